Context: an optimization exercise on an open-source flow, tuned for small area, a short achievable clock period and few clock cycles per item. The choices shown serve that exercise and are no tape-out recipe. At most, simulation tests tie the RTL to the original design; equivalence was not proved. Order is by start time. A run may have started before the one above it ended, and the first run may already hold edits. The series may have gaps, and a smaller design here may also do less where the tests do not look. Function not checked in runs 1, 2, 5 and 6: the RTL went through the layout flow alone. Power figures rest on the tool's default switching activity, not on a simulated workload.

==> flow/design.v <==
package rau_pkg;
    localparam int NUM_W = 32;    
    localparam int DEN_W = 31;    
    localparam int RES_W = 64;    
endpackage
module rau_front (
    input  logic         i_clk,
    input  logic         i_rst_n,
    input  logic         i_push,
    output logic         o_full,
    input  logic [1:0]   i_kind,
    input  logic [31:0]  i_a_num,
    input  logic [30:0]  i_a_den,
    input  logic [31:0]  i_b_num,
    input  logic [30:0]  i_b_den,
    input  logic         i_take,      
    output logic         o_ready,     
    output logic [62:0]  o_u,         
    output logic [61:0]  o_v,         
    output logic         o_neg,       
    output logic         o_bad,       
    output logic         o_zero       
);
    logic        r_busy;
    logic [4:0]  r_cnt;
    logic [1:0]  r_kind;
    logic [31:0] r_an;
    logic [30:0] r_ad;
    logic [31:0] r_bn;
    logic [30:0] r_bd;
    logic [63:0] r_u;
    logic [61:0] r_v;
    logic        r_neg;
    logic        r_sen;       
    logic [32:0] r_sx;        
    logic [4:0]  r_sd;        
    logic        r_ssub;      
    logic        r_sshl;      
    logic        r_sclr;      
    logic        r_sv;        
    logic        r_sfix;      
    logic        take_word;
    logic        sel_step;    
    logic        ph_v;        
    logic        odd;         
    logic [2:0]  dsel;        
    logic        k01;
    logic        k3;
    logic [31:0] dsrc;
    logic        dsgn;        
    logic [32:0] mx;
    logic [3:0]  dig;
    logic [4:0]  dig5;
    logic        sub;
    logic        inv;
    logic signed [37:0] pp;
    logic [63:0] opa;
    logic [63:0] opb;
    logic [63:0] sum;
    assign o_ready   = r_busy && (r_cnt == 5'd26);
    assign o_full    = r_busy && !(o_ready && i_take);
    assign take_word = i_push && !o_full;
    assign sel_step  = r_busy && (r_cnt <= 5'd24);
    assign k01  = !r_kind[1];
    assign k3   = (r_kind == 2'd3);
    assign ph_v = r_cnt[4];
    assign odd  = r_cnt[0] && !ph_v;
    assign dsel = ph_v ? ~r_cnt[2:0] : ~r_cnt[3:1];
    always_comb begin
        if (ph_v) begin
            mx   = {2'b00, r_ad};
            dsrc = k3 ? r_bn : {1'b0, r_bd};
            dsgn = k3;
            sub  = k3 && r_bn[31];
        end else if (odd) begin
            mx   = {r_bn[31], r_bn};
            dsrc = {1'b0, r_ad};
            dsgn = 1'b0;
            sub  = (r_kind == 2'd1);
        end else begin
            mx   = {r_an[31], r_an};
            dsrc = (r_kind == 2'd2) ? r_bn : {1'b0, r_bd};
            dsgn = (r_kind == 2'd2);
            sub  = k3 && r_bn[31];
        end
        dig  = dsrc[dsel*4 +: 4];
        dig5 = {dsgn && (dsel == 3'd7) && dig[3], dig};
    end
    always_ff @(posedge i_clk) begin
        if (!i_rst_n) begin
            r_sen <= 1'b0;
        end else begin
            r_sen <= sel_step;
        end
    end
    always_ff @(posedge i_clk) begin
        if (sel_step) begin
            r_sx   <= mx;
            r_sd   <= (r_cnt == 5'd24) ? 5'd0 : dig5;
            r_ssub <= sub && (r_cnt != 5'd24);
            r_sshl <= !odd && (r_cnt != 5'd24);
            r_sclr <= (r_cnt == 5'd0) || (r_cnt == 5'd16);
            r_sv   <= ph_v && (r_cnt != 5'd24);
            r_sfix <= (r_cnt == 5'd24);
        end
    end
    always_comb begin
        logic [63:0] acc;
        pp  = $signed(r_sx) * $signed(r_sd);
        inv = r_sfix && r_u[63];
        acc = r_sv ? {2'b00, r_v} : r_u;
        if (r_sclr)      opa = '0;
        else if (r_sshl) opa = acc << 4;
        else             opa = acc;
        opa = opa ^ {64{inv}};
        opb = {{26{pp[37]}}, pp} ^ {64{r_ssub}};
        sum = opa + opb + {63'd0, r_ssub | inv};
    end
    always_ff @(posedge i_clk) begin
        if (!i_rst_n) begin
            r_busy <= 1'b0;
        end else if (take_word) begin
            r_busy <= 1'b1;
        end else if (o_ready && i_take) begin
            r_busy <= 1'b0;
        end
    end
    always_ff @(posedge i_clk) begin
        if (take_word) begin
            r_cnt <= 5'd0;
        end else if (r_busy && !o_ready) begin
            r_cnt <= r_cnt + ((!ph_v && !k01) ? 5'd2 : 5'd1);
        end
    end
    always_ff @(posedge i_clk) begin
        if (take_word) begin
            r_kind <= i_kind;
            r_an   <= i_a_num;
            r_ad   <= i_a_den;
            r_bn   <= i_b_num;
            r_bd   <= i_b_den;
        end
    end
    always_ff @(posedge i_clk) begin
        if (r_sen) begin
            if (r_sv) begin
                r_v <= sum[61:0];
            end else begin
                r_u <= sum;
            end
            if (r_sfix) begin
                r_neg <= r_u[63];
            end
        end
    end
    assign o_u    = r_u[62:0];
    assign o_v    = r_v;
    assign o_neg  = r_neg;
    assign o_bad  = (r_ad == '0) || (k3 ? (r_bn == '0) : (r_bd == '0));
    assign o_zero = (r_u == '0);
endmodule
module rau_back (
    input  logic         i_clk,
    input  logic         i_rst_n,
    input  logic         i_ready,     
    output logic         o_take,
    input  logic [62:0]  i_u,
    input  logic [61:0]  i_v,
    input  logic         i_neg,
    input  logic         i_bad,
    input  logic         i_zero,
    input  logic         i_pop,
    output logic         o_empty,
    output logic [63:0]  o_res_num,
    output logic [62:0]  o_res_den,
    output logic         o_valid_res
);
    logic        r_run;
    logic        r_done;
    logic        r_ok;
    logic [62:0] r_a;
    logic [62:0] r_b;
    logic [63:0] r_p0;
    logic [61:0] r_p1;
    logic [63:0] r_q0;
    logic [61:0] r_q1;
    logic        free;
    logic        ea;
    logic        eb;
    logic        m_c;
    logic        m_a;
    logic        m_b;
    logic        m_s;
    logic [63:0] dab;
    logic [63:0] dba;
    logic        ge;
    logic        eq;
    logic [62:0] xin;
    logic [2:0]  sh;
    logic [62:0] a_nx;
    logic [62:0] b_nx;
    logic [63:0] s0;
    logic [61:0] s1;
    logic [63:0] t0;
    logic [61:0] t1;
    assign free   = !r_run && (!r_done || i_pop);
    assign o_take = free && i_ready;
    assign ea  = !r_a[0];
    assign eb  = !r_b[0];
    assign m_c = ea && eb;
    assign m_a = ea && !eb;
    assign m_b = !ea && eb;
    assign m_s = !ea && !eb;
    assign dab = {1'b0, r_a} - {1'b0, r_b};
    assign dba = {1'b0, r_b} - {1'b0, r_a};
    assign ge  = !dab[63];
    assign eq  = (r_a == r_b);
    always_comb begin
        if (m_s)      xin = ge ? dab[62:0] : dba[62:0];
        else if (m_b) xin = r_b;
        else          xin = r_a;
        if (m_c || xin[1]) sh = 3'd1;
        else if (xin[2])   sh = 3'd2;
        else if (xin[3])   sh = 3'd3;
        else if (xin[4])   sh = 3'd4;
        else if (xin[5])   sh = 3'd5;
        else if (xin[6])   sh = 3'd6;
        else               sh = 3'd7;
        a_nx = xin >> sh;
        if (m_c)                    b_nx = r_b >> 1;
        else if (m_b || (m_s && !ge)) b_nx = r_a;
        else                        b_nx = r_b;
    end
    always_comb begin
        logic sel_q;
        sel_q = m_b || (m_s && !ge);
        s0 = (sel_q ? r_q0 : r_p0) << sh;
        s1 = (sel_q ? r_q1 : r_p1) << sh;
        if (m_s) begin
            t0 = r_p0 + r_q0;
            t1 = r_p1 + r_q1;
        end else if (m_b) begin
            t0 = r_p0;
            t1 = r_p1;
        end else begin
            t0 = r_q0;
            t1 = r_q1;
        end
    end
    always_ff @(posedge i_clk) begin
        if (!i_rst_n) begin
            r_run  <= 1'b0;
            r_done <= 1'b0;
        end else if (o_take) begin
            r_run  <= !(i_bad || i_zero);
            r_done <= i_bad || i_zero;
        end else if (r_run) begin
            if (m_s && eq) begin
                r_run  <= 1'b0;
                r_done <= 1'b1;
            end
        end else if (i_pop) begin
            r_done <= 1'b0;
        end
    end
    always_ff @(posedge i_clk) begin
        if (o_take) begin
            r_ok <= !i_bad;
            r_a  <= i_u;
            r_b  <= {1'b0, i_v};
            r_p0 <= i_neg ? {64{1'b1}} : 64'd1;
            r_p1 <= '0;
            r_q0 <= '0;
            r_q1 <= 62'd1;
        end else if (r_run) begin
            r_a <= a_nx;
            r_b <= b_nx;
            if (!m_c) begin
                r_p0 <= s0;
                r_p1 <= s1;
                r_q0 <= t0;
                r_q1 <= t1;
            end
        end
    end
    assign o_empty     = !r_done;
    assign o_res_num   = r_q0;
    assign o_res_den   = {1'b0, r_q1};
    assign o_valid_res = r_ok;
endmodule
module rational_arith_unit #(
    parameter int OPERAND_WIDTH = 32
) (
    input  logic                              i_clk,
    input  logic                              i_rst_n,
    input  logic                              push,
    output logic                              full,
    input  logic [1:0]                        i_kind,
    input  logic signed [rau_pkg::NUM_W-1:0]  i_a_num,
    input  logic [rau_pkg::DEN_W-1:0]         i_a_den,
    input  logic signed [rau_pkg::NUM_W-1:0]  i_b_num,
    input  logic [rau_pkg::DEN_W-1:0]         i_b_den,
    output logic                              empty,
    input  logic                              pop,
    output logic signed [rau_pkg::RES_W-1:0]  o_res_num,
    output logic [rau_pkg::RES_W-2:0]         o_res_den,
    output logic                              o_valid_res
);
    logic        take;
    logic        ready;
    logic [62:0] u;
    logic [61:0] v;
    logic        neg;
    logic        bad;
    logic        zero;
    rau_front u_front (
        .i_clk   (i_clk),
        .i_rst_n (i_rst_n),
        .i_push  (push),
        .o_full  (full),
        .i_kind  (i_kind),
        .i_a_num (i_a_num),
        .i_a_den (i_a_den),
        .i_b_num (i_b_num),
        .i_b_den (i_b_den),
        .i_take  (take),
        .o_ready (ready),
        .o_u     (u),
        .o_v     (v),
        .o_neg   (neg),
        .o_bad   (bad),
        .o_zero  (zero)
    );
    rau_back u_back (
        .i_clk       (i_clk),
        .i_rst_n     (i_rst_n),
        .i_ready     (ready),
        .o_take      (take),
        .i_u         (u),
        .i_v         (v),
        .i_neg       (neg),
        .i_bad       (bad),
        .i_zero      (zero),
        .i_pop       (pop),
        .o_empty     (empty),
        .o_res_num   (o_res_num),
        .o_res_den   (o_res_den),
        .o_valid_res (o_valid_res)
    );
endmodule
==> flow/run.sh <==
#!/bin/bash
# synth_recipe.tcl (not shown) runs the flow's synth.tcl, then flattens the netlist and writes it again
# the make line also repeats each setting of config.mk as NAME=value (left out here)
make -C /OpenROAD-flow-scripts/flow DESIGN_CONFIG=/design/flow/config.mk WORK_HOME=/design/flow/orfs CLKGATE_MAP_FILE= SYNTH_SCRIPT=/design/flow/synth_recipe.tcl finish
==> flow/config.mk <==
export PLATFORM = sky130hd
export DESIGN_NAME = rational_arith_unit
export DESIGN_NICKNAME = rational_arith_unit
export VERILOG_FILES = /design/flow/design.v
export SDC_FILE = /design/flow/constraint.sdc
export NUM_CORES = 4
export LEC_CHECK = 0
export ABC_CLOCK_PERIOD_IN_PS = 5000
export CAP_MARGIN = 20
export CORE_MARGIN = 2
export CORE_UTILIZATION = 40
export SLEW_MARGIN = 20
==> flow/constraint.sdc <==
create_clock -name core_clock -period 10.5 [get_ports {i_clk}]
set_input_delay 2.1000 -clock core_clock [delete_from_list [all_inputs] [get_ports {i_clk}]]
set_output_delay 2.1000 -clock core_clock [all_outputs]
set_load 0.01 [all_outputs]
==> notes.md, run 1 <==
Setup path
The worst setup path is of the reg -> reg kind. The delay of the slowest cell on the worst path is 0.51 ns. The arrival time reported for the critical path endpoint is 9.27 ns.

STA classifies the critical path startpoint as a register. On the critical path, the stage with the largest delay is an instance of sky130_fd_sc_hd__fa_1. STA classifies the critical path endpoint as a register. At the worst endpoint, the required time is 10.92 ns. In this run the worst path has a maximum fanout of 32.

Pwr
Across the VDD grid, the largest voltage drop is 0.2426 mV. The cell leakage power is 27.76 nW. The total power per unit cell area is 233.6 nW/µm². The total power draw is 16.21 mW.

Clocking
The source-to-sink clock delay at the later pin of the worst-skew pair is 0.70 ns. The TritonCTS clock tree is built. After clock tree synthesis, the setup repair step added 0 buffers. The post-cts hold buffer count is 0. In this run, post-CTS repair resized a total of 0 instances. Clock-pin slew was measured on the worst setup and hold paths at 0.06 ns. The clock drives 685 sinks.

In this run the clock root is driven by a sky130_fd_sc_hd__clkbuf_16. TritonCTS created 82 clock buffers. The clock tree synthesis step divided the H-tree into 3 levels. The clock passes through at most 3 buffers.

Placed design
Before CTS, the worst setup slack after placement is 1.638 ns. During placement, the flow inserted port buffers numbering 260. The congestion estimate from routability-driven global placement came to 0.9562. After detailed placement, the total cell area comes to 66770 µm².

The post-detailed-placement half-perimeter wirelength is 160400 µm.

Logic synthesis
The share of flip-flops with an asynchronous set or reset after synthesis is 0. Counting every net in the synthesized netlist gives 7711. By area the synthesized netlist is led by sky130_fd_sc_hd__edfxtp_1 (23%), sky130_fd_sc_hd__mux2i_1 (8.9%), sky130_fd_sc_hd__ha_1 (7.6%), sky130_fd_sc_hd__dfxtp_1 (6.3%), sky130_fd_sc_hd__a21oi_1 (4.8%). The biggest area consumer among synthesized cells is sky130_fd_sc_hd__edfxtp_1.

The mean instance size in the synthesized netlist is 8.841 µm². The total of warnings raised by yosys is 2. The synthesized design contains 487 enable-type register cells. The gate count after technology mapping is 7092. The share of synthesized area in the top cell type comes to 0.2332. After synthesis, the netlist uses 108 different library cells. For this run, the leading register cell type out of synthesis is sky130_fd_sc_hd__edfxtp_1. By count the netlist is led by sky130_fd_sc_hd__nand2_1 (611), sky130_fd_sc_hd__a21oi_1 (601), sky130_fd_sc_hd__mux2i_1 (555). Summing every instance area after synthesis gives 62700 µm². The most common cell in the synthesized netlist is sky130_fd_sc_hd__nand2_1. The number of storage elements in the synthesis netlist is 685.

The sequential cell area fraction in the yosys report is 0.2965.

Finish
The number of nets in the layout is 7664. The finished cells cover 69390 µm². The fraction of layout cells with a size suffix above 1 is 0.05512.

The growth of design area from synthesis to finish is 10.67%.

Flow run
Max-cap violations in this run came to 0.

Timing
The worst clock skew on the final layout is 0.05227 ns. Setup repair after global routing left no endpoint under its margin. Headroom to the max-slew limit came out at 0.2719. The number of slew-limit violations in the final report is 0. The clock period minus final worst setup slack is 8.857 ns. The final worst-path setup slack is 1.643 ns. The final hold violation count is 0.

Setup violations remaining at the end of the flow were counted as 0. The upper clock frequency limit is 112.9 MHz. Dividing the final minimum period by the clock period gives 0.8435. At the pin with the least slew margin, the transition time is 1.092 ns. The setup TNS after final layout is 0 ns.

Global route
The first global-routing pass estimated 324900 µm of wire. Entering global routing, the biggest net connects 106 pins. The global-route usage over all layers is 0.2577. The number of antenna violations at the first check in global routing was 2.

Summed over all layers, the global routing overflow is 0. The via count of the first global-routing pass is 53259.

Floorplan
The core area is 156000 µm². The total I/O pin count is 262. The die span in x is 399.9 µm. The initial utilization of the core area, before any placement, comes to 0.4019. The vertical die dimension is 399.9 µm.

The floorplan has 145 rows. The area of the die is 159900 µm².

Route
The detailed-routing iteration count for the pre-antenna-repair pass is 10. The average wire per cell in the routed design is 23.22 µm. The number of DRC markers after the initial detailed-route iteration is 5813.

The detailed router placed 55846 vias in this run. The number of design rule violations left after detail routing is 0. In the routed layout, each cell is associated on average with a via count of 6.089. Once detail routing completed, the nets flagged for antenna violations numbered 0. Summed over all layers, the routed wires come to 213000 µm.

Status
The flow ran to the end and the layout has no timing, DRC or antenna violations.

Worst hold path
The class of the worst hold path is reg -> reg.
## through the flow
stage / cells / hold slack [ns] / util
2_1_floorplan: 7092 / 0.4434 / -
3_3_place_gp: 9018 / 0.4558 / 0.4279
3_5_place_dp: 9018 / 0.4803 / 0.4279
4_1_cts: 9169 / 0.5015 / 0.4445
5_1_grt: 9170 / 0.5316 / 0.4447
6_report: 9171 / 0.5001 / 0.4448
## placed cells by master (no fill, tap or decap), drive strengths merged, types with 23 or more instances in the layout
master,n
a211oi,140
o211a,23
buf,85
a21o,190
o221ai,168
or3,33
nor2,434
o21a,44
mux2,42
o22ai,37
nand2,612
fa,107
o21bai,78
a22oi,39
a21oi,603
or2,29
and2,150
dfxtp,198
xnor2,272
o21ai,432
mux2i,556
nand2b,54
and3,60
o211ai,64
ha,380
nor3,106
a221oi,39
a31oi,56
nor2b,85
clkbuf,104
mux4,50
nand3,91
a222oi,56
inv,423
edfxtp,487
nor4,59
clkdlybuf4s50,260
clkinv,32
xor2,92
nand4,78
## where the power goes
group | switching [mW] | total (mW) | internal, mW
clock network | 1.24 | 2.79 | 1.54
registers | 0.425 | 4.38 | 3.95
logic | 5.27 | 9.05 | 3.78
## registers in the layout, indices dropped and copies added, names as in the netlist, 2 cells and up
name	cells
u_back.r_p0	64
u_back.r_q0	64
u_front.r_u	64
u_back.r_a	63
u_back.r_b	63
u_back.r_p1	62
u_back.r_q1	62
u_front.r_v	62
u_front.r_an	32
u_front.r_bn	32
u_front.r_sx	32
u_front.r_ad	31
u_front.r_bd	31
u_front.r_cnt	5
u_front.r_sd	5
u_front.r_kind	2
## path summary, 6_finish.rpt
path / cells after the start / slack [ns] / to / start
worst max-delay path: 37 / 1.64 / u_front.r_u[63]$_DFFE_PP_ / u_front.r_sd[4]$_SDFFCE_PP0P_
worst min-delay path: 2 / 0.50 / u_back.r_done$_SDFFE_PN0P_ / u_back.r_done$_SDFFE_PN0P_
worst max register to register: 37 / 1.64 / u_front.r_u[63]$_DFFE_PP_ / u_front.r_sd[4]$_SDFFCE_PP0P_
worst min register to register: 2 / 0.50 / u_back.r_done$_SDFFE_PN0P_ / u_back.r_done$_SDFFE_PN0P_
## critical path, delay by kind of cell, from the launching register on
| kind | cells | cell delay [ns] |
|---|---|---|
| AOI/OAI and AO/OA | 20 | 4.54 |
| xor gates and xnor gates | 2 | 0.27 |
| adders and majority gates | 5 | 2.11 |
| buffers and inverters | 4 | 0.50 |
| DFF | 1 | 0.38 |
| and+or+nand+nor | 6 | 0.78 |
## routing by layer
metal / global-route usage / part of all wire / up-vias
met5: 0 / 0 / -
met4: 0.07772 / 0.031 / 0
met3: 0.03246 / 0.067 / 321
met2: 0.4025 / 0.44 / 2182
met1: 0.3703 / 0.46 / 27072
li1: - / - / 26271
## layout make-up
cell class	instances	area (µm²)
Tap cell	2058	2575
Multi-Input combinational cell	5513	40750
Timing Repair Buffer	345	3311
Antenna cell	1	2.502
Sequential cell	685	18590
Clock inverter	47	399.1
Clock buffer	104	2186
Fill cell	15237	86630
Inverter	418	1579
## kinds of logic (layout without fill, tap and decap cells)
| logic type | Yosys count | after routing | synth area share |
|---|---|---|---|
| adders and majority gates | 487 | 487 | 0.1100 |
| AOI/OAI and AO/OA | 2176 | 2176 | 0.2312 |
| muxes | 648 | 648 | 0.1143 |
| DFF | 685 | 685 | 0.2965 |
| buffers and inverters | 894 | 914 | 0.05705 |
| xor gates and xnor gates | 366 | 366 | 0.05156 |
| and+or+nand+nor | 1835 | 1835 | 0.1394 |
| other | 1 | 2 | 0.00005981 |
==> run 2: changes to the inputs <==
--- a/flow/config.mk
+++ b/flow/config.mk
@@ -9,4 +9,5 @@
 export CAP_MARGIN = 20
 export CORE_MARGIN = 2
 export CORE_UTILIZATION = 40
+export SETUP_SLACK_MARGIN = 4.5
 export SLEW_MARGIN = 20
==> notes.md, run 2 <==
Finish
The largest registers in the layout are u_back.r_p0 x64, u_back.r_q0 x64, u_front.r_u x64. The library cells used most frequently in the layout, excluding fill and tap cells, are sky130_fd_sc_hd__nand2_1 (600), sky130_fd_sc_hd__a21oi_1 (569), sky130_fd_sc_hd__mux2i_1 (554). The number of nets in the layout was 7778 (+1.5%). The diode insertion count for antenna repair came to 0 (-1). The final core utilization is 0.4607 (+0.01597). The area growth from synthesis to layout is 14.65%.

The fraction of layout cells with a size suffix above 1 is 0.09503 (+0.03992). The final non-filler cell total is 9287 (+1.3%). Leaving out fill and tap cells, the most frequent cell in the layout is sky130_fd_sc_hd__nand2_1.

Logic synthesis
The most common cell in the synthesized netlist is sky130_fd_sc_hd__nand2_1. The count of flip-flops with a built-in enable after synthesis came to 487 (unchanged). The mean instance size in the synthesized netlist was 8.841 µm² (unchanged).

The sequential cell area fraction in the yosys report was 0.2965 (unchanged). The gate count after technology mapping is 7092 (unchanged). The total of warnings raised by yosys is 2 (unchanged). Ranked by instance count, the synthesized netlist is headed by sky130_fd_sc_hd__nand2_1 (611), sky130_fd_sc_hd__a21oi_1 (601), sky130_fd_sc_hd__mux2i_1 (555). The fraction of synthesized cell area taken by the top area cell type was 0.2332 (unchanged). For this run, the leading register cell type out of synthesis is sky130_fd_sc_hd__edfxtp_1.

The number of unique standard cell types used by synthesis is 108 (unchanged). The biggest area consumer among synthesized cells is sky130_fd_sc_hd__edfxtp_1. The synthesized area is 62700 µm² (unchanged). The share of flip-flops with an asynchronous set or reset after synthesis came to 0 (unchanged). The number of storage elements in the synthesis netlist was 685 (unchanged). Sorting the synthesized cells by area gives the leading types as sky130_fd_sc_hd__edfxtp_1 (23%), sky130_fd_sc_hd__mux2i_1 (8.9%), sky130_fd_sc_hd__ha_1 (7.6%), sky130_fd_sc_hd__dfxtp_1 (6.3%), sky130_fd_sc_hd__a21oi_1 (4.8%). The synthesized net count is 7711 (unchanged).

Route
The wire length reported by the detailed router is 218700 µm (+2.7%). The detailed-routing iteration count for the pre-antenna-repair pass came to 8 (-2). The number of DRC markers after the initial detailed-route iteration is 5318 (-8.5%).

The average wire per cell in the routed design came to 23.55 µm (+1.4%). The number of design rule violations left after detail routing came to 0 (unchanged). The number of vias per cell was 6.115 (+0.42%). The number of nets still failing antenna checks after routing is 0 (unchanged). The vias after detailed routing is 56788 (+1.7%).

Global route
The first-pass GRT wire length was 328800 µm (+1.2%). The global-route usage over all layers was 0.2614 (+0.003716). The number of antenna violations at the first check in global routing is 1 (-1).

The overall overflow remaining after global route is 0 (unchanged). The via count of the first global-routing pass is 54141 (+1.7%). The largest net degree at the start of global routing is 190 (+79%).

Clocking
The clock edge transition at the registers on the reported setup and hold paths is 0.06 ns (about the same). Clock tree synthesis selected as its root buffer the cell sky130_fd_sc_hd__clkbuf_16. The maximum level of the CTS H-tree is 3 (unchanged). The TritonCTS clock tree is built. The deepest clock path buffer count is 3 (unchanged). The source-to-sink clock delay at the later pin of the worst-skew pair is 0.71 ns (about the same). The number of sinks on the clock net was 685 (unchanged). The TritonCTS buffer count is 83 (+1.2%).

Floorplan
The number of placement rows was 145 (unchanged). The die span in x is 399.9 µm (unchanged). The total I/O pin count was 262 (unchanged). The vertical die dimension is 399.9 µm (unchanged).

The core area was 156000 µm² (unchanged). The area of the die was 159900 µm² (unchanged). The initial standard-cell utilization of the core is 0.4019 (unchanged).

Setup path
Among all stages on the critical path, the largest delay is contributed by sky130_fd_sc_hd__fa_1. The arrival time reported for the critical path endpoint is 8.26 ns (-1.01 ns). The worst setup path is captured at a register.

The required time of the critical path is 10.93 ns (about the same). The critical-path maximum fanout was 6 (-81%). The delay of the slowest cell on the worst path was 0.49 ns (-0.02 ns). The critical path launch point type is a register. The worst setup path is of the reg -> reg kind.

Timing
The setup TNS after final layout is 0 ns (unchanged). The upper clock frequency limit is 127.8 MHz (+13%). The setup-violating endpoint count in the final report is 0 (unchanged). The worst clock skew on the final layout is 0.04528 ns (-0.006992 ns). The worst slew margin relative to its limit is 0.2644 (-0.007549). The final period utilization is 0.7451 (-0.09834). The clock period minus final worst setup slack is 7.824 ns (-1.033 ns). The number of slew-limit violations in the final report was 0 (unchanged). The worst slack on hold paths came to 0.4804 ns (-0.01969 ns). Setup repair after global routing could not meet its margin everywhere. The final hold violation count came to 0 (unchanged). The transition time of the tightest slew-check pin was 1.093 ns (+0.001241 ns).

Placed design
The post-detailed-placement half-perimeter wirelength is 159600 µm (-0.49%). The number of cells after detailed placement is 9017 (-0.011%). The last weighted congestion value of the routability-driven placer is 0.9404 (-1.7%). The count of input and output buffers is 260 (unchanged).

Flow run
The number of max-cap violations is 0 (unchanged).

Pwr
The total power per unit cell area is 262.9 nW/µm² (+13%). The cell leakage power is 28.80 nW (+3.8%). The maximum vdd drop is 0.2559 mV (+5.5%).

Worst hold path
The class of the worst hold path is reg -> reg.

Status
The run finished with no timing, DRC or antenna violations.
-- run 2: cell counts after synthesis --
No cell type changed its count.
-- run 2: what timing repair did --
action / 4_1_cts / 5_1_grt
pin swaps: 72 / 70
setup endpoints to repair: 284 / 267
setup buffers: 62 / 46
hold buffers: 0 / 0
resized for setup: 132 / 108
cloned: 2 / 4
-- run 2: worst max-delay path: cells and delay by family, from the launching register on --
family	cells	cell delay (ns)
XOR/XNOR	2	0.33
adder cells (fa/ha/maj)	5	2.18
buffers and inverters	5	0.52
flip-flops	1	0.41
AND/OR/NAND/NOR	9	1.05
AO/OA/AOI/OAI	15	3.06
-- run 2: report_power, final --
| part | total (mW) | switching (mW) | internal, mW |
|---|---|---|---|
| logic | 11.5 | 6.25 | 5.20 |
| clock network | 3.07 | 1.28 | 1.79 |
| registers | 4.37 | 0.421 | 3.95 |
-- run 2: metrics by stage --
stage	instance area [µm²]	worst slack (ns)	total power, mW
4_1_cts	70960	2.752	17.91
6_report	71890	2.676	18.90
5_1_grt	71890	2.342	20.07
3_5_place_dp	66940	1.786	13.51
2_1_floorplan	62900	3.150	11.37
3_3_place_gp	66920	1.943	13.35
-- run 2: logic make-up (layout without fill, tap and decap cells) --
| group | after synthesis | count (layout) | share of synthesized area |
|---|---|---|---|
| buffers and inverters | 894 | 1027 | 0.05705 |
| adder cells (fa/ha/maj) | 487 | 487 | 0.1100 |
| AO/OA/AOI/OAI | 2176 | 2178 | 0.2312 |
| other | 1 | 1 | 0.00005981 |
| XOR/XNOR | 366 | 366 | 0.05156 |
| AND/OR/NAND/NOR | 1835 | 1837 | 0.1394 |
| flip-flops | 685 | 685 | 0.2965 |
| multiplexers | 648 | 648 | 0.1143 |
-- run 2: layout make-up --
| type | count | area (µm²) |
|---|---|---|
| multi-input combinational | 5517 | 41880 |
| tap | 2058 | 2575 |
| fill | 15040 | 84140 |
| sequential | 685 | 18590 |
| clock buffer | 99 | 2240 |
| clock inverter | 56 | 639.4 |
| timing repair buffer | 454 | 4380 |
| inverter | 418 | 1584 |
-- run 2: path summary, 6_finish.rpt --
path / from / to / slack, ns / depth (start not counted)
min: u_back.r_done$_SDFFE_PN0P_ / u_back.r_done$_SDFFE_PN0P_ / 0.48 / 2
max: u_front.r_sd[3]$_SDFFCE_PP0P_ / u_front.r_u[63]$_DFFE_PP_ / 2.68 / 36
max reg2reg: u_front.r_sd[3]$_SDFFCE_PP0P_ / u_front.r_u[63]$_DFFE_PP_ / 2.68 / 36
min reg2reg: u_back.r_done$_SDFFE_PN0P_ / u_back.r_done$_SDFFE_PN0P_ / 0.48 / 2
-- run 2: metal layers --
| layer | global-route usage | up-vias | wire (µm) |
|---|---|---|---|
| met3 | 0.03502 | 337 | 15400 |
| met2 | 0.4147 | 2274 | 99010 |
| met1 | 0.3640 | 27653 | 96780 |
| met4 | 0.09183 | 2 | 7494 |
| li1 | - | 26522 | - |
| met5 | 0 | - | 20 |
==> run 3: changes to the inputs <==
--- a/flow/design.v
+++ b/flow/design.v
@@ -33,8 +33,8 @@
     logic        r_neg;
     logic        r_sen;       
     logic [32:0] r_sx;        
-    logic [4:0]  r_sd;        
-    logic        r_ssub;      
+    logic [2:0]  r_sl;        
+    logic [2:0]  r_sh;        
     logic        r_sshl;      
     logic        r_sclr;      
     logic        r_sv;        
@@ -47,16 +47,28 @@
     logic        k01;
     logic        k3;
     logic [31:0] dsrc;
-    logic        dsgn;        
     logic [32:0] mx;
-    logic [3:0]  dig;
-    logic [4:0]  dig5;
+    logic [4:0]  dig;         
+    logic [2:0]  bl;
+    logic [2:0]  bh;
     logic        sub;
     logic        inv;
-    logic signed [37:0] pp;
     logic [63:0] opa;
-    logic [63:0] opb;
+    logic [63:0] xe;
+    logic [63:0] yl;
+    logic [63:0] yh;
+    logic [63:0] rl;
+    logic [63:0] rh;
+    logic [63:0] s1;
+    logic [63:0] c1;
     logic [63:0] sum;
+    function automatic logic [2:0] booth(input logic [2:0] b, input logic ng);
+        logic one;
+        logic two;
+        one   = b[1] ^ b[0];
+        two   = (b[2] & !b[1] & !b[0]) | (!b[2] & b[1] & b[0]);
+        booth = {(b[2] ^ ng) & (one | two), two, one};
+    endfunction
     assign o_ready   = r_busy && (r_cnt == 5'd26);
     assign o_full    = r_busy && !(o_ready && i_take);
     assign take_word = i_push && !o_full;
@@ -70,21 +82,19 @@
         if (ph_v) begin
             mx   = {2'b00, r_ad};
             dsrc = k3 ? r_bn : {1'b0, r_bd};
-            dsgn = k3;
             sub  = k3 && r_bn[31];
         end else if (odd) begin
             mx   = {r_bn[31], r_bn};
             dsrc = {1'b0, r_ad};
-            dsgn = 1'b0;
             sub  = (r_kind == 2'd1);
         end else begin
             mx   = {r_an[31], r_an};
             dsrc = (r_kind == 2'd2) ? r_bn : {1'b0, r_bd};
-            dsgn = (r_kind == 2'd2);
             sub  = k3 && r_bn[31];
         end
-        dig  = dsrc[dsel*4 +: 4];
-        dig5 = {dsgn && (dsel == 3'd7) && dig[3], dig};
+        dig = {dsrc, 1'b0} >> (dsel*4);
+        bl  = booth(dig[2:0], sub);
+        bh  = booth(dig[4:2], sub);
     end
     always_ff @(posedge i_clk) begin
         if (!i_rst_n) begin
@@ -96,8 +106,8 @@
     always_ff @(posedge i_clk) begin
         if (sel_step) begin
             r_sx   <= mx;
-            r_sd   <= (r_cnt == 5'd24) ? 5'd0 : dig5;
-            r_ssub <= sub && (r_cnt != 5'd24);
+            r_sl   <= (r_cnt == 5'd24) ? 3'd0 : bl;
+            r_sh   <= (r_cnt == 5'd24) ? 3'd0 : bh;
             r_sshl <= !odd && (r_cnt != 5'd24);
             r_sclr <= (r_cnt == 5'd0) || (r_cnt == 5'd16);
             r_sv   <= ph_v && (r_cnt != 5'd24);
@@ -106,16 +116,26 @@
     end
     always_comb begin
         logic [63:0] acc;
-        pp  = $signed(r_sx) * $signed(r_sd);
         inv = r_sfix && r_u[63];
         acc = r_sv ? {2'b00, r_v} : r_u;
         if (r_sclr)      opa = '0;
         else if (r_sshl) opa = acc << 4;
         else             opa = acc;
         opa = opa ^ {64{inv}};
-        opb = {{26{pp[37]}}, pp} ^ {64{r_ssub}};
-        sum = opa + opb + {63'd0, r_ssub | inv};
-    end
+        xe  = {{31{r_sx[32]}}, r_sx};
+        yl  = r_sl[1] ? (xe << 1) : (r_sl[0] ? xe : '0);
+        yh  = r_sh[1] ? (xe << 1) : (r_sh[0] ? xe : '0);
+        rl  = yl ^ {64{r_sl[2]}};
+        rh  = ((yh ^ {64{r_sh[2]}}) << 2) | {62'd0, r_sh[2], r_sh[2]};
+        s1  = opa ^ rl ^ rh;
+        c1  = (opa & rl) | (opa & rh) | (rl & rh);
+    end
+    rau_add #(.W(64)) u_add (
+        .i_a (s1),
+        .i_b ({c1[62:0], r_sl[2]}),
+        .i_c (r_sh[2] | inv),
+        .o_s (sum)
+    );
     always_ff @(posedge i_clk) begin
         if (!i_rst_n) begin
             r_busy <= 1'b0;
@@ -159,6 +179,37 @@
     assign o_bad  = (r_ad == '0) || (k3 ? (r_bn == '0) : (r_bd == '0));
     assign o_zero = (r_u == '0);
 endmodule
+module rau_add #(
+    parameter int W = 64
+) (
+    input  logic [W-1:0] i_a,
+    input  logic [W-1:0] i_b,
+    input  logic         i_c,
+    output logic [W-1:0] o_s
+);
+    localparam int L = 6;         
+    logic [W-1:0] p;
+    logic [W-1:0] g [L+1];
+    logic [W-1:0] t [L+1];
+    always_comb begin
+        p    = i_a ^ i_b;
+        g[0] = i_a & i_b;
+        t[0] = p;
+        g[0][0] = g[0][0] | (p[0] & i_c);
+        for (int l = 1; l <= L; l++) begin
+            for (int i = 0; i < W; i++) begin
+                if ((i >> (l - 1)) & 1) begin
+                    g[l][i] = g[l-1][i] | (t[l-1][i] & g[l-1][((i >> (l - 1)) << (l - 1)) - 1]);
+                    t[l][i] = t[l-1][i] & t[l-1][((i >> (l - 1)) << (l - 1)) - 1];
+                end else begin
+                    g[l][i] = g[l-1][i];
+                    t[l][i] = t[l-1][i];
+                end
+            end
+        end
+        o_s = p ^ {g[L][W-2:0], i_c};
+    end
+endmodule
 module rau_back (
     input  logic         i_clk,
     input  logic         i_rst_n,
@@ -201,6 +252,8 @@
     logic [62:0] b_nx;
     logic [63:0] s0;
     logic [61:0] s1;
+    logic [63:0] pq0;
+    logic [61:0] pq1;
     logic [63:0] t0;
     logic [61:0] t1;
     assign free   = !r_run && (!r_done || i_pop);
@@ -211,8 +264,10 @@
     assign m_a = ea && !eb;
     assign m_b = !ea && eb;
     assign m_s = !ea && !eb;
-    assign dab = {1'b0, r_a} - {1'b0, r_b};
-    assign dba = {1'b0, r_b} - {1'b0, r_a};
+    rau_add #(.W(64)) u_dab (.i_a({1'b0, r_a}), .i_b({1'b1, ~r_b}), .i_c(1'b1), .o_s(dab));
+    rau_add #(.W(64)) u_dba (.i_a({1'b0, r_b}), .i_b({1'b1, ~r_a}), .i_c(1'b1), .o_s(dba));
+    rau_add #(.W(64)) u_s0  (.i_a(r_p0), .i_b(r_q0), .i_c(1'b0), .o_s(pq0));
+    rau_add #(.W(62)) u_s1  (.i_a(r_p1), .i_b(r_q1), .i_c(1'b0), .o_s(pq1));
     assign ge  = !dab[63];
     assign eq  = (r_a == r_b);
     always_comb begin
@@ -234,11 +289,11 @@
     always_comb begin
         logic sel_q;
         sel_q = m_b || (m_s && !ge);
-        s0 = (sel_q ? r_q0 : r_p0) << sh;
-        s1 = (sel_q ? r_q1 : r_p1) << sh;
+        s0 = (sel_q ? r_q0 : r_p0) << (m_c ? 3'd0 : sh);
+        s1 = (sel_q ? r_q1 : r_p1) << (m_c ? 3'd0 : sh);
         if (m_s) begin
-            t0 = r_p0 + r_q0;
-            t1 = r_p1 + r_q1;
+            t0 = pq0;
+            t1 = pq1;
         end else if (m_b) begin
             t0 = r_p0;
             t1 = r_p1;
@@ -265,22 +320,25 @@
     end
     always_ff @(posedge i_clk) begin
         if (o_take) begin
-            r_ok <= !i_bad;
             r_a  <= i_u;
             r_b  <= {1'b0, i_v};
             r_p0 <= i_neg ? {64{1'b1}} : 64'd1;
             r_p1 <= '0;
+        end else begin
+            r_a  <= a_nx;
+            r_b  <= b_nx;
+            r_p0 <= s0;
+            r_p1 <= s1;
+        end
+    end
+    always_ff @(posedge i_clk) begin
+        if (o_take) begin
+            r_ok <= !i_bad;
             r_q0 <= '0;
             r_q1 <= 62'd1;
         end else if (r_run) begin
-            r_a <= a_nx;
-            r_b <= b_nx;
-            if (!m_c) begin
-                r_p0 <= s0;
-                r_p1 <= s1;
-                r_q0 <= t0;
-                r_q1 <= t1;
-            end
+            r_q0 <= t0;
+            r_q1 <= t1;
         end
     end
     assign o_empty     = !r_done;
--- a/flow/config.mk
+++ b/flow/config.mk
@@ -5,9 +5,8 @@
 export SDC_FILE = /design/flow/constraint.sdc
 export NUM_CORES = 4
 export LEC_CHECK = 0
-export ABC_CLOCK_PERIOD_IN_PS = 5000
 export CAP_MARGIN = 20
 export CORE_MARGIN = 2
 export CORE_UTILIZATION = 40
-export SETUP_SLACK_MARGIN = 4.5
+export SETUP_SLACK_MARGIN = 5
 export SLEW_MARGIN = 20
==> notes.md, run 3 <==
Finish
The fraction of layout cells with a size suffix above 1 came to 0.1015 (+0.006444). In the final layout, the registers with the most flip-flops are u_back.r_p0 x64, u_back.r_q0 x64, u_front.r_u x64. The library cells used most frequently in the layout, excluding fill and tap cells, are sky130_fd_sc_hd__nand2_1 (581), sky130_fd_sc_hd__nor2_1 (380), sky130_fd_sc_hd__edfxtp_1 (362). The library cell used most frequently in the layout, excluding fill and tap cells, is sky130_fd_sc_hd__nand2_1. Compared with the post-synthesis result, the final layout area differs by 17.22%. The number of nets in the layout is 6559 (-16%).

Setup path
The signal on the critical path passes through inv_1 > ha_2 > and3_4 > and2_4 > a221o_1 > a221o_1 > nor4_4 > o21a_4 > buf_12 > a21boi_2 > or3_4 > o211a_4 > a2111oi_4 > or2_4 > buf_12 > buf_12 > buf_16 > mux2_4 > a21oi_4 > o22ai_1 > or3_1. The arrival time reported for the critical path endpoint is 6.04 ns (-2.22 ns). The worst setup path is captured at a register. The critical path's top delay family is compound AO/OA/AOI/OAI gates. The setup path with the least slack is of type reg -> reg.

The critical-path maximum fanout came to 8 (+2). The required time of the critical path is 11.10 ns (+0.17 ns). The worst reg-to-reg path cell count is 21 (-42%).

The delay of the slowest cell on the worst path is 0.47 ns (-0.02 ns). The highest-delay cell along the critical path is sky130_fd_sc_hd__a2111oi_4. The worst setup path is launched from a register. The terminus of the critical flop-to-flop path is u_back.r_p0[30]$_DFF_P_. In this run the critical register-to-register path is launched from u_back.r_b[28]$_DFFE_PP_. Counting stages on the worst path, the most repeated cell is sky130_fd_sc_hd__buf_12. The number of buffer and inverter instances along the worst setup path was 5 (unchanged).

The setup slack on the worst flop-to-flop path came to 5.06 ns (+2.38 ns).

Route
The sum of met3 wire segment lengths after detailed routing came to 12510 µm (-19%). The met1 wire length is 74410 µm (-23%). The number of DRC markers after the initial detailed-route iteration came to 4745 (-11%). The vias after detailed routing is 47413 (-17%). The sum of met2 wire segment lengths after detailed routing is 82980 µm (-16%). The wire length reported by the detailed router is 177700 µm (-19%). The highest metal layer carrying signal wires in the routed design is met4. The number of design rule violations left after detail routing was 0 (unchanged).

The detailed-routing iteration count for the pre-antenna-repair pass came to 8 (unchanged). The number of nets still failing antenna checks after routing is 0 (unchanged). The number of vias per cell is 6.043 (-1.2%). The average wire per cell in the routed design is 22.65 µm (-3.8%).

Logic synthesis
The gate count after technology mapping came to 5884 (-17%). The mean instance size in the synthesized netlist is 9.010 µm² (+1.9%). The multiplexer share of the synthesized area is 0.1030 (-0.01133).

The synthesized area was 53020 µm² (-15%). sky130_fd_sc_hd__nand2_1 is the most common cell in the netlist. The total of warnings raised by yosys came to 8 (+6). The count of flip-flops with a built-in enable after synthesis came to 362 (-26%). In the synthesized netlist the dominant register cell turns out to be sky130_fd_sc_hd__edfxtp_1. The xor-xnor portion of the synthesized cell area came to 0.05286 (+0.001300).

The share of flip-flops with an asynchronous set or reset after synthesis was 0 (unchanged). The synthesized net count came to 6422 (-17%). The simple-gate portion of the synthesized area is 0.1387 (-0.0006210). The biggest area contributor in the post-synthesis netlist is sky130_fd_sc_hd__edfxtp_1. The area share of fa/ha/maj cells after synthesis was 0.1093 (-0.0007237). The number of unique standard cell types used by synthesis is 94 (-13%).

The area fraction in compound gates after synthesis is 0.2129 (-0.01828). Ranked by total cell area, the synthesized netlist is headed by sky130_fd_sc_hd__edfxtp_1 (21%), sky130_fd_sc_hd__dfxtp_1 (12%), sky130_fd_sc_hd__ha_1 (7.3%), sky130_fd_sc_hd__mux2i_1 (7.0%), sky130_fd_sc_hd__nand2_1 (4.1%). After synthesis, the largest family of logic cells by area is compound AO/OA/AOI/OAI gates. The sequential cell area fraction in the yosys report is 0.3270 (+0.03055). The number of storage elements in the synthesis netlist is 685 (unchanged).

Counting instances in the post-synthesis netlist gives the leading cell types as sky130_fd_sc_hd__nand2_1 (585), sky130_fd_sc_hd__nor2_1 (392), sky130_fd_sc_hd__mux2i_1 (370). The fraction of synthesized cell area taken by the top area cell type was 0.2050 (-0.02820).

Clocking
TritonCTS built the clock tree. The number of sinks on the clock net is 685 (unchanged). In this run the clock root is driven by a sky130_fd_sc_hd__clkbuf_16. The deepest clock path buffer count is 3 (unchanged).

The source-to-sink clock delay at the later pin of the worst-skew pair came to 0.72 ns (about the same). The clock edge transition at the registers on the reported setup and hold paths came to 0.06 ns (about the same). The TritonCTS buffer count came to 84 (+1.2%). The maximum level of the CTS H-tree came to 3 (unchanged).

The post-cts hold buffer count is 0 (unchanged).

Global route
The global-route usage over all layers is 0.2481 (-0.01327). The first-pass GRT wire length was 267800 µm (-19%). The number of antenna violations at the first check in global routing is 1 (unchanged). The largest net degree at the start of global routing was 162 (-15%).

The overall overflow remaining after global route is 0 (unchanged). The via count of the first global-routing pass is 44783 (-17%).

Floorplan
The number of placement rows came to 133 (-8.3%). The core area was 131500 µm² (-16%). The die span in x came to 368.1 µm (-8.0%).

The area of the die is 135500 µm² (-15%). The vertical die dimension is 368.1 µm (-8.0%). The total I/O pin count is 262 (unchanged).

The initial standard-cell utilization of the core is 0.4033 (+0.001415).

Timing
The final period utilization is 0.5182 (-0.2269). Setup repair after global routing could not meet its margin everywhere. The final hold violation count is 0 (unchanged). The setup-violating endpoint count in the final report was 0 (unchanged). The worst clock skew on the final layout was 0.04048 ns (-0.004805 ns).

The transition time of the tightest slew-check pin came to 1.054 ns (-0.03982 ns). The worst slew margin relative to its limit is 0.2976 (+0.03327). The number of slew-limit violations in the final report was 0 (unchanged).

The upper clock frequency limit came to 183.8 MHz (+44%). The clock period minus final worst setup slack is 5.441 ns (-2.383 ns). The setup TNS after final layout is 0 ns (unchanged).

Status
The run finished with no timing, DRC or antenna violations.

Placed design
The count of input and output buffers is 260 (unchanged). The post-detailed-placement half-perimeter wirelength was 118300 µm (-26%). The last weighted congestion value of the routability-driven placer is 0.9446 (+0.45%).

Worst hold path
The start point of the worst min-delay path is u_back.r_done$_SDFFE_PN0P_. The worst hold path terminates at u_back.r_done$_SDFFE_PN0P_. The worst hold path stage count is 2 (unchanged). The class of the worst hold path is reg -> reg.

Flow run
The number of max-cap violations came to 0 (unchanged).
run 3: cell types whose count changed after synthesis, sizes merged, moves of 118 or more:
cell	delta
a21oi	-232
and2	-120
dfxtp	+125
edfxtp	-125
mux2i	-186
o221ai	-118
run 3: worst min-delay path, cell delays in order (launching register included):
cell	delay [ns]
sky130_fd_sc_hd__dfxtp_1	0.33
sky130_fd_sc_hd__a21oi_1	0.04
sky130_fd_sc_hd__nor2_1	0.09
run 3: area by class of cell:
type                            instances  area, µm²
Multi-Input combinational cell       4458      33850
Tap cell                             1755       2196
Antenna cell                            1      2.502
Clock buffer                          116       2366
Fill cell                           12391      69320
Clock inverter                         39      402.9
Timing Repair Buffer                  444       4672
Sequential cell                       685      17340
Inverter                              348       1316
run 3: routing by layer:
metal  GRT usage  up-vias
met4      0.1028        0
met3     0.03703      405
li1            -    21940
met5           0        -
met1      0.3272    23016
met2      0.4054     2052
run 3: metrics by stage:
stage | setup slack [ns] | area (µm²) | cells | utilization | hold WS, ns
2_1_floorplan | 5.022 | 53070 | 5884 | - | 0.4516
3_3_place_gp | 3.265 | 57020 | 7576 | 0.4338 | 0.4711
3_5_place_dp | 3.074 | 57030 | 7576 | 0.4338 | 0.4836
4_1_cts | 5.002 | 60850 | 7781 | 0.4629 | 0.4972
5_1_grt | 4.892 | 62140 | 7845 | 0.4727 | 0.5573
6_report | 5.059 | 62150 | 7846 | 0.4727 | 0.4919
run 3: cells by family after synthesis:
| group | count (synthesis) |
|---|---|
| AOI/OAI and AO/OA | 1664 |
| and+or+nand+nor | 1585 |
| buffers and inverters | 748 |
| DFF | 685 |
| muxes | 474 |
| adders and majority gates | 406 |
| xor gates and xnor gates | 320 |
| other | 2 |
run 3: how the worst max path moves through the flow:
| stage | startpoint | end | slack, ns | cells past startpoint |
|---|---|---|---|---|
| finish | u_back.r_b[28]$_DFFE_PP_ | u_back.r_p0[30]$_DFF_P_ | 5.06 | 21 |
| detailed placement | u_back.r_b[29]$_DFFE_PP_ | u_back.r_a[39]$_DFF_P_ | 3.07 | 19 |
| global placement | u_back.r_b[29]$_DFFE_PP_ | u_back.r_p0[31]$_DFF_P_ | 3.27 | 19 |
| CTS | u_back.r_b[28]$_DFFE_PP_ | u_back.r_p0[40]$_DFF_P_ | 5.00 | 20 |
| global route | u_back.r_b[28]$_DFFE_PP_ | u_back.r_p0[30]$_DFF_P_ | 4.89 | 21 |
| floorplan | u_front.r_sl[1]$_SDFFCE_PP0P_ | u_front.r_u[52]$_DFFE_PP_ | 5.02 | 20 |
run 3: what timing repair did:
item                                    4_1_cts  5_1_grt
gates cloned                                 14       11
endpoints found under the setup margin      254      268
pin swaps                                    20       42
resized for setup                           104      139
setup buffers                                36       53
Testbench counts for the RTL of run 3, summed over its fixed seeds: cycles 153,329, items 4,000.
Power of run 3 is not shown: default switching activity piles up to over one toggle a cycle in this logic, so the estimate is an artifact.
==> run 4: changes to the inputs <==
--- a/flow/design.v
+++ b/flow/design.v
@@ -39,6 +39,7 @@
     logic        r_sclr;      
     logic        r_sv;        
     logic        r_sfix;      
+    logic        r_sinv;      
     logic        take_word;
     logic        sel_step;    
     logic        ph_v;        
@@ -112,11 +113,12 @@
             r_sclr <= (r_cnt == 5'd0) || (r_cnt == 5'd16);
             r_sv   <= ph_v && (r_cnt != 5'd24);
             r_sfix <= (r_cnt == 5'd24);
+            r_sinv <= (r_cnt == 5'd24) && r_u[63];
         end
     end
     always_comb begin
         logic [63:0] acc;
-        inv = r_sfix && r_u[63];
+        inv = r_sinv;
         acc = r_sv ? {2'b00, r_v} : r_u;
         if (r_sclr)      opa = '0;
         else if (r_sshl) opa = acc << 4;
@@ -243,10 +245,11 @@
     logic        m_b;
     logic        m_s;
     logic [63:0] dab;
-    logic [63:0] dba;
     logic        ge;
     logic        eq;
-    logic [62:0] xin;
+    logic        lowz;
+    logic [63:0] xin;
+    logic [63:0] sx;
     logic [2:0]  sh;
     logic [62:0] a_nx;
     logic [62:0] b_nx;
@@ -265,36 +268,49 @@
     assign m_b = !ea && eb;
     assign m_s = !ea && !eb;
     rau_add #(.W(64)) u_dab (.i_a({1'b0, r_a}), .i_b({1'b1, ~r_b}), .i_c(1'b1), .o_s(dab));
-    rau_add #(.W(64)) u_dba (.i_a({1'b0, r_b}), .i_b({1'b1, ~r_a}), .i_c(1'b1), .o_s(dba));
     rau_add #(.W(64)) u_s0  (.i_a(r_p0), .i_b(r_q0), .i_c(1'b0), .o_s(pq0));
     rau_add #(.W(62)) u_s1  (.i_a(r_p1), .i_b(r_q1), .i_c(1'b0), .o_s(pq1));
     assign ge  = !dab[63];
     assign eq  = (r_a == r_b);
     always_comb begin
-        if (m_s)      xin = ge ? dab[62:0] : dba[62:0];
-        else if (m_b) xin = r_b;
-        else          xin = r_a;
-        if (m_c || xin[1]) sh = 3'd1;
-        else if (xin[2])   sh = 3'd2;
-        else if (xin[3])   sh = 3'd3;
-        else if (xin[4])   sh = 3'd4;
-        else if (xin[5])   sh = 3'd5;
-        else if (xin[6])   sh = 3'd6;
-        else               sh = 3'd7;
-        a_nx = xin >> sh;
-        if (m_c)                    b_nx = r_b >> 1;
+        logic [7:1] xl;
+        if (m_s)      xl = dab[7:1];
+        else if (m_b) xl = r_b[7:1];
+        else          xl = r_a[7:1];
+        lowz = m_s && (xl == '0);
+        if (m_c || xl[1]) sh = 3'd1;
+        else if (xl[2])   sh = 3'd2;
+        else if (xl[3])   sh = 3'd3;
+        else if (xl[4])   sh = 3'd4;
+        else if (xl[5])   sh = 3'd5;
+        else if (xl[6])   sh = 3'd6;
+        else if (xl[7])   sh = 3'd7;
+        else if (lowz)    sh = 3'd0;
+        else              sh = 3'd7;
+    end
+    always_comb begin
+        if (m_s)      xin = dab;
+        else if (m_b) xin = {1'b0, r_b};
+        else          xin = {1'b0, r_a};
+        sx = $signed(xin) >>> sh;
+        if (!(m_s && !ge)) a_nx = sx[62:0];
+        else if (lowz)     a_nx = r_b;
+        else               a_nx = ~sx[62:0] | 63'd1;
+        if (m_c)                      b_nx = r_b >> 1;
         else if (m_b || (m_s && !ge)) b_nx = r_a;
-        else                        b_nx = r_b;
+        else                          b_nx = r_b;
     end
     always_comb begin
-        logic sel_q;
+        logic       sel_q;
+        logic [2:0] shp;
         sel_q = m_b || (m_s && !ge);
-        s0 = (sel_q ? r_q0 : r_p0) << (m_c ? 3'd0 : sh);
-        s1 = (sel_q ? r_q1 : r_p1) << (m_c ? 3'd0 : sh);
-        if (m_s) begin
+        shp   = m_c ? 3'd0 : sh;
+        s0 = sel_q ? (r_q0 << shp) : (r_p0 << shp);
+        s1 = sel_q ? (r_q1 << shp) : (r_p1 << shp);
+        if (m_s && !(lowz && !ge)) begin
             t0 = pq0;
             t1 = pq1;
-        end else if (m_b) begin
+        end else if (m_s || m_b) begin
             t0 = r_p0;
             t1 = r_p1;
         end else begin
==> notes.md, run 4 <==
Finish
The summed area of non-filler cells in the final layout was 60340 µm² (-2.9%). The growth of design area from synthesis to finish is 14.35%. The fraction of layout cells with a size suffix above 1 is 0.08547 (-0.01601).

The final non-filler cell total is 7652 (-2.5%). The most common cell after layout, fill and taps aside is sky130_fd_sc_hd__nand2_1. The number of nets in the layout is 6301 (-3.9%). The library cells used most frequently in the layout, excluding fill and tap cells, are sky130_fd_sc_hd__nand2_1 (630), sky130_fd_sc_hd__mux2i_1 (554), sky130_fd_sc_hd__edfxtp_1 (363). The largest registers in the layout are u_back.r_p0 x64, u_back.r_q0 x64, u_front.r_u x64.

The diode insertion count for antenna repair is 0 (-1).

Setup path
On the critical path, the stage with the largest delay is an instance of sky130_fd_sc_hd__or4b_4. The critical path's top delay family is simple AND/OR/NAND/NOR gates. The type of element capturing the critical path is an output pin. The worst reg-to-reg path cell count is 20 (-4.8%).

In this run the critical register-to-register path is launched from u_front.r_sshl$_DFFE_PP_. The arrival time reported for the critical path endpoint is 3.33 ns (-2.71 ns). The most numerous cell type found on the critical path is sky130_fd_sc_hd__dlygate4sd2_1.

The number of buffer and inverter instances along the worst setup path is 2 (-3). STA classifies the critical path startpoint as an input port. In this run the critical register-to-register path is captured at u_front.r_u[63]$_DFFE_PP_. The most critical setup path has its startpoint at pop. The required time of the critical path came to 8.40 ns (-2.70 ns). The critical path goes through dlygate4sd2_1 > nor2_1 > or4b_4 > and2_4 > dlygate4sd2_1. The setup slack on the worst flop-to-flop path is 5.21 ns (+0.15 ns). The delay of the slowest cell on the worst path was 0.51 ns (+0.04 ns).

The type of the worst setup path is in -> out. The critical-path maximum fanout was 2 (-6).

Flow run
The number of max-cap violations is 0 (unchanged).

Route
The number of nets still failing antenna checks after routing is 0 (unchanged). The number of design rule violations left after detail routing is 0 (unchanged). The detailed-routing iteration count for the pre-antenna-repair pass is 6 (-2). The number of DRC markers after the initial detailed-route iteration is 4268 (-10%). The wire length reported by the detailed router is 167200 µm (-5.9%). The average wire per cell in the routed design came to 21.85 µm (-3.6%). The vias after detailed routing was 45794 (-3.4%).

The number of vias per cell came to 5.985 (-0.97%).

Global route
The global-route usage over all layers is 0.2377 (-0.01043). The largest net degree at the start of global routing is 131 (-19%). The number of antenna violations at the first check in global routing is 2 (+1). The overall overflow remaining after global route is 0 (unchanged).

The via count of the first global-routing pass was 43761 (-2.3%). The first-pass GRT wire length is 256900 µm (-4.1%).

Clocking
The deepest clock path buffer count is 3 (unchanged). The TritonCTS buffer count is 84 (unchanged). The tree is rooted in a sky130_fd_sc_hd__clkbuf_16.

TritonCTS built the clock tree. The source-to-sink clock delay at the later pin of the worst-skew pair came to 0.72 ns (about the same). The clock edge transition at the registers on the reported setup and hold paths is 0.06 ns (about the same). The post-cts hold buffer count is 0 (unchanged).

The number of sinks on the clock net is 686 (+0.15%). The maximum level of the CTS H-tree came to 3 (unchanged).

Placed design
The last weighted congestion value of the routability-driven placer was 0.9133 (-3.3%). The count of input and output buffers was 260 (unchanged). The number of cells after detailed placement was 7473 (-1.4%). The post-placement cell area is 56840 µm² (-0.34%). The post-detailed-placement half-perimeter wirelength is 117200 µm (-0.97%).

Worst hold path
The startpoint identified for the worst hold timing path is u_back.r_done$_SDFFE_PN0P_. The worst hold path stage count came to 2 (unchanged). The end point of the most critical hold path is u_back.r_done$_SDFFE_PN0P_.

The class of the worst hold path is reg -> reg.

Logic synthesis
The number of unique standard cell types used by synthesis is 102 (+8.5%). The fraction of synthesized cell area taken by the top area cell type came to 0.2066 (+0.001541). The sequential cell area fraction in the yosys report came to 0.3291 (+0.002120). After synthesis, the cell types taking the most area are sky130_fd_sc_hd__edfxtp_1 (21%), sky130_fd_sc_hd__dfxtp_1 (12%), sky130_fd_sc_hd__mux2i_1 (11%), sky130_fd_sc_hd__ha_1 (6.0%), sky130_fd_sc_hd__nand2_1 (4.5%). The mean instance size in the synthesized netlist was 9.143 µm² (+1.5%).

The gate count after technology mapping came to 5771 (-1.9%). The commonest cells after synthesis are sky130_fd_sc_hd__nand2_1 (633), sky130_fd_sc_hd__mux2i_1 (555), sky130_fd_sc_hd__edfxtp_1 (363). The total of warnings raised by yosys came to 8 (unchanged). The biggest area contributor in the post-synthesis netlist is sky130_fd_sc_hd__edfxtp_1. The count of flip-flops with a built-in enable after synthesis is 363 (+0.28%). The number of storage elements in the synthesis netlist is 686 (+0.15%). The synthesized area is 52770 µm² (-0.47%). The flip-flop cell with the highest count after synthesis is sky130_fd_sc_hd__edfxtp_1. The share of flip-flops with an asynchronous set or reset after synthesis was 0 (unchanged). The most common cell in the synthesized netlist is sky130_fd_sc_hd__nand2_1. The synthesized net count was 6243 (-2.8%).

Timing
The final hold violation count is 0 (unchanged). The clock period minus final worst setup slack is 5.431 ns (-0.01054 ns). The worst slew margin relative to its limit is 0.2289 (-0.06874). Setup repair after global routing could not meet its margin everywhere. The upper clock frequency limit is 184.1 MHz (+0.19%). The setup-violating endpoint count in the final report is 0 (unchanged). The number of slew-limit violations in the final report is 0 (unchanged). The worst slack on hold paths is 0.4646 ns (-0.02730 ns). The transition time of the tightest slew-check pin is 1.154 ns (+0.1007 ns). The worst clock skew on the final layout is 0.03650 ns (-0.003979 ns). The setup TNS after final layout came to 0 ns (unchanged).

The final period utilization came to 0.5172 (-0.001004).

Floorplan
The area of the die is 134800 µm² (-0.47%). The vertical die dimension came to 367.2 µm (-0.23%). The total I/O pin count came to 262 (unchanged). The number of placement rows came to 133 (unchanged). The die span in x is 367.2 µm (-0.23%). The core area was 131100 µm² (-0.25%). The initial standard-cell utilization of the core was 0.4024 (-0.0008848).

Status
The run finished with no timing, DRC or antenna violations.
[run 4: changes by cell type after synthesis, moves of 60 or more]
cell / before / now
sky130_fd_sc_hd__a311oi_1: 15 / 76
sky130_fd_sc_hd__xor2_1: 123 / 58
sky130_fd_sc_hd__ha_1: 311 / 251
sky130_fd_sc_hd__a21oi_1: 355 / 288
sky130_fd_sc_hd__a22oi_1: 155 / 74
sky130_fd_sc_hd__mux2i_1: 370 / 555
sky130_fd_sc_hd__inv_1: 347 / 267
sky130_fd_sc_hd__nand2b_1: 91 / 31
[run 4: worst max-delay path by stage]
stage	slack, ns	cells past startpoint	endpoint
floorplan	5.02	19	u_front.r_u[44]$_DFFE_PP_
global placement	4.10	19	u_front.r_u[44]$_DFFE_PP_
detailed placement	4.04	17	u_front.r_u[44]$_DFFE_PP_
CTS	5.02	20	u_front.r_u[63]$_DFFE_PP_
global route	4.90	19	u_back.r_a[4]$_DFF_P_
finish	5.07	5	full
[run 4: metrics by stage]
| step | utilization | setup slack [ns] |
|---|---|---|
| floorplan | - | 5.024 |
| global placement | 0.4334 | 4.098 |
| detailed placement | 0.4334 | 4.038 |
| CTS | 0.4579 | 5.016 |
| global route | 0.4601 | 4.904 |
| finish | 0.4601 | 5.069 |
[run 4: area by class of cell]
| class | instances | area, µm² |
|---|---|---|
| clock buffer | 112 | 2307 |
| timing repair buffer | 358 | 3612 |
| inverter | 270 | 1021 |
| clock inverter | 42 | 610.6 |
| sequential | 686 | 17370 |
| multi-input combinational | 4429 | 33220 |
| fill | 12614 | 70790 |
| tap | 1755 | 2196 |
[run 4: cell families after synthesis]
group	count (synthesis)	share of synthesized area
AOI/OAI and AO/OA	1525	0.1945
xor gates and xnor gates	286	0.04747
adders and majority gates	340	0.09328
buffers and inverters	659	0.04896
DFF	686	0.3291
muxes	694	0.1458
other	2	0.0001423
and+or+nand+nor	1579	0.1407
[run 4: what timing repair did]
action,in CTS,in global routing
cloned,3,3
gates resized for setup,38,52
setup endpoints to repair,274,209
pin swaps,4,7
setup buffers,13,6
[run 4: worst min-delay path, stage by stage (launching register included)]
cell and delay, ns:
sky130_fd_sc_hd__dfxtp_1 0.31, sky130_fd_sc_hd__nand2_1 0.05, sky130_fd_sc_hd__a21boi_0 0.06
[run 4: per-layer routing]
metal	GRT usage	part of all wire	wire length [µm]
met3	0.02719	0.060	9948
met4	0.08142	0.034	5627
met2	0.3907	0.47	77870
met1	0.3234	0.44	73730
met5	0	0.000060	10
Testbench counts for the RTL of run 4, summed over its fixed seeds: cycles 154,589, items 4,000.
Power of run 4 is left out for the same reason.
==> run 5: changes to the inputs <==
--- a/flow/design.v
+++ b/flow/design.v
@@ -32,9 +32,10 @@
     logic [61:0] r_v;
     logic        r_neg;
     logic        r_sen;       
-    logic [32:0] r_sx;        
-    logic [2:0]  r_sl;        
-    logic [2:0]  r_sh;        
+    logic [34:0] r_rl;        
+    logic [34:0] r_rh;        
+    logic        r_nl;        
+    logic        r_nh;        
     logic        r_sshl;      
     logic        r_sclr;      
     logic        r_sv;        
@@ -55,9 +56,6 @@
     logic        sub;
     logic        inv;
     logic [63:0] opa;
-    logic [63:0] xe;
-    logic [63:0] yl;
-    logic [63:0] yh;
     logic [63:0] rl;
     logic [63:0] rh;
     logic [63:0] s1;
@@ -70,8 +68,13 @@
         two   = (b[2] & !b[1] & !b[0]) | (!b[2] & b[1] & b[0]);
         booth = {(b[2] ^ ng) & (one | two), two, one};
     endfunction
+    function automatic logic [34:0] row(input logic [32:0] x, input logic [2:0] d);
+        logic [34:0] xe;
+        xe  = {{2{x[32]}}, x};
+        row = (d[1] ? (xe << 1) : (d[0] ? xe : 35'd0)) ^ {35{d[2]}};
+    endfunction
     assign o_ready   = r_busy && (r_cnt == 5'd26);
-    assign o_full    = r_busy && !(o_ready && i_take);
+    assign o_full    = r_busy;
     assign take_word = i_push && !o_full;
     assign sel_step  = r_busy && (r_cnt <= 5'd24);
     assign k01  = !r_kind[1];
@@ -106,9 +109,10 @@
     end
     always_ff @(posedge i_clk) begin
         if (sel_step) begin
-            r_sx   <= mx;
-            r_sl   <= (r_cnt == 5'd24) ? 3'd0 : bl;
-            r_sh   <= (r_cnt == 5'd24) ? 3'd0 : bh;
+            r_rl   <= (r_cnt == 5'd24) ? 35'd0 : row(mx, bl);
+            r_rh   <= (r_cnt == 5'd24) ? 35'd0 : row(mx, bh);
+            r_nl   <= (r_cnt != 5'd24) && bl[2];
+            r_nh   <= (r_cnt != 5'd24) && bh[2];
             r_sshl <= !odd && (r_cnt != 5'd24);
             r_sclr <= (r_cnt == 5'd0) || (r_cnt == 5'd16);
             r_sv   <= ph_v && (r_cnt != 5'd24);
@@ -124,18 +128,15 @@
         else if (r_sshl) opa = acc << 4;
         else             opa = acc;
         opa = opa ^ {64{inv}};
-        xe  = {{31{r_sx[32]}}, r_sx};
-        yl  = r_sl[1] ? (xe << 1) : (r_sl[0] ? xe : '0);
-        yh  = r_sh[1] ? (xe << 1) : (r_sh[0] ? xe : '0);
-        rl  = yl ^ {64{r_sl[2]}};
-        rh  = ((yh ^ {64{r_sh[2]}}) << 2) | {62'd0, r_sh[2], r_sh[2]};
+        rl  = {{29{r_rl[34]}}, r_rl};
+        rh  = {{27{r_rh[34]}}, r_rh, r_nh, r_nh};
         s1  = opa ^ rl ^ rh;
         c1  = (opa & rl) | (opa & rh) | (rl & rh);
     end
     rau_add #(.W(64)) u_add (
         .i_a (s1),
-        .i_b ({c1[62:0], r_sl[2]}),
-        .i_c (r_sh[2] | inv),
+        .i_b ({c1[62:0], r_nl}),
+        .i_c (r_nh | inv),
         .o_s (sum)
     );
     always_ff @(posedge i_clk) begin
@@ -274,7 +275,7 @@
     assign eq  = (r_a == r_b);
     always_comb begin
         logic [7:1] xl;
-        if (m_s)      xl = dab[7:1];
+        if (m_s)      xl = r_a[7:1] ^ r_b[7:1];
         else if (m_b) xl = r_b[7:1];
         else          xl = r_a[7:1];
         lowz = m_s && (xl == '0);
==> notes.md, run 5 <==
Timing
The worst clock skew on the final layout is 0.08408 ns (+0.04759 ns). The transition time of the tightest slew-check pin is 1.317 ns (+0.1629 ns). The clock period minus final worst setup slack is 5.397 ns (-0.03383 ns).

The setup TNS after final layout is 0 ns (unchanged). The upper clock frequency limit is 185.3 MHz (+0.63%). The final hold violation count is 0 (unchanged). The worst slew margin relative to its limit was 0.1144 (-0.1145). The final period utilization is 0.5140 (-0.003222). Setup repair after global routing could not meet its margin everywhere.

The number of slew-limit violations in the final report is 0 (unchanged). The setup-violating endpoint count in the final report was 0 (unchanged).

Route
The number of design rule violations left after detail routing is 0 (unchanged). The average wire per cell in the routed design came to 22.92 µm (+4.9%). The number of nets still failing antenna checks after routing is 0 (unchanged). The number of vias per cell is 6.041 (+0.94%). The wire length reported by the detailed router is 189100 µm (+13%).

The detailed-routing iteration count for the pre-antenna-repair pass is 6 (unchanged). The number of DRC markers after the initial detailed-route iteration is 4828 (+13%). The vias after detailed routing is 49829 (+8.8%).

Floorplan
The die span in x is 377.8 µm (+2.9%). The initial standard-cell utilization of the core is 0.4021 (about the same). The vertical die dimension is 377.8 µm (+2.9%). The number of placement rows is 137 (+3.0%).

The area of the die is 142700 µm² (+5.9%). The total I/O pin count was 262 (unchanged). The core area is 139000 µm² (+6.0%).

Setup path
The critical path launch point type is a register. The terminus of the critical flop-to-flop path is u_front.r_u[63]$_DFFE_PP_. The required time of the critical path is 10.97 ns (+2.57 ns). The worst setup path is captured at a register. The worst reg-to-reg path cell count came to 22 (+10%). The type of the worst setup path is reg -> reg. The arrival time reported for the critical path endpoint came to 5.87 ns (+2.54 ns). The critical-path maximum fanout was 8 (+6). The worst register-to-register path begins at u_front.r_sshl$_DFFE_PP_. The setup slack on the worst flop-to-flop path came to 5.10 ns (-0.11 ns).

Flow run
The number of max-cap violations was 0 (unchanged).

Placed design
The count of input and output buffers is 260 (unchanged). The last weighted congestion value of the routability-driven placer was 0.9296 (+1.8%). The post-detailed-placement half-perimeter wirelength is 132900 µm (+13%).

Logic synthesis
The xor-xnor portion of the synthesized cell area came to 0.03714 (-0.01033). The mean instance size in the synthesized netlist came to 8.896 µm² (-2.7%). The gate count after technology mapping is 6283 (+8.9%). The total of warnings raised by yosys is 8 (unchanged). The fraction of synthesized cell area taken by the top area cell type is 0.2111 (+0.004566).

The area share of fa/ha/maj cells after synthesis is 0.08807 (-0.005216). The synthesized area is 55890 µm² (+5.9%). The multiplexer share of the synthesized area was 0.1225 (-0.02331). The count of flip-flops with a built-in enable after synthesis came to 393 (+8.3%). The share of flip-flops with an asynchronous set or reset after synthesis was 0 (unchanged). The number of storage elements in the synthesis netlist is 716 (+4.4%).

The biggest area consumer among synthesized cells is sky130_fd_sc_hd__edfxtp_1. The simple-gate portion of the synthesized area is 0.1408 (about the same). The sequential cell area fraction in the yosys report is 0.3268 (-0.002287). The area fraction in compound gates after synthesis came to 0.2278 (+0.03327). Ranked by total cell area, the synthesized netlist is headed by sky130_fd_sc_hd__edfxtp_1 (21%), sky130_fd_sc_hd__dfxtp_1 (12%), sky130_fd_sc_hd__mux2i_1 (8.2%), sky130_fd_sc_hd__ha_1 (5.6%), sky130_fd_sc_hd__nand2_1 (4.5%). In the synthesized netlist the dominant register cell turns out to be sky130_fd_sc_hd__edfxtp_1. Counting instances in the post-synthesis netlist gives the leading cell types as sky130_fd_sc_hd__nand2_1 (670), sky130_fd_sc_hd__mux2i_1 (460), sky130_fd_sc_hd__o21ai_0 (411). In the post-synthesis netlist, the cell with the most instances is sky130_fd_sc_hd__nand2_1. The number of unique standard cell types used by synthesis was 98 (-3.9%). The synthesized net count is 6755 (+8.2%).

By area, the combinational part of the netlist is dominated by compound AO/OA/AOI/OAI gates.

Finish
The multi-input logic area is 35070 µm² (+5.6%). The number of nets in the layout is 6769 (+7.4%). Compared with the post-synthesis result, the final layout area differs by 13.96%. The fraction of layout cells with a size suffix above 1 is 0.08209 (-0.003376). In the layout the commonest cells are sky130_fd_sc_hd__nand2_1 (661), sky130_fd_sc_hd__mux2i_1 (459), sky130_fd_sc_hd__o21ai_0 (408). The library cell used most frequently in the layout, excluding fill and tap cells, is sky130_fd_sc_hd__nand2_1. The final core utilization is 0.4582 (-0.001973). In the final layout, the registers with the most flip-flops are u_back.r_p0 x64, u_back.r_q0 x64, u_front.r_u x64. The sequential cell area is 18270 µm² (+5.2%). The number of fillers in the final layout was 13251 (+5.0%).

Worst hold path
The startpoint identified for the worst hold timing path is u_back.r_q1[58]$_SDFFE_PP0P_. The worst hold path stage count came to 2 (unchanged). The min-delay analysis places its worst path in the category reg -> reg. The end point of the most critical hold path is u_back.r_q1[58]$_SDFFE_PP0P_.

Clocking
The maximum level of the CTS H-tree is 3 (unchanged). The TritonCTS buffer count is 88 (+4.8%). The root buffer cell chosen for the clock tree is sky130_fd_sc_hd__clkbuf_16.

The deepest clock path buffer count is 3 (unchanged). The source-to-sink clock delay at the later pin of the worst-skew pair was 0.76 ns (+0.04 ns). The number of sinks on the clock net is 716 (+4.4%). The clock edge transition at the registers on the reported setup and hold paths came to 0.06 ns (about the same). The TritonCTS clock tree is built.

Global route
The via count of the first global-routing pass is 48091 (+9.9%). The number of antenna violations at the first check in global routing came to 2 (unchanged). The first-pass GRT wire length came to 289400 µm (+13%). The largest net degree at the start of global routing is 104 (-21%).

The overall overflow remaining after global route is 0 (unchanged). The global-route usage over all layers was 0.2578 (+0.02008).

Status
The run finished with no timing, DRC or antenna violations.
==> run 5: cell count changes after synthesis, sizes merged, moves of 48 or more <==
cell	delta
mux2	-48
xnor2	-58
a21oi	+83
o221ai	+63
mux2i	-94
a22oi	-56
o22ai	+115
o21ai	+51
nor2	+67
inv	+76
==> run 5: layer usage <==
metal  track usage  vias to the layer above  routed length, µm
met5             0                        -                  0
met4        0.1320                        0              10090
met3       0.03392                      404              13050
met2        0.4164                     2094              86680
met1        0.3370                    23869              79260
li1              -                    23462                  -
==> run 5: critical path, stage by stage, from the launching register on <==
cell,delay [ns]
sky130_fd_sc_hd__edfxtp_1,0.44
sky130_fd_sc_hd__buf_12,0.19
sky130_fd_sc_hd__buf_4,0.14
sky130_fd_sc_hd__inv_1,0.36
sky130_fd_sc_hd__o211a_1,0.22
sky130_fd_sc_hd__a211oi_1,0.06
sky130_fd_sc_hd__xnor2_1,0.19
sky130_fd_sc_hd__fa_1,0.55
sky130_fd_sc_hd__inv_1,0.04
sky130_fd_sc_hd__ha_1,0.32
sky130_fd_sc_hd__o21ai_0,0.08
sky130_fd_sc_hd__and3b_2,0.27
sky130_fd_sc_hd__o211ai_1,0.10
sky130_fd_sc_hd__buf_4,0.16
sky130_fd_sc_hd__a311o_2,0.41
sky130_fd_sc_hd__a2111oi_4,0.35
sky130_fd_sc_hd__buf_4,0.19
sky130_fd_sc_hd__o21ai_4,0.06
sky130_fd_sc_hd__a311oi_2,0.37
sky130_fd_sc_hd__a211o_1,0.20
sky130_fd_sc_hd__o31a_1,0.20
sky130_fd_sc_hd__a21oi_2,0.08
sky130_fd_sc_hd__xnor2_1,0.11
==> run 5: how the worst max path moves through the flow <==
| stage | start | endpoint | cells past startpoint |
|---|---|---|---|
| finish | u_front.r_sshl$_DFFE_PP_ | u_front.r_u[63]$_DFFE_PP_ | 22 |
| global route | u_back.r_a[0]$_DFFE_PP_ | u_back.r_b[39]$_DFFE_PP_ | 15 |
| CTS | u_front.r_sshl$_DFFE_PP_ | u_front.r_u[63]$_DFFE_PP_ | 21 |
| detailed placement | u_front.r_sv$_DFFE_PP_ | u_front.r_u[63]$_DFFE_PP_ | 19 |
| global placement | u_front.r_sv$_DFFE_PP_ | u_front.r_u[63]$_DFFE_PP_ | 19 |
| floorplan | u_front.r_sshl$_DFFE_PP_ | u_front.r_u[63]$_DFFE_PP_ | 20 |
==> run 5: final cells by class <==
cell class | instances | area share
multi-input cells | 4769 | 0.5507
flip-flops and latches | 716 | 0.2869
repair buffers | 376 | 0.05783
clock buffers | 113 | 0.03766
well taps | 1876 | 0.03685
inverters | 346 | 0.02051
clock inverters | 51 | 0.009508
diodes | 2 | 0.00007858
==> run 5: metrics by stage <==
step	cells	worst slack, ns	cell area [µm²]	hold slack, ns
floorplan	6283	5.012	55910	0.4516
global placement	8052	4.069	59940	0.4826
detailed placement	8053	4.015	59960	0.4786
CTS	8230	4.854	63180	0.4907
global route	8247	4.812	63690	0.5224
finish	8249	5.103	63690	0.4929
==> run 5: cell families (layout without fill, tap and decap cells) <==
| group | after synthesis | in the layout |
|---|---|---|
| fa+ha+maj | 340 | 340 |
| simple gates | 1708 | 1709 |
| flops | 716 | 716 |
| xor+xnor | 237 | 237 |
| buf+inv | 800 | 886 |
| compound gates | 1900 | 1901 |
| mux | 580 | 580 |
| other cells | 2 | 4 |
==> run 5: what timing repair did <==
action	4_1_cts	5_1_grt
pin swaps	0	33
gates resized for setup	20	74
endpoints found under the setup margin	173	252
gates cloned	2	3
hold buffers	0	0
setup buffers	11	14
Power of run 5 is left out for the same reason.
==> run 6: changes to the inputs <==
--- a/flow/design.v
+++ b/flow/design.v
@@ -230,7 +230,12 @@
     output logic         o_valid_res
 );
     logic        r_run;
+    logic        r_fin;       
     logic        r_done;
+    logic        r_cq;        
+    logic [2:0]  r_csh;       
+    logic        r_cadd;      
+    logic        r_cpq;       
     logic        r_ok;
     logic [62:0] r_a;
     logic [62:0] r_b;
@@ -260,7 +265,7 @@
     logic [61:0] pq1;
     logic [63:0] t0;
     logic [61:0] t1;
-    assign free   = !r_run && (!r_done || i_pop);
+    assign free   = !r_run && !r_fin && (!r_done || i_pop);
     assign o_take = free && i_ready;
     assign ea  = !r_a[0];
     assign eb  = !r_b[0];
@@ -302,16 +307,12 @@
         else                          b_nx = r_b;
     end
     always_comb begin
-        logic       sel_q;
-        logic [2:0] shp;
-        sel_q = m_b || (m_s && !ge);
-        shp   = m_c ? 3'd0 : sh;
-        s0 = sel_q ? (r_q0 << shp) : (r_p0 << shp);
-        s1 = sel_q ? (r_q1 << shp) : (r_p1 << shp);
-        if (m_s && !(lowz && !ge)) begin
+        s0 = (r_cq ? r_q0 : r_p0) << r_csh;
+        s1 = (r_cq ? r_q1 : r_p1) << r_csh;
+        if (r_cadd) begin
             t0 = pq0;
             t1 = pq1;
-        end else if (m_s || m_b) begin
+        end else if (r_cpq) begin
             t0 = r_p0;
             t1 = r_p1;
         end else begin
@@ -320,40 +321,50 @@
         end
     end
     always_ff @(posedge i_clk) begin
+        r_cq   <= r_run && (m_b || (m_s && !ge));
+        r_csh  <= (r_run && !m_c) ? sh : 3'd0;
+        r_cadd <= r_run && m_s && !(lowz && !ge);
+        r_cpq  <= r_run && (m_b || (m_s && lowz && !ge));
+    end
+    always_ff @(posedge i_clk) begin
         if (!i_rst_n) begin
             r_run  <= 1'b0;
+            r_fin  <= 1'b0;
             r_done <= 1'b0;
         end else if (o_take) begin
             r_run  <= !(i_bad || i_zero);
             r_done <= i_bad || i_zero;
         end else if (r_run) begin
             if (m_s && eq) begin
-                r_run  <= 1'b0;
-                r_done <= 1'b1;
+                r_run <= 1'b0;
+                r_fin <= 1'b1;
             end
+        end else if (r_fin) begin
+            r_fin  <= 1'b0;
+            r_done <= 1'b1;
         end else if (i_pop) begin
             r_done <= 1'b0;
         end
     end
     always_ff @(posedge i_clk) begin
         if (o_take) begin
-            r_a  <= i_u;
-            r_b  <= {1'b0, i_v};
-            r_p0 <= i_neg ? {64{1'b1}} : 64'd1;
-            r_p1 <= '0;
+            r_a <= i_u;
+            r_b <= {1'b0, i_v};
         end else begin
-            r_a  <= a_nx;
-            r_b  <= b_nx;
-            r_p0 <= s0;
-            r_p1 <= s1;
+            r_a <= a_nx;
+            r_b <= b_nx;
         end
     end
     always_ff @(posedge i_clk) begin
         if (o_take) begin
             r_ok <= !i_bad;
+            r_p0 <= i_neg ? {64{1'b1}} : 64'd1;
+            r_p1 <= '0;
             r_q0 <= '0;
             r_q1 <= 62'd1;
-        end else if (r_run) begin
+        end else begin
+            r_p0 <= s0;
+            r_p1 <= s1;
             r_q0 <= t0;
             r_q1 <= t1;
         end
==> notes.md, run 6 <==
Logic synthesis
The most common cell in the synthesized netlist is sky130_fd_sc_hd__nand2_1. The synthesized area is 55660 µm² (-0.41%). The sequential cell area fraction in the yosys report is 0.3307 (+0.003869). The number of unique standard cell types used by synthesis is 119 (+21%). The share of flip-flops with an asynchronous set or reset after synthesis is 0 (unchanged). The fraction of synthesized cell area taken by the top area cell type was 0.2120 (+0.0008733).

The synthesized net count is 6188 (-8.4%). The gate count after technology mapping was 5716 (-9.0%). The commonest cells after synthesis are sky130_fd_sc_hd__nand2_1 (423), sky130_fd_sc_hd__edfxtp_1 (393), sky130_fd_sc_hd__nor2_1 (359). Sorting the synthesized cells by area gives the leading types as sky130_fd_sc_hd__edfxtp_1 (21%), sky130_fd_sc_hd__dfxtp_1 (12%), sky130_fd_sc_hd__mux4_2 (9.8%), sky130_fd_sc_hd__ha_1 (5.6%), sky130_fd_sc_hd__mux2i_1 (5.3%). The mean instance size in the synthesized netlist is 9.738 µm² (+9.5%).

The number of storage elements in the synthesis netlist is 723 (+0.98%). The count of flip-flops with a built-in enable after synthesis was 393 (unchanged). The biggest area consumer among synthesized cells is sky130_fd_sc_hd__edfxtp_1. The flip-flop cell with the highest count after synthesis is sky130_fd_sc_hd__edfxtp_1. The total of warnings raised by yosys is 8 (unchanged).

Timing
Setup repair after global routing could not meet its margin everywhere. The worst clock skew on the final layout was 0.04335 ns (-0.04074 ns). The final hold violation count came to 0 (unchanged). The worst slew margin relative to its limit is 0.2697 (+0.1554). The clock period minus final worst setup slack is 5.295 ns (-0.1018 ns). The setup-violating endpoint count in the final report is 0 (unchanged).

The number of slew-limit violations in the final report is 0 (unchanged). The final period utilization is 0.5043 (-0.009690). The setup TNS after final layout was 0 ns (unchanged).

The upper clock frequency limit is 188.9 MHz (+1.9%). The transition time of the tightest slew-check pin is 1.085 ns (-0.2318 ns).

Global route
The met3 track utilization from global routing was 0.03496 (+0.001045). The number of antenna violations at the first check in global routing is 4 (+2). The global-route usage over all layers came to 0.2408 (-0.01692). The global-route track usage on met1 is 0.3404 (+0.003407). The global routing usage on met2 is 0.3764 (-0.04002).

The via count of the first global-routing pass is 44454 (-7.6%). The overall overflow remaining after global route came to 0 (unchanged). The layer with the highest usage is met2. The first-pass GRT wire length was 270700 µm (-6.5%).

The largest net degree at the start of global routing is 111 (+6.7%).

Clocking
The clock edge transition at the registers on the reported setup and hold paths came to 0.06 ns (about the same). The tree is rooted in a sky130_fd_sc_hd__clkbuf_16. The deepest clock path buffer count is 3 (unchanged). The number of sinks on the clock net is 723 (+0.98%). The maximum level of the CTS H-tree is 3 (unchanged).

The post-cts hold buffer count was 0 (unchanged). The source-to-sink clock delay at the later pin of the worst-skew pair is 0.70 ns (-0.06 ns). The TritonCTS buffer count is 87 (-1.1%). TritonCTS built the clock tree.

Route
The detailed-routing iteration count for the pre-antenna-repair pass came to 5 (-1). The average wire per cell in the routed design is 22.89 µm (-0.15%). The wire length reported by the detailed router is 174100 µm (-7.9%).

The number of vias per cell is 6.076 (+0.58%). The vias after detailed routing came to 46206 (-7.3%). The number of nets still failing antenna checks after routing is 0 (unchanged). The number of design rule violations left after detail routing was 0 (unchanged).

The number of DRC markers after the initial detailed-route iteration came to 4387 (-9.1%).

Setup path
The worst reg-to-reg path cell count was 14 (-36%). The arrival time reported for the critical path endpoint is 5.89 ns (+0.02 ns). The number of buffer and inverter instances along the worst setup path is 4 (-2). The required time of the critical path was 11.10 ns (+0.13 ns). The type of element capturing the critical path is a register. In this run the critical register-to-register path is launched from u_back.r_a[0]$_DFFE_PP_. The most repeated library cell on the critical path is sky130_fd_sc_hd__a21oi_1. Among cell families on the critical path, the largest total delay comes from buffers and inverters.

The critical-path maximum fanout was 110 (+102). The terminus of the critical flop-to-flop path is u_back.r_b[26]$_DFFE_PP_. The largest individual stage delay along the critical path comes from the cell sky130_fd_sc_hd__or4b_4. STA classifies the critical path startpoint as an input port. The delay of the slowest cell on the worst path is 0.83 ns (+0.28 ns). The critical path goes through clkdlybuf4s50_1 > inv_1 > a21oi_1 > or4b_4 > clkinv_8 > buf_4 > nor2_1 > o211ai_1 > a21oi_1 > a211oi_1. The setup slack on the worst flop-to-flop path is 5.22 ns (+0.12 ns). The worst setup path is of the in -> reg kind.

Flow run
The number of max-cap violations is 0 (unchanged).

Finish
From synthesis to final layout, the design area changed by 12.65%. The sequential cell area is 18440 µm² (+0.89%). The number of fillers in the final layout was 13024 (-1.7%). The multi-input logic area is 34610 µm² (-1.3%). The library cells used most frequently in the layout, excluding fill and tap cells, are sky130_fd_sc_hd__nand2_1 (420), sky130_fd_sc_hd__edfxtp_1 (393), sky130_fd_sc_hd__nor2_1 (356). The summed area of non-filler cells in the final layout is 62700 µm² (-1.6%). The number of nets in the layout was 6216 (-8.2%).

In the final layout, the registers with the most flip-flops are u_back.r_p0 x64, u_back.r_q0 x64, u_front.r_u x64. The most common cell after layout, fill and taps aside is sky130_fd_sc_hd__nand2_1. The diode insertion count for antenna repair came to 0 (-2). The fraction of layout cells with a size suffix above 1 is 0.1120 (+0.02994).

Placed design
The count of input and output buffers came to 260 (unchanged). The last weighted congestion value of the routability-driven placer was 0.9084 (-2.3%). The post-detailed-placement half-perimeter wirelength was 124800 µm (-6.1%).

The post-placement cell area is 59600 µm² (-0.59%).

Worst hold path
The path class of the tightest hold or removal check is reg -> reg. For hold timing, the worst endpoint is u_back.r_fin$_SDFFE_PN0P_. The worst hold path stage count is 2 (unchanged). In this run the most critical hold path is launched from u_back.r_fin$_SDFFE_PN0P_.

Status
The flow ran to the end and the layout has no timing, DRC or antenna violations.

Floorplan
The core area is 137800 µm² (-0.85%). The total I/O pin count is 262 (unchanged). The number of placement rows was 136 (-0.73%).

The die span in x was 377.0 µm (-0.20%). The vertical die dimension is 377.0 µm (-0.20%). The area of the die came to 142200 µm² (-0.41%). The initial standard-cell utilization of the core is 0.4038 (+0.001786).
==> run 6: final cells by class <==
type                    count  share of cell area
clock buffers             123             0.03879
multi-input cells        4263              0.5521
inverters                 334             0.02019
repair buffers            335             0.05344
clock inverters            33            0.005707
flip-flops and latches    723              0.2940
well taps                1794             0.03580
==> run 6: how the worst max path moves through the flow <==
| stage | cells past startpoint | startpoint | end |
|---|---|---|---|
| 2_1_floorplan | 19 | u_front.r_sshl$_DFFE_PP_ | u_front.r_u[58]$_DFFE_PP_ |
| 3_3_place_gp | 19 | u_front.r_sshl$_DFFE_PP_ | u_front.r_u[58]$_DFFE_PP_ |
| 3_5_place_dp | 19 | u_front.r_sshl$_DFFE_PP_ | u_front.r_v[58]$_DFFE_PP_ |
| 4_1_cts | 21 | u_front.r_sv$_DFFE_PP_ | u_front.r_u[63]$_DFFE_PP_ |
| 5_1_grt | 14 | u_back.r_a[0]$_DFFE_PP_ | u_back.r_b[24]$_DFFE_PP_ |
| 6_report | 10 | pop | u_back.r_a[58]$_DFF_P_ |
==> run 6: per-layer routing <==
metal,routed length (µm),part of all wire
met3,11700,0.067
met2,78150,0.45
met4,5914,0.034
met1,78260,0.45
met5,37,0.00021
==> run 6: per-stage QoR <==
| step | hold slack, ns | utilization | cells | setup WS, ns |
|---|---|---|---|---|
| 6_report | 0.4906 | 0.4549 | 7605 | 5.205 |
| 5_1_grt | 0.5103 | 0.4549 | 7605 | 4.985 |
| 4_1_cts | 0.4887 | 0.4538 | 7601 | 5.015 |
| 3_5_place_dp | 0.4749 | 0.4324 | 7441 | 4.100 |
| 3_3_place_gp | 0.4635 | 0.4324 | 7441 | 4.137 |
| 2_1_floorplan | 0.4411 | - | 5716 | 5.169 |
==> run 6: kinds of logic (layout without fill, tap and decap cells) <==
group                    count (synthesis)  count (layout)  share of synthesized area
buffers and inverters                  731             825                    0.05197
AO/OA/AOI/OAI                         1657            1657                     0.2021
multiplexers                           616             616                     0.1672
AND/OR/NAND/NOR                       1411            1412                     0.1224
adder cells (fa/ha/maj)                340             340                    0.08843
other                                    2               2                  0.0001349
XOR/XNOR                               236             236                    0.03713
flip-flops                             723             723                     0.3307
==> run 6: worst register-to-register path, cell delays in order (launching register included) <==
cell and delay, ns:
sky130_fd_sc_hd__edfxtp_1 0.51, sky130_fd_sc_hd__inv_1 0.17, sky130_fd_sc_hd__ha_1 0.16, sky130_fd_sc_hd__inv_1 0.06, sky130_fd_sc_hd__fa_1 0.50, sky130_fd_sc_hd__a211oi_2 0.30, sky130_fd_sc_hd__or3_4 0.20, sky130_fd_sc_hd__a21boi_4 0.12
sky130_fd_sc_hd__o21ai_4 0.40, sky130_fd_sc_hd__and3_1 0.29, sky130_fd_sc_hd__o31ai_1 0.17, sky130_fd_sc_hd__nor3_2 0.89, sky130_fd_sc_hd__nor2_1 0.22, sky130_fd_sc_hd__nand2_2 0.12, sky130_fd_sc_hd__buf_4 0.69
==> run 6: timing repair <==
item / 4_1_cts / 5_1_grt
gates resized for setup: 16 / 16
hold endpoints to repair: 0 / 0
cloned: 3 / 2
setup endpoints to repair: 100 / 72
pin swaps: 0 / 3
setup buffers: 1 / 1
Power of run 6 is not shown: the default activity estimate is doubtful for this run.
==> run 7: changes to the inputs <==
--- a/flow/design.v
+++ b/flow/design.v
@@ -32,10 +32,9 @@
     logic [61:0] r_v;
     logic        r_neg;
     logic        r_sen;       
-    logic [34:0] r_rl;        
-    logic [34:0] r_rh;        
-    logic        r_nl;        
-    logic        r_nh;        
+    logic [32:0] r_sx;        
+    logic [2:0]  r_sl;        
+    logic [2:0]  r_sh;        
     logic        r_sshl;      
     logic        r_sclr;      
     logic        r_sv;        
@@ -56,6 +55,9 @@
     logic        sub;
     logic        inv;
     logic [63:0] opa;
+    logic [63:0] xe;
+    logic [63:0] yl;
+    logic [63:0] yh;
     logic [63:0] rl;
     logic [63:0] rh;
     logic [63:0] s1;
@@ -68,11 +70,6 @@
         two   = (b[2] & !b[1] & !b[0]) | (!b[2] & b[1] & b[0]);
         booth = {(b[2] ^ ng) & (one | two), two, one};
     endfunction
-    function automatic logic [34:0] row(input logic [32:0] x, input logic [2:0] d);
-        logic [34:0] xe;
-        xe  = {{2{x[32]}}, x};
-        row = (d[1] ? (xe << 1) : (d[0] ? xe : 35'd0)) ^ {35{d[2]}};
-    endfunction
     assign o_ready   = r_busy && (r_cnt == 5'd26);
     assign o_full    = r_busy;
     assign take_word = i_push && !o_full;
@@ -109,10 +106,9 @@
     end
     always_ff @(posedge i_clk) begin
         if (sel_step) begin
-            r_rl   <= (r_cnt == 5'd24) ? 35'd0 : row(mx, bl);
-            r_rh   <= (r_cnt == 5'd24) ? 35'd0 : row(mx, bh);
-            r_nl   <= (r_cnt != 5'd24) && bl[2];
-            r_nh   <= (r_cnt != 5'd24) && bh[2];
+            r_sx   <= mx;
+            r_sl   <= (r_cnt == 5'd24) ? 3'd0 : bl;
+            r_sh   <= (r_cnt == 5'd24) ? 3'd0 : bh;
             r_sshl <= !odd && (r_cnt != 5'd24);
             r_sclr <= (r_cnt == 5'd0) || (r_cnt == 5'd16);
             r_sv   <= ph_v && (r_cnt != 5'd24);
@@ -128,15 +124,18 @@
         else if (r_sshl) opa = acc << 4;
         else             opa = acc;
         opa = opa ^ {64{inv}};
-        rl  = {{29{r_rl[34]}}, r_rl};
-        rh  = {{27{r_rh[34]}}, r_rh, r_nh, r_nh};
+        xe  = {{31{r_sx[32]}}, r_sx};
+        yl  = r_sl[1] ? (xe << 1) : (r_sl[0] ? xe : '0);
+        yh  = r_sh[1] ? (xe << 1) : (r_sh[0] ? xe : '0);
+        rl  = yl ^ {64{r_sl[2]}};
+        rh  = ((yh ^ {64{r_sh[2]}}) << 2) | {62'd0, r_sh[2], r_sh[2]};
         s1  = opa ^ rl ^ rh;
         c1  = (opa & rl) | (opa & rh) | (rl & rh);
     end
     rau_add #(.W(64)) u_add (
         .i_a (s1),
-        .i_b ({c1[62:0], r_nl}),
-        .i_c (r_nh | inv),
+        .i_b ({c1[62:0], r_sl[2]}),
+        .i_c (r_sh[2] | inv),
         .o_s (sum)
     );
     always_ff @(posedge i_clk) begin
@@ -230,12 +229,7 @@
     output logic         o_valid_res
 );
     logic        r_run;
-    logic        r_fin;       
     logic        r_done;
-    logic        r_cq;        
-    logic [2:0]  r_csh;       
-    logic        r_cadd;      
-    logic        r_cpq;       
     logic        r_ok;
     logic [62:0] r_a;
     logic [62:0] r_b;
@@ -265,7 +259,7 @@
     logic [61:0] pq1;
     logic [63:0] t0;
     logic [61:0] t1;
-    assign free   = !r_run && !r_fin && (!r_done || i_pop);
+    assign free   = !r_run && (!r_done || i_pop);
     assign o_take = free && i_ready;
     assign ea  = !r_a[0];
     assign eb  = !r_b[0];
@@ -307,12 +301,16 @@
         else                          b_nx = r_b;
     end
     always_comb begin
-        s0 = (r_cq ? r_q0 : r_p0) << r_csh;
-        s1 = (r_cq ? r_q1 : r_p1) << r_csh;
-        if (r_cadd) begin
+        logic       sel_q;
+        logic [2:0] shp;
+        sel_q = m_b || (m_s && !ge);
+        shp   = m_c ? 3'd0 : sh;
+        s0 = sel_q ? (r_q0 << shp) : (r_p0 << shp);
+        s1 = sel_q ? (r_q1 << shp) : (r_p1 << shp);
+        if (m_s && !(lowz && !ge)) begin
             t0 = pq0;
             t1 = pq1;
-        end else if (r_cpq) begin
+        end else if (m_s || m_b) begin
             t0 = r_p0;
             t1 = r_p1;
         end else begin
@@ -321,50 +319,40 @@
         end
     end
     always_ff @(posedge i_clk) begin
-        r_cq   <= r_run && (m_b || (m_s && !ge));
-        r_csh  <= (r_run && !m_c) ? sh : 3'd0;
-        r_cadd <= r_run && m_s && !(lowz && !ge);
-        r_cpq  <= r_run && (m_b || (m_s && lowz && !ge));
-    end
-    always_ff @(posedge i_clk) begin
         if (!i_rst_n) begin
             r_run  <= 1'b0;
-            r_fin  <= 1'b0;
             r_done <= 1'b0;
         end else if (o_take) begin
             r_run  <= !(i_bad || i_zero);
             r_done <= i_bad || i_zero;
         end else if (r_run) begin
             if (m_s && eq) begin
-                r_run <= 1'b0;
-                r_fin <= 1'b1;
+                r_run  <= 1'b0;
+                r_done <= 1'b1;
             end
-        end else if (r_fin) begin
-            r_fin  <= 1'b0;
-            r_done <= 1'b1;
         end else if (i_pop) begin
             r_done <= 1'b0;
         end
     end
     always_ff @(posedge i_clk) begin
         if (o_take) begin
-            r_a <= i_u;
-            r_b <= {1'b0, i_v};
+            r_a  <= i_u;
+            r_b  <= {1'b0, i_v};
+            r_p0 <= i_neg ? {64{1'b1}} : 64'd1;
+            r_p1 <= '0;
         end else begin
-            r_a <= a_nx;
-            r_b <= b_nx;
+            r_a  <= a_nx;
+            r_b  <= b_nx;
+            r_p0 <= s0;
+            r_p1 <= s1;
         end
     end
     always_ff @(posedge i_clk) begin
         if (o_take) begin
             r_ok <= !i_bad;
-            r_p0 <= i_neg ? {64{1'b1}} : 64'd1;
-            r_p1 <= '0;
             r_q0 <= '0;
             r_q1 <= 62'd1;
-        end else begin
-            r_p0 <= s0;
-            r_p1 <= s1;
+        end else if (r_run) begin
             r_q0 <= t0;
             r_q1 <= t1;
         end
==> notes.md, run 7 <==
Status
The run finished with no timing, DRC or antenna violations.

Logic synthesis
The synthesized area is 52700 µm² (-5.3%). The count of flip-flops with a built-in enable after synthesis came to 363 (-7.6%). The biggest area contributor in the post-synthesis netlist is sky130_fd_sc_hd__edfxtp_1. The multiplexer share of the synthesized area is 0.1340 (-0.03318). The xor-xnor portion of the synthesized cell area is 0.05119 (+0.01405). For this run, the leading register cell type out of synthesis is sky130_fd_sc_hd__edfxtp_1. The area share of fa/ha/maj cells after synthesis is 0.09340 (+0.004967). The fraction of synthesized cell area taken by the top area cell type is 0.2068 (-0.005184). In the post-synthesis netlist, the cell with the most instances is sky130_fd_sc_hd__nand2_1. The share of flip-flops with an asynchronous set or reset after synthesis is 0 (unchanged). The number of unique standard cell types used by synthesis was 105 (-12%). Ranked by instance count, the synthesized netlist is headed by sky130_fd_sc_hd__nand2_1 (680), sky130_fd_sc_hd__mux2i_1 (487), sky130_fd_sc_hd__a21oi_1 (373). The main combinational cell family by area after synthesis is compound AO/OA/AOI/OAI gates. The number of storage elements in the synthesis netlist came to 686 (-5.1%).

The simple-gate portion of the synthesized area is 0.1413 (+0.01894). The area fraction in compound gates after synthesis was 0.2052 (+0.003183). The mean instance size in the synthesized netlist is 9.115 µm² (-6.4%).

The sequential cell area fraction in the yosys report is 0.3295 (-0.001177). In the post-synthesis netlist, the biggest area contributors are sky130_fd_sc_hd__edfxtp_1 (21%), sky130_fd_sc_hd__dfxtp_1 (12%), sky130_fd_sc_hd__mux2i_1 (9.2%), sky130_fd_sc_hd__ha_1 (6.0%), sky130_fd_sc_hd__nand2_1 (4.8%). The total of warnings raised by yosys is 8 (unchanged). The gate count after technology mapping was 5782 (+1.2%). The synthesized net count is 6254 (+1.1%).

Placed design
The post-placement cell area was 56650 µm² (-4.9%). The count of input and output buffers was 260 (unchanged). The last weighted congestion value of the routability-driven placer is 0.9404 (+3.5%). The post-detailed-placement half-perimeter wirelength came to 124400 µm (-0.34%).

Finish
The largest registers in the layout are u_back.r_p0 x64, u_back.r_q0 x64, u_front.r_u x64. In the layout the commonest cells are sky130_fd_sc_hd__nand2_1 (675), sky130_fd_sc_hd__mux2i_1 (486), sky130_fd_sc_hd__a21oi_1 (371). The growth of design area from synthesis to finish is 13.78%. The final core utilization is 0.4573 (+0.002362).

The summed area of non-filler cells in the final layout is 59960 µm² (-4.4%). The fraction of layout cells with a size suffix above 1 is 0.08207 (-0.02996). The most common cell after layout, fill and taps aside is sky130_fd_sc_hd__nand2_1. The number of nets in the layout is 6291 (+1.2%).

Timing
The worst slack on hold paths came to 0.4730 ns (-0.01762 ns). The setup TNS after final layout is 0 ns (unchanged). The setup-violating endpoint count in the final report is 0 (unchanged). The transition time of the tightest slew-check pin is 1.096 ns (+0.01086 ns). The final period utilization is 0.5068 (+0.002530). The worst slew margin relative to its limit came to 0.2612 (-0.008557).

The number of slew-limit violations in the final report is 0 (unchanged). Setup repair after global routing left no endpoint under its margin. The final hold violation count is 0 (unchanged). The upper clock frequency limit is 187.9 MHz (-0.50%).

The worst clock skew on the final layout came to 0.05513 ns (+0.01178 ns). The clock period minus final worst setup slack was 5.322 ns (+0.02656 ns).

Setup path
STA classifies the critical path endpoint as a register. The worst reg-to-reg path cell count was 13 (-1). The type of the worst setup path is reg -> reg. The largest individual stage delay along the critical path comes from the cell sky130_fd_sc_hd__a221oi_4. The critical register-to-register path startpoint is u_back.r_a[0]$_DFFE_PP_.

The critical path startpoint is u_back.r_a[0]$_DFFE_PP_. The critical-path maximum fanout is 47 (-57%). The cell that appears most often on the critical path is sky130_fd_sc_hd__mux2i_1. The arrival time reported for the critical path endpoint is 5.89 ns (about the same). The signal on the critical path passes through ha_4 > clkinv_2 > buf_6 > mux2i_1 > a221oi_4 > and2_4 > nor2_1 > buf_4 > a222oi_1 > mux2i_1 > and3_1 > a211oi_1 > o21ai_1. The worst register-to-register path ends at u_back.r_a[47]$_DFF_P_.

The setup slack on the worst flop-to-flop path is 5.18 ns (-0.04 ns). The number of buffer and inverter instances along the worst setup path is 3 (-1). The number of stages on the worst setup path came to 13 (+3). The critical path's top delay family is compound AO/OA/AOI/OAI gates.

The delay of the slowest cell on the worst path is 0.64 ns (-0.19 ns). The required time of the critical path is 11.07 ns (-0.03 ns). The critical path launch point type is a register.

Route
The vias after detailed routing was 45896 (-0.67%). The average wire per cell in the routed design is 22.99 µm (+0.47%). The wire length reported by the detailed router is 175700 µm (+0.94%). The detailed-routing iteration count for the pre-antenna-repair pass is 9 (+4).

The number of DRC markers after the initial detailed-route iteration is 4319 (-1.6%). The number of nets still failing antenna checks after routing is 0 (unchanged). The number of design rule violations left after detail routing is 0 (unchanged). The number of vias per cell is 6.007 (-1.1%).

Floorplan
The vertical die dimension is 367.0 µm (-2.7%). The initial standard-cell utilization of the core is 0.4019 (-0.001937). The die span in x is 367.0 µm (-2.7%). The total I/O pin count is 262 (unchanged). The core area was 131100 µm² (-4.9%). The area of the die is 134700 µm² (-5.3%). The number of placement rows was 133 (-2.2%).

Clocking
The TritonCTS clock tree is built. Clock tree synthesis selected as its root buffer the cell sky130_fd_sc_hd__clkbuf_16. The clock edge transition at the registers on the reported setup and hold paths came to 0.06 ns (about the same). The maximum level of the CTS H-tree is 3 (unchanged).

The deepest clock path buffer count came to 3 (unchanged). The source-to-sink clock delay at the later pin of the worst-skew pair is 0.71 ns (about the same). The number of sinks on the clock net came to 686 (-5.1%). The TritonCTS buffer count was 83 (-4.6%).

Flow run
The number of max-cap violations is 0 (unchanged).

Worst hold path
The worst hold path stage count is 2 (unchanged). For hold timing, the worst endpoint is u_back.r_done$_SDFFE_PN0P_. The startpoint identified for the worst hold timing path is u_back.r_done$_SDFFE_PN0P_. The class of the worst hold path is reg -> reg.

Global route
The number of antenna violations at the first check in global routing is 0 (-4). The global-route usage over all layers came to 0.2515 (+0.01064). The largest net degree at the start of global routing is 187 (+68%). The overall overflow remaining after global route is 0 (unchanged). The via count of the first global-routing pass came to 43983 (-1.1%). The first-pass GRT wire length is 268400 µm (-0.84%).
==> run 7: changes by cell type after synthesis, sizes merged, moves of 51 or more <==
cell,before,now
mux2i,299,488
inv,334,185
nand2,425,681
mux4,241,56
a21oi,308,378
xnor2,169,222
a211oi,240,89
nor2b,136,47
o21a,83,31
and2,84,29
a311oi,10,61
==> run 7: final cells by class <==
class / count / area, µm²
Fill cell: 12654 / 71170
Multi-Input combinational cell: 4511 / 33330
Sequential cell: 686 / 17370
Timing Repair Buffer: 350 / 3478
Clock buffer: 105 / 2325
Tap cell: 1755 / 2196
Inverter: 187 / 714.4
Clock inverter: 46 / 550.5
Antenna cell: 1 / 2.502
==> run 7: routing by layer <==
metal,global-route usage,up-vias,part of all wire
li1,-,21598,-
met1,0.3481,22167,0.44
met2,0.3820,1797,0.44
met3,0.05090,334,0.082
met4,0.1021,0,0.042
met5,0,-,0
==> run 7: worst max path at each step <==
stage / endpoint
after floorplan: u_front.r_u[52]$_DFFE_PP_
after global placement: u_front.r_u[52]$_DFFE_PP_
after detailed placement: u_front.r_u[52]$_DFFE_PP_
after CTS: u_back.r_a[22]$_DFF_P_
after global routing: u_front.r_u[52]$_DFFE_PP_
final: u_back.r_a[47]$_DFF_P_
==> run 7: worst register-to-register path, cell delays in order (launching register included) <==
cell and delay (ns):
sky130_fd_sc_hd__edfxtp_1 0.49, sky130_fd_sc_hd__ha_4 0.42, sky130_fd_sc_hd__clkinv_2 0.32, sky130_fd_sc_hd__buf_6 0.33, sky130_fd_sc_hd__mux2i_1 0.28, sky130_fd_sc_hd__a221oi_4 0.64
sky130_fd_sc_hd__and2_4 0.53, sky130_fd_sc_hd__nor2_1 0.22, sky130_fd_sc_hd__buf_4 0.25, sky130_fd_sc_hd__a222oi_1 0.63, sky130_fd_sc_hd__mux2i_1 0.29, sky130_fd_sc_hd__and3_1 0.26
sky130_fd_sc_hd__a211oi_1 0.42, sky130_fd_sc_hd__o21ai_1 0.14
==> run 7: logic make-up (layout without fill, tap and decap cells) <==
group / after synthesis / after routing
buffers and inverters: 586 / 688
muxes: 625 / 625
xor gates and xnor gates: 308 / 308
adders and majority gates: 340 / 340
AOI/OAI and AO/OA: 1613 / 1613
other: 2 / 3
DFF: 686 / 686
and+or+nand+nor: 1622 / 1623
==> run 7: timing repair <==
action	in CTS	in global routing
setup endpoints to repair	169	198
hold buffers	0	0
pin swaps	3	7
setup buffers	4	8
resized for setup	22	32
gates cloned	2	3
==> run 7: per-stage QoR <==
step,cells,setup WS [ns]
after global placement,7472,4.003
after floorplan,5782,5.001
after global routing,7640,4.966
final,7641,5.178
after detailed placement,7472,3.928
after CTS,7629,5.000
Testbench counts for the RTL of run 7, summed over its fixed seeds: cycles 154,956, items 4,000.
Power of run 7 is not shown: default switching activity piles up to over one toggle a cycle in this logic, so the estimate is an artifact.
==> run 8: changes to the inputs <==
==> flow/flow/run.sh (new file) <==
#!/bin/bash
set -euo pipefail
bash standard.sh SETUP_SLACK_MARGIN=7 TNS_END_PERCENT=10 finish > flow_make.log 2>&1
==> flow/standard.sh (new file) <==
#!/bin/bash
# synth_recipe.tcl (not shown) runs the flow's synth.tcl, then flattens the netlist and writes it again
# the make line also repeats each setting of config.mk as NAME=value (left out here)
make -C /OpenROAD-flow-scripts/flow DESIGN_CONFIG=/design/flow/config.mk WORK_HOME=/design/flow/orfs CLKGATE_MAP_FILE= SYNTH_SCRIPT=/design/flow/synth_recipe.tcl "${@:-finish}"
--- a/flow/config.mk
+++ b/flow/config.mk
@@ -8,5 +8,4 @@
 export CAP_MARGIN = 20
 export CORE_MARGIN = 2
 export CORE_UTILIZATION = 40
-export SETUP_SLACK_MARGIN = 5
 export SLEW_MARGIN = 20
removed: flow/run.sh
==> notes.md, run 8 <==
Clocking
The TritonCTS buffer count came to 84 (+1.2%). The clock root buffer is sky130_fd_sc_hd__clkbuf_16. The deepest clock path buffer count is 3 (unchanged). The source-to-sink clock delay at the later pin of the worst-skew pair is 0.73 ns (+0.02 ns).

The maximum level of the CTS H-tree is 3 (unchanged). The clock edge transition at the registers on the reported setup and hold paths is 0.06 ns (about the same). TritonCTS built the clock tree. The number of sinks on the clock net is 686 (unchanged).

Finish
In the final layout, the registers with the most flip-flops are u_back.r_p0 x64, u_back.r_q0 x64, u_front.r_u x64. The sequential cell area is 17370 µm² (about the same). The number of nets in the layout is 6509 (+3.5%). The growth of design area from synthesis to finish is 22.09%. The multi-input logic area is 35170 µm² (+5.5%). The number of fillers in the final layout was 12168 (-3.8%). The most common cell after layout, fill and taps aside is sky130_fd_sc_hd__nand2_1. The final core utilization is 0.4907 (+0.03342). The fraction of layout cells with a size suffix above 1 is 0.1549 (+0.07286). The library cells used most frequently in the layout, excluding fill and tap cells, are sky130_fd_sc_hd__nand2_1 (658), sky130_fd_sc_hd__mux2i_1 (473), sky130_fd_sc_hd__edfxtp_1 (363).

Route
The wire length reported by the detailed router is 193900 µm (+10%). The vias after detailed routing is 48619 (+5.9%). The number of nets still failing antenna checks after routing is 0 (unchanged). The number of design rule violations left after detail routing was 0 (unchanged). The average wire per cell in the routed design is 24.66 µm (+7.3%).

The number of DRC markers after the initial detailed-route iteration is 5217 (+21%). The detailed-routing iteration count for the pre-antenna-repair pass is 7 (-2). The number of vias per cell came to 6.182 (+2.9%).

Logic synthesis
The most common cell in the synthesized netlist is sky130_fd_sc_hd__nand2_1. The synthesized area is 52700 µm² (unchanged). The flip-flop cell with the highest count after synthesis is sky130_fd_sc_hd__edfxtp_1. The gate count after technology mapping is 5782 (unchanged). The biggest area consumer among synthesized cells is sky130_fd_sc_hd__edfxtp_1.

The total of warnings raised by yosys was 8 (unchanged). By area the synthesized netlist is led by sky130_fd_sc_hd__edfxtp_1 (21%), sky130_fd_sc_hd__dfxtp_1 (12%), sky130_fd_sc_hd__mux2i_1 (9.2%), sky130_fd_sc_hd__ha_1 (6.0%), sky130_fd_sc_hd__nand2_1 (4.8%). The commonest cells after synthesis are sky130_fd_sc_hd__nand2_1 (680), sky130_fd_sc_hd__mux2i_1 (487), sky130_fd_sc_hd__a21oi_1 (373). The mean instance size in the synthesized netlist is 9.115 µm² (unchanged). The fraction of synthesized cell area taken by the top area cell type is 0.2068 (unchanged). The number of storage elements in the synthesis netlist is 686 (unchanged). The synthesized net count is 6254 (unchanged).

The share of flip-flops with an asynchronous set or reset after synthesis is 0 (unchanged). The count of flip-flops with a built-in enable after synthesis is 363 (unchanged). The sequential cell area fraction in the yosys report is 0.3295 (unchanged). The number of unique standard cell types used by synthesis is 105 (unchanged).

Setup path
The worst setup path is launched from a register. By startpoint and endpoint, the worst setup path is classified as reg -> reg. The setup slack on the worst flop-to-flop path came to 5.59 ns (+0.42 ns). The critical-path maximum fanout was 6 (-87%).

The startpoint identified for the worst register-to-register timing path is u_front.r_sshl$_DFFE_PP_. STA classifies the critical path endpoint as a register. The required time of the critical path is 10.96 ns (-0.11 ns). The critical path startpoint is u_front.r_sshl$_DFFE_PP_. The arrival time reported for the critical path endpoint is 5.37 ns (-0.52 ns).

Status
The run finished with no timing, DRC or antenna violations.

Timing
The setup-violating endpoint count in the final report is 0 (unchanged). The setup TNS after final layout is 0 ns (unchanged). The final hold violation count is 0 (unchanged).

The final period utilization is 0.4672 (-0.03958). The transition time of the tightest slew-check pin is 1.101 ns (+0.004837 ns). The clock period minus final worst setup slack is 4.906 ns (-0.4156 ns). The worst slew margin relative to its limit came to 0.2579 (-0.003259). The upper clock frequency limit was 203.8 MHz (+8.5%).

The worst clock skew on the final layout is 0.04038 ns (-0.01475 ns). The number of slew-limit violations in the final report was 0 (unchanged). Setup repair after global routing could not meet its margin everywhere.

Global route
The number of antenna violations at the first check in global routing is 1 (+1). The via count of the first global-routing pass is 45201 (+2.8%). The first-pass GRT wire length is 278100 µm (+3.6%). The overall overflow remaining after global route is 0 (unchanged). The largest net degree at the start of global routing was 139 (-26%). The global-route usage over all layers is 0.2615 (+0.01003).

Worst hold path
The start point of the worst min-delay path is u_back.r_done$_SDFFE_PN0P_. In this run the worst hold path is classified as reg -> reg.

Floorplan
The die span in x is 367.0 µm (unchanged). The total I/O pin count is 262 (unchanged). The initial standard-cell utilization of the core came to 0.4019 (unchanged).

The area of the die was 134700 µm² (unchanged). The number of placement rows came to 133 (unchanged). The core area is 131100 µm² (unchanged). The vertical die dimension came to 367.0 µm (unchanged).

Placed design
The count of input and output buffers is 260 (unchanged). The post-detailed-placement half-perimeter wirelength is 125000 µm (+0.46%). The last weighted congestion value of the routability-driven placer came to 0.9529 (+1.3%).

Flow run
The number of max-cap violations came to 0 (unchanged).
run 8: changes by cell type in the layout (fill, tap and decap cells not counted), sizes merged, moves of 2 or more:
cell	previous run	this run
buf	86	277
clkbuf	108	127
diode	1	3
clkinv	28	30
nor2	346	348
bufbuf	1	9
bufinv	9	6
run 8: cell families (layout without fill, tap and decap cells):
kind of cell	after synthesis	in the layout	share of synthesized area
flip-flops	686	686	0.3295
other	2	5	0.0001425
AND/OR/NAND/NOR	1622	1627	0.1413
buffers and inverters	586	903	0.04518
multiplexers	625	625	0.1340
AO/OA/AOI/OAI	1613	1615	0.2052
adder cells (fa/ha/maj)	340	340	0.09340
XOR/XNOR	308	308	0.05119
run 8: layout make-up:
| class | instances | area share |
|---|---|---|
| repair inverters | 2 | 0.0003500 |
| multi-input cells | 4517 | 0.5466 |
| diodes | 3 | 0.0001167 |
| inverters | 187 | 0.01182 |
| well taps | 1755 | 0.03413 |
| repair buffers | 559 | 0.09262 |
| clock inverters | 41 | 0.007467 |
| clock buffers | 114 | 0.03695 |
| flip-flops and latches | 686 | 0.2700 |
run 8: path summary, 6_finish.rpt:
check                                                   to  cells past startpoint
worst max-delay path             u_front.r_u[52]$_DFFE_PP_                     20
worst min-delay path            u_back.r_done$_SDFFE_PN0P_                      2
worst max register to register   u_front.r_u[52]$_DFFE_PP_                     20
worst min register to register  u_back.r_done$_SDFFE_PN0P_                      2
run 8: worst max-delay path, stage by stage, from the launching register on:
cell	delay [ns]
sky130_fd_sc_hd__edfxtp_1	0.36
sky130_fd_sc_hd__buf_4	0.17
sky130_fd_sc_hd__buf_12	0.12
sky130_fd_sc_hd__mux4_2	0.51
sky130_fd_sc_hd__nor2b_1	0.16
sky130_fd_sc_hd__xnor2_1	0.17
sky130_fd_sc_hd__fa_1	0.52
sky130_fd_sc_hd__inv_1	0.04
sky130_fd_sc_hd__ha_1	0.35
sky130_fd_sc_hd__a21o_1	0.20
sky130_fd_sc_hd__a21o_1	0.18
sky130_fd_sc_hd__a21oi_2	0.17
sky130_fd_sc_hd__o21ai_0	0.15
sky130_fd_sc_hd__a21oi_2	0.21
sky130_fd_sc_hd__o211ai_1	0.12
sky130_fd_sc_hd__a221o_1	0.34
sky130_fd_sc_hd__a31o_4	0.25
sky130_fd_sc_hd__and2_4	0.18
sky130_fd_sc_hd__a31o_4	0.22
sky130_fd_sc_hd__a21oi_2	0.12
sky130_fd_sc_hd__xnor2_1	0.09
run 8: metrics by stage:
step	hold WS [ns]	instances	setup WS (ns)	instance area, µm²
floorplan	0.4434	5782	5.519	52840
global placement	0.4556	7477	4.123	56760
detailed placement	0.4704	7477	4.112	56760
CTS	0.4605	7721	5.554	61340
global route	0.5034	7861	5.416	64340
finish	0.4730	7864	5.594	64350
run 8: routing by layer:
layer  track usage  vias up  part of all wire
met1        0.3599    23533              0.42
met3       0.04396      513             0.091
met5             0        -                 0
met4        0.1081        0             0.049
met2        0.4058     2493              0.44
li1              -    22080                 -
run 8: timing repair:
action / 4_1_cts / 5_1_grt
setup buffers: 74 / 119
cloned: 15 / 21
gates resized for setup: 171 / 362
hold buffers: 0 / 0
pin swaps: 50 / 123
setup endpoints to repair: 787 / 781
Power of run 8 is left out for the same reason.
==> run 9: changes to the inputs <==
--- a/flow/design.v
+++ b/flow/design.v
@@ -28,8 +28,8 @@
     logic [30:0] r_ad;
     logic [31:0] r_bn;
     logic [30:0] r_bd;
-    logic [63:0] r_u;
-    logic [61:0] r_v;
+    logic [63:0] r_acc;       
+    logic [63:0] r_u;         
     logic        r_neg;
     logic        r_sen;       
     logic [32:0] r_sx;        
@@ -37,11 +37,11 @@
     logic [2:0]  r_sh;        
     logic        r_sshl;      
     logic        r_sclr;      
-    logic        r_sv;        
+    logic        r_scopy;     
     logic        r_sfix;      
-    logic        r_sinv;      
     logic        take_word;
     logic        sel_step;    
+    logic        fix;         
     logic        ph_v;        
     logic        odd;         
     logic [2:0]  dsel;        
@@ -74,11 +74,12 @@
     assign o_full    = r_busy;
     assign take_word = i_push && !o_full;
     assign sel_step  = r_busy && (r_cnt <= 5'd24);
+    assign fix       = (r_cnt == 5'd16);
     assign k01  = !r_kind[1];
     assign k3   = (r_kind == 2'd3);
-    assign ph_v = r_cnt[4];
-    assign odd  = r_cnt[0] && !ph_v;
-    assign dsel = ph_v ? ~r_cnt[2:0] : ~r_cnt[3:1];
+    assign ph_v = r_cnt[4] && !fix;
+    assign odd  = r_cnt[0] && !r_cnt[4];
+    assign dsel = ph_v ? ~(r_cnt[2:0] - 3'd1) : ~r_cnt[3:1];
     always_comb begin
         if (ph_v) begin
             mx   = {2'b00, r_ad};
@@ -105,24 +106,19 @@
         end
     end
     always_ff @(posedge i_clk) begin
-        if (sel_step) begin
-            r_sx   <= mx;
-            r_sl   <= (r_cnt == 5'd24) ? 3'd0 : bl;
-            r_sh   <= (r_cnt == 5'd24) ? 3'd0 : bh;
-            r_sshl <= !odd && (r_cnt != 5'd24);
-            r_sclr <= (r_cnt == 5'd0) || (r_cnt == 5'd16);
-            r_sv   <= ph_v && (r_cnt != 5'd24);
-            r_sfix <= (r_cnt == 5'd24);
-            r_sinv <= (r_cnt == 5'd24) && r_u[63];
-        end
+        r_sx    <= mx;
+        r_sl    <= fix ? 3'd0 : bl;
+        r_sh    <= fix ? 3'd0 : bh;
+        r_sshl  <= !odd && !fix;
+        r_sclr  <= (r_cnt == 5'd0) || (r_cnt == 5'd17);
+        r_scopy <= (r_cnt == 5'd17);
+        r_sfix  <= fix;
     end
     always_comb begin
-        logic [63:0] acc;
-        inv = r_sinv;
-        acc = r_sv ? {2'b00, r_v} : r_u;
+        inv = r_sfix && r_acc[63];
         if (r_sclr)      opa = '0;
-        else if (r_sshl) opa = acc << 4;
-        else             opa = acc;
+        else if (r_sshl) opa = r_acc << 4;
+        else             opa = r_acc;
         opa = opa ^ {64{inv}};
         xe  = {{31{r_sx[32]}}, r_sx};
         yl  = r_sl[1] ? (xe << 1) : (r_sl[0] ? xe : '0);
@@ -151,7 +147,7 @@
         if (take_word) begin
             r_cnt <= 5'd0;
         end else if (r_busy && !o_ready) begin
-            r_cnt <= r_cnt + ((!ph_v && !k01) ? 5'd2 : 5'd1);
+            r_cnt <= r_cnt + ((!r_cnt[4] && !k01) ? 5'd2 : 5'd1);
         end
     end
     always_ff @(posedge i_clk) begin
@@ -165,18 +161,17 @@
     end
     always_ff @(posedge i_clk) begin
         if (r_sen) begin
-            if (r_sv) begin
-                r_v <= sum[61:0];
-            end else begin
-                r_u <= sum;
+            r_acc <= sum;
+            if (r_scopy) begin
+                r_u <= r_acc;
             end
             if (r_sfix) begin
-                r_neg <= r_u[63];
+                r_neg <= r_acc[63];
             end
         end
     end
     assign o_u    = r_u[62:0];
-    assign o_v    = r_v;
+    assign o_v    = r_acc[61:0];
     assign o_neg  = r_neg;
     assign o_bad  = (r_ad == '0) || (k3 ? (r_bn == '0) : (r_bd == '0));
     assign o_zero = (r_u == '0);
==> flow/run.sh (new file) <==
#!/bin/bash
# synth_recipe.tcl (not shown) runs the flow's synth.tcl, then flattens the netlist and writes it again
# the make line also repeats each setting of config.mk as NAME=value (left out here)
make -C /OpenROAD-flow-scripts/flow DESIGN_CONFIG=/design/flow/config.mk WORK_HOME=/design/flow/orfs CLKGATE_MAP_FILE= SYNTH_SCRIPT=/design/flow/synth_recipe.tcl finish
--- a/flow/config.mk
+++ b/flow/config.mk
@@ -8,4 +8,5 @@
 export CAP_MARGIN = 20
 export CORE_MARGIN = 2
 export CORE_UTILIZATION = 40
+export SETUP_SLACK_MARGIN = 5
 export SLEW_MARGIN = 20
removed: flow/flow/run.sh
removed: flow/standard.sh
==> notes.md, run 9 <==
Logic synthesis
The gate count after technology mapping was 5809 (+0.47%). The simple-gate portion of the synthesized area came to 0.1500 (+0.008621). By area, the combinational part of the netlist is dominated by compound AO/OA/AOI/OAI gates. The most common cell in the synthesized netlist is sky130_fd_sc_hd__nand2_1.

The fraction of synthesized cell area taken by the top area cell type is 0.1894 (-0.01748). The flip-flop cell with the highest count after synthesis is sky130_fd_sc_hd__dfxtp_1. The synthesized area came to 51070 µm² (-3.1%). The mean instance size in the synthesized netlist is 8.791 µm² (-3.6%). Ranked by total cell area, the synthesized netlist is headed by sky130_fd_sc_hd__edfxtp_1 (19%), sky130_fd_sc_hd__dfxtp_1 (14%), sky130_fd_sc_hd__mux2i_1 (7.4%), sky130_fd_sc_hd__ha_1 (6.2%), sky130_fd_sc_hd__nand2_1 (6.0%). The count of flip-flops with a built-in enable after synthesis is 322 (-11%). The multiplexer share of the synthesized area is 0.09142 (-0.04258). The synthesized net count is 6285 (+0.50%).

The commonest cells after synthesis are sky130_fd_sc_hd__nand2_1 (816), sky130_fd_sc_hd__nor2_1 (405), sky130_fd_sc_hd__mux2i_1 (376). The sequential cell area fraction in the yosys report was 0.3324 (+0.002916). The largest total area in the synthesized netlist belongs to sky130_fd_sc_hd__edfxtp_1. The area fraction in compound gates after synthesis is 0.2254 (+0.02015).

The area share of fa/ha/maj cells after synthesis is 0.09737 (+0.003973). The number of unique standard cell types used by synthesis is 110 (+4.8%). The number of storage elements in the synthesis netlist was 687 (+0.15%). The xor-xnor portion of the synthesized cell area is 0.05231 (+0.001126). The total of warnings raised by yosys was 8 (unchanged).

The share of flip-flops with an asynchronous set or reset after synthesis is 0 (unchanged).

Finish
The summed area of non-filler cells in the final layout is 58000 µm² (-9.9%). The growth of design area from synthesis to finish is 13.57%. The final non-filler cell total came to 7570 (-3.7%). The fraction of layout cells with a size suffix above 1 came to 0.06821 (-0.08672). The multi-input logic area is 31910 µm² (-9.3%). Leaving out fill and tap cells, the most frequent cell in the layout is sky130_fd_sc_hd__nand2_1. The diode insertion count for antenna repair is 0 (-3). The number of nets in the layout is 6317 (-2.9%). The top cell types in the final layout, fill and taps aside, are sky130_fd_sc_hd__nand2_1 (809), sky130_fd_sc_hd__nor2_1 (390), sky130_fd_sc_hd__mux2i_1 (375). The sequential cell area is 16990 µm² (-2.2%). The number of fillers in the final layout is 12214 (+0.38%).

Placed design
The post-placement cell area is 54920 µm² (-3.2%). The post-detailed-placement half-perimeter wirelength is 114000 µm (-8.7%). The count of input and output buffers is 260 (unchanged). The last weighted congestion value of the routability-driven placer is 0.9019 (-5.4%). The number of cells after detailed placement was 7410 (-0.90%).

Timing
The number of slew-limit violations in the final report was 0 (unchanged). The final period utilization was 0.5119 (+0.04462). The setup-violating endpoint count in the final report is 0 (unchanged). The setup TNS after final layout came to 0 ns (unchanged). Setup repair after global routing left no endpoint under its margin. The upper clock frequency limit is 186.1 MHz (-8.7%). The clock period minus final worst setup slack is 5.375 ns (+0.4685 ns). The transition time of the tightest slew-check pin was 1.086 ns (-0.01469 ns).

The worst slew margin relative to its limit is 0.2732 (+0.01526). The worst clock skew on the final layout is 0.04030 ns (-0.00008690 ns). The final hold violation count came to 0 (unchanged).

Setup path
The critical-path maximum fanout was 56 (+50). The arrival time reported for the critical path endpoint is 5.94 ns (+0.57 ns). The critical path startpoint is u_back.r_a[0]$_DFFE_PP_. The critical register-to-register path startpoint is u_back.r_a[0]$_DFFE_PP_. STA classifies the critical path endpoint as a register. The required time of the critical path was 11.06 ns (+0.10 ns).

The type of the worst setup path is reg -> reg. The worst setup path is launched from a register.

Floorplan
The number of placement rows was 131 (-1.5%). The total I/O pin count is 262 (unchanged). The die span in x came to 361.3 µm (-1.5%). The vertical die dimension was 361.3 µm (-1.5%).

The core area is 127200 µm² (-3.0%). The area of the die is 130500 µm² (-3.1%). The initial standard-cell utilization of the core is 0.4015 (-0.0004211).

Clocking
The source-to-sink clock delay at the later pin of the worst-skew pair is 0.70 ns (-0.03 ns). The deepest clock path buffer count came to 3 (unchanged). The TritonCTS buffer count was 81 (-3.6%). The post-cts hold buffer count was 0 (unchanged). TritonCTS built the clock tree. The number of sinks on the clock net is 687 (+0.15%). The clock edge transition at the registers on the reported setup and hold paths came to 0.07 ns (about the same). The maximum level of the CTS H-tree is 3 (unchanged). CTS placed an instance of sky130_fd_sc_hd__clkbuf_16 at the clock tree root.

Worst hold path
The class of the worst hold path is reg -> reg. The start point of the worst min-delay path is u_front.r_acc[62]$_DFFE_PP_.

Route
The number of vias per cell is 5.996 (-3.0%). The average wire per cell in the routed design came to 21.74 µm (-12%). The detailed-routing iteration count for the pre-antenna-repair pass is 6 (-1). The vias after detailed routing is 45387 (-6.6%). The wire length reported by the detailed router is 164600 µm (-15%). The number of design rule violations left after detail routing is 0 (unchanged). The number of DRC markers after the initial detailed-route iteration is 4165 (-20%). The number of nets still failing antenna checks after routing is 0 (unchanged).

Global route
The number of antenna violations at the first check in global routing is 0 (-1). The global-route usage over all layers is 0.2431 (-0.01842). The largest net degree at the start of global routing came to 107 (-23%). The via count of the first global-routing pass is 43590 (-3.6%). The first-pass GRT wire length is 254400 µm (-8.5%). The overall overflow remaining after global route was 0 (unchanged).

Flow run
The number of max-cap violations is 0 (unchanged).

Status
The flow ran to the end and the layout has no timing, DRC or antenna violations.
-- run 9: repair_timing --
item | in CTS | in global routing
endpoints found under the setup margin | 286 | 242
gates resized for setup | 30 | 43
gates cloned | 3 | 1
pin swaps | 5 | 5
setup buffers | 0 | 5
-- run 9: cell type report --
class,count,share of cell area
Sequential cell,687,0.2930
Clock inverter,40,0.007357
Tap cell,1662,0.03586
Inverter,252,0.01653
Timing Repair Buffer,337,0.05806
Multi-Input combinational cell,4482,0.5501
Clock buffer,110,0.03907
-- run 9: metal layers --
layer	vias to the layer above	wire length, µm	share of wire	global-route usage
met5	-	0	0	0
met4	0	5540	0.034	0.08652
met3	310	9866	0.060	0.02880
met2	1668	77170	0.47	0.4060
met1	21937	72000	0.44	0.3240
li1	21472	-	-	-
-- run 9: worst max-delay path: stages, from the launching register on --
cell                       delay [ns]
sky130_fd_sc_hd__edfxtp_1        0.49
sky130_fd_sc_hd__ha_4            0.39
sky130_fd_sc_hd__inv_6           0.37
sky130_fd_sc_hd__buf_4           0.40
sky130_fd_sc_hd__mux2i_2         0.58
sky130_fd_sc_hd__or2_2           0.29
sky130_fd_sc_hd__nor2_1          0.13
sky130_fd_sc_hd__o21ai_4         0.51
sky130_fd_sc_hd__buf_4           0.54
sky130_fd_sc_hd__a221oi_1        0.17
sky130_fd_sc_hd__a311oi_1        0.44
sky130_fd_sc_hd__mux2i_1         0.24
sky130_fd_sc_hd__a221o_1         0.39
sky130_fd_sc_hd__a22o_1          0.18
-- run 9: worst paths after layout --
kind                                to  slack, ns  cells after the start
min          u_front.r_u[62]$_DFFE_PP_       0.45                      0
max reg2reg     u_back.r_a[24]$_DFF_P_       5.13                     13
max             u_back.r_a[24]$_DFF_P_       5.13                     13
min reg2reg  u_front.r_u[62]$_DFFE_PP_       0.45                      0
-- run 9: cells by family (layout without fill, tap and decap cells) --
family,count (synthesis),after routing
AOI/OAI and AO/OA,1670,1673
xor gates and xnor gates,305,305
adders and majority gates,344,344
buffers and inverters,643,739
DFF,687,687
muxes,430,430
other,2,2
and+or+nand+nor,1728,1728
-- run 9: per-stage QoR --
stage	utilization	hold WS (ns)	worst slack [ns]
finish	0.4560	0.4523	5.125
global route	0.4560	0.4692	5.005
CTS	0.4543	0.4568	5.023
detailed placement	0.4318	0.4413	4.108
global placement	0.4317	0.4306	4.134
floorplan	-	0.4257	5.239
Testbench counts for the RTL of run 9, summed over its fixed seeds: cycles 154,956, items 4,000.
Power of run 9 is left out for the same reason.
==> run 10: changes to the inputs <==
==> flow/flow/run.sh (new file) <==
#!/bin/bash
set -euo pipefail
bash standard.sh SETUP_SLACK_MARGIN=6 finish > flow_make.log 2>&1
==> flow/standard.sh (new file) <==
#!/bin/bash
# synth_recipe.tcl (not shown) runs the flow's synth.tcl, then flattens the netlist and writes it again
# the make line also repeats each setting of config.mk as NAME=value (left out here)
make -C /OpenROAD-flow-scripts/flow DESIGN_CONFIG=/design/flow/config.mk WORK_HOME=/design/flow/orfs CLKGATE_MAP_FILE= SYNTH_SCRIPT=/design/flow/synth_recipe.tcl "${@:-finish}"
--- a/flow/config.mk
+++ b/flow/config.mk
@@ -7,6 +7,6 @@
 export LEC_CHECK = 0
 export CAP_MARGIN = 20
 export CORE_MARGIN = 2
-export CORE_UTILIZATION = 40
-export SETUP_SLACK_MARGIN = 5
+export CORE_UTILIZATION = 60
 export SLEW_MARGIN = 20
+export TNS_END_PERCENT = 5
removed: flow/run.sh
==> notes.md, run 10 <==
Status
The flow ran to the end and the layout has no timing, DRC or antenna violations.

Route
The number of design rule violations left after detail routing is 0 (unchanged). The sum of met3 wire segment lengths after detailed routing came to 15790 µm (+60%). The detailed-routing iteration count for the pre-antenna-repair pass is 8 (+2). The wire length reported by the detailed router is 169500 µm (+3.0%). The met1 wire length is 68370 µm (-5.0%). The number of DRC markers after the initial detailed-route iteration was 5234 (+26%).

The number of nets still failing antenna checks after routing came to 0 (unchanged). The average wire per cell in the routed design is 23.78 µm (+9.4%). The vias after detailed routing is 47234 (+4.1%). The topmost layer with routed signal wires is met4. The number of vias per cell is 6.626 (+11%). The sum of met2 wire segment lengths after detailed routing is 78460 µm (+1.7%).

Finish
The area growth from synthesis to layout is 15.09%. Leaving out fill and tap cells, the most frequent cells in the layout are sky130_fd_sc_hd__nand2_1 (808), sky130_fd_sc_hd__nor2_1 (389), sky130_fd_sc_hd__mux2i_1 (375). The fraction of layout cells with a size suffix above 1 is 0.08566 (+0.01744). The library cell used most frequently in the layout, excluding fill and tap cells, is sky130_fd_sc_hd__nand2_1. The number of nets in the layout is 6402 (+1.3%).

Setup path
The arrival time reported for the critical path endpoint came to 5.28 ns (-0.66 ns). The critical path launch point type is a register. STA classifies the critical path endpoint as a register. The critical-path maximum fanout was 3 (-95%). The type of the worst setup path is reg -> reg.

The required time of the critical path came to 10.90 ns (-0.16 ns).

Timing
The upper clock frequency limit is 204.9 MHz (+10%). The final hold violation count was 0 (unchanged). The setup-violating endpoint count in the final report is 0 (unchanged). The setup TNS after final layout came to 0 ns (unchanged). The worst clock skew on the final layout is 0.03245 ns (-0.007845 ns). The worst slack on hold paths is 0.4591 ns (+0.006809 ns). The worst slew margin relative to its limit came to 0.1873 (-0.08589). The transition time of the tightest slew-check pin is 1.215 ns (+0.1287 ns). The number of slew-limit violations in the final report was 0 (unchanged). The final period utilization was 0.4647 (-0.04717).

The clock period minus final worst setup slack is 4.879 ns (-0.4953 ns). Setup repair after global routing could not meet its margin everywhere.

Logic synthesis
The sequential cell area fraction in the yosys report is 0.3324 (unchanged). The biggest area consumer among synthesized cells is sky130_fd_sc_hd__edfxtp_1. The synthesized net count was 6285 (unchanged). Among all flip-flop cells after synthesis, the most frequent one is sky130_fd_sc_hd__dfxtp_1. The commonest cells after synthesis are sky130_fd_sc_hd__nand2_1 (816), sky130_fd_sc_hd__nor2_1 (405), sky130_fd_sc_hd__mux2i_1 (376).

The count of flip-flops with a built-in enable after synthesis was 322 (unchanged). The gate count after technology mapping came to 5809 (unchanged). The number of unique standard cell types used by synthesis came to 110 (unchanged). The mean instance size in the synthesized netlist is 8.791 µm² (unchanged).

The fraction of synthesized cell area taken by the top area cell type is 0.1894 (unchanged). The synthesized area is 51070 µm² (unchanged). The total of warnings raised by yosys is 8 (unchanged).

The most common cell in the synthesized netlist is sky130_fd_sc_hd__nand2_1. The share of flip-flops with an asynchronous set or reset after synthesis is 0 (unchanged). The number of storage elements in the synthesis netlist came to 687 (unchanged). By area the synthesized netlist is led by sky130_fd_sc_hd__edfxtp_1 (19%), sky130_fd_sc_hd__dfxtp_1 (14%), sky130_fd_sc_hd__mux2i_1 (7.4%), sky130_fd_sc_hd__ha_1 (6.2%), sky130_fd_sc_hd__nand2_1 (6.0%).

Clocking
The source-to-sink clock delay at the later pin of the worst-skew pair is 0.65 ns (-0.05 ns). The number of sinks on the clock net is 687 (unchanged). The clock root buffer is sky130_fd_sc_hd__clkbuf_16. The maximum level of the CTS H-tree is 3 (unchanged). The deepest clock path buffer count is 3 (unchanged). The clock edge transition at the registers on the reported setup and hold paths is 0.06 ns (about the same). TritonCTS built the clock tree. The TritonCTS buffer count came to 78 (-3.7%).

Flow run
The number of max-cap violations is 0 (unchanged).

Global route
The number of antenna violations at the first check in global routing is 3 (+3). The overall overflow remaining after global route is 0 (unchanged). The largest net degree at the start of global routing came to 93 (-13%). The global-route usage over all layers is 0.3722 (+0.1291). The via count of the first global-routing pass was 43977 (+0.89%).

The first-pass GRT wire length is 255800 µm (+0.56%).

Floorplan
The core area is 83950 µm² (-34%). The number of placement rows was 106 (-19%). The initial standard-cell utilization of the core is 0.6083 (+0.2068).

The die span in x is 295.7 µm (-18%). The total I/O pin count is 262 (unchanged). The area of the die is 87460 µm² (-33%). The vertical die dimension is 295.7 µm (-18%).

Placed design
The post-detailed-placement half-perimeter wirelength is 109800 µm (-3.7%). The last weighted congestion value of the routability-driven placer is 0.9699 (+7.5%). The count of input and output buffers is 260 (unchanged).

Worst hold path
The class of the worst hold path is reg -> reg.
## run 10: cell types whose count changed in the layout (fill, tap and decap cells not counted), sizes merged, moves of 2 or more
cell,delta
buf,+80
diode,+6
bufbuf,+5
clkinv,-5
bufinv,+3
inv,-3
clkbuf,-2
nor2,+2
## run 10: final timing paths
check	from	to	slack [ns]	cells past startpoint
setup reg to reg	u_front.r_sl[1]$_SDFF_PP0_	u_front.r_acc[44]$_DFFE_PP_	5.62	24
hold / removal	u_front.r_acc[62]$_DFFE_PP_	u_front.r_u[62]$_DFFE_PP_	0.46	0
hold reg to reg	u_front.r_acc[62]$_DFFE_PP_	u_front.r_u[62]$_DFFE_PP_	0.46	0
setup / recovery	u_front.r_sl[1]$_SDFF_PP0_	u_front.r_acc[44]$_DFFE_PP_	5.62	24
## run 10: worst max-delay path: stages, from the launching register on
cell and delay [ns]:
sky130_fd_sc_hd__dfxtp_4 0.35, sky130_fd_sc_hd__buf_12 0.13, sky130_fd_sc_hd__nor2b_4 0.15, sky130_fd_sc_hd__buf_12 0.14, sky130_fd_sc_hd__nand2_4 0.05, sky130_fd_sc_hd__xnor2_2 0.14
sky130_fd_sc_hd__fa_1 0.47, sky130_fd_sc_hd__inv_2 0.08, sky130_fd_sc_hd__fa_2 0.19, sky130_fd_sc_hd__inv_2 0.04, sky130_fd_sc_hd__fa_2 0.39, sky130_fd_sc_hd__a211oi_2 0.23
sky130_fd_sc_hd__o21bai_2 0.12, sky130_fd_sc_hd__o2111a_2 0.29, sky130_fd_sc_hd__o211ai_1 0.17, sky130_fd_sc_hd__buf_4 0.17, sky130_fd_sc_hd__a21oi_4 0.09, sky130_fd_sc_hd__or2_4 0.26
sky130_fd_sc_hd__a21o_1 0.20, sky130_fd_sc_hd__and2_4 0.15, sky130_fd_sc_hd__o21a_1 0.19, sky130_fd_sc_hd__o21a_1 0.22, sky130_fd_sc_hd__o21a_1 0.23, sky130_fd_sc_hd__nor2_2 0.11
sky130_fd_sc_hd__xnor2_1 0.06
## run 10: area by class of cell
cell class	instances	area (µm²)
Clock buffer	108	2217
Multi-Input combinational cell	4484	32200
Clock inverter	35	446.7
Tap cell	1134	1419
Antenna cell	6	15.01
Timing Repair inverter	1	8.758
Inverter	252	962.2
Sequential cell	687	16990
Timing Repair Buffer	422	4509
Fill cell	6742	25180
## run 10: logic make-up after synthesis
| family | Yosys count | share of synthesized area |
|---|---|---|
| AO/OA/AOI/OAI | 1670 | 0.2254 |
| XOR/XNOR | 305 | 0.05231 |
| adder cells (fa/ha/maj) | 344 | 0.09737 |
| buffers and inverters | 643 | 0.05096 |
| flip-flops | 687 | 0.3324 |
| multiplexers | 430 | 0.09142 |
| other | 2 | 0.0001471 |
| AND/OR/NAND/NOR | 1728 | 0.1500 |
## run 10: through the flow
stage          std cells    util  instance area, µm²  setup WS [ns]
2_1_floorplan       5809       -               51100          4.864
3_3_place_gp        6889  0.6469               54310          4.696
3_5_place_dp        6889  0.6469               54310          4.557
4_1_cts             7092  0.6938               58250          5.595
5_1_grt             7126  0.6999               58760          5.450
6_report            7129  0.7000               58770          5.621
## run 10: metal layers
layer | track usage | up-vias
met5 | 0 | -
met2 | 0.5983 | 2460
met1 | 0.5015 | 22611
li1 | - | 21668
met3 | 0.06131 | 495
met4 | 0.1475 | 0
## run 10: repair_timing
action                                 in CTS  in global routing
gates cloned                               16                  3
pin swaps                                  27                 32
hold buffers                                0                  0
endpoints found under the hold margin       0                  0
setup endpoints to repair                 476                349
resized for setup                         115                 53
setup buffers                              44                 28
Power of run 10 is left out for the same reason.
==> run 11: changes to the inputs <==
--- a/flow/design.v
+++ b/flow/design.v
@@ -31,10 +31,13 @@
     logic [63:0] r_acc;       
     logic [63:0] r_u;         
     logic        r_neg;
-    logic        r_sen;       
+    logic        r_den;       
     logic [32:0] r_sx;        
     logic [2:0]  r_sl;        
     logic [2:0]  r_sh;        
+    logic [3:0]  r_dctl;      
+    logic        r_sen;       
+    logic [37:0] r_pp;        
     logic        r_sshl;      
     logic        r_sclr;      
     logic        r_scopy;     
@@ -55,13 +58,9 @@
     logic        sub;
     logic        inv;
     logic [63:0] opa;
-    logic [63:0] xe;
-    logic [63:0] yl;
-    logic [63:0] yh;
-    logic [63:0] rl;
-    logic [63:0] rh;
-    logic [63:0] s1;
-    logic [63:0] c1;
+    logic [34:0] rl;
+    logic [36:0] rh;
+    logic [37:0] pp;
     logic [63:0] sum;
     function automatic logic [2:0] booth(input logic [2:0] b, input logic ng);
         logic one;
@@ -70,7 +69,12 @@
         two   = (b[2] & !b[1] & !b[0]) | (!b[2] & b[1] & b[0]);
         booth = {(b[2] ^ ng) & (one | two), two, one};
     endfunction
-    assign o_ready   = r_busy && (r_cnt == 5'd26);
+    function automatic logic [34:0] row(input logic [32:0] x, input logic [2:0] d);
+        logic [34:0] xe;
+        xe  = {{2{x[32]}}, x};
+        row = (d[1] ? (xe << 1) : (d[0] ? xe : 35'd0)) ^ {35{d[2]}};
+    endfunction
+    assign o_ready   = r_busy && (r_cnt == 5'd27);
     assign o_full    = r_busy;
     assign take_word = i_push && !o_full;
     assign sel_step  = r_busy && (r_cnt <= 5'd24);
@@ -100,19 +104,25 @@
     end
     always_ff @(posedge i_clk) begin
         if (!i_rst_n) begin
+            r_den <= 1'b0;
             r_sen <= 1'b0;
         end else begin
-            r_sen <= sel_step;
+            r_den <= sel_step;
+            r_sen <= r_den;
         end
     end
     always_ff @(posedge i_clk) begin
         r_sx    <= mx;
         r_sl    <= fix ? 3'd0 : bl;
         r_sh    <= fix ? 3'd0 : bh;
-        r_sshl  <= !odd && !fix;
-        r_sclr  <= (r_cnt == 5'd0) || (r_cnt == 5'd17);
-        r_scopy <= (r_cnt == 5'd17);
-        r_sfix  <= fix;
+        r_dctl  <= {!odd && !fix, (r_cnt == 5'd0) || (r_cnt == 5'd17), r_cnt == 5'd17, fix};
+        r_pp    <= pp;
+        {r_sshl, r_sclr, r_scopy, r_sfix} <= r_dctl;
+    end
+    always_comb begin
+        rl = row(r_sx, r_sl);
+        rh = {row(r_sx, r_sh), r_sh[2], r_sh[2]};
+        pp = {rh[36], rh} + {{3{rl[34]}}, rl} + {37'd0, r_sh[2]} + {37'd0, r_sl[2]};
     end
     always_comb begin
         inv = r_sfix && r_acc[63];
@@ -120,18 +130,11 @@
         else if (r_sshl) opa = r_acc << 4;
         else             opa = r_acc;
         opa = opa ^ {64{inv}};
-        xe  = {{31{r_sx[32]}}, r_sx};
-        yl  = r_sl[1] ? (xe << 1) : (r_sl[0] ? xe : '0);
-        yh  = r_sh[1] ? (xe << 1) : (r_sh[0] ? xe : '0);
-        rl  = yl ^ {64{r_sl[2]}};
-        rh  = ((yh ^ {64{r_sh[2]}}) << 2) | {62'd0, r_sh[2], r_sh[2]};
-        s1  = opa ^ rl ^ rh;
-        c1  = (opa & rl) | (opa & rh) | (rl & rh);
     end
     rau_add #(.W(64)) u_add (
-        .i_a (s1),
-        .i_b ({c1[62:0], r_sl[2]}),
-        .i_c (r_sh[2] | inv),
+        .i_a (opa),
+        .i_b ({{26{r_pp[37]}}, r_pp}),
+        .i_c (inv),
         .o_s (sum)
     );
     always_ff @(posedge i_clk) begin
==> notes.md, run 11 <==
Setup path
The worst setup path is of the in -> reg kind. The critical-path maximum fanout was 148 (+145). The required time of the critical path came to 11.06 ns (+0.16 ns).

The arrival time reported for the critical path endpoint was 5.09 ns (-0.19 ns). The type of element capturing the critical path is a register. The setup slack on the worst flop-to-flop path came to 5.97 ns (+0.35 ns). The critical path launch point type is an input port.

Logic synthesis
The sequential cell area fraction in the yosys report came to 0.3377 (+0.005265). The number of storage elements in the synthesis netlist is 730 (+6.3%). Among all flip-flop cells after synthesis, the most frequent one is sky130_fd_sc_hd__dfxtp_1. The most common cell in the synthesized netlist is sky130_fd_sc_hd__nand2_1. After synthesis, the most frequently instantiated cells are sky130_fd_sc_hd__nand2_1 (858), sky130_fd_sc_hd__nor2_1 (568), sky130_fd_sc_hd__mux2i_1 (432). The fraction of synthesized cell area taken by the top area cell type was 0.1831 (-0.006284).

The synthesized net count was 6628 (+5.5%). The gate count after technology mapping was 6148 (+5.8%). The synthesized area is 52820 µm² (+3.4%). The biggest area consumer among synthesized cells is sky130_fd_sc_hd__edfxtp_1. By area the synthesized netlist is led by sky130_fd_sc_hd__edfxtp_1 (18%), sky130_fd_sc_hd__dfxtp_1 (15%), sky130_fd_sc_hd__mux2i_1 (8.2%), sky130_fd_sc_hd__ha_1 (7.7%), sky130_fd_sc_hd__nand2_1 (6.1%).

The count of flip-flops with a built-in enable after synthesis is 322 (unchanged). The mean instance size in the synthesized netlist is 8.591 µm² (-2.3%). The number of unique standard cell types used by synthesis is 102 (-7.3%).

The share of flip-flops with an asynchronous set or reset after synthesis was 0 (unchanged). The total of warnings raised by yosys is 8 (unchanged).

Route
The number of vias per cell is 6.500 (-1.9%). The number of design rule violations left after detail routing is 0 (unchanged). The vias after detailed routing is 48497 (+2.7%). The number of nets still failing antenna checks after routing is 0 (unchanged).

The average wire per cell in the routed design is 22.26 µm (-6.4%). The number of DRC markers after the initial detailed-route iteration was 5257 (+0.44%). The wire length reported by the detailed router is 166100 µm (-2.0%). The detailed-routing iteration count for the pre-antenna-repair pass is 12 (+4).

Clocking
The maximum level of the CTS H-tree is 3 (unchanged). The number of sinks on the clock net is 730 (+6.3%). The clock edge transition at the registers on the reported setup and hold paths is 0.06 ns (about the same). The TritonCTS buffer count is 82 (+5.1%). The tree is rooted in a sky130_fd_sc_hd__clkbuf_16.

The TritonCTS clock tree is built. The source-to-sink clock delay at the later pin of the worst-skew pair came to 0.68 ns (+0.03 ns). The deepest clock path buffer count came to 3 (unchanged).

Worst hold path
The min-delay analysis places its worst path in the category reg -> reg.

Floorplan
The area of the die was 90420 µm² (+3.4%). The number of placement rows was 108 (+1.9%). The initial standard-cell utilization of the core is 0.6069 (-0.001318). The core area is 87020 µm² (+3.7%).

The total I/O pin count is 262 (unchanged). The vertical die dimension came to 300.7 µm (+1.7%). The die span in x was 300.7 µm (+1.7%).

Placed design
The last weighted congestion value of the routability-driven placer is 0.9418 (-2.9%). The count of input and output buffers was 260 (unchanged). The post-detailed-placement half-perimeter wirelength was 107100 µm (-2.4%).

Timing
Setup repair after global routing could not meet its margin everywhere. The worst clock skew on the final layout came to 0.02396 ns (-0.008492 ns). The worst slew margin relative to its limit is 0.2691 (+0.08182). The final hold violation count is 0 (unchanged). The final period utilization is 0.4322 (-0.03250).

The transition time of the tightest slew-check pin is 1.096 ns (-0.1188 ns). The number of slew-limit violations in the final report is 0 (unchanged). The setup TNS after final layout came to 0 ns (unchanged).

The setup-violating endpoint count in the final report was 0 (unchanged). The clock period minus final worst setup slack came to 4.538 ns (-0.3412 ns). The upper clock frequency limit is 220.4 MHz (+7.5%).

Finish
The fraction of layout cells with a size suffix above 1 is 0.08627 (+0.0006100). The number of nets in the layout came to 6717 (+4.9%). The most common cell after layout, fill and taps aside is sky130_fd_sc_hd__nand2_1.

The growth of design area from synthesis to finish is 15.10% (about the same). The number of fillers in the final layout is 7046 (+4.5%). The diode insertion count for antenna repair is 0 (-6). The final core utilization is 0.6986 (-0.001407). In the layout the commonest cells are sky130_fd_sc_hd__nand2_1 (852), sky130_fd_sc_hd__nor2_1 (562), sky130_fd_sc_hd__mux2i_1 (425).

Global route
The global-route usage over all layers was 0.3464 (-0.02583). The via count of the first global-routing pass is 45000 (+2.3%). The overall overflow remaining after global route is 0 (unchanged). The first-pass GRT wire length came to 252300 µm (-1.4%). The number of antenna violations at the first check in global routing is 1 (-2). The largest net degree at the start of global routing is 182 (+96%).

Flow run
The number of max-cap violations is 0 (unchanged).

Status
The run finished with no timing, DRC or antenna violations.
## run 11: cell types whose count changed after synthesis, moves of 43 or more
cell,before,now
sky130_fd_sc_hd__nand3_1,78,125
sky130_fd_sc_hd__fa_1,89,25
sky130_fd_sc_hd__o221ai_1,93,10
sky130_fd_sc_hd__ha_1,255,323
sky130_fd_sc_hd__xnor2_1,174,257
sky130_fd_sc_hd__a22oi_1,146,67
sky130_fd_sc_hd__dfxtp_1,365,408
sky130_fd_sc_hd__nor2_1,405,568
sky130_fd_sc_hd__nor3_1,79,124
sky130_fd_sc_hd__mux2i_1,376,432
sky130_fd_sc_hd__inv_1,249,163
sky130_fd_sc_hd__xor2_1,131,82
sky130_fd_sc_hd__mux2_2,27,76
## run 11: cell type report
class | instances | area [µm²] | share of cell area
Multi-Input combinational cell | 4853 | 33590 | 0.5525
Clock buffer | 114 | 2366 | 0.03892
Tap cell | 1155 | 1445 | 0.02377
Inverter | 165 | 639.4 | 0.01052
Clock inverter | 39 | 486.7 | 0.008006
Sequential cell | 730 | 17860 | 0.2938
Timing Repair Buffer | 405 | 4408 | 0.07250
## run 11: routing by layer
metal | global-route usage | part of all wire
met1 | 0.4698 | 0.41
met2 | 0.5496 | 0.46
met3 | 0.06494 | 0.090
met4 | 0.1298 | 0.039
met5 | 0 | 0
## run 11: what timing repair did
| item | in CTS | in global routing |
|---|---|---|
| gates cloned | 16 | 11 |
| setup endpoints to repair | 430 | 313 |
| hold buffers | 0 | 0 |
| gates resized for setup | 118 | 93 |
| setup buffers | 19 | 44 |
| pin swaps | 20 | 36 |
## run 11: worst paths after layout
check,end,startpoint,cells past startpoint
setup / recovery,u_back.r_run$_SDFF_PN0_,pop,7
hold / removal,u_front.r_sfix$_DFF_P_,u_front.r_dctl[0]$_DFF_P_,0
setup reg to reg,u_back.r_p0[8]$_DFF_P_,u_back.r_b[32]$_DFFE_PP_,15
hold reg to reg,u_front.r_sfix$_DFF_P_,u_front.r_dctl[0]$_DFF_P_,0
## run 11: cell families (layout without fill, tap and decap cells)
group | after synthesis | count (layout) | share of synthesized area
XOR/XNOR | 339 | 339 | 0.05621
multiplexers | 526 | 526 | 0.1044
other | 2 | 2 | 0.0001422
AND/OR/NAND/NOR | 1991 | 1994 | 0.1643
flip-flops | 730 | 730 | 0.3377
adder cells (fa/ha/maj) | 348 | 348 | 0.08599
AO/OA/AOI/OAI | 1636 | 1644 | 0.2079
buffers and inverters | 576 | 723 | 0.04333
## run 11: metrics by stage
step,instances,setup WS (ns),cell area (µm²),hold WS (ns)
floorplan,6148,5.031,52830,0.3096
global placement,7218,4.589,55960,0.3136
detailed placement,7218,4.447,55960,0.3132
CTS,7406,5.959,59850,0.3262
global route,7461,5.843,60800,0.3339
finish,7461,5.962,60800,0.3242
## run 11: critical path, cell delays in order
cell and delay (ns):
sky130_fd_sc_hd__clkdlybuf4s50_1 0.48, sky130_fd_sc_hd__nor2_1 0.04, sky130_fd_sc_hd__or4_4 0.59, sky130_fd_sc_hd__inv_8 0.51, sky130_fd_sc_hd__buf_12 0.56, sky130_fd_sc_hd__o41ai_1 0.34
sky130_fd_sc_hd__and3_1 0.25
Testbench counts for the RTL of run 11, summed over its fixed seeds: cycles 155,380, items 4,000.
Power of run 11 is left out for the same reason.
==> run 12: changes to the inputs <==
--- a/flow/design.v
+++ b/flow/design.v
@@ -257,6 +257,15 @@
     logic [61:0] pq1;
     logic [63:0] t0;
     logic [61:0] t1;
+    function automatic logic [2:0] ctz7(input logic [7:1] x);
+        if (x[1])      ctz7 = 3'd1;
+        else if (x[2]) ctz7 = 3'd2;
+        else if (x[3]) ctz7 = 3'd3;
+        else if (x[4]) ctz7 = 3'd4;
+        else if (x[5]) ctz7 = 3'd5;
+        else if (x[6]) ctz7 = 3'd6;
+        else           ctz7 = 3'd7;
+    endfunction
     assign free   = !r_run && (!r_done || i_pop);
     assign o_take = free && i_ready;
     assign ea  = !r_a[0];
@@ -271,20 +280,17 @@
     assign ge  = !dab[63];
     assign eq  = (r_a == r_b);
     always_comb begin
-        logic [7:1] xl;
-        if (m_s)      xl = r_a[7:1] ^ r_b[7:1];
-        else if (m_b) xl = r_b[7:1];
-        else          xl = r_a[7:1];
-        lowz = m_s && (xl == '0);
-        if (m_c || xl[1]) sh = 3'd1;
-        else if (xl[2])   sh = 3'd2;
-        else if (xl[3])   sh = 3'd3;
-        else if (xl[4])   sh = 3'd4;
-        else if (xl[5])   sh = 3'd5;
-        else if (xl[6])   sh = 3'd6;
-        else if (xl[7])   sh = 3'd7;
-        else if (lowz)    sh = 3'd0;
-        else              sh = 3'd7;
+        logic [2:0] sh_s;
+        logic [2:0] sh_a;
+        logic [2:0] sh_b;
+        lowz = m_s && ((r_a[7:1] ^ r_b[7:1]) == '0);
+        sh_s = lowz ? 3'd0 : ctz7(r_a[7:1] ^ r_b[7:1]);
+        sh_a = ctz7(r_a[7:1]);
+        sh_b = ctz7(r_b[7:1]);
+        if (!r_a[0] && !r_b[0]) sh = 3'd1;
+        else if (!r_a[0])       sh = sh_a;
+        else if (!r_b[0])       sh = sh_b;
+        else                    sh = sh_s;
     end
     always_comb begin
         if (m_s)      xin = dab;
==> flow/flow/run.sh (replaced) <==
#!/bin/bash
set -euo pipefail
bash standard.sh SETUP_SLACK_MARGIN=6 "BUFFER_PORTS_ARGS=-buffer_cell sky130_fd_sc_hd__buf_1" finish > flow_make.log 2>&1
==> notes.md, run 12 <==
Timing
The final worst-path setup slack is 5.947 ns (-0.01480 ns). The setup-violating endpoint count in the final report is 0 (unchanged). The final hold violation count was 0 (unchanged). The final period utilization is 0.4336 (+0.001410). The worst slew margin relative to its limit is 0.1559 (-0.1132). The worst clock skew on the final layout is 0.02631 ns (+0.002349 ns). Setup repair after global routing could not meet its margin everywhere.

The transition time of the tightest slew-check pin is 1.255 ns (+0.1582 ns). The clock period minus final worst setup slack was 4.553 ns (+0.01480 ns). The number of slew-limit violations in the final report came to 0 (unchanged).

The upper clock frequency limit is 219.6 MHz (-0.33%). The setup TNS after final layout came to 0 ns (unchanged).

Setup path
The setup slack on the worst flop-to-flop path is 5.95 ns (-0.02 ns). The number of buffer and inverter instances along the worst setup path came to 4 (+1). Counting stages on the worst path, the most repeated cell is sky130_fd_sc_hd__nand4_1. The startpoint identified for the worst register-to-register timing path is u_back.r_b[42]$_DFFE_PP_.

The signal on the critical path passes through inv_1 > ha_1 > nand4_1 > nor4_2 > nand4_1 > buf_4 > o221a_4 > a211o_4 > a31oi_4 > buf_12 > buf_16 > and3_1 > a31oi_1 > mux2_2 > a221oi_1 > nor2_1. The worst reg-to-reg path cell count came to 16 (+1). The required time of the critical path is 11.05 ns (about the same). The largest individual stage delay along the critical path comes from the cell sky130_fd_sc_hd__edfxtp_1. The critical-path maximum fanout is 48 (-68%). The worst setup path is launched from a register. The arrival time reported for the critical path endpoint is 5.11 ns (+0.02 ns).

The type of element capturing the critical path is a register. The terminus of the critical flop-to-flop path is u_back.r_p0[5]$_DFF_P_. The critical path's top delay family is compound AO/OA/AOI/OAI gates. The worst setup path is of the reg -> reg kind. The delay of the slowest cell on the worst path came to 0.51 ns (-0.08 ns).

Logic synthesis
The most common cell in the synthesized netlist is sky130_fd_sc_hd__nand2_1. The number of unique standard cell types used by synthesis was 108 (+5.9%). The main combinational cell family by area after synthesis is compound AO/OA/AOI/OAI gates.

The area share of fa/ha/maj cells after synthesis is 0.08615 (+0.0001633). The synthesized net count is 6692 (+0.97%). The sequential cell area fraction in the yosys report is 0.3383 (+0.0006412). The simple-gate portion of the synthesized area is 0.1844 (+0.02008).

The flip-flop cell with the highest count after synthesis is sky130_fd_sc_hd__dfxtp_1. The xor-xnor portion of the synthesized cell area was 0.05449 (-0.001721). The gate count after technology mapping came to 6212 (+1.0%). The commonest cells after synthesis are sky130_fd_sc_hd__nand2_1 (1084), sky130_fd_sc_hd__nor2_1 (437), sky130_fd_sc_hd__dfxtp_1 (408).

The total of warnings raised by yosys was 8 (unchanged). Sorting the synthesized cells by area gives the leading types as sky130_fd_sc_hd__edfxtp_1 (18%), sky130_fd_sc_hd__dfxtp_1 (15%), sky130_fd_sc_hd__nand2_1 (7.7%), sky130_fd_sc_hd__ha_1 (7.7%), sky130_fd_sc_hd__mux2i_1 (6.8%). The count of flip-flops with a built-in enable after synthesis is 322 (unchanged). sky130_fd_sc_hd__edfxtp_1 takes more of the synthesized area than any other cell. The number of storage elements in the synthesis netlist was 730 (unchanged). The share of flip-flops with an asynchronous set or reset after synthesis came to 0 (unchanged). The area fraction in compound gates after synthesis is 0.2116 (+0.003646).

The multiplexer share of the synthesized area is 0.08202 (-0.02237). The synthesized area came to 52720 µm² (-0.19%). The mean instance size in the synthesized netlist was 8.486 µm² (-1.2%).

The fraction of synthesized cell area taken by the top area cell type came to 0.1834 (+0.0003476).

Clocking
The maximum level of the CTS H-tree is 3 (unchanged). The TritonCTS clock tree is built. The deepest clock path buffer count was 3 (unchanged). The number of sinks on the clock net was 730 (unchanged). The clock root buffer is sky130_fd_sc_hd__clkbuf_16. The source-to-sink clock delay at the later pin of the worst-skew pair came to 0.67 ns (about the same). The TritonCTS buffer count is 83 (+1.2%). The clock edge transition at the registers on the reported setup and hold paths is 0.06 ns (about the same).

Flow run
The number of max-cap violations is 0 (unchanged).

Global route
The global routing usage on met2 is 0.5432 (-0.006414). The first-pass GRT wire length came to 254700 µm (+0.96%). The layer with the highest usage is met2. The number of antenna violations at the first check in global routing is 3 (+2). The largest net degree at the start of global routing is 238 (+31%). The via count of the first global-routing pass came to 44791 (-0.46%). The global-route usage over all layers is 0.3499 (+0.003520). The global-route track usage on met1 is 0.4950 (+0.02515).

The overall overflow remaining after global route is 0 (unchanged). The met3 track utilization from global routing is 0.05361 (-0.01133).

Worst hold path
The end point of the most critical hold path is u_front.r_scopy$_DFF_P_. The worst hold path stage count came to 0 (unchanged). The min-delay analysis places its worst path in the category reg -> reg. The startpoint identified for the worst hold timing path is u_front.r_dctl[1]$_DFF_P_.

Placed design
The last weighted congestion value of the routability-driven placer was 0.9419 (about the same). The post-placement setup slack is 3.739 ns (-0.7080 ns). The number of cells after detailed placement is 7270 (+0.72%).

The count of input and output buffers was 260 (unchanged). The post-detailed-placement half-perimeter wirelength is 107600 µm (+0.46%).

Finish
The most common cell after layout, fill and taps aside is sky130_fd_sc_hd__nand2_1. The fraction of layout cells with a size suffix above 1 is 0.07023 (-0.01604). The growth of design area from synthesis to finish is 10.48%. The number of nets in the layout is 6732 (+0.22%). The diode insertion count for antenna repair is 0 (unchanged).

The library cells used most frequently in the layout, excluding fill and tap cells, are sky130_fd_sc_hd__nand2_1 (1073), sky130_fd_sc_hd__nor2_1 (429), sky130_fd_sc_hd__dfxtp_1 (400). The number of fillers in the final layout is 7253 (+2.9%). The final non-filler cell total is 7477 (+0.21%).

Floorplan
The core area is 86890 µm² (-0.16%). The area of the die was 90250 µm² (-0.19%). The initial standard-cell utilization of the core is 0.6067 (about the same). The die span in x is 300.4 µm (about the same). The number of placement rows is 108 (unchanged). The total I/O pin count came to 262 (unchanged).

The vertical die dimension came to 300.4 µm (about the same).

Route
The average wire per cell in the routed design is 21.79 µm (-2.1%). The number of design rule violations left after detail routing is 0 (unchanged). The number of nets still failing antenna checks after routing came to 0 (unchanged). The wire length reported by the detailed router is 162900 µm (-1.9%). The number of vias per cell is 6.490 (-0.15%). The vias after detailed routing is 48526 (+0.060%). The number of DRC markers after the initial detailed-route iteration is 5080 (-3.4%). The detailed-routing iteration count for the pre-antenna-repair pass is 6 (-6).

Status
The run finished with no timing, DRC or antenna violations.
run 12: what timing repair did:
item	CTS	global route
setup buffers	17	20
endpoints found under the setup margin	427	296
resized for setup	68	85
cloned	10	3
hold buffers	0	0
pin swaps	9	13
run 12: layer usage:
layer  part of all wire  up-vias
met3              0.090      386
met2               0.44     2306
met5            0.00026        -
li1                   -    22964
met4              0.038        6
met1               0.43    22864
run 12: cells by family (layout without fill, tap and decap cells):
family,count (synthesis),count (layout)
multiplexers,409,409
flip-flops,730,730
AO/OA/AOI/OAI,1640,1642
buffers and inverters,575,677
XOR/XNOR,328,328
AND/OR/NAND/NOR,2180,2186
other,2,2
adder cells (fa/ha/maj),348,348
run 12: through the flow:
stage | instance area (µm²) | util | hold WS [ns]
3_3_place_gp | 54170 | 0.6234 | 0.3100
6_report | 58240 | 0.6703 | 0.3249
3_5_place_dp | 54170 | 0.6234 | 0.3118
2_1_floorplan | 52730 | - | 0.3096
4_1_cts | 57640 | 0.6633 | 0.3250
5_1_grt | 58240 | 0.6703 | 0.3334
run 12: layout make-up:
| type | instances | area (µm²) | area share |
|---|---|---|---|
| Inverter | 163 | 621.8 | 0.01068 |
| Multi-Input combinational cell | 4915 | 33270 | 0.5711 |
| Timing Repair Buffer | 359 | 2187 | 0.03755 |
| Tap cell | 1155 | 1445 | 0.02481 |
| Sequential cell | 730 | 17850 | 0.3065 |
| Clock inverter | 45 | 526.8 | 0.009044 |
| Clock buffer | 110 | 2344 | 0.04024 |
run 12: worst max-delay path by stage:
stage                                        start                        end  slack, ns  cells after the start
after floorplan            u_back.r_a[0]$_DFFE_PP_    u_back.r_b[0]$_DFFE_PP_       4.99                     15
after detailed placement   u_back.r_a[0]$_DFFE_PP_     u_back.r_p0[5]$_DFF_P_       3.74                     17
after global placement     u_back.r_a[0]$_DFFE_PP_     u_back.r_p0[5]$_DFF_P_       3.89                     17
final                     u_back.r_b[42]$_DFFE_PP_     u_back.r_p0[5]$_DFF_P_       5.95                     16
after global routing      u_back.r_b[33]$_DFFE_PP_  u_back.r_p1[7]$_SDFF_PP0_       5.80                     16
after CTS                  u_back.r_a[0]$_DFFE_PP_     u_back.r_a[43]$_DFF_P_       5.89                     17
Testbench counts for the RTL of run 12, summed over its fixed seeds: cycles 155,380, items 4,000.
Power of run 12 is left out for the same reason.

[separate check: timing with driven ports]
No port has a modelled driver above. Below, the same layouts with a new extraction and two added sets of constraints.
Step 1: set_driving_cell puts a clkbuf_16 on i_clk and a buf_2 on each other input, an assumption about the parent block.
Step 2, shift: input delay + t, output delay - t, t = (earliest + latest rising clock arrival at the registers) / 2. This alone moves slack from input paths to output paths.
Three values: no drivers, after step 1, after step 2; two values: the first two.
run	t, ns	setup WS [ns]	worst setup path at the end	worst register clock-pin slew, ns
run 1	0.762	1.643 / 1.643 / 1.643	register to register	0.07 / 0.07
run 2	0.775	2.676 / 2.676 / 2.676	register to register	0.07 / 0.07
run 3	0.780	5.059 / 5.028 / 4.763	input to register	0.07 / 0.07
run 4	0.781	5.069 / 5.047 / 5.000	input to register	0.06 / 0.06
run 5	0.794	5.103 / 5.103 / 4.669	input to register	0.07 / 0.07
run 6	0.760	5.205 / 5.222 / 4.485	input to register	0.06 / 0.06
run 7	0.766	5.178 / 5.178 / 4.875	input to register	0.07 / 0.07
run 8	0.800	5.594 / 5.594 / 5.594	register to register	0.07 / 0.07
run 9	0.759	5.125 / 5.125 / 4.474	input to register	0.07 / 0.07
run 10	0.714	5.621 / 5.621 / 5.067	input to register	0.07 / 0.07
run 11	0.736	5.962 / 5.962 / 5.226	input to register	0.07 / 0.07
run 12	0.731	5.947 / 5.947 / 5.433	input to register	0.07 / 0.07
After both steps setup and hold are still met in every run listed. The setup slack of run 11, which loses most, moves by 0.000 ns with the drivers and by -0.736 ns with both steps.
